This design comes from an exercise in tuning for small area, a short achievable clock period and few clock cycles on the open sky130 flow, not from production work. Where RTL was checked, it was by simulation tests only, not by an equivalence proof against the original. Order is by start time. A run may have started before the one above it ended, and the first run may already hold edits. Some runs may be left out. An edit can pass the tests and still lose a function that they never use. Function not checked in run 3: the RTL went through the layout flow alone.

==> design/flow/design.v <==
`timescale 1ns / 1ps
`default_nettype none
package nnt_pkg;
  localparam logic [1:0] CMD_LOAD  = 2'd0;
  localparam logic [1:0] CMD_RUN   = 2'd1;
  localparam logic [1:0] CMD_CLEAR = 2'd2;
  localparam logic [1:0] ST_OK      = 2'd0;
  localparam logic [1:0] ST_EMPTY   = 2'd1;
  localparam logic [1:0] ST_DROPPED = 2'd2;
  localparam logic [30:0] LEN_MAX = 31'h7FFF_FFFF;
  typedef struct packed {
    logic [1:0]         command;
    logic signed [23:0] coord_x;
    logic signed [23:0] coord_y;
  } in_beat_t;
  typedef struct packed {
    logic [5:0]  city_index;
    logic [30:0] tour_length;
    logic        last;
    logic [1:0]  status;
  } out_beat_t;
endpackage
`default_nettype wire
`timescale 1ns / 1ps
`default_nettype none
module nnt_isqrt (
  input  wire logic        clk,
  input  wire logic        rst_n,
  input  wire logic        start,
  input  wire logic [49:0] radicand,
  output logic             done,
  output logic [24:0]      root
);
  logic [49:0] rem_r, rem_nxt;
  logic [49:0] res_r, res_nxt;
  logic [4:0]  step_r, step_nxt;
  logic        busy_r, busy_nxt;
  logic        done_r, done_nxt;
  logic [51:0] trial;
  logic [51:0] bitv;
  always_comb begin
    bitv = 52'd1 << {step_r, 1'b0};
    trial = {2'b00, res_r} + bitv;
    rem_nxt = rem_r;
    res_nxt = res_r;
    step_nxt = step_r;
    busy_nxt = busy_r;
    done_nxt = 1'b0;
    if (start) begin
      rem_nxt = radicand;
      res_nxt = '0;
      step_nxt = 5'd24;
      busy_nxt = 1'b1;
    end else if (busy_r) begin
      if ({2'b00, rem_r} >= trial) begin
        rem_nxt = rem_r - trial[49:0];
        res_nxt = 50'((({2'b00, res_r} >> 1) + bitv));
      end else begin
        res_nxt = res_r >> 1;
      end
      if (step_r == 5'd0) begin
        busy_nxt = 1'b0;
        done_nxt = 1'b1;
      end else begin
        step_nxt = step_r - 5'd1;
      end
    end
  end
  always_ff @(posedge clk) begin
    if (!rst_n) begin
      busy_r <= 1'b0;
      done_r <= 1'b0;
    end else begin
      busy_r <= busy_nxt;
      done_r <= done_nxt;
    end
    rem_r  <= rem_nxt;
    res_r  <= res_nxt;
    step_r <= step_nxt;
  end
  assign done = done_r;
  assign root = res_r[24:0];
endmodule
`default_nettype wire
`timescale 1ns / 1ps
`default_nettype none
module nearest_neighbour_tour #(
  parameter int MAX_CITIES = 64
) (
  input  wire logic              clk,
  input  wire logic              rst_n,
  input  wire logic              in_valid,
  output logic                   in_stall,
  input  wire logic [49:0]       in_data,
  output logic                   out_valid,
  input  wire logic              out_stall,
  output logic [39:0]            out_data
);
  nnt_pkg::in_beat_t in_beat;
  assign in_beat = nnt_pkg::in_beat_t'(in_data);
  localparam int AW = (MAX_CITIES > 1) ? $clog2(MAX_CITIES) : 1;
  localparam int CW = $clog2(MAX_CITIES + 1);
  localparam logic [CW-1:0] CNT_FULL = CW'(MAX_CITIES);
  typedef enum logic [3:0] {
    S_IDLE, S_START, S_RDCUR, S_SCAN, S_PICK, S_SQRT, S_EMIT, S_WAIT
  } state_t;
  logic [47:0] mem [MAX_CITIES];
  logic [47:0] rd_data_r;
  logic [AW-1:0] rd_addr;
  state_t        state_r;
  logic [CW-1:0] count_r;
  logic          dropped_r;
  logic [MAX_CITIES-1:0] visited_r;
  logic [AW-1:0] cur_r;
  logic [30:0]   total_r;
  logic [1:0]    status_r;
  logic [CW-1:0] pos_r;
  logic          closing_r;
  logic signed [23:0] cur_x_r, cur_y_r;
  logic [CW-1:0] scan_r;
  logic [AW-1:0] idx_d1_r, idx_d2_r;
  logic          vld_d1_r, vld_d2_r, rdcur_r;
  logic [AW-1:0] best_r;
  logic [49:0]   best_sq_r;
  logic          found_r;
  logic          ovalid_r;
  nnt_pkg::out_beat_t obeat_r;
  logic          sq_start;
  logic          sq_done;
  logic [24:0]   sq_root;
  logic signed [24:0] dx, dy;
  logic [23:0]   ax, ay;
  logic [49:0]   sum_sq;
  logic [31:0]   tot_sum;
  assign dx = 25'(signed'(rd_data_r[47:24])) - 25'(cur_x_r);
  assign dy = 25'(signed'(rd_data_r[23:0])) - 25'(cur_y_r);
  assign ax = dx[24] ? 24'(-dx) : dx[23:0];
  assign ay = dy[24] ? 24'(-dy) : dy[23:0];
  logic [47:0] sqx_r, sqy_r;
  always_ff @(posedge clk) begin
    sqx_r <= ax * ax;
    sqy_r <= ay * ay;
  end
  assign sum_sq = {2'b00, sqx_r} + {2'b00, sqy_r};
  assign tot_sum = {1'b0, total_r} + {7'd0, sq_root};
  nnt_isqrt u_isqrt (
    .clk      (clk),
    .rst_n    (rst_n),
    .start    (sq_start),
    .radicand (best_sq_r),
    .done     (sq_done),
    .root     (sq_root)
  );
  assign in_stall  = (state_r != S_IDLE) || ovalid_r;
  assign out_valid = ovalid_r;
  assign out_data  = obeat_r;   
  assign sq_start  = (state_r == S_PICK);
  always_comb begin
    if (state_r == S_RDCUR) begin
      rd_addr = cur_r;
    end else begin
      rd_addr = scan_r[AW-1:0];
    end
  end
  always_ff @(posedge clk) begin
    if (state_r == S_IDLE && !ovalid_r && in_valid &&
        in_beat.command == nnt_pkg::CMD_LOAD && count_r < CNT_FULL) begin
      mem[count_r[AW-1:0]] <= {in_beat.coord_x, in_beat.coord_y};
    end
    rd_data_r <= mem[rd_addr];
  end
  always_ff @(posedge clk) begin
    if (!rst_n) begin
      state_r   <= S_IDLE;
      count_r   <= '0;
      dropped_r <= 1'b0;
      visited_r <= '0;
      cur_r     <= '0;
      total_r   <= '0;
      ovalid_r  <= 1'b0;
      vld_d1_r  <= 1'b0;
      vld_d2_r  <= 1'b0;
      rdcur_r   <= 1'b0;
    end else begin
      if (ovalid_r && !out_stall) begin
        ovalid_r <= 1'b0;
      end
      vld_d1_r <= 1'b0;
      vld_d2_r <= vld_d1_r;
      idx_d2_r <= idx_d1_r;
      rdcur_r  <= 1'b0;
      case (state_r)
        S_IDLE: begin
          if (in_valid && !ovalid_r) begin
            case (in_beat.command)
              nnt_pkg::CMD_LOAD: begin
                if (count_r < CNT_FULL) begin
                  count_r <= count_r + 1'b1;
                end else begin
                  dropped_r <= 1'b1;
                end
              end
              nnt_pkg::CMD_CLEAR: begin
                count_r   <= '0;
                dropped_r <= 1'b0;
              end
              nnt_pkg::CMD_RUN: begin
                if (count_r == '0) begin
                  obeat_r.city_index  <= '0;
                  obeat_r.tour_length <= '0;
                  obeat_r.last        <= 1'b1;
                  obeat_r.status      <= nnt_pkg::ST_EMPTY;
                  ovalid_r            <= 1'b1;
                end else begin
                  status_r  <= dropped_r ? nnt_pkg::ST_DROPPED : nnt_pkg::ST_OK;
                  visited_r <= MAX_CITIES'(1);
                  cur_r     <= '0;
                  total_r   <= '0;
                  pos_r     <= CW'(1);
                  closing_r <= 1'b0;
                  state_r   <= S_START;
                end
              end
              default: begin
              end
            endcase
          end
        end
        S_START: begin
          state_r <= S_RDCUR;
        end
        S_RDCUR: begin
          rdcur_r <= 1'b1;
          scan_r  <= '0;
          found_r <= 1'b0;
          state_r <= S_SCAN;
          if (pos_r == count_r) begin
            closing_r <= 1'b1;
          end
        end
        S_SCAN: begin
          if (rdcur_r) begin
            cur_x_r <= signed'(rd_data_r[47:24]);
            cur_y_r <= signed'(rd_data_r[23:0]);
          end
          if (scan_r < (closing_r ? CW'(1) : count_r)) begin
            vld_d1_r <= closing_r || !visited_r[scan_r[AW-1:0]];
            idx_d1_r <= scan_r[AW-1:0];
            scan_r   <= scan_r + 1'b1;
          end else if (!vld_d1_r && !vld_d2_r && !rdcur_r) begin
            state_r <= S_PICK;
          end
          if (vld_d2_r && (!found_r || sum_sq < best_sq_r)) begin
            found_r   <= 1'b1;
            best_r    <= idx_d2_r;
            best_sq_r <= sum_sq;
          end
        end
        S_PICK: begin
          state_r <= S_SQRT;
        end
        S_SQRT: begin
          if (sq_done) begin
            total_r <= tot_sum[31] ? nnt_pkg::LEN_MAX : tot_sum[30:0];
            state_r <= S_EMIT;
          end
        end
        S_EMIT: begin
          if (!ovalid_r) begin
            obeat_r.city_index  <= 6'(cur_r);
            obeat_r.tour_length <= closing_r ? total_r : '0;
            obeat_r.last        <= closing_r;
            obeat_r.status      <= status_r;
            ovalid_r            <= 1'b1;
            if (closing_r) begin
              state_r <= S_WAIT;
            end else begin
              visited_r[best_r] <= 1'b1;
              cur_r   <= best_r;
              pos_r   <= pos_r + 1'b1;
              state_r <= S_START;
            end
          end
        end
        S_WAIT: begin
          state_r <= S_IDLE;
        end
        default: begin
          state_r <= S_IDLE;
        end
      endcase
    end
  end
endmodule
`default_nettype wire
==> design/flow/run.sh <==
#!/bin/bash
# synth_recipe.tcl (not shown) runs the flow's synth.tcl, then flattens the netlist and writes it again
# the make line also repeats each setting of config.mk as NAME=value (left out here)
make -C /OpenROAD-flow-scripts/flow DESIGN_CONFIG=/design/flow/config.mk WORK_HOME=/design/flow/orfs CLKGATE_MAP_FILE= SYNTH_SCRIPT=/design/flow/synth_recipe.tcl finish
==> design/flow/config.mk <==
export PLATFORM = sky130hd
export DESIGN_NAME = nearest_neighbour_tour
export DESIGN_NICKNAME = nearest_neighbour_tour
export VERILOG_FILES = /design/flow/design.v
export SDC_FILE = /design/flow/constraint.sdc
export NUM_CORES = 4
export LEC_CHECK = 0
export CAP_MARGIN = 20
export CORE_MARGIN = 2
export CORE_UTILIZATION = 40
export PLACE_DENSITY = 0.6
export SLEW_MARGIN = 20
==> design/flow/constraint.sdc <==
create_clock -name core_clock -period 12.0 [get_ports {clk}]
set_input_delay 2.4000 -clock core_clock [delete_from_list [all_inputs] [get_ports {clk}]]
set_output_delay 2.4000 -clock core_clock [all_outputs]
set_load 0.01 [all_outputs]
==> results of run 1 <==
worst max-delay path: cells and delay by family (launching register included):
kind	cells	cell delay, ns
compound gates	16	4.19
xor+xnor	1	0.16
fa+ha+maj	9	4.23
buf+inv	7	0.55
flops	1	0.32
simple gates	6	1.85
cell families after synthesis:
logic type | after synthesis | synth area share, %
buffers and inverters | 1799 | 3.780
DFF | 3609 | 58.03
adders and majority gates | 1479 | 13.72
muxes | 818 | 9.965
AOI/OAI and AO/OA | 1789 | 6.486
xor gates and xnor gates | 360 | 1.786
and+or+nand+nor | 2474 | 6.242
worst min path at each step:
stage / start / end / slack (ns) / cells past startpoint
after global routing: idx_d1_r[2] / idx_d2_r[2] / 0.39 / 0
after detailed placement: idx_d1_r[2] / idx_d2_r[2] / 0.41 / 0
after floorplan: idx_d2_r[0] / best_r[0] / 0.40 / 0
after global placement: idx_d1_r[0] / idx_d2_r[0] / 0.40 / 0
after CTS: idx_d1_r[2] / idx_d2_r[2] / 0.38 / 0
final: idx_d1_r[2] / idx_d2_r[2] / 0.39 / 0
final cells by class:
| cell class | count | area (um^2) | share of cell area, % |
|---|---|---|---|
| Inverter | 1240 | 4654 | 2.302 |
| Multi-Input combinational cell | 6920 | 69980 | 34.61 |
| Sequential cell | 3609 | 105200 | 52.04 |
| Clock buffer | 482 | 10060 | 4.977 |
| Antenna cell | 7 | 17.52 | 0.008663 |
| Clock inverter | 195 | 1765 | 0.8731 |
| Tap cell | 5976 | 7477 | 3.698 |
| Timing Repair Buffer | 354 | 3023 | 1.495 |
placed cells by master (no fill, tap or decap), types with 74 or more instances in the layout:
master and n:
and2_1 232, fa_1 848, nand2_1 879, a31oi_1 168, clkbuf_16 382, xor2_1 133, ha_1 631, buf_4 274
xnor2_1 213, a21oi_1 517, o21ai_0 240, a211oi_1 268, clkbuf_1 87, inv_1 1223, clkinv_1 82, dfxtp_1 314
edfxtp_1 3294, a21o_1 163, and3_1 82, nor2b_1 74, nand3_1 101, nor2_1 701, mux4_2 789, a311oi_1 104
state kept, by name, indices dropped and copies added (netlist names), 24 cells and up:
register / cells
mem: 3072
visited_r: 64
u_isqrt.rem_r: 50
u_isqrt.res_r: 50
best_sq_r: 49
rd_data_r: 48
sqx_r: 47
sqy_r: 47
obeat_r: 40
total_r: 31
cur_x_r: 24
cur_y_r: 24
per-stage QoR:
step / hold WS, ns / std cells / worst slack, ns / area, um^2 / util [%]
finish: 0.3900 / 18780 / 0.5459 / 202200 / 44.72
global route: 0.3867 / 18780 / 0.09790 / 202200 / 44.72
CTS: 0.3762 / 18770 / 0.3910 / 202000 / 44.67
detailed placement: 0.4054 / 18090 / 0.4268 / 190100 / 42.05
global placement: 0.4011 / 18090 / 0.6114 / 190100 / 42.05
floorplan: 0.4003 / 12330 / 1.696 / 181300 / -
metal layers:
layer	track usage [%]	share of wire [%]
met2	34.54	49
met3	2.571	6.4
met5	0	0.0021
met4	5.369	2.8
met1	27.99	42
timing repair:
action,4_1_cts,5_1_grt
setup buffers,0,4
endpoints found under the setup margin,0,6
resized for setup,0,3
==> impl_metrics.yaml, run 1 <==
timing:
  fmax_ghz: 0.08730
  fin_crit_ns: 11.45
  worst_pin_slew_ns: 1.174
  tns_ns: 0
  rsz0062_at_grt: "false"
  fin_skew_ns: 0.07297
  slew_viol_final: 0
  fin_crit_sh_pct: 95.45
  hold_viol: 0
  setup_viol_count_final: 0
  relSlewSlack_pct: 20.92
logic_synthesis:
  synth_edf_count: 3294
  synth_most_common_cell: "edfxtp_1"
  synth_warnings: 2
  ys_ff_latch: 3609
  synth_nets: 13860
  synth_largest_area_cell: "edfxtp_1"
  synth_cell_types: 104
  ys_async_sr_fraction_pct: 0
  synthTopCellsByArea: "edfxtp_1 55%, mux4_2 9.8%, fa_1 9.4%, ha_1 4.4%, dfxtp_1 3.5%"
  syn_area_um2: 181300
  ys_seq_area_share_pct: 58.03
  synth_area_per_cell_um2: 14.71
  synth_common_cells: "3294 x edfxtp_1, 1224 x inv_1, 880 x nand2_1, 848 x fa_1, 789 x mux4_2"
  synth_ff_type: "edfxtp_1"
  syn-instance-count: 12330
  netlist.area_leader.share_pct: 54.55
placement:
  port_buffers: 95
  dp_hpwl_mm: 297.0
  gp_congestion: 0.8748
run:
  cap_violations: 0
setup_path:
  regToRegStartpoint: "cur_y_r[7]"
  reg2reg_depth: 39
  crit_arrival_ns: 12.28
  worstPathMaxFanout: 13
  rr_endpoint: "sqy_r[44]"
  crit_path_start: "cur_y_r[7]"
  cp.required_ns: 12.83
  start_kind: "flop"
  crit_path_frequent_cell: "fa_1"
  rrSetupSlack_ns: 0.55
  end_kind: "flop"
  slowest_stage: "fa_1"
  critical_path.endpoint: "sqy_r[44]"
  cpPeakStageDelay_ns: 0.58
  path_class: "flop to flop"
drt:
  wl_per_cell_um: 25.36
  num_vias: 104700
  wirelength_mm: 476.4
  route.detailed.drc: 0
  vias_per_cell: 5.572
  drtIter0Drc: 9980
  ant_nets: 0
  dr.pass1.iters: 6
final_layout:
  fin_nets: 14030
  syn_to_final_growth_pct: 11.51
  fill_cells: 39830
  layout-drive-gt1-share_pct: 14.10
global_routing:
  grt_max_degree: 119
  grt-ovfl-total: 0
  grt_pass1_wl_mm: 704.6
  grt_usage_pct: 20.44
  grt_pass1_vias: 105700
  antenna_found_initial: 11
clocking:
  clk_path_buf_depth: 4
  cts-hold-fix-buffers: 0
  cts_sinks: 3609
  htree_num_levels: 5
  cts_buffers: 372
  path_clk_slew_ns: 0.06
  cts_tree: "built"
  clk_latency_ns: 0.99
  cts_root_buf: "clkbuf_16"
floorplanning:
  dieArea_um2: 458700
  dieWidth_um: 677.3
  io_pins: 96
  coreArea_um2: 452100
  std_cell_rows: 247
  chipHeight_um: 677.3
  start_util_pct: 40.11
worst_hold_path:
  min_path_type: "flop to flop"
outcome:
  status: "finished clean"
Testbench counts, summed over its fixed seeds: cycles 125,429.
Power of run 1 is not shown: the default activity estimate is doubtful for this run.
--- run 2: outline of the changes from run 1 ---
design/flow/design.v: 295 -> 1733 lines; modules unchanged: 0
  nnt_sos: new, 1213 lines, shown in part
  nnt_isqrt: edited, 58 -> 68 lines
  nearest_neighbour_tour: edited, 208 -> 421 lines
  code outside the modules changed too, not shown
==> module nnt_sos as of run 2, first 28 of 1213 lines <==
module nnt_sos (
  input  wire logic [23:0] sx,
  input  wire logic        nx,
  input  wire logic [23:0] sy,
  input  wire logic        ny,
  output logic [48:0]      r0,
  output logic [48:0]      r1
);
  wire w1 = (sx[0] & sx[15]) ^ (sx[1] & sx[14]);
  wire w2 = (sx[0] & sx[15]) & (sx[1] & sx[14]);
  wire w3 = (sx[0] & sx[17]) ^ (sx[1] & sx[16]) ^ (sx[2] & sx[15]);
  wire w4 = ((sx[0] & sx[17]) & (sx[1] & sx[16])) | ((sx[0] & sx[17]) & (sx[2] & sx[15])) | ((sx[1] & sx[16]) & (sx[2] & sx[15]));
  wire w5 = (sx[3] & sx[14]) ^ (sx[4] & sx[13]);
  wire w6 = (sx[3] & sx[14]) & (sx[4] & sx[13]);
  wire w7 = (sx[0] & sx[18]) ^ (sx[1] & sx[17]) ^ (sx[2] & sx[16]);
  wire w8 = ((sx[0] & sx[18]) & (sx[1] & sx[17])) | ((sx[0] & sx[18]) & (sx[2] & sx[16])) | ((sx[1] & sx[17]) & (sx[2] & sx[16]));
  wire w9 = (sx[3] & sx[15]) ^ (sx[4] & sx[14]);
  wire w10 = (sx[3] & sx[15]) & (sx[4] & sx[14]);
  wire w11 = (sx[0] & sx[19]) ^ (sx[1] & sx[18]) ^ (sx[2] & sx[17]);
  wire w12 = ((sx[0] & sx[19]) & (sx[1] & sx[18])) | ((sx[0] & sx[19]) & (sx[2] & sx[17])) | ((sx[1] & sx[18]) & (sx[2] & sx[17]));
  wire w13 = (sx[3] & sx[16]) ^ (sx[4] & sx[15]) ^ (sx[5] & sx[14]);
  wire w14 = ((sx[3] & sx[16]) & (sx[4] & sx[15])) | ((sx[3] & sx[16]) & (sx[5] & sx[14])) | ((sx[4] & sx[15]) & (sx[5] & sx[14]));
  wire w15 = (sx[6] & sx[13]) ^ (sx[7] & sx[12]) ^ (sx[8] & sx[11]);
  wire w16 = ((sx[6] & sx[13]) & (sx[7] & sx[12])) | ((sx[6] & sx[13]) & (sx[8] & sx[11])) | ((sx[7] & sx[12]) & (sx[8] & sx[11]));
  wire w17 = (sx[9] & sx[10]) ^ sx[10];
  wire w18 = (sx[9] & sx[10]) & sx[10];
  wire w19 = (sx[0] & sx[20]) ^ (sx[1] & sx[19]) ^ (sx[2] & sx[18]);
  wire w20 = ((sx[0] & sx[20]) & (sx[1] & sx[19])) | ((sx[0] & sx[20]) & (sx[2] & sx[18])) | ((sx[1] & sx[19]) & (sx[2] & sx[18]));
==> module nnt_isqrt as of run 2 <==
module nnt_isqrt (
  input  wire logic        clk,
  input  wire logic        rst_n,
  input  wire logic        start,
  input  wire logic [48:0] radicand,
  output logic             busy,
  output logic             done,
  output logic [24:0]      root
);
  logic [51:0] rad_r;       
  logic [26:0] rem_r;       
  logic [24:0] root_r;
  logic [3:0]  cnt_r;
  logic        busy_r, done_r;
  logic [28:0] rem1, rem2, trial1, trial2, sub1, sub2;
  logic [24:0] root1, root2;
  logic [26:0] remn1, remn2;
  always_comb begin
    rem1   = {rem_r, rad_r[51:50]};
    trial1 = {2'b00, root_r, 2'b01};
    sub1   = rem1 - trial1;
    if (!sub1[28]) begin
      remn1 = sub1[26:0];
      root1 = {root_r[23:0], 1'b1};
    end else begin
      remn1 = rem1[26:0];
      root1 = {root_r[23:0], 1'b0};
    end
    rem2   = {remn1, rad_r[49:48]};
    trial2 = {2'b00, root1, 2'b01};
    sub2   = rem2 - trial2;
    if (!sub2[28]) begin
      remn2 = sub2[26:0];
      root2 = {root1[23:0], 1'b1};
    end else begin
      remn2 = rem2[26:0];
      root2 = {root1[23:0], 1'b0};
    end
  end
  always_ff @(posedge clk) begin
    if (!rst_n) begin
      busy_r <= 1'b0;
      done_r <= 1'b0;
    end else begin
      done_r <= 1'b0;
      if (start) begin
        busy_r <= 1'b1;
      end else if (busy_r && cnt_r == 4'd0) begin
        busy_r <= 1'b0;
        done_r <= 1'b1;
      end
    end
    if (start) begin
      rad_r  <= {3'b000, radicand};
      rem_r  <= '0;
      root_r <= '0;
      cnt_r  <= 4'd12;
    end else if (busy_r) begin
      rad_r  <= {rad_r[47:0], 4'b0000};
      rem_r  <= remn2;
      root_r <= root2;
      cnt_r  <= cnt_r - 4'd1;
    end
  end
  assign busy = busy_r;
  assign done = done_r;
  assign root = root_r;
endmodule
==> module nearest_neighbour_tour as of run 2 <==
module nearest_neighbour_tour #(
  parameter int MAX_CITIES = 64,
  parameter int P = 4,
  parameter int NSQ = 3
) (
  input  wire logic              clk,
  input  wire logic              rst_n,
  input  wire logic              in_valid,
  output logic                   in_stall,
  input  wire logic [49:0]       in_data,
  output logic                   out_valid,
  input  wire logic              out_stall,
  output logic [39:0]            out_data
);
  localparam int LP   = $clog2(P);
  localparam int ROWS = MAX_CITIES / P;
  localparam int RW   = (ROWS > 1) ? $clog2(ROWS) : 1;
  localparam int KW   = 56;   
  logic        in_stall_r;
  logic        ib_v;
  logic [49:0] ib_d;
  logic        run_pend;
  wire  logic  accept = in_valid && !in_stall_r;
  wire  logic [1:0] ib_cmd = ib_d[49:48];
  logic        busy_r;           
  logic        tail_r;           
  logic [6:0]  count_r;
  logic        dropped_r;
  logic [5:0]  pos0_r;           
  logic [1:0]  status_r;
  logic [6:0]  a_r;              
  logic [5:0]  m_r;              
  logic [23:0] cur_x, cur_y;
  logic [5:0]  cur_id;
  logic [30:0] total_r;
  logic        close_done_r;
  logic        wr_en;
  logic [5:0]  wr_slot;
  logic [53:0] wr_data;
  logic [53:0] rd_q [P];
  logic        rd_v, rd_first, rd_last, rd_close, rd_init;
  logic [RW-1:0] rd_row;
  genvar gl;
  generate
    for (gl = 0; gl < P; gl++) begin : g_bank
      logic [53:0] bank [ROWS];
      always_ff @(posedge clk) begin
        if (wr_en && wr_slot[LP-1:0] == LP'(gl)) begin
          bank[wr_slot[5:LP]] <= wr_data;
        end
        rd_q[gl] <= bank[rd_row];
      end
    end
  endgenerate
  logic          p1_v, p1_first, p1_last, p1_close, p1_init;
  logic [RW-1:0] p1_row;
  logic          p2_v, p2_first, p2_last, p2_close;
  logic [RW-1:0] p2_row;
  logic          p3_v, p3_first, p3_last, p3_close;
  logic [RW-1:0] p3_row;
  always_ff @(posedge clk) begin
    if (!rst_n) begin
      p1_v <= 1'b0; p1_init <= 1'b0;
      p2_v <= 1'b0;
      p3_v <= 1'b0;
    end else begin
      p1_v <= rd_v; p1_init <= rd_init;
      p2_v <= p1_v;
      p3_v <= p2_v;
    end
    p1_first <= rd_first; p1_last <= rd_last; p1_close <= rd_close; p1_row <= rd_row;
    p2_first <= p1_first; p2_last <= p1_last; p2_close <= p1_close; p2_row <= p1_row;
    p3_first <= p2_first; p3_last <= p2_last; p3_close <= p2_close; p3_row <= p2_row;
  end
  logic [23:0] d_sx [P], d_sy [P];
  logic        d_nx [P], d_ny [P];
  logic        d_v [P];
  logic [53:0] d_e [P];           
  logic [48:0] t_r0 [P], t_r1 [P];
  logic        t_v [P];
  logic [53:0] t_e [P];
  logic [6:0]  close_slot;
  assign close_slot = count_r - 7'd1;
  generate
    for (gl = 0; gl < P; gl++) begin : g_lane
      logic [24:0] dx, dy;
      logic [5:0]  slot;
      logic        lv;
      logic [48:0] r0, r1;
      assign slot = {p1_row, LP'(gl)};
      assign dx = {rd_q[gl][53], rd_q[gl][53:30]} - {cur_x[23], cur_x};
      assign dy = {rd_q[gl][29], rd_q[gl][29:6]} - {cur_y[23], cur_y};
      assign lv = p1_close ? (slot == close_slot[5:0])
                           : ({1'b0, slot} < a_r && slot != m_r);
      always_ff @(posedge clk) begin
        d_sx[gl] <= dx[23:0] ^ {24{dx[24]}};
        d_nx[gl] <= dx[24];
        d_sy[gl] <= dy[23:0] ^ {24{dy[24]}};
        d_ny[gl] <= dy[24];
        d_v[gl]  <= lv;
        d_e[gl]  <= rd_q[gl];
      end
      nnt_sos u_sos (
        .sx(d_sx[gl]), .nx(d_nx[gl]), .sy(d_sy[gl]), .ny(d_ny[gl]),
        .r0(r0), .r1(r1)
      );
      always_ff @(posedge clk) begin
        t_r0[gl] <= r0;
        t_r1[gl] <= r1;
        t_v[gl]  <= d_v[gl];
        t_e[gl]  <= d_e[gl];
      end
    end
  endgenerate
  localparam int NC = P + 1;
  logic [KW-1:0] b_key;
  logic [53:0]   b_e;
  logic [5:0]    b_slot;
  logic [KW-1:0] c_key [NC];
  logic [53:0]   c_e [NC];
  logic [5:0]    c_slot [NC];
  logic [NC-1:0] c_win;
  logic [NC-1:0] c_le [NC];
  logic [KW-1:0] w_key;
  logic [53:0]   w_e;
  logic [5:0]    w_slot;
  always_comb begin
    for (int i = 0; i < P; i++) begin
      c_key[i]  = {!t_v[i], t_r0[i] + t_r1[i], t_e[i][5:0]};
      c_e[i]    = t_e[i];
      c_slot[i] = {p3_row, LP'(i)};
    end
    c_key[P]  = p3_first ? {KW{1'b1}} : b_key;
    c_e[P]    = b_e;
    c_slot[P] = b_slot;
    for (int i = 0; i < NC; i++) begin
      for (int j = 0; j < NC; j++) begin
        c_le[i][j] = (j > i) ? (c_key[i] <= c_key[j]) : 1'b0;
      end
    end
    for (int i = 0; i < NC; i++) begin
      c_win[i] = 1'b1;
      for (int j = 0; j < NC; j++) begin
        if (j < i) c_win[i] = c_win[i] & !c_le[j][i];
        if (j > i) c_win[i] = c_win[i] & c_le[i][j];
      end
    end
    w_key  = '0;
    w_e    = '0;
    w_slot = '0;
    for (int i = 0; i < NC; i++) begin
      w_key  = w_key  | ({KW{c_win[i]}} & c_key[i]);
      w_e    = w_e    | ({54{c_win[i]}} & c_e[i]);
      w_slot = w_slot | ({6{c_win[i]}} & c_slot[i]);
    end
  end
  always_ff @(posedge clk) begin
    if (p3_v) begin
      b_key  <= w_key;
      b_e    <= w_e;
      b_slot <= w_slot;
    end
  end
  wire logic leg_end   = p3_v && p3_last && !p3_close;
  wire logic close_end = p3_v && p3_last && p3_close;
  logic          sq_pv;
  logic [48:0]   sq_pd;
  logic [NSQ-1:0] sq_busy, sq_done, sq_start;
  logic [24:0]   sq_root [NSQ];
  logic [24:0]   sq_sum;
  logic [2:0]    sq_cap;       
  generate
    for (gl = 0; gl < NSQ; gl++) begin : g_sq
      nnt_isqrt u_isqrt (
        .clk(clk), .rst_n(rst_n), .start(sq_start[gl]), .radicand(sq_pd),
        .busy(sq_busy[gl]), .done(sq_done[gl]), .root(sq_root[gl])
      );
    end
  endgenerate
  always_comb begin
    sq_start = '0;
    for (int i = NSQ - 1; i >= 0; i--) begin
      if (sq_pv && !sq_busy[i]) begin
        sq_start = NSQ'(1) << i;
      end
    end
    sq_sum = '0;
    for (int i = 0; i < NSQ; i++) begin
      sq_sum = sq_sum | ({25{sq_done[i]}} & sq_root[i]);
    end
    sq_cap = {2'b00, !sq_pv};
    for (int i = 0; i < NSQ; i++) begin
      sq_cap = sq_cap + {2'b00, !sq_busy[i]};
    end
  end
  logic        ov_r, sv_r;
  logic [39:0] od_r, sd_r;
  logic        push;
  logic [39:0] push_d;
  wire  logic  pop = ov_r && !out_stall;
  always_ff @(posedge clk) begin
    if (!rst_n) begin
      ov_r <= 1'b0;
      sv_r <= 1'b0;
    end else begin
      if (pop) begin
        if (sv_r) begin
          od_r <= sd_r;
          sv_r <= push;
          sd_r <= push_d;
        end else begin
          ov_r <= push;
          od_r <= push_d;
        end
      end else if (push) begin
        if (ov_r) begin
          sv_r <= 1'b1;
          sd_r <= push_d;
        end else begin
          ov_r <= 1'b1;
          od_r <= push_d;
        end
      end
    end
  end
  assign out_valid = ov_r;
  assign out_data  = od_r;
  assign in_stall  = in_stall_r;
  typedef enum logic [1:0] { E_IDLE, E_ISSUE, E_WAIT } estate_t;
  estate_t       e_st;
  logic [RW-1:0] e_row, e_lastrow;
  logic [6:0]    e_a;           
  logic          e_close;
  logic [1:0]    e_wait;
  logic          e_prev;        
  logic          e_go;
  logic [6:0]    e_a_next;
  assign e_a_next = e_a - 7'd1;
  assign e_go = (sq_cap >= (e_prev ? 3'd2 : 3'd1)) && !sv_r && !(ov_r && e_prev);
  logic run_req, run_ok, start_run, run_empty, cmd_now;
  logic final_push;
  assign run_req   = !busy_r && (run_pend || (ib_v && ib_cmd == nnt_pkg::CMD_RUN));
  assign run_ok    = !tail_r && !ov_r && !sv_r;
  assign start_run = run_req && run_ok && (count_r != '0);
  assign run_empty = run_req && run_ok && (count_r == '0);
  assign cmd_now   = !busy_r && !run_pend && ib_v && ib_cmd != nnt_pkg::CMD_RUN;
  assign final_push = close_done_r && !sq_pv && sq_busy == '0 && sq_done == '0 && !sv_r;
  always_comb begin
    push   = 1'b0;
    push_d = {cur_id, total_r, 1'b1, status_r};
    if (run_empty) begin
      push   = 1'b1;
      push_d = {6'd0, 31'd0, 1'b1, nnt_pkg::ST_EMPTY};
    end else if (p1_init) begin
      push   = 1'b1;
      push_d = {6'd0, 31'd0, (count_r == 7'd1), status_r};
    end else if (leg_end && a_r != 7'd2) begin
      push   = 1'b1;
      push_d = {w_e[5:0], 31'd0, 1'b0, status_r};
    end else if (final_push) begin
      push   = 1'b1;
    end
  end
  logic busy_nxt, run_pend_nxt;
  always_comb begin
    busy_nxt = busy_r;
    if (start_run) busy_nxt = 1'b1;
    if (e_st == E_ISSUE && e_close && e_go) busy_nxt = 1'b0;
    if (p1_init && count_r == 7'd1) busy_nxt = 1'b0;
    run_pend_nxt = run_req && !run_ok;
  end
  always_ff @(posedge clk) begin
    rd_v     <= 1'b0;
    rd_first <= 1'b0;
    rd_last  <= 1'b0;
    rd_close <= 1'b0;
    rd_init  <= 1'b0;
    wr_en    <= 1'b0;
    sq_pv    <= sq_pv && (sq_start == '0);
    if (sq_done != '0) total_r <= total_r + {6'd0, sq_sum};
    ib_d <= in_data;
    ib_v <= accept;
    if (!rst_n) begin
      in_stall_r   <= 1'b1;
      ib_v         <= 1'b0;
      run_pend     <= 1'b0;
      busy_r       <= 1'b0;
      tail_r       <= 1'b0;
      count_r      <= '0;
      dropped_r    <= 1'b0;
      pos0_r       <= '0;
      e_st         <= E_IDLE;
      sq_pv        <= 1'b0;
      close_done_r <= 1'b0;
    end else begin
      busy_r     <= busy_nxt;
      run_pend   <= run_pend_nxt;
      in_stall_r <= busy_nxt || run_pend_nxt ||
                    (accept && in_data[49:48] == nnt_pkg::CMD_RUN);
      if (cmd_now) begin
        case (ib_cmd)
          nnt_pkg::CMD_LOAD: begin
            if (count_r[6]) begin
              dropped_r <= 1'b1;
            end else begin
              wr_en   <= 1'b1;
              wr_slot <= count_r[5:0];
              wr_data <= {ib_d[47:0], count_r[5:0]};
              count_r <= count_r + 7'd1;
            end
          end
          nnt_pkg::CMD_CLEAR: begin
            count_r   <= '0;
            dropped_r <= 1'b0;
            pos0_r    <= '0;
          end
          default: begin
          end
        endcase
      end
      if (start_run) begin
        tail_r    <= 1'b1;
        status_r  <= dropped_r ? nnt_pkg::ST_DROPPED : nnt_pkg::ST_OK;
        a_r       <= count_r;
        m_r       <= pos0_r;
        total_r   <= '0;
        rd_row    <= pos0_r[5:LP];
        rd_init   <= 1'b1;
        e_a       <= count_r;
        e_prev    <= 1'b0;
        e_close   <= 1'b0;
        e_row     <= '0;
        e_lastrow <= RW'((count_r - 7'd1) >> LP);
        e_st      <= (count_r == 7'd1) ? E_IDLE : E_ISSUE;
      end
      case (e_st)
        E_ISSUE: begin
          if (e_row != '0 || e_go) begin
            rd_v     <= 1'b1;
            rd_row   <= e_close ? RW'(close_slot[5:LP]) : e_row;
            rd_first <= (e_row == '0);
            rd_last  <= e_close || (e_row == e_lastrow);
            rd_close <= e_close;
            if (e_close || e_row == e_lastrow) begin
              e_row  <= '0;
              e_wait <= (e_a_next == 7'd1) ? 2'd3 : 2'd2;
              e_prev <= 1'b1;
              if (e_close) begin
                e_st   <= E_IDLE;
                pos0_r <= close_slot[5:0];
              end else begin
                e_st      <= E_WAIT;
                e_a       <= e_a_next;
                e_lastrow <= RW'((e_a_next - 7'd1) >> LP);
                if (e_a_next == 7'd1) e_close <= 1'b1;
              end
            end else begin
              e_row <= e_row + 1'b1;
            end
          end
        end
        E_WAIT: begin
          e_wait <= e_wait - 2'd1;
          if (e_wait == 2'd1) e_st <= E_ISSUE;
        end
        default: begin
        end
      endcase
      if (p1_init) begin
        cur_x  <= rd_q_sel_x;
        cur_y  <= rd_q_sel_y;
        cur_id <= 6'd0;
        if (count_r == 7'd1) tail_r <= 1'b0;
      end
      if (p1_v && p1_last && !p1_close) begin
        wr_en   <= (m_r != a_last[5:0]);
        wr_slot <= m_r;
        wr_data <= rd_q_last;
      end
      if (p2_v && p2_last && !p2_close) begin
        wr_en   <= 1'b1;
        wr_slot <= a_last[5:0];
        wr_data <= {cur_x, cur_y, cur_id};
      end
      if (leg_end) begin
        cur_x  <= w_e[53:30];
        cur_y  <= w_e[29:6];
        cur_id <= w_e[5:0];
        if (w_slot != a_last[5:0]) m_r <= w_slot;
        a_r    <= a_r - 7'd1;
        sq_pv  <= 1'b1;
        sq_pd  <= w_key[54:6];
      end
      if (close_end) begin
        sq_pv        <= 1'b1;
        sq_pd        <= w_key[54:6];
        close_done_r <= 1'b1;
      end
      if (final_push) begin
        close_done_r <= 1'b0;
        tail_r       <= 1'b0;
      end
    end
  end
  logic [6:0]  a_last;
  logic [23:0] rd_q_sel_x, rd_q_sel_y;
  logic [53:0] rd_q_last;
  assign a_last = a_r - 7'd1;
  always_comb begin
    rd_q_sel_x = '0;
    rd_q_sel_y = '0;
    rd_q_last  = '0;
    for (int i = 0; i < P; i++) begin
      if (pos0_r[LP-1:0] == LP'(i)) begin
        rd_q_sel_x = rd_q[i][53:30];
        rd_q_sel_y = rd_q[i][29:6];
      end
      if (a_last[LP-1:0] == LP'(i)) rd_q_last = rd_q[i];
    end
  end
endmodule
==> run 2 against run 1 <==
Against the previous run:
- hold slack worse by 0.095 ns
- worst setup slack better by 0.50 ns
- register-to-register slack improved by 0.50 ns
- final area rose by 70%
- fmax grew 4.6%
- clock-buffer cell count is 315 higher
- sequential share of layout area down 7.9 points
- critical endpoint is now m_r[5]
- highest routed layer unchanged
==> impl_metrics.yaml, run 2 <==
timing:
  tns_ns: 0
  fin_crit_sh_pct: 91.28
  fin_hold_ws_ns: 0.2948
  fin_skew_ns: 0.1062
  hold_viol: 0
  slew_viol_final: 0
  worst_pin_slew_ns: 1.329
  setup_viol_count_final: 0
  relSlewSlack_pct: 10.99
  fmax_ghz: 0.09130
  fin_crit_ns: 10.95
  rsz0062_at_grt: "false"
floorplanning:
  coreArea_um2: 764300
  std_cell_rows: 321
  dieWidth_um: 880.1
  start_util_pct: 40.17
  chipHeight_um: 880.1
  io_pins: 96
  dieArea_um2: 774600
clocking:
  cts_tree: "built"
  path_clk_slew_ns: 0.06
  cts_setup_buffers: 0
  clk_path_buf_depth: 4
  cts_buffers: 584
  clk_latency_ns: 1.14
  cts_root_buf: "clkbuf_16"
  htree_num_levels: 6
  post_cts_resized: 0
  cts_sinks: 5563
  cts-hold-fix-buffers: 0
logic_synthesis:
  synth_warnings: 33
  synthTopCellsByArea: "edfxtp_1 39%, fa_1 14%, dfxtp_1 10%, mux4_2 8.1%, ha_1 5.6%"
  syn_area_um2: 307000
  ys_async_sr_fraction_pct: 0
  ys_seq_area_share_pct: 49.31
  ys_ff_latch: 5563
  synth_edf_count: 3999
  synth-compound-area-share_pct: 6.147
  synth_cell_types: 96
  synth_area_per_cell_um2: 13.07
  muxShareOfSynthArea_pct: 9.034
  netlist.area_leader.share_pct: 39.11
  synth_largest_area_cell: "edfxtp_1"
  synthAdderAreaFrac_pct: 19.45
  synth_ff_type: "edfxtp_1"
  synth_most_common_cell: "edfxtp_1"
  syn-instance-count: 23490
  synthXorXnorAreaFrac_pct: 2.267
  synth_simple_gate_area_share_pct: 8.669
  synth_common_cells: "3999 x edfxtp_1, 3157 x inv_1, 2119 x fa_1, 1819 x and2_1, 1571 x nand2_1"
  synth_comb_area_leader: "adder cells"
  synth_nets: 27040
global_routing:
  grt_pass1_wl_mm: 1409
  grt_use_met1_pct: 33.77
  grt_usage_pct: 24.98
  grt_pass1_vias: 195000
  use_met2_pct: 40.06
  grt_use_met3_pct: 4.512
  busiest_layer: "met2"
  antenna_found_initial: 111
  grt-ovfl-total: 0
  grt_max_degree: 149
run:
  cap_violations: 0
final_layout:
  fin_nets: 27270
  layout.cells.most_common: "edfxtp_1"
  final_cells: 34530
  fill_cells: 68200
  syn_to_final_growth_pct: 11.70
  layout-drive-gt1-share_pct: 12.75
  final_cell_mix: "3999 x edfxtp_1, 3153 x inv_1, 2119 x fa_1"
  largest_reg_flops: 3456
drt:
  drtIter0Drc: 21350
  ant_nets: 0
  num_vias: 193000
  wl_per_cell_um: 28.48
  wirelength_mm: 983.3
  route.detailed.drc: 0
  dr.pass1.iters: 10
  vias_per_cell: 5.590
placement:
  port_buffers: 95
  placed_cells: 33310
  gp_congestion: 0.9654
  dp_hpwl_mm: 671.6
outcome:
  status: "finished clean"
setup_path:
  start_kind: "flop"
  cp.required_ns: 12.80
  worstPathMaxFanout: 30
  cpPeakStageDelay_ns: 0.60
  slowest_stage: "a221oi_1"
  end_kind: "flop"
  crit_arrival_ns: 11.76
  path_class: "flop to flop"
worst_hold_path:
  min_path_type: "flop to flop"
==> run 2: cell count changes after synthesis, sizes merged, moves of 690 or more <==
cell,delta
nand2,+690
dfxtp,+1249
ha,+747
inv,+1924
edfxtp,+705
fa,+1271
and2,+1587
==> run 2: cell families after synthesis <==
logic type	count (synthesis)
AOI/OAI and AO/OA	2869
xor gates and xnor gates	789
adders and majority gates	3503
buffers and inverters	4184
DFF	5563
muxes	1364
and+or+nand+nor	5214
==> run 2: area by class of cell <==
type | instances | area, um^2 | area share [%]
Timing Repair Buffer | 671 | 5463 | 1.593
Antenna cell | 132 | 330.3 | 0.09632
Sequential cell | 5563 | 151500 | 44.17
Multi-Input combinational cell | 13740 | 141000 | 41.12
Tap cell | 10170 | 12730 | 3.712
Inverter | 3164 | 11880 | 3.463
Clock inverter | 290 | 3466 | 1.011
Clock buffer | 797 | 16580 | 4.834
==> run 2: routing by layer <==
metal / up-vias / routed length (um)
met5: - / 254
met4: 40 / 47280
met3: 1723 / 84530
met2: 8613 / 453400
met1: 100500 / 397800
li1: 82200 / -
==> run 2: per-stage QoR <==
step	instance area, um^2	worst slack (ns)	utilization (%)
final	342900	1.047	44.87
after global routing	342900	0.6641	44.86
after CTS	342600	1.137	44.82
after detailed placement	322600	1.250	42.20
after global placement	322500	1.415	42.19
after floorplan	307000	3.413	-
==> run 2: path summary, 6_finish.rpt <==
check             startpoint          to  slack (ns)  depth (start not counted)
hold / removal    d_e[3][20]  t_e[3][20]        0.29                          0
setup reg to reg  t_r0[2][0]      m_r[5]        1.05                         35
setup / recovery  t_r0[2][0]      m_r[5]        1.05                         35
hold reg to reg   d_e[3][20]  t_e[3][20]        0.29                          0
==> run 2: worst max-delay path, delay by kind of cell, from the launching register on <==
kind	cells	cell delay [ns]
AOI/OAI and AO/OA	22	5.85
and+or+nand+nor	8	2.46
adders and majority gates	3	1.02
buffers and inverters	1	0.57
muxes	1	0.41
DFF	1	0.30
Testbench counts for the RTL of run 2, summed over its fixed seeds: cycles 15,681.
Power of run 2 is left out: the tool's default activity adds up to more than one toggle a clock period on the data nets, which glitch-free logic cannot reach.
==> run 3, diff against run 2 <==
--- a/design/flow/design.v
+++ b/design/flow/design.v
@@ -1239,4 +1239,71 @@
 `timescale 1ns / 1ps
 `default_nettype none
+module nnt_add #(
+  parameter int W = 8
+) (
+  input  wire logic [W-1:0] a,
+  input  wire logic [W-1:0] b,
+  input  wire logic         cin,
+  output logic [W-1:0]      s,
+  output logic              cout
+);
+  localparam int N = W + 1;               
+  localparam int L = $clog2(N);
+  logic [N-1:0] g [L+1];
+  logic [N-1:0] p [L+1];
+  assign g[0] = {a & b, cin};
+  assign p[0] = {a ^ b, 1'b0};
+  genvar lv, i;
+  generate
+    for (lv = 0; lv < L; lv++) begin : g_lv
+      for (i = 0; i < N; i++) begin : g_i
+        if (i >= (1 << lv)) begin : g_op
+          assign g[lv+1][i] = g[lv][i] | (p[lv][i] & g[lv][i-(1<<lv)]);
+          assign p[lv+1][i] = p[lv][i] & p[lv][i-(1<<lv)];
+        end else begin : g_pass
+          assign g[lv+1][i] = g[lv][i];
+          assign p[lv+1][i] = p[lv][i];
+        end
+      end
+    end
+  endgenerate
+  assign s    = p[0][W:1] ^ g[L][W-1:0];
+  assign cout = g[L][W];
+endmodule
+module nnt_lt #(
+  parameter int W = 8
+) (
+  input  wire logic [W-1:0] a,
+  input  wire logic [W-1:0] b,
+  output logic              lt
+);
+  localparam int L = $clog2(W);
+  localparam int N = 1 << L;
+  logic [N-1:0] l [L+1];
+  logic [N-1:0] e [L+1];
+  genvar lv, i;
+  generate
+    for (i = 0; i < N; i++) begin : g_leaf
+      if (i < W) begin : g_bit
+        assign l[0][i] = !a[i] & b[i];
+        assign e[0][i] = !(a[i] ^ b[i]);
+      end else begin : g_pad
+        assign l[0][i] = 1'b0;
+        assign e[0][i] = 1'b1;
+      end
+    end
+    for (lv = 0; lv < L; lv++) begin : g_lv
+      for (i = 0; i < (N >> (lv + 1)); i++) begin : g_i
+        assign l[lv+1][i] = l[lv][2*i+1] | (e[lv][2*i+1] & l[lv][2*i]);
+        assign e[lv+1][i] = e[lv][2*i+1] & e[lv][2*i];
+      end
+      for (i = (N >> (lv + 1)); i < N; i++) begin : g_z
+        assign l[lv+1][i] = 1'b0;
+        assign e[lv+1][i] = 1'b0;
+      end
+    end
+  endgenerate
+  assign lt = l[L][0];
+endmodule
 module nnt_isqrt (
   input  wire logic        clk,
@@ -1253,29 +1320,16 @@
   logic [3:0]  cnt_r;
   logic        busy_r, done_r;
-  logic [28:0] rem1, rem2, trial1, trial2, sub1, sub2;
+  logic [28:0] rem1, rem2, sub1, sub2;
+  logic        ge1, ge2;
   logic [24:0] root1, root2;
   logic [26:0] remn1, remn2;
-  always_comb begin
-    rem1   = {rem_r, rad_r[51:50]};
-    trial1 = {2'b00, root_r, 2'b01};
-    sub1   = rem1 - trial1;
-    if (!sub1[28]) begin
-      remn1 = sub1[26:0];
-      root1 = {root_r[23:0], 1'b1};
-    end else begin
-      remn1 = rem1[26:0];
-      root1 = {root_r[23:0], 1'b0};
-    end
-    rem2   = {remn1, rad_r[49:48]};
-    trial2 = {2'b00, root1, 2'b01};
-    sub2   = rem2 - trial2;
-    if (!sub2[28]) begin
-      remn2 = sub2[26:0];
-      root2 = {root1[23:0], 1'b1};
-    end else begin
-      remn2 = rem2[26:0];
-      root2 = {root1[23:0], 1'b0};
-    end
-  end
+  assign rem1 = {rem_r, rad_r[51:50]};
+  nnt_add #(.W(29)) u_s1 (.a(rem1), .b(~{2'b00, root_r, 2'b01}), .cin(1'b1), .s(sub1), .cout(ge1));
+  assign remn1 = ge1 ? sub1[26:0] : rem1[26:0];
+  assign root1 = {root_r[23:0], ge1};
+  assign rem2 = {remn1, rad_r[49:48]};
+  nnt_add #(.W(29)) u_s2 (.a(rem2), .b(~{2'b00, root1, 2'b01}), .cin(1'b1), .s(sub2), .cout(ge2));
+  assign remn2 = ge2 ? sub2[26:0] : rem2[26:0];
+  assign root2 = {root1[23:0], ge2};
   always_ff @(posedge clk) begin
     if (!rst_n) begin
@@ -1342,8 +1396,11 @@
   logic [6:0]  a_r;              
   logic [5:0]  m_r;              
-  logic [23:0] cur_x, cur_y;
-  logic [5:0]  cur_id;
+  logic [53:0] cur_r;            
   logic [30:0] total_r;
   logic        close_done_r;
+  logic [6:0]  a_last;
+  logic [6:0]  close_slot;
+  assign a_last     = a_r - 7'd1;
+  assign close_slot = count_r - 7'd1;
   logic        wr_en;
   logic [5:0]  wr_slot;
@@ -1370,4 +1427,5 @@
   logic          p3_v, p3_first, p3_last, p3_close;
   logic [RW-1:0] p3_row;
+  logic          p4_v, p4_first, p4_last, p4_close;
   always_ff @(posedge clk) begin
     if (!rst_n) begin
@@ -1375,13 +1433,44 @@
       p2_v <= 1'b0;
       p3_v <= 1'b0;
+      p4_v <= 1'b0;
     end else begin
       p1_v <= rd_v; p1_init <= rd_init;
       p2_v <= p1_v;
       p3_v <= p2_v;
+      p4_v <= p3_v;
     end
     p1_first <= rd_first; p1_last <= rd_last; p1_close <= rd_close; p1_row <= rd_row;
     p2_first <= p1_first; p2_last <= p1_last; p2_close <= p1_close; p2_row <= p1_row;
     p3_first <= p2_first; p3_last <= p2_last; p3_close <= p2_close; p3_row <= p2_row;
+    p4_first <= p3_first; p4_last <= p3_last; p4_close <= p3_close;
   end
+  logic [KW-1:0] rw_key, b_key, f_key;
+  logic [53:0]   rw_e, b_e, f_e;
+  logic [5:0]    rw_slot, b_slot, f_slot;
+  logic          rw_wins;
+  logic          rw_lt;
+  nnt_lt #(.W(KW)) u_rlt (.a(rw_key), .b(b_key), .lt(rw_lt));
+  assign rw_wins = p4_first || rw_lt;
+  assign f_key   = rw_wins ? rw_key  : b_key;
+  assign f_e     = rw_wins ? rw_e    : b_e;
+  assign f_slot  = rw_wins ? rw_slot : b_slot;
+  always_ff @(posedge clk) begin
+    if (p4_v) begin
+      b_key  <= f_key;
+      b_e    <= f_e;
+      b_slot <= f_slot;
+    end
+  end
+  wire logic leg_fin   = p4_v && p4_last && !p4_close;
+  wire logic close_fin = p4_v && p4_last && p4_close;
+  logic [53:0] cur_d;
+  logic [5:0]  m_new;
+  assign m_new = (f_slot == a_last[5:0]) ? m_r : f_slot;
+  assign cur_d = leg_fin ? f_e : cur_r;
+  logic [6:0]  a_d, a_d_last;
+  logic [5:0]  m_d;
+  assign a_d      = leg_fin ? a_last : a_r;
+  assign a_d_last = a_d - 7'd1;
+  assign m_d      = leg_fin ? m_new : m_r;
   logic [23:0] d_sx [P], d_sy [P];
   logic        d_nx [P], d_ny [P];
@@ -1391,6 +1480,4 @@
   logic        t_v [P];
   logic [53:0] t_e [P];
-  logic [6:0]  close_slot;
-  assign close_slot = count_r - 7'd1;
   generate
     for (gl = 0; gl < P; gl++) begin : g_lane
@@ -1400,8 +1487,15 @@
       logic [48:0] r0, r1;
       assign slot = {p1_row, LP'(gl)};
-      assign dx = {rd_q[gl][53], rd_q[gl][53:30]} - {cur_x[23], cur_x};
-      assign dy = {rd_q[gl][29], rd_q[gl][29:6]} - {cur_y[23], cur_y};
-      assign lv = p1_close ? (slot == close_slot[5:0])
-                           : ({1'b0, slot} < a_r && slot != m_r);
+      nnt_add #(.W(25)) u_dx (.a({rd_q[gl][53], rd_q[gl][53:30]}),
+                              .b(~{cur_d[53], cur_d[53:30]}), .cin(1'b1), .s(dx), .cout());
+      nnt_add #(.W(25)) u_dy (.a({rd_q[gl][29], rd_q[gl][29:6]}),
+                              .b(~{cur_d[29], cur_d[29:6]}), .cin(1'b1), .s(dy), .cout());
+      always_comb begin
+        if (p1_close) begin
+          lv = (slot == close_slot[5:0]);
+        end else begin
+          lv = ({1'b0, slot} < a_d) && (slot != m_d);
+        end
+      end
       always_ff @(posedge clk) begin
         d_sx[gl] <= dx[23:0] ^ {24{dx[24]}};
@@ -1424,33 +1518,30 @@
     end
   endgenerate
-  localparam int NC = P + 1;
-  logic [KW-1:0] b_key;
-  logic [53:0]   b_e;
-  logic [5:0]    b_slot;
-  logic [KW-1:0] c_key [NC];
-  logic [53:0]   c_e [NC];
-  logic [5:0]    c_slot [NC];
-  logic [NC-1:0] c_win;
-  logic [NC-1:0] c_le [NC];
+  logic [KW-1:0] c_key [P];
+  logic [P-1:0]  c_win;
+  logic [P-1:0]  c_le [P];
   logic [KW-1:0] w_key;
   logic [53:0]   w_e;
-  logic [5:0]    w_slot;
-  always_comb begin
-    for (int i = 0; i < P; i++) begin
-      c_key[i]  = {!t_v[i], t_r0[i] + t_r1[i], t_e[i][5:0]};
-      c_e[i]    = t_e[i];
-      c_slot[i] = {p3_row, LP'(i)};
-    end
-    c_key[P]  = p3_first ? {KW{1'b1}} : b_key;
-    c_e[P]    = b_e;
-    c_slot[P] = b_slot;
-    for (int i = 0; i < NC; i++) begin
-      for (int j = 0; j < NC; j++) begin
-        c_le[i][j] = (j > i) ? (c_key[i] <= c_key[j]) : 1'b0;
+  logic [LP-1:0] w_lane;
+  generate
+    for (gl = 0; gl < P; gl++) begin : g_ckey
+      logic [48:0] cdist;
+      nnt_add #(.W(49)) u_cpa (.a(t_r0[gl]), .b(t_r1[gl]), .cin(1'b0), .s(cdist), .cout());
+      assign c_key[gl] = {!t_v[gl], cdist, t_e[gl][5:0]};
+    end
+    for (gl = 0; gl < P * P; gl++) begin : g_cle
+      if ((gl % P) > (gl / P)) begin : g_pair
+        logic lt_ji;
+        nnt_lt #(.W(KW)) u_lt (.a(c_key[gl % P]), .b(c_key[gl / P]), .lt(lt_ji));
+        assign c_le[gl / P][gl % P] = !lt_ji;
+      end else begin : g_none
+        assign c_le[gl / P][gl % P] = 1'b0;
       end
     end
-    for (int i = 0; i < NC; i++) begin
+  endgenerate
+  always_comb begin
+    for (int i = 0; i < P; i++) begin
       c_win[i] = 1'b1;
-      for (int j = 0; j < NC; j++) begin
+      for (int j = 0; j < P; j++) begin
         if (j < i) c_win[i] = c_win[i] & !c_le[j][i];
         if (j > i) c_win[i] = c_win[i] & c_le[i][j];
@@ -1459,20 +1550,16 @@
     w_key  = '0;
     w_e    = '0;
-    w_slot = '0;
-    for (int i = 0; i < NC; i++) begin
+    w_lane = '0;
+    for (int i = 0; i < P; i++) begin
       w_key  = w_key  | ({KW{c_win[i]}} & c_key[i]);
-      w_e    = w_e    | ({54{c_win[i]}} & c_e[i]);
-      w_slot = w_slot | ({6{c_win[i]}} & c_slot[i]);
+      w_e    = w_e    | ({54{c_win[i]}} & t_e[i]);
+      w_lane = w_lane | ({LP{c_win[i]}} & LP'(i));
     end
   end
   always_ff @(posedge clk) begin
-    if (p3_v) begin
-      b_key  <= w_key;
-      b_e    <= w_e;
-      b_slot <= w_slot;
-    end
+    rw_key  <= w_key;
+    rw_e    <= w_e;
+    rw_slot <= {p3_row, w_lane};
   end
-  wire logic leg_end   = p3_v && p3_last && !p3_close;
-  wire logic close_end = p3_v && p3_last && p3_close;
   logic          sq_pv;
   logic [48:0]   sq_pd;
@@ -1480,5 +1567,5 @@
   logic [24:0]   sq_root [NSQ];
   logic [24:0]   sq_sum;
-  logic [2:0]    sq_cap;       
+  logic [3:0]    sq_cap;       
   generate
     for (gl = 0; gl < NSQ; gl++) begin : g_sq
@@ -1500,9 +1587,11 @@
       sq_sum = sq_sum | ({25{sq_done[i]}} & sq_root[i]);
     end
-    sq_cap = {2'b00, !sq_pv};
+    sq_cap = {3'b000, !sq_pv};
     for (int i = 0; i < NSQ; i++) begin
-      sq_cap = sq_cap + {2'b00, !sq_busy[i]};
+      sq_cap = sq_cap + {3'b000, !sq_busy[i]};
     end
   end
+  logic [30:0] total_nxt;
+  nnt_add #(.W(31)) u_tot (.a(total_r), .b({6'd0, sq_sum}), .cin(1'b0), .s(total_nxt), .cout());
   logic        ov_r, sv_r;
   logic [39:0] od_r, sd_r;
@@ -1548,5 +1637,5 @@
   logic [6:0]    e_a_next;
   assign e_a_next = e_a - 7'd1;
-  assign e_go = (sq_cap >= (e_prev ? 3'd2 : 3'd1)) && !sv_r && !(ov_r && e_prev);
+  assign e_go = (sq_cap >= (e_prev ? 4'd2 : 4'd1)) && !sv_r && !(ov_r && e_prev);
   logic run_req, run_ok, start_run, run_empty, cmd_now;
   logic final_push;
@@ -1559,5 +1648,5 @@
   always_comb begin
     push   = 1'b0;
-    push_d = {cur_id, total_r, 1'b1, status_r};
+    push_d = {cur_r[5:0], total_r, 1'b1, status_r};
     if (run_empty) begin
       push   = 1'b1;
@@ -1566,7 +1655,7 @@
       push   = 1'b1;
       push_d = {6'd0, 31'd0, (count_r == 7'd1), status_r};
-    end else if (leg_end && a_r != 7'd2) begin
+    end else if (leg_fin && a_r != 7'd2) begin
       push   = 1'b1;
-      push_d = {w_e[5:0], 31'd0, 1'b0, status_r};
+      push_d = {f_e[5:0], 31'd0, 1'b0, status_r};
     end else if (final_push) begin
       push   = 1'b1;
@@ -1581,4 +1670,13 @@
     run_pend_nxt = run_req && !run_ok;
   end
+  logic [53:0] rd_q_pos0, rd_q_last;
+  always_comb begin
+    rd_q_pos0 = '0;
+    rd_q_last = '0;
+    for (int i = 0; i < P; i++) begin
+      if (pos0_r[LP-1:0] == LP'(i)) rd_q_pos0 = rd_q[i];
+      if (a_d_last[LP-1:0] == LP'(i)) rd_q_last = rd_q[i];
+    end
+  end
   always_ff @(posedge clk) begin
     rd_v     <= 1'b0;
@@ -1589,5 +1687,5 @@
     wr_en    <= 1'b0;
     sq_pv    <= sq_pv && (sq_start == '0);
-    if (sq_done != '0) total_r <= total_r + {6'd0, sq_sum};
+    if (sq_done != '0) total_r <= total_nxt;
     ib_d <= in_data;
     ib_v <= accept;
@@ -1679,12 +1777,10 @@
       endcase
       if (p1_init) begin
-        cur_x  <= rd_q_sel_x;
-        cur_y  <= rd_q_sel_y;
-        cur_id <= 6'd0;
+        cur_r <= {rd_q_pos0[53:6], 6'd0};
         if (count_r == 7'd1) tail_r <= 1'b0;
       end
       if (p1_v && p1_last && !p1_close) begin
-        wr_en   <= (m_r != a_last[5:0]);
-        wr_slot <= m_r;
+        wr_en   <= (m_d != a_d_last[5:0]);
+        wr_slot <= m_d;
         wr_data <= rd_q_last;
       end
@@ -1692,18 +1788,16 @@
         wr_en   <= 1'b1;
         wr_slot <= a_last[5:0];
-        wr_data <= {cur_x, cur_y, cur_id};
+        wr_data <= cur_r;
       end
-      if (leg_end) begin
-        cur_x  <= w_e[53:30];
-        cur_y  <= w_e[29:6];
-        cur_id <= w_e[5:0];
-        if (w_slot != a_last[5:0]) m_r <= w_slot;
-        a_r    <= a_r - 7'd1;
-        sq_pv  <= 1'b1;
-        sq_pd  <= w_key[54:6];
+      if (leg_fin) begin
+        cur_r <= f_e;
+        m_r   <= m_new;
+        a_r   <= a_last;
+        sq_pv <= 1'b1;
+        sq_pd <= f_key[54:6];
       end
-      if (close_end) begin
+      if (close_fin) begin
         sq_pv        <= 1'b1;
-        sq_pd        <= w_key[54:6];
+        sq_pd        <= f_key[54:6];
         close_done_r <= 1'b1;
       end
@@ -1714,20 +1808,4 @@
     end
   end
-  logic [6:0]  a_last;
-  logic [23:0] rd_q_sel_x, rd_q_sel_y;
-  logic [53:0] rd_q_last;
-  assign a_last = a_r - 7'd1;
-  always_comb begin
-    rd_q_sel_x = '0;
-    rd_q_sel_y = '0;
-    rd_q_last  = '0;
-    for (int i = 0; i < P; i++) begin
-      if (pos0_r[LP-1:0] == LP'(i)) begin
-        rd_q_sel_x = rd_q[i][53:30];
-        rd_q_sel_y = rd_q[i][29:6];
-      end
-      if (a_last[LP-1:0] == LP'(i)) rd_q_last = rd_q[i];
-    end
-  end
 endmodule
 `default_nettype wire
==> run 3 against run 2 <==
Against the previous run:
- largest cell class unchanged
- clock skew rose by 0.012 ns
- highest routed layer unchanged
- register-to-register slack improved by 2.1 ns
- still clean
- via count fell by 0.91%
- area after synthesis rose by 0.23%
- critical path type unchanged
- synthesized cell count fell by 0.37%
- flip-flop and latch count rose by 114
- critical endpoint is now rw_e[18]
- hold slack got worse by 0.084 ns
==> impl_metrics.yaml, run 3 <==
timing:
  fin_crit_ns: 8.862
  rsz0062_at_grt: "false"
  worst_pin_slew_ns: 1.230
  fin_hold_ws_ns: 0.2104
  fin_skew_ns: 0.1180
  relSlewSlack_pct: 17.38
  tns_ns: 0
  fmax_ghz: 0.1128
  fin_crit_sh_pct: 73.85
  setup_viol_count_final: 0
  slew_viol_final: 0
  hold_viol: 0
setup_path:
  worstPathMaxFanout: 56
  start_kind: "flop"
  path_buf_inv: 2
  crit_arrival_ns: 9.83
  cp.required_ns: 12.97
  cpPeakStageDelay_ns: 1.04
  path_delay_family: "compound AO/OA/AOI/OAI gates"
  regToRegStartpoint: "t_r1[2][0]"
  critical_path_cell_count: 27
  end_kind: "flop"
  path_class: "flop to flop"
  crit_path_frequent_cell: "o21ai_1"
  crit_path_start: "t_r1[2][0]"
  slowest_stage: "nor3_4"
  reg2reg_depth: 27
clocking:
  cts_sinks: 5677
  clk_path_buf_depth: 4
  post_cts_resized: 0
  cts_root_buf: "clkbuf_16"
  cts_buffers: 603
  cts-hold-fix-buffers: 0
  path_clk_slew_ns: 0.06
  htree_num_levels: 6
  cts_setup_buffers: 0
  clk_latency_ns: 1.17
  cts_tree: "built"
drt:
  vias_per_cell: 5.560
  ant_nets: 0
  dr.pass1.iters: 14
  route.detailed.drc: 0
  drtIter0Drc: 20260
  wl_per_cell_um: 27.66
  wirelength_mm: 951.7
  num_vias: 191300
logic_synthesis:
  synth_edf_count: 3999
  synth_largest_area_cell: "edfxtp_1"
  syn-instance-count: 23400
  ys_seq_area_share_pct: 49.94
  synthTopCellsByArea: "edfxtp_1 39%, fa_1 14%, dfxtp_1 11%, mux4_2 8.3%, ha_1 5.0%"
  synth_ff_type: "edfxtp_1"
  syn_area_um2: 307700
  synth_cell_types: 112
  synth_most_common_cell: "edfxtp_1"
  netlist.area_leader.share_pct: 39.02
  ys_ff_latch: 5677
  synth_warnings: 44
  ys_async_sr_fraction_pct: 0
  synth_area_per_cell_um2: 13.15
  synth_nets: 26790
  synth_common_cells: "3999 x edfxtp_1, 3077 x inv_1, 2110 x fa_1, 1866 x and2_1, 1678 x dfxtp_1"
global_routing:
  grt-ovfl-total: 0
  use_met2_pct: 38.63
  grt_use_met3_pct: 4.516
  antenna_found_initial: 68
  grt_pass1_wl_mm: 1372
  busiest_layer: "met2"
  grt_max_degree: 143
  grt_pass1_vias: 194000
  grt_use_met1_pct: 32.44
  grt_usage_pct: 24.17
floorplanning:
  coreArea_um2: 767900
  std_cell_rows: 322
  dieArea_um2: 776300
  chipHeight_um: 881.1
  dieWidth_um: 881.1
  io_pins: 96
  start_util_pct: 40.07
final_layout:
  fin_area_um2: 343200
  layout-drive-gt1-share_pct: 13.00
  fin_nets: 27040
  final_cells: 34400
  seqCellArea_um2: 153800
  layout.cells.most_common: "edfxtp_1"
  final_cell_mix: "3999 x edfxtp_1, 3072 x inv_1, 2110 x fa_1"
  largest_reg_flops: 3456
  fill_cells: 68760
  multi_input_area_um2: 139400
  syn_to_final_growth_pct: 11.53
worst_hold_path:
  whs_path_depth: 0
  min_path_type: "flop to flop"
  hold_start: "d_e[0][21]"
placement:
  placed_cells: 33250
  gp_congestion: 0.9348
  dpl_cell_area_um2: 322900
  dp_hpwl_mm: 634.2
  port_buffers: 95
outcome:
  status: "finished clean"
run:
  cap_violations: 0
[run 3: final cells by class]
type / instances / area share [%]
timing repair buffer: 670 / 1.589
tap: 10210 / 3.721
clock buffer: 818 / 4.947
inverter: 3083 / 3.373
antenna: 34 / 0.02479
clock inverter: 304 / 0.9315
multi-input combinational: 13610 / 40.61
sequential: 5677 / 44.81
[run 3: final timing paths]
path	end	slack, ns
min	t_e[0][21]	0.21
min reg2reg	t_e[0][21]	0.21
max	rw_e[18]	3.14
max reg2reg	rw_e[18]	3.14
[run 3: layer usage]
layer / routed length (um) / part of all wire [%]
met3: 83370 / 8.8
met4: 49490 / 5.2
met2: 437300 / 46
met1: 381400 / 40
met5: 115 / 0.012
[run 3: stage by stage]
| stage | util [%] | setup WS, ns |
|---|---|---|
| after floorplan | - | 3.975 |
| after CTS | 44.68 | 3.183 |
| after detailed placement | 42.05 | 3.244 |
| after global routing | 44.68 | 2.835 |
| after global placement | 42.04 | 3.253 |
| final | 44.69 | 3.138 |
[run 3: cell families (layout without fill, tap and decap cells)]
| group | count (synthesis) | after routing | synth area share, % |
|---|---|---|---|
| XOR/XNOR | 810 | 810 | 2.305 |
| multiplexers | 1411 | 1411 | 9.270 |
| AO/OA/AOI/OAI | 2978 | 2978 | 6.224 |
| adder cells (fa/ha/maj) | 3340 | 3340 | 18.73 |
| AND/OR/NAND/NOR | 5072 | 5072 | 8.491 |
| flip-flops | 5677 | 5677 | 49.94 |
| other | 0 | 34 | 0 |
| buffers and inverters | 4110 | 4875 | 5.043 |
Power of run 3 is left out for the same reason.
==> run 4, diff against run 3 <==
--- a/design/flow/design.v
+++ b/design/flow/design.v
@@ -1320,16 +1320,27 @@
   logic [3:0]  cnt_r;
   logic        busy_r, done_r;
-  logic [28:0] rem1, rem2, sub1, sub2;
+  logic [31:0] z, q8, q16, s8, s16, s24, csa_s, csa_c;
   logic        ge1, ge2;
-  logic [24:0] root1, root2;
-  logic [26:0] remn1, remn2;
-  assign rem1 = {rem_r, rad_r[51:50]};
-  nnt_add #(.W(29)) u_s1 (.a(rem1), .b(~{2'b00, root_r, 2'b01}), .cin(1'b1), .s(sub1), .cout(ge1));
-  assign remn1 = ge1 ? sub1[26:0] : rem1[26:0];
-  assign root1 = {root_r[23:0], ge1};
-  assign rem2 = {remn1, rad_r[49:48]};
-  nnt_add #(.W(29)) u_s2 (.a(rem2), .b(~{2'b00, root1, 2'b01}), .cin(1'b1), .s(sub2), .cout(ge2));
-  assign remn2 = ge2 ? sub2[26:0] : rem2[26:0];
-  assign root2 = {root1[23:0], ge2};
+  logic [26:0] remn2;
+  logic [24:0] root2;
+  assign z   = {1'b0, rem_r, rad_r[51:48]};
+  assign q8  = {4'd0, root_r, 3'b000};
+  assign q16 = {3'd0, root_r, 4'b0000};
+  nnt_add #(.W(32)) u_s8  (.a(z), .b(~(q8 | 32'd1)), .cin(1'b1), .s(s8), .cout());
+  nnt_add #(.W(32)) u_s16 (.a(z), .b(~(q16 | 32'd4)), .cin(1'b1), .s(s16), .cout());
+  assign csa_s = z ^ ~(q16 | 32'd8) ^ ~(q8 | 32'd1);
+  assign csa_c = (z & ~(q16 | 32'd8)) | (z & ~(q8 | 32'd1)) | (~(q16 | 32'd8) & ~(q8 | 32'd1));
+  nnt_add #(.W(32)) u_s24 (.a(csa_s), .b({csa_c[30:0], 1'b1}), .cin(1'b1), .s(s24), .cout());
+  assign ge1 = !s16[31];
+  assign ge2 = ge1 ? !s24[31] : !s8[31];
+  always_comb begin
+    case ({ge1, ge2})
+      2'b11:   remn2 = s24[26:0];
+      2'b10:   remn2 = s16[26:0];
+      2'b01:   remn2 = s8[26:0];
+      default: remn2 = z[26:0];
+    endcase
+  end
+  assign root2 = {root_r[22:0], ge1, ge2};
   always_ff @(posedge clk) begin
     if (!rst_n) begin
@@ -1428,4 +1439,5 @@
   logic [RW-1:0] p3_row;
   logic          p4_v, p4_first, p4_last, p4_close;
+  logic [RW-1:0] p4_row;
   always_ff @(posedge clk) begin
     if (!rst_n) begin
@@ -1443,34 +1455,6 @@
     p2_first <= p1_first; p2_last <= p1_last; p2_close <= p1_close; p2_row <= p1_row;
     p3_first <= p2_first; p3_last <= p2_last; p3_close <= p2_close; p3_row <= p2_row;
-    p4_first <= p3_first; p4_last <= p3_last; p4_close <= p3_close;
+    p4_first <= p3_first; p4_last <= p3_last; p4_close <= p3_close; p4_row <= p3_row;
   end
-  logic [KW-1:0] rw_key, b_key, f_key;
-  logic [53:0]   rw_e, b_e, f_e;
-  logic [5:0]    rw_slot, b_slot, f_slot;
-  logic          rw_wins;
-  logic          rw_lt;
-  nnt_lt #(.W(KW)) u_rlt (.a(rw_key), .b(b_key), .lt(rw_lt));
-  assign rw_wins = p4_first || rw_lt;
-  assign f_key   = rw_wins ? rw_key  : b_key;
-  assign f_e     = rw_wins ? rw_e    : b_e;
-  assign f_slot  = rw_wins ? rw_slot : b_slot;
-  always_ff @(posedge clk) begin
-    if (p4_v) begin
-      b_key  <= f_key;
-      b_e    <= f_e;
-      b_slot <= f_slot;
-    end
-  end
-  wire logic leg_fin   = p4_v && p4_last && !p4_close;
-  wire logic close_fin = p4_v && p4_last && p4_close;
-  logic [53:0] cur_d;
-  logic [5:0]  m_new;
-  assign m_new = (f_slot == a_last[5:0]) ? m_r : f_slot;
-  assign cur_d = leg_fin ? f_e : cur_r;
-  logic [6:0]  a_d, a_d_last;
-  logic [5:0]  m_d;
-  assign a_d      = leg_fin ? a_last : a_r;
-  assign a_d_last = a_d - 7'd1;
-  assign m_d      = leg_fin ? m_new : m_r;
   logic [23:0] d_sx [P], d_sy [P];
   logic        d_nx [P], d_ny [P];
@@ -1488,12 +1472,12 @@
       assign slot = {p1_row, LP'(gl)};
       nnt_add #(.W(25)) u_dx (.a({rd_q[gl][53], rd_q[gl][53:30]}),
-                              .b(~{cur_d[53], cur_d[53:30]}), .cin(1'b1), .s(dx), .cout());
+                              .b(~{cur_r[53], cur_r[53:30]}), .cin(1'b1), .s(dx), .cout());
       nnt_add #(.W(25)) u_dy (.a({rd_q[gl][29], rd_q[gl][29:6]}),
-                              .b(~{cur_d[29], cur_d[29:6]}), .cin(1'b1), .s(dy), .cout());
+                              .b(~{cur_r[29], cur_r[29:6]}), .cin(1'b1), .s(dy), .cout());
       always_comb begin
         if (p1_close) begin
           lv = (slot == close_slot[5:0]);
         end else begin
-          lv = ({1'b0, slot} < a_d) && (slot != m_d);
+          lv = ({1'b0, slot} < a_r) && (slot != m_r);
         end
       end
@@ -1518,30 +1502,55 @@
     end
   endgenerate
-  logic [KW-1:0] c_key [P];
-  logic [P-1:0]  c_win;
-  logic [P-1:0]  c_le [P];
-  logic [KW-1:0] w_key;
-  logic [53:0]   w_e;
-  logic [LP-1:0] w_lane;
+  logic [48:0] u_dist [P];
+  logic        u_v [P];
+  logic [53:0] u_e [P];
   generate
-    for (gl = 0; gl < P; gl++) begin : g_ckey
+    for (gl = 0; gl < P; gl++) begin : g_cpa
       logic [48:0] cdist;
       nnt_add #(.W(49)) u_cpa (.a(t_r0[gl]), .b(t_r1[gl]), .cin(1'b0), .s(cdist), .cout());
-      assign c_key[gl] = {!t_v[gl], cdist, t_e[gl][5:0]};
+      always_ff @(posedge clk) begin
+        u_dist[gl] <= cdist;
+        u_v[gl]    <= t_v[gl];
+        u_e[gl]    <= t_e[gl];
+      end
     end
-    for (gl = 0; gl < P * P; gl++) begin : g_cle
-      if ((gl % P) > (gl / P)) begin : g_pair
+  endgenerate
+  localparam int NC = P + 1;
+  logic [KW-1:0] b_key;
+  logic [53:0]   b_e;
+  logic [5:0]    b_slot;
+  logic [KW-1:0] c_key [NC];
+  logic [53:0]   c_e [NC];
+  logic [5:0]    c_slot [NC];
+  logic [NC-1:0] c_win;
+  logic [NC-1:0] c_le [NC];
+  logic [KW-1:0] w_key;
+  logic [53:0]   w_e;
+  logic [5:0]    w_slot;
+  always_comb begin
+    for (int i = 0; i < P; i++) begin
+      c_key[i]  = {!u_v[i], u_dist[i], u_e[i][5:0]};
+      c_e[i]    = u_e[i];
+      c_slot[i] = {p4_row, LP'(i)};
+    end
+    c_key[P]  = p4_first ? {KW{1'b1}} : b_key;
+    c_e[P]    = b_e;
+    c_slot[P] = b_slot;
+  end
+  generate
+    for (gl = 0; gl < NC * NC; gl++) begin : g_cle
+      if ((gl % NC) > (gl / NC)) begin : g_pair
         logic lt_ji;
-        nnt_lt #(.W(KW)) u_lt (.a(c_key[gl % P]), .b(c_key[gl / P]), .lt(lt_ji));
-        assign c_le[gl / P][gl % P] = !lt_ji;
+        nnt_lt #(.W(KW)) u_lt (.a(c_key[gl % NC]), .b(c_key[gl / NC]), .lt(lt_ji));
+        assign c_le[gl / NC][gl % NC] = !lt_ji;
       end else begin : g_none
-        assign c_le[gl / P][gl % P] = 1'b0;
+        assign c_le[gl / NC][gl % NC] = 1'b0;
       end
     end
   endgenerate
   always_comb begin
-    for (int i = 0; i < P; i++) begin
+    for (int i = 0; i < NC; i++) begin
       c_win[i] = 1'b1;
-      for (int j = 0; j < P; j++) begin
+      for (int j = 0; j < NC; j++) begin
         if (j < i) c_win[i] = c_win[i] & !c_le[j][i];
         if (j > i) c_win[i] = c_win[i] & c_le[i][j];
@@ -1550,16 +1559,22 @@
     w_key  = '0;
     w_e    = '0;
-    w_lane = '0;
-    for (int i = 0; i < P; i++) begin
+    w_slot = '0;
+    for (int i = 0; i < NC; i++) begin
       w_key  = w_key  | ({KW{c_win[i]}} & c_key[i]);
-      w_e    = w_e    | ({54{c_win[i]}} & t_e[i]);
-      w_lane = w_lane | ({LP{c_win[i]}} & LP'(i));
+      w_e    = w_e    | ({54{c_win[i]}} & c_e[i]);
+      w_slot = w_slot | ({6{c_win[i]}} & c_slot[i]);
     end
   end
   always_ff @(posedge clk) begin
-    rw_key  <= w_key;
-    rw_e    <= w_e;
-    rw_slot <= {p3_row, w_lane};
+    if (p4_v) begin
+      b_key  <= w_key;
+      b_e    <= w_e;
+      b_slot <= w_slot;
+    end
   end
+  wire logic leg_fin   = p4_v && p4_last && !p4_close;
+  wire logic close_fin = p4_v && p4_last && p4_close;
+  logic [5:0] m_new;
+  assign m_new = (w_slot == a_last[5:0]) ? m_r : w_slot;
   logic          sq_pv;
   logic [48:0]   sq_pd;
@@ -1593,5 +1608,7 @@
   end
   logic [30:0] total_nxt;
-  nnt_add #(.W(31)) u_tot (.a(total_r), .b({6'd0, sq_sum}), .cin(1'b0), .s(total_nxt), .cout());
+  logic        sum_v_r;
+  logic [24:0] sum_r;
+  nnt_add #(.W(31)) u_tot (.a(total_r), .b({6'd0, sum_r}), .cin(1'b0), .s(total_nxt), .cout());
   logic        ov_r, sv_r;
   logic [39:0] od_r, sd_r;
@@ -1645,5 +1662,5 @@
   assign run_empty = run_req && run_ok && (count_r == '0);
   assign cmd_now   = !busy_r && !run_pend && ib_v && ib_cmd != nnt_pkg::CMD_RUN;
-  assign final_push = close_done_r && !sq_pv && sq_busy == '0 && sq_done == '0 && !sv_r;
+  assign final_push = close_done_r && !sq_pv && sq_busy == '0 && sq_done == '0 && !sum_v_r && !sv_r;
   always_comb begin
     push   = 1'b0;
@@ -1657,5 +1674,5 @@
     end else if (leg_fin && a_r != 7'd2) begin
       push   = 1'b1;
-      push_d = {f_e[5:0], 31'd0, 1'b0, status_r};
+      push_d = {w_e[5:0], 31'd0, 1'b0, status_r};
     end else if (final_push) begin
       push   = 1'b1;
@@ -1676,5 +1693,5 @@
     for (int i = 0; i < P; i++) begin
       if (pos0_r[LP-1:0] == LP'(i)) rd_q_pos0 = rd_q[i];
-      if (a_d_last[LP-1:0] == LP'(i)) rd_q_last = rd_q[i];
+      if (a_last[LP-1:0] == LP'(i)) rd_q_last = rd_q[i];
     end
   end
@@ -1687,5 +1704,7 @@
     wr_en    <= 1'b0;
     sq_pv    <= sq_pv && (sq_start == '0);
-    if (sq_done != '0) total_r <= total_nxt;
+    sum_v_r <= (sq_done != '0);
+    sum_r   <= sq_sum;
+    if (sum_v_r) total_r <= total_nxt;
     ib_d <= in_data;
     ib_v <= accept;
@@ -1702,4 +1721,5 @@
       sq_pv        <= 1'b0;
       close_done_r <= 1'b0;
+      sum_v_r      <= 1'b0;
     end else begin
       busy_r     <= busy_nxt;
@@ -1753,5 +1773,5 @@
             if (e_close || e_row == e_lastrow) begin
               e_row  <= '0;
-              e_wait <= (e_a_next == 7'd1) ? 2'd3 : 2'd2;
+              e_wait <= 2'd3;
               e_prev <= 1'b1;
               if (e_close) begin
@@ -1781,6 +1801,6 @@
       end
       if (p1_v && p1_last && !p1_close) begin
-        wr_en   <= (m_d != a_d_last[5:0]);
-        wr_slot <= m_d;
+        wr_en   <= (m_r != a_last[5:0]);
+        wr_slot <= m_r;
         wr_data <= rd_q_last;
       end
@@ -1791,13 +1811,13 @@
       end
       if (leg_fin) begin
-        cur_r <= f_e;
+        cur_r <= w_e;
         m_r   <= m_new;
         a_r   <= a_last;
         sq_pv <= 1'b1;
-        sq_pd <= f_key[54:6];
+        sq_pd <= w_key[54:6];
       end
       if (close_fin) begin
         sq_pv        <= 1'b1;
-        sq_pd        <= f_key[54:6];
+        sq_pd        <= w_key[54:6];
         close_done_r <= 1'b1;
       end
==> design/flow/flow/run.sh (new file) <==
#!/bin/bash
# The standard layout, with timing repair asked for extra setup slack so
# that the achieved period (clock period less setup slack) shrinks. The SDC,
# clock period and synthesis are the standard flow's own.
set -euo pipefail
bash standard.sh SETUP_SLACK_MARGIN=7 finish > standard_flow.log 2>&1
==> design/flow/standard.sh (new file) <==
#!/bin/bash
# synth_recipe.tcl (not shown) runs the flow's synth.tcl, then flattens the netlist and writes it again
# the make line also repeats each setting of config.mk as NAME=value (left out here)
make -C /OpenROAD-flow-scripts/flow DESIGN_CONFIG=/design/flow/config.mk WORK_HOME=/design/flow/orfs CLKGATE_MAP_FILE= SYNTH_SCRIPT=/design/flow/synth_recipe.tcl "${@:-finish}"
removed: design/flow/run.sh
==> run 4 against run 3 <==
Against the previous run:
- still clean on timing, DRC and antenna
- critical path depth fell by 12
- flip-flop and latch count grew 336
- critical path type unchanged
- wire length increased by 8.3%
- synthesized cell count up 4.5%
- die area is 4.3% higher
- non-clock buffer count fell by 3
- global-route usage grew 0.75 points
- worst setup slack better by 3.8 ns
- clock skew is 0.024 ns lower
- fmax is 75% higher
==> impl_metrics.yaml, run 4 <==
floorplanning:
  start_util_pct: 40.08
  chipHeight_um: 899.9
  dieArea_um2: 809800
  coreArea_um2: 801100
  dieWidth_um: 899.9
  io_pins: 96
  std_cell_rows: 329
global_routing:
  use_met2_pct: 40.17
  grt_usage_pct: 24.92
  grt_use_met1_pct: 33.26
  grt_pass1_vias: 203900
  grt-ovfl-total: 0
  grt_pass1_wl_mm: 1468
  antenna_found_initial: 143
  grt_max_degree: 141
  grt_use_met3_pct: 4.124
  busiest_layer: "met2"
timing:
  fin_crit_ns: 5.050
  rsz0062_at_grt: "true"
  fin_skew_ns: 0.09413
  fin_crit_sh_pct: 42.08
  relSlewSlack_pct: 6.652
  worst_pin_slew_ns: 1.390
  setup_viol_count_final: 0
  slew_viol_final: 0
  fmax_ghz: 0.1980
  tns_ns: 0
  hold_viol: 0
clocking:
  cts-hold-fix-buffers: 0
  cts_sinks: 6013
  cts_root_buf: "clkbuf_16"
  htree_num_levels: 6
  cts_buffers: 639
  clk_path_buf_depth: 4
  cts_tree: "built"
  clk_latency_ns: 1.15
  path_clk_slew_ns: 0.07
logic_synthesis:
  synth_most_common_cell: "edfxtp_1"
  ys_seq_area_share_pct: 49.96
  syn-instance-count: 24450
  synth_warnings: 54
  synthTopCellsByArea: "edfxtp_1 37%, fa_1 14%, dfxtp_1 13%, mux4_2 7.9%, ha_1 5.8%"
  synth_nets: 28170
  synth_edf_count: 3999
  muxShareOfSynthArea_pct: 8.675
  synthAdderAreaFrac_pct: 19.38
  synth_comb_area_leader: "adder cells"
  syn_area_um2: 321000
  synth_simple_gate_area_share_pct: 8.582
  synth_common_cells: "3999 x edfxtp_1, 3057 x inv_1, 2182 x fa_1, 2014 x dfxtp_1, 1826 x and2_1"
  ys_ff_latch: 6013
  synth_cell_types: 108
  synth_largest_area_cell: "edfxtp_1"
  synth-compound-area-share_pct: 6.236
  netlist.area_leader.share_pct: 37.41
  synth_area_per_cell_um2: 13.13
  synth_ff_type: "edfxtp_1"
  ys_async_sr_fraction_pct: 0
  synthXorXnorAreaFrac_pct: 2.330
drt:
  ant_nets: 0
  num_vias: 201900
  drtIter0Drc: 21240
  wl_per_cell_um: 28.37
  dr.pass1.iters: 9
  vias_per_cell: 5.556
  route.detailed.drc: 0
  wirelength_mm: 1031
final_layout:
  fill_cells: 71770
  final_cell_mix: "3999 x edfxtp_1, 3054 x inv_1, 2182 x fa_1"
  layout.cells.most_common: "edfxtp_1"
  layout-drive-gt1-share_pct: 12.72
  largest_reg_flops: 3456
  fin_nets: 28450
  syn_to_final_growth_pct: 12.27
placement:
  dp_hpwl_mm: 695.4
  gp_congestion: 0.9393
  port_buffers: 95
setup_path:
  start_kind: "flop"
  cp.required_ns: 12.90
  path_cells: "inv_1, ha_1, o21a_1, o21a_1, o2111ai_1, and4b_1, o311a_1, o211ai_1, a31oi_1, o21bai_1, a21o_1, nand2_1, a31oi_4, buf_4, xnor2_1"
  path_delay_family: "compound AO/OA/AOI/OAI gates"
  path_buf_inv: 2
  crit_path_frequent_cell: "o21a_1"
  cpPeakStageDelay_ns: 1.15
  crit_arrival_ns: 5.95
  worstPathMaxFanout: 24
  path_class: "flop to flop"
  end_kind: "flop"
  slowest_stage: "xnor2_1"
worst_hold_path:
  min_path_type: "flop to flop"
outcome:
  status: "finished clean"
run:
  cap_violations: 0
==> run 4: worst paths after layout <==
path | from | to | slack [ns] | depth (start not counted)
worst max-delay path | cur_r[30] | d_sx[1][3] | 6.95 | 15
worst min-delay path | t_e[2][6] | u_e[2][6] | 0.29 | 0
worst max register to register | cur_r[30] | d_sx[1][3] | 6.95 | 15
worst min register to register | t_e[2][6] | u_e[2][6] | 0.29 | 0
==> run 4: metrics by stage <==
stage                     instances  utilization (%)  instance area (um^2)  setup WS [ns]  hold WS [ns]
after floorplan               24450                -                321100          6.791        0.3096
after global placement        34630            41.96                336100          5.179        0.3096
after detailed placement      34630            41.99                336300          5.197        0.3121
after CTS                     35850            44.78                358700          7.003        0.2786
after global routing          36310            44.99                360400          6.876        0.2873
final                         36350            45.00                360400          6.950        0.2857
==> run 4: layout make-up <==
type	instances	area [um^2]	share of cell area (%)
antenna	474	1186	0.3291
clock buffer	861	17980	4.989
clock inverter	326	3567	0.9897
inverter	3063	11500	3.191
multi-input combinational	14350	146600	40.67
sequential	6013	160500	44.52
tap	10590	13250	3.677
timing repair buffer	667	5894	1.635
==> run 4: timing repair <==
item                       in CTS  in global routing
cloned                         11                  6
pin swaps                      12                 14
gates resized for setup        75                 75
setup endpoints to repair     337                221
setup buffers                  21                 12
==> run 4: kinds of logic (layout without fill, tap and decap cells) <==
logic type	count (synthesis)	in the layout
fa+ha+maj	3664	3664
xor+xnor	854	854
simple gates	5432	5434
flops	6013	6013
buf+inv	4093	4917
compound gates	3047	3049
mux	1350	1350
other cells	0	474
==> run 4: metal layers <==
layer | wire (um) | share of wire, %
met3 | 85560 | 8.3
met5 | 118 | 0.011
met4 | 54870 | 5.3
met2 | 478200 | 46
met1 | 412400 | 40
Testbench counts for the RTL of run 4, summed over its fixed seeds: cycles 16,871.
Power of run 4 is left out for the same reason.
==> run 5, diff against run 4 <==
--- a/design/flow/design.v
+++ b/design/flow/design.v
@@ -1408,4 +1408,5 @@
   logic [5:0]  m_r;              
   logic [53:0] cur_r;            
+  logic [5:0]  fin_id;           
   logic [30:0] total_r;
   logic        close_done_r;
@@ -1418,6 +1419,10 @@
   logic [53:0] wr_data;
   logic [53:0] rd_q [P];
-  logic        rd_v, rd_first, rd_last, rd_close, rd_init;
+  logic        rd_v, rd_first, rd_last, rd_close, rd_init, rd_stream, rd_skip;
   logic [RW-1:0] rd_row;
+  logic [LP-1:0] rd_slane;
+  logic          stream_ok;      
+  logic          st_v;           
+  logic [5:0]    st_slot;
   genvar gl;
   generate
@@ -1432,6 +1437,7 @@
     end
   endgenerate
-  logic          p1_v, p1_first, p1_last, p1_close, p1_init;
+  logic          p1_v, p1_first, p1_last, p1_close, p1_init, p1_stream, p1_skip;
   logic [RW-1:0] p1_row;
+  logic [LP-1:0] p1_slane;
   logic          p2_v, p2_first, p2_last, p2_close;
   logic [RW-1:0] p2_row;
@@ -1453,4 +1459,5 @@
     end
     p1_first <= rd_first; p1_last <= rd_last; p1_close <= rd_close; p1_row <= rd_row;
+    p1_stream <= rd_stream; p1_skip <= rd_skip; p1_slane <= rd_slane;
     p2_first <= p1_first; p2_last <= p1_last; p2_close <= p1_close; p2_row <= p1_row;
     p3_first <= p2_first; p3_last <= p2_last; p3_close <= p2_close; p3_row <= p2_row;
@@ -1478,4 +1485,8 @@
         if (p1_close) begin
           lv = (slot == close_slot[5:0]);
+        end else if (p1_stream) begin
+          lv = (p1_slane == LP'(gl));
+        end else if (p1_skip) begin
+          lv = 1'b0;
         end else begin
           lv = ({1'b0, slot} < a_r) && (slot != m_r);
@@ -1649,4 +1660,5 @@
   logic [6:0]    e_a;           
   logic          e_close;
+  logic          e_skip;        
   logic [1:0]    e_wait;
   logic          e_prev;        
@@ -1662,11 +1674,16 @@
   assign run_empty = run_req && run_ok && (count_r == '0);
   assign cmd_now   = !busy_r && !run_pend && ib_v && ib_cmd != nnt_pkg::CMD_RUN;
+  logic run_stream;
+  assign run_stream = stream_ok && (count_r != 7'd1);
   assign final_push = close_done_r && !sq_pv && sq_busy == '0 && sq_done == '0 && !sum_v_r && !sv_r;
   always_comb begin
     push   = 1'b0;
-    push_d = {cur_r[5:0], total_r, 1'b1, status_r};
+    push_d = {fin_id, total_r, 1'b1, status_r};
     if (run_empty) begin
       push   = 1'b1;
       push_d = {6'd0, 31'd0, 1'b1, nnt_pkg::ST_EMPTY};
+    end else if (start_run && run_stream) begin
+      push   = 1'b1;
+      push_d = {6'd0, 31'd0, 1'b0, dropped_r ? nnt_pkg::ST_DROPPED : nnt_pkg::ST_OK};
     end else if (p1_init) begin
       push   = 1'b1;
@@ -1683,5 +1700,5 @@
     busy_nxt = busy_r;
     if (start_run) busy_nxt = 1'b1;
-    if (e_st == E_ISSUE && e_close && e_go) busy_nxt = 1'b0;
+    if (p1_v && p1_close) busy_nxt = 1'b0;
     if (p1_init && count_r == 7'd1) busy_nxt = 1'b0;
     run_pend_nxt = run_req && !run_ok;
@@ -1702,5 +1719,8 @@
     rd_close <= 1'b0;
     rd_init  <= 1'b0;
+    rd_stream <= 1'b0;
+    rd_skip  <= 1'b0;
     wr_en    <= 1'b0;
+    st_v     <= 1'b0;
     sq_pv    <= sq_pv && (sq_start == '0);
     sum_v_r <= (sq_done != '0);
@@ -1719,4 +1739,5 @@
       pos0_r       <= '0;
       e_st         <= E_IDLE;
+      stream_ok    <= 1'b1;
       sq_pv        <= 1'b0;
       close_done_r <= 1'b0;
@@ -1737,4 +1758,12 @@
               wr_data <= {ib_d[47:0], count_r[5:0]};
               count_r <= count_r + 7'd1;
+              if (stream_ok) begin
+                if (count_r == '0) begin
+                  cur_r <= {ib_d[47:0], 6'd0};
+                end else begin
+                  st_v    <= 1'b1;
+                  st_slot <= count_r[5:0];
+                end
+              end
             end
           end
@@ -1743,4 +1772,5 @@
             dropped_r <= 1'b0;
             pos0_r    <= '0;
+            stream_ok <= 1'b1;
           end
           default: begin
@@ -1748,5 +1778,13 @@
         endcase
       end
+      if (st_v) begin
+        rd_v      <= 1'b1;
+        rd_row    <= st_slot[5:LP];
+        rd_first  <= (st_slot == 6'd1);
+        rd_stream <= 1'b1;
+        rd_slane  <= st_slot[LP-1:0];
+      end
       if (start_run) begin
+        stream_ok <= 1'b0;
         tail_r    <= 1'b1;
         status_r  <= dropped_r ? nnt_pkg::ST_DROPPED : nnt_pkg::ST_OK;
@@ -1754,10 +1792,11 @@
         m_r       <= pos0_r;
         total_r   <= '0;
-        rd_row    <= pos0_r[5:LP];
-        rd_init   <= 1'b1;
+        if (!run_stream) rd_row <= pos0_r[5:LP];
+        rd_init   <= !run_stream;
         e_a       <= count_r;
         e_prev    <= 1'b0;
         e_close   <= 1'b0;
-        e_row     <= '0;
+        e_skip    <= run_stream;
+        e_row     <= run_stream ? RW'((count_r - 7'd1) >> LP) : '0;
         e_lastrow <= RW'((count_r - 7'd1) >> LP);
         e_st      <= (count_r == 7'd1) ? E_IDLE : E_ISSUE;
@@ -1765,10 +1804,12 @@
       case (e_st)
         E_ISSUE: begin
-          if (e_row != '0 || e_go) begin
+          if ((e_row != '0 && !e_skip) || e_go) begin
             rd_v     <= 1'b1;
             rd_row   <= e_close ? RW'(close_slot[5:LP]) : e_row;
-            rd_first <= (e_row == '0);
+            rd_first <= (e_row == '0) && !e_skip;
             rd_last  <= e_close || (e_row == e_lastrow);
             rd_close <= e_close;
+            rd_skip  <= e_skip;
+            e_skip   <= 1'b0;
             if (e_close || e_row == e_lastrow) begin
               e_row  <= '0;
@@ -1812,4 +1853,5 @@
       if (leg_fin) begin
         cur_r <= w_e;
+        fin_id <= w_e[5:0];
         m_r   <= m_new;
         a_r   <= a_last;
--- a/design/flow/flow/run.sh
+++ b/design/flow/flow/run.sh
@@ -4,3 +4,3 @@
 # clock period and synthesis are the standard flow's own.
 set -euo pipefail
-bash standard.sh SETUP_SLACK_MARGIN=7 finish > standard_flow.log 2>&1
+bash standard.sh SETUP_SLACK_MARGIN=8 finish > standard_flow.log 2>&1
==> run 5 against run 4 <==
Against the previous run:
- now fails the layout checks on max-capacitance violations, max-slew violations
- fmax is 12% higher
- clock skew up 0.0085 ns
- die area grew 0.58%
- largest cell class unchanged
- highest routed layer unchanged
==> impl_metrics.yaml, run 5 <==
floorplanning:
  chipHeight_um: 902.5
  io_pins: 96
  dieArea_um2: 814500
  dieWidth_um: 902.5
  std_cell_rows: 330
  coreArea_um2: 806000
  start_util_pct: 40.07
final_layout:
  fin_util_pct: 47.63
  fill_cells: 69820
  largest_reg_flops: 3456
  layout-drive-gt1-share_pct: 23.20
  final_cell_mix: "4014 x edfxtp_1, 2623 x inv_1, 1784 x dfxtp_1"
  layout.cells.most_common: "edfxtp_1"
  fin_nets: 29580
  syn_to_final_growth_pct: 18.89
worst_hold_path:
  min_path_type: "flop to flop"
timing:
  fin_crit_ns: 4.520
  fmax_ghz: 0.2212
  tns_ns: 0
  hold_viol: 0
  slew_viol_final: 2
  worst_pin_slew_ns: 1.866
  relSlewSlack_pct: -25.28
  fin_crit_sh_pct: 37.67
  fin_skew_ns: 0.1026
  setup_viol_count_final: 0
  rsz0062_at_grt: "true"
setup_path:
  rrSetupSlack_ns: 7.48
  crit_path_start: "d_sx[1][23]"
  path_cells: "buf_12, nand2_4, fa_2, inv_2, fa_1, inv_2, fa_1, inv_2, fa_2, inv_2, fa_2, fa_2, inv_2, fa_2"
  end_kind: "flop"
  regToRegStartpoint: "d_sx[1][23]"
  worstPathMaxFanout: 5
  cp.required_ns: 13.03
  path_delay_family: "adder cells"
  start_kind: "flop"
  critical_path.endpoint: "t_r1[1][31]"
  rr_endpoint: "t_r1[1][31]"
  cpPeakStageDelay_ns: 0.54
  crit_arrival_ns: 5.55
  reg2reg_depth: 14
  path_buf_inv: 6
  critical_path_cell_count: 14
  slowest_stage: "fa_2"
  path_class: "flop to flop"
clocking:
  cts_buffers: 633
  cts_sinks: 6036
  clk_latency_ns: 1.17
  cts_root_buf: "clkbuf_16"
  path_clk_slew_ns: 0.06
  cts-hold-fix-buffers: 0
  cts_tree: "built"
  clk_path_buf_depth: 4
  htree_num_levels: 6
global_routing:
  antenna_found_initial: 141
  grt-ovfl-total: 0
  grt_max_degree: 133
  grt_usage_pct: 26.80
  grt_pass1_vias: 211800
  grt_pass1_wl_mm: 1570
logic_synthesis:
  synth_common_cells: "4014 x edfxtp_1, 3078 x inv_1, 2182 x fa_1, 2022 x dfxtp_1, 1810 x and2_1"
  synth_ff_type: "edfxtp_1"
  synth_nets: 28380
  ys_seq_area_share_pct: 49.86
  synth_largest_area_cell: "edfxtp_1"
  synth_cell_types: 104
  synthTopCellsByArea: "edfxtp_1 37%, fa_1 14%, dfxtp_1 13%, mux4_2 7.9%, ha_1 5.7%"
  ys_ff_latch: 6036
  syn_area_um2: 322900
  synth_warnings: 54
  ys_async_sr_fraction_pct: 0
  synth_most_common_cell: "edfxtp_1"
  netlist.area_leader.share_pct: 37.33
  synth_edf_count: 4014
  synth_area_per_cell_um2: 13.09
  syn-instance-count: 24660
drt:
  wl_per_cell_um: 30.15
  dr.pass1.iters: 8
  num_vias: 211800
  wirelength_mm: 1130
  ant_nets: 0
  vias_per_cell: 5.653
  route.detailed.drc: 0
  drtIter0Drc: 24170
placement:
  port_buffers: 95
  dp_hpwl_mm: 695.7
  gp_congestion: 0.9400
run:
  cap_violations: 1
outcome:
  status: "complete, but fails checks"
  check.faults: "max-capacitance violations, max-slew violations"
## run 5: changes by cell type in the layout (fill, tap and decap cells not counted), moves of 234 or more
cell / change
fa_1: -584
inv_1: -431
and2_4: +234
and2_1: -248
inv_2: +431
fa_2: +584
buf_4: +256
buf_12: +241
## run 5: worst min-delay path by stage
| stage | from | endpoint | slack [ns] | depth (start not counted) |
|---|---|---|---|---|
| after floorplan | rd_close | p1_close | 0.31 | 0 |
| after global placement | d_e[3][53] | t_e[3][53] | 0.31 | 0 |
| after detailed placement | p2_row[0] | p3_row[0] | 0.31 | 0 |
| after CTS | d_e[0][16] | t_e[0][16] | 0.29 | 0 |
| after global routing | d_e[0][16] | t_e[0][16] | 0.27 | 0 |
| final | d_e[0][16] | t_e[0][16] | 0.28 | 0 |
## run 5: metal layers
metal  global-route usage, %  vias to the layer above  share of wire, %
met4                   14.31                       42               6.8
met2                   42.55                    10520                45
met5                       0                        -             0.023
li1                        -                    88970                 -
met1                   34.11                   109700                38
met3                   6.428                     2631                10
## run 5: stage by stage
stage          cells  cell area [um^2]  setup WS (ns)  hold slack (ns)
2_1_floorplan  24660            325800          7.690           0.3096
3_3_place_gp   34960            339200          5.020           0.3098
3_5_place_dp   34970            339500          4.959           0.3121
5_1_grt        37430            383800          7.401           0.2705
6_report       37470            383900          7.480           0.2817
4_1_cts        36890            376700          7.520           0.2857
## run 5: cell families after synthesis
kind of cell	Yosys count	synth area share (%)
simple gates	5479	8.686
xor+xnor	832	2.257
compound gates	3193	6.549
flops	6036	49.86
mux	1324	8.528
buf+inv	4136	4.848
fa+ha+maj	3664	19.27
## run 5: worst register-to-register path, cell delays in order (launching register included)
cell and delay (ns):
dfxtp_4 0.52, buf_12 0.20, nand2_4 0.05, fa_2 0.53
inv_2 0.04, fa_1 0.50, inv_2 0.05, fa_1 0.53
inv_2 0.05, fa_2 0.52, inv_2 0.04, fa_2 0.35
fa_2 0.55, inv_2 0.04, fa_2 0.52
## run 5: area by class of cell
type | count | area (um^2) | share of cell area (%)
Sequential cell | 6036 | 161700 | 42.12
Multi-Input combinational cell | 14500 | 154100 | 40.14
Timing Repair Buffer | 1609 | 20620 | 5.372
Clock buffer | 871 | 17990 | 4.687
Tap cell | 10790 | 13500 | 3.517
Inverter | 3082 | 11690 | 3.045
Clock inverter | 300 | 3581 | 0.9327
Antenna cell | 284 | 710.7 | 0.1851
## run 5: what timing repair did
item | in CTS | in global routing
gates resized for setup | 1898 | 1029
cloned | 110 | 40
setup endpoints to repair | 1186 | 916
setup buffers | 638 | 256
pin swaps | 713 | 601
Testbench counts for the RTL of run 5, summed over its fixed seeds: cycles 16,560.
Power of run 5 is left out for the same reason.
==> run 6, diff against run 5 <==
--- a/design/flow/design.v
+++ b/design/flow/design.v
@@ -1258,7 +1258,7 @@
     for (lv = 0; lv < L; lv++) begin : g_lv
       for (i = 0; i < N; i++) begin : g_i
-        if (i >= (1 << lv)) begin : g_op
-          assign g[lv+1][i] = g[lv][i] | (p[lv][i] & g[lv][i-(1<<lv)]);
-          assign p[lv+1][i] = p[lv][i] & p[lv][i-(1<<lv)];
+        if ((i >> lv) % 2 == 1) begin : g_op
+          assign g[lv+1][i] = g[lv][i] | (p[lv][i] & g[lv][((i >> lv) << lv) - 1]);
+          assign p[lv+1][i] = p[lv][i] & p[lv][((i >> lv) << lv) - 1];
         end else begin : g_pass
           assign g[lv+1][i] = g[lv][i];
@@ -1425,4 +1425,8 @@
   logic          st_v;           
   logic [5:0]    st_slot;
+  logic [RW-1:0] rd_addr;
+  logic [5:0]    b_rd_slot;
+  logic          leg_fin_q;
+  assign rd_addr = leg_fin_q ? b_rd_slot[5:LP] : rd_row;
   genvar gl;
   generate
@@ -1433,6 +1437,6 @@
           bank[wr_slot[5:LP]] <= wr_data;
         end
-        rd_q[gl] <= bank[rd_row];
       end
+      assign rd_q[gl] = bank[rd_addr];
     end
   endgenerate
@@ -1446,18 +1450,23 @@
   logic          p4_v, p4_first, p4_last, p4_close;
   logic [RW-1:0] p4_row;
+  assign p1_v      = rd_v;
+  assign p1_init   = rd_init;
+  assign p1_first  = rd_first;
+  assign p1_last   = rd_last;
+  assign p1_close  = rd_close;
+  assign p1_row    = rd_row;
+  assign p1_stream = rd_stream;
+  assign p1_skip   = rd_skip;
+  assign p1_slane  = rd_slane;
   always_ff @(posedge clk) begin
     if (!rst_n) begin
-      p1_v <= 1'b0; p1_init <= 1'b0;
       p2_v <= 1'b0;
       p3_v <= 1'b0;
       p4_v <= 1'b0;
     end else begin
-      p1_v <= rd_v; p1_init <= rd_init;
       p2_v <= p1_v;
       p3_v <= p2_v;
       p4_v <= p3_v;
     end
-    p1_first <= rd_first; p1_last <= rd_last; p1_close <= rd_close; p1_row <= rd_row;
-    p1_stream <= rd_stream; p1_skip <= rd_skip; p1_slane <= rd_slane;
     p2_first <= p1_first; p2_last <= p1_last; p2_close <= p1_close; p2_row <= p1_row;
     p3_first <= p2_first; p3_last <= p2_last; p3_close <= p2_close; p3_row <= p2_row;
@@ -1467,8 +1476,8 @@
   logic        d_nx [P], d_ny [P];
   logic        d_v [P];
-  logic [53:0] d_e [P];           
+  logic [5:0]  d_id [P];          
   logic [48:0] t_r0 [P], t_r1 [P];
   logic        t_v [P];
-  logic [53:0] t_e [P];
+  logic [5:0]  t_id [P];
   generate
     for (gl = 0; gl < P; gl++) begin : g_lane
@@ -1499,5 +1508,5 @@
         d_ny[gl] <= dy[24];
         d_v[gl]  <= lv;
-        d_e[gl]  <= rd_q[gl];
+        d_id[gl] <= rd_q[gl][5:0];
       end
       nnt_sos u_sos (
@@ -1509,5 +1518,5 @@
         t_r1[gl] <= r1;
         t_v[gl]  <= d_v[gl];
-        t_e[gl]  <= d_e[gl];
+        t_id[gl] <= d_id[gl];
       end
     end
@@ -1515,5 +1524,5 @@
   logic [48:0] u_dist [P];
   logic        u_v [P];
-  logic [53:0] u_e [P];
+  logic [5:0]  u_id [P];
   generate
     for (gl = 0; gl < P; gl++) begin : g_cpa
@@ -1523,5 +1532,5 @@
         u_dist[gl] <= cdist;
         u_v[gl]    <= t_v[gl];
-        u_e[gl]    <= t_e[gl];
+        u_id[gl]   <= t_id[gl];
       end
     end
@@ -1529,22 +1538,18 @@
   localparam int NC = P + 1;
   logic [KW-1:0] b_key;
-  logic [53:0]   b_e;
   logic [5:0]    b_slot;
   logic [KW-1:0] c_key [NC];
-  logic [53:0]   c_e [NC];
   logic [5:0]    c_slot [NC];
   logic [NC-1:0] c_win;
   logic [NC-1:0] c_le [NC];
   logic [KW-1:0] w_key;
-  logic [53:0]   w_e;
+  logic [LP-1:0] w_lane;
   logic [5:0]    w_slot;
   always_comb begin
     for (int i = 0; i < P; i++) begin
-      c_key[i]  = {!u_v[i], u_dist[i], u_e[i][5:0]};
-      c_e[i]    = u_e[i];
+      c_key[i]  = {!u_v[i], u_dist[i], u_id[i]};
       c_slot[i] = {p4_row, LP'(i)};
     end
     c_key[P]  = p4_first ? {KW{1'b1}} : b_key;
-    c_e[P]    = b_e;
     c_slot[P] = b_slot;
   end
@@ -1569,20 +1574,36 @@
     end
     w_key  = '0;
-    w_e    = '0;
+    w_lane = '0;
     w_slot = '0;
     for (int i = 0; i < NC; i++) begin
       w_key  = w_key  | ({KW{c_win[i]}} & c_key[i]);
-      w_e    = w_e    | ({54{c_win[i]}} & c_e[i]);
       w_slot = w_slot | ({6{c_win[i]}} & c_slot[i]);
     end
+    for (int i = 0; i < P; i++) begin
+      w_lane = w_lane | ({LP{c_win[i]}} & LP'(i));
+    end
   end
   always_ff @(posedge clk) begin
     if (p4_v) begin
       b_key  <= w_key;
-      b_e    <= w_e;
       b_slot <= w_slot;
     end
   end
   wire logic leg_fin   = p4_v && p4_last && !p4_close;
+  assign leg_fin_q = leg_fin;
+  assign b_rd_slot = (b_slot == a_last[5:0]) ? m_r : b_slot;
+  logic [53:0] lr_e [P];          
+  logic [53:0] rd_q_best;
+  always_ff @(posedge clk) begin
+    if (p1_v && p1_last) begin
+      for (int i = 0; i < P; i++) lr_e[i] <= rd_q[i];
+    end
+  end
+  always_comb begin
+    rd_q_best = '0;
+    for (int i = 0; i < P; i++) begin
+      if (b_rd_slot[LP-1:0] == LP'(i)) rd_q_best = rd_q[i];
+    end
+  end
   wire logic close_fin = p4_v && p4_last && p4_close;
   logic [5:0] m_new;
@@ -1691,5 +1712,5 @@
     end else if (leg_fin && a_r != 7'd2) begin
       push   = 1'b1;
-      push_d = {w_e[5:0], 31'd0, 1'b0, status_r};
+      push_d = {w_key[5:0], 31'd0, 1'b0, status_r};
     end else if (final_push) begin
       push   = 1'b1;
@@ -1852,6 +1873,6 @@
       end
       if (leg_fin) begin
-        cur_r <= w_e;
-        fin_id <= w_e[5:0];
+        cur_r <= c_win[P] ? rd_q_best : lr_e[w_lane];
+        fin_id <= w_key[5:0];
         m_r   <= m_new;
         a_r   <= a_last;
--- a/design/flow/config.mk
+++ b/design/flow/config.mk
@@ -8,5 +8,5 @@
 export CAP_MARGIN = 20
 export CORE_MARGIN = 2
-export CORE_UTILIZATION = 40
-export PLACE_DENSITY = 0.6
+export CORE_UTILIZATION = 50
+export PLACE_DENSITY = 0.65
 export SLEW_MARGIN = 20
==> run 6 against run 5 <==
Against the previous run:
- the run now fails in global routing
- synthesized cell count rose by 4.5%
- area after synthesis shrank 3.9%
==> impl_metrics.yaml, run 6 <==
outcome:
  status: "did not finish"
  first-error: "[ERROR GRT-0232] Routing congestion too high. Check the congestion heatmap in the GUI."
  stop_stage: "global routing"
logic_synthesis:
  synth_nets: 29560
  synth_cell_types: 100
  ys_ff_latch: 5393
  netlist.area_leader.share_pct: 40.42
  synth_common_cells: "4176 x edfxtp_1, 3173 x inv_1, 2626 x nand2_1, 2254 x fa_1, 1829 x and2_1"
  synth_most_common_cell: "edfxtp_1"
  synth_edf_count: 4176
  ys_seq_area_share_pct: 48.27
  synthTopCellsByArea: "edfxtp_1 40%, fa_1 15%, dfxtp_1 7.9%, ha_1 5.9%, inv_1 3.8%"
  synth_warnings: 54
  ys_async_sr_fraction_pct: 0
  synth_largest_area_cell: "edfxtp_1"
  syn_area_um2: 310300
  synth_ff_type: "edfxtp_1"
  syn-instance-count: 25780
  synth_area_per_cell_um2: 12.04
placement:
  gp_congestion: 1.001
  port_buffers: 95
  dp_hpwl_mm: 738.7
global_routing:
  grt_usage_pct: 41.13
  grt-ovfl-total: 2
  grt_max_degree: 77
floorplanning:
  start_util_pct: 50.15
  io_pins: 96
  chipHeight_um: 791.7
  dieWidth_um: 791.7
  std_cell_rows: 289
clocking:
  cts_sinks: 5393
  clk_path_buf_depth: 4
  cts_root_buf: "clkbuf_16"
  cts-hold-fix-buffers: 0
  htree_num_levels: 6
  cts_buffers: 584
==> run 6: how the worst max path moves through the flow <==
stage / slack, ns / to / startpoint / depth (start not counted)
2_1_floorplan: 6.47 / d_sy[1][22] / a_r[2] / 29
3_3_place_gp: 3.66 / d_sy[3][2] / a_r[0] / 26
3_5_place_dp: 3.47 / d_sy[3][2] / a_r[0] / 26
4_1_cts: 5.89 / d_sy[3][20] / a_r[2] / 30
==> run 6: metal layers <==
metal,GRT overflow,GRT usage (%)
met4,1,30.91
met1,1,49.23
met5,0,1.036
met3,0,17.30
met2,0,59.06
==> run 6: kinds of logic after synthesis <==
kind of cell | Yosys count | share of synthesized area (%)
simple gates | 6953 | 11.02
flops | 5393 | 48.27
buf+inv | 4445 | 5.520
fa+ha+maj | 3725 | 20.48
compound gates | 3666 | 8.046
mux | 851 | 4.560
xor+xnor | 743 | 2.111
==> run 6: per-stage QoR <==
stage | instance area, um^2 | setup WS, ns | cells
after CTS | 370900 | 5.894 | 35910
after detailed placement | 323800 | 3.472 | 33480
after global placement | 323600 | 3.660 | 33480
after floorplan | 314400 | 6.470 | 25780
==> run 6: what timing repair did <==
| action | in CTS |
|---|---|
| endpoints found under the hold margin | 0 |
| gates cloned | 236 |
| gates resized for setup | 3159 |
| setup endpoints to repair | 1340 |
| pin swaps | 848 |
| setup buffers | 1127 |
Testbench counts for the RTL of run 6, summed over its fixed seeds: cycles 16,432.
==> run 7, diff against run 6 <==
--- a/design/flow/design.v
+++ b/design/flow/design.v
@@ -29,5 +29,6 @@
   input  wire logic        ny,
   output logic [48:0]      r0,
-  output logic [48:0]      r1
+  output logic [48:0]      r1,
+  output logic [48:0]      r2
 );
   wire w1 = (sx[0] & sx[15]) ^ (sx[1] & sx[14]);
@@ -1137,102 +1138,7 @@
   wire w1105 = w1012 ^ w1013 ^ (sy[22] & sy[23]);
   wire w1106 = (w1012 & w1013) | (w1012 & (sy[22] & sy[23])) | (w1013 & (sy[22] & sy[23]));
-  wire w1107 = w1015 ^ sy[0];
-  wire w1108 = w1015 & sy[0];
-  wire w1109 = w1016 ^ (nx & sx[0]) ^ (ny & sy[0]);
-  wire w1110 = (w1016 & (nx & sx[0])) | (w1016 & (ny & sy[0])) | ((nx & sx[0]) & (ny & sy[0]));
-  wire w1111 = w1017 ^ sy[1] ^ (ny & sy[1]);
-  wire w1112 = (w1017 & sy[1]) | (w1017 & (ny & sy[1])) | (sy[1] & (ny & sy[1]));
-  wire w1113 = w1018 ^ w1019 ^ (ny & sy[2]);
-  wire w1114 = (w1018 & w1019) | (w1018 & (ny & sy[2])) | (w1019 & (ny & sy[2]));
-  wire w1115 = w1020 ^ w1021 ^ (ny & sy[3]);
-  wire w1116 = (w1020 & w1021) | (w1020 & (ny & sy[3])) | (w1021 & (ny & sy[3]));
-  wire w1117 = w1022 ^ w1023 ^ w853;
-  wire w1118 = (w1022 & w1023) | (w1022 & w853) | (w1023 & w853);
-  wire w1119 = w1024 ^ w1025 ^ w857;
-  wire w1120 = (w1024 & w1025) | (w1024 & w857) | (w1025 & w857);
-  wire w1121 = w1026 ^ w1027 ^ w861;
-  wire w1122 = (w1026 & w1027) | (w1026 & w861) | (w1027 & w861);
-  wire w1123 = w1028 ^ w1029 ^ w865;
-  wire w1124 = (w1028 & w1029) | (w1028 & w865) | (w1029 & w865);
-  wire w1125 = w1030 ^ w1031 ^ w869;
-  wire w1126 = (w1030 & w1031) | (w1030 & w869) | (w1031 & w869);
-  wire w1127 = w1032 ^ w1033 ^ w873;
-  wire w1128 = (w1032 & w1033) | (w1032 & w873) | (w1033 & w873);
-  wire w1129 = w1034 ^ w1035 ^ w877;
-  wire w1130 = (w1034 & w1035) | (w1034 & w877) | (w1035 & w877);
-  wire w1131 = w1036 ^ w1037 ^ w881;
-  wire w1132 = (w1036 & w1037) | (w1036 & w881) | (w1037 & w881);
-  wire w1133 = w1038 ^ w1039 ^ w885;
-  wire w1134 = (w1038 & w1039) | (w1038 & w885) | (w1039 & w885);
-  wire w1135 = w1040 ^ w1041 ^ w889;
-  wire w1136 = (w1040 & w1041) | (w1040 & w889) | (w1041 & w889);
-  wire w1137 = w1042 ^ w1043 ^ w893;
-  wire w1138 = (w1042 & w1043) | (w1042 & w893) | (w1043 & w893);
-  wire w1139 = w1044 ^ w1045 ^ w897;
-  wire w1140 = (w1044 & w1045) | (w1044 & w897) | (w1045 & w897);
-  wire w1141 = w1046 ^ w1047 ^ w901;
-  wire w1142 = (w1046 & w1047) | (w1046 & w901) | (w1047 & w901);
-  wire w1143 = w1048 ^ w1049 ^ w905;
-  wire w1144 = (w1048 & w1049) | (w1048 & w905) | (w1049 & w905);
-  wire w1145 = w1050 ^ w1051 ^ w909;
-  wire w1146 = (w1050 & w1051) | (w1050 & w909) | (w1051 & w909);
-  wire w1147 = w1052 ^ w1053 ^ w913;
-  wire w1148 = (w1052 & w1053) | (w1052 & w913) | (w1053 & w913);
-  wire w1149 = w1054 ^ w1055 ^ w917;
-  wire w1150 = (w1054 & w1055) | (w1054 & w917) | (w1055 & w917);
-  wire w1151 = w1056 ^ w1057 ^ w921;
-  wire w1152 = (w1056 & w1057) | (w1056 & w921) | (w1057 & w921);
-  wire w1153 = w1058 ^ w1059 ^ w925;
-  wire w1154 = (w1058 & w1059) | (w1058 & w925) | (w1059 & w925);
-  wire w1155 = w1060 ^ w1061 ^ w929;
-  wire w1156 = (w1060 & w1061) | (w1060 & w929) | (w1061 & w929);
-  wire w1157 = w1062 ^ w1063 ^ w933;
-  wire w1158 = (w1062 & w1063) | (w1062 & w933) | (w1063 & w933);
-  wire w1159 = w1064 ^ w1065 ^ w937;
-  wire w1160 = (w1064 & w1065) | (w1064 & w937) | (w1065 & w937);
-  wire w1161 = w1066 ^ w1067 ^ w941;
-  wire w1162 = (w1066 & w1067) | (w1066 & w941) | (w1067 & w941);
-  wire w1163 = w1068 ^ w1069 ^ w945;
-  wire w1164 = (w1068 & w1069) | (w1068 & w945) | (w1069 & w945);
-  wire w1165 = w1070 ^ w1071 ^ w949;
-  wire w1166 = (w1070 & w1071) | (w1070 & w949) | (w1071 & w949);
-  wire w1167 = w1072 ^ w1073 ^ w953;
-  wire w1168 = (w1072 & w1073) | (w1072 & w953) | (w1073 & w953);
-  wire w1169 = w1074 ^ w1075 ^ w957;
-  wire w1170 = (w1074 & w1075) | (w1074 & w957) | (w1075 & w957);
-  wire w1171 = w1076 ^ w1077 ^ w961;
-  wire w1172 = (w1076 & w1077) | (w1076 & w961) | (w1077 & w961);
-  wire w1173 = w1078 ^ w1079 ^ w965;
-  wire w1174 = (w1078 & w1079) | (w1078 & w965) | (w1079 & w965);
-  wire w1175 = w1080 ^ w1081 ^ w969;
-  wire w1176 = (w1080 & w1081) | (w1080 & w969) | (w1081 & w969);
-  wire w1177 = w1082 ^ w1083 ^ w973;
-  wire w1178 = (w1082 & w1083) | (w1082 & w973) | (w1083 & w973);
-  wire w1179 = w1084 ^ w1085 ^ w977;
-  wire w1180 = (w1084 & w1085) | (w1084 & w977) | (w1085 & w977);
-  wire w1181 = w1086 ^ w1087 ^ w981;
-  wire w1182 = (w1086 & w1087) | (w1086 & w981) | (w1087 & w981);
-  wire w1183 = w1088 ^ w1089 ^ w985;
-  wire w1184 = (w1088 & w1089) | (w1088 & w985) | (w1089 & w985);
-  wire w1185 = w1090 ^ w1091 ^ w989;
-  wire w1186 = (w1090 & w1091) | (w1090 & w989) | (w1091 & w989);
-  wire w1187 = w1092 ^ w1093 ^ w993;
-  wire w1188 = (w1092 & w1093) | (w1092 & w993) | (w1093 & w993);
-  wire w1189 = w1094 ^ w1095 ^ w997;
-  wire w1190 = (w1094 & w1095) | (w1094 & w997) | (w1095 & w997);
-  wire w1191 = w1096 ^ w1097 ^ w1001;
-  wire w1192 = (w1096 & w1097) | (w1096 & w1001) | (w1097 & w1001);
-  wire w1193 = w1098 ^ w1099 ^ w1005;
-  wire w1194 = (w1098 & w1099) | (w1098 & w1005) | (w1099 & w1005);
-  wire w1195 = w1100 ^ w1101 ^ w1009;
-  wire w1196 = (w1100 & w1101) | (w1100 & w1009) | (w1101 & w1009);
-  wire w1197 = w1102 ^ w1103 ^ (sy[21] & sy[23]);
-  wire w1198 = (w1102 & w1103) | (w1102 & (sy[21] & sy[23])) | (w1103 & (sy[21] & sy[23]));
-  wire w1199 = w1104 ^ w1105 ^ sy[23];
-  wire w1200 = (w1104 & w1105) | (w1104 & sy[23]) | (w1105 & sy[23]);
-  wire w1201 = w1106 ^ w1014;
-  wire w1202 = w1106 & w1014;
-  assign r0 = {w1202, w1200, w1198, w1196, w1194, w1192, w1190, w1188, w1186, w1184, w1182, w1180, w1178, w1176, w1174, w1172, w1170, w1168, w1166, w1164, w1162, w1160, w1158, w1156, w1154, w1152, w1150, w1148, w1146, w1144, w1142, w1140, w1138, w1136, w1134, w1132, w1130, w1128, w1126, w1124, w1122, w1120, w1118, w1116, w1114, w1112, w1110, w1108, w1107};
-  assign r1 = {1'b0, w1201, w1199, w1197, w1195, w1193, w1191, w1189, w1187, w1185, w1183, w1181, w1179, w1177, w1175, w1173, w1171, w1169, w1167, w1165, w1163, w1161, w1159, w1157, w1155, w1153, w1151, w1149, w1147, w1145, w1143, w1141, w1139, w1137, w1135, w1133, w1131, w1129, w1127, w1125, w1123, w1121, w1119, w1117, w1115, w1113, w1111, w1109, ny};
+  assign r0 = {1'b0, w1106, w1104, w1102, w1100, w1098, w1096, w1094, w1092, w1090, w1088, w1086, w1084, w1082, w1080, w1078, w1076, w1074, w1072, w1070, w1068, w1066, w1064, w1062, w1060, w1058, w1056, w1054, w1052, w1050, w1048, w1046, w1044, w1042, w1040, w1038, w1036, w1034, w1032, w1030, w1028, w1026, w1024, w1022, w1020, w1018, w1017, w1016, w1015};
+  assign r1 = {1'b0, w1014, w1105, w1103, w1101, w1099, w1097, w1095, w1093, w1091, w1089, w1087, w1085, w1083, w1081, w1079, w1077, w1075, w1073, w1071, w1069, w1067, w1065, w1063, w1061, w1059, w1057, w1055, w1053, w1051, w1049, w1047, w1045, w1043, w1041, w1039, w1037, w1035, w1033, w1031, w1029, w1027, w1025, w1023, w1021, w1019, sy[1], (nx & sx[0]), sy[0]};
+  assign r2 = {1'b0, 1'b0, sy[23], (sy[21] & sy[23]), w1009, w1005, w1001, w997, w993, w989, w985, w981, w977, w973, w969, w965, w961, w957, w953, w949, w945, w941, w937, w933, w929, w925, w921, w917, w913, w909, w905, w901, w897, w893, w889, w885, w881, w877, w873, w869, w865, w861, w857, w853, (ny & sy[3]), (ny & sy[2]), (ny & sy[1]), (ny & sy[0]), ny};
 endmodule
 `default_nettype wire
@@ -1240,5 +1146,6 @@
 `default_nettype none
 module nnt_add #(
-  parameter int W = 8
+  parameter int W = 8,
+  parameter bit KS = 1'b0
 ) (
   input  wire logic [W-1:0] a,
@@ -1258,5 +1165,8 @@
     for (lv = 0; lv < L; lv++) begin : g_lv
       for (i = 0; i < N; i++) begin : g_i
-        if ((i >> lv) % 2 == 1) begin : g_op
+        if (KS && i >= (1 << lv)) begin : g_ks
+          assign g[lv+1][i] = g[lv][i] | (p[lv][i] & g[lv][i-(1<<lv)]);
+          assign p[lv+1][i] = p[lv][i] & p[lv][i-(1<<lv)];
+        end else if (!KS && (i >> lv) % 2 == 1) begin : g_op
           assign g[lv+1][i] = g[lv][i] | (p[lv][i] & g[lv][((i >> lv) << lv) - 1]);
           assign p[lv+1][i] = p[lv][i] & p[lv][((i >> lv) << lv) - 1];
@@ -1419,5 +1329,9 @@
   logic [53:0] wr_data;
   logic [53:0] rd_q [P];
-  logic        rd_v, rd_first, rd_last, rd_close, rd_init, rd_stream, rd_skip;
+  localparam int NC = P + 1;
+  logic [NC-1:0] c_win;
+  logic [53:0]   b_e;              
+  logic [5:0]    b_slot;
+  logic        rd_v, rd_first, rd_last, rd_close, rd_init, rd_stream, rd_skip, rd_spec;
   logic [RW-1:0] rd_row;
   logic [LP-1:0] rd_slane;
@@ -1425,8 +1339,4 @@
   logic          st_v;           
   logic [5:0]    st_slot;
-  logic [RW-1:0] rd_addr;
-  logic [5:0]    b_rd_slot;
-  logic          leg_fin_q;
-  assign rd_addr = leg_fin_q ? b_rd_slot[5:LP] : rd_row;
   genvar gl;
   generate
@@ -1437,9 +1347,9 @@
           bank[wr_slot[5:LP]] <= wr_data;
         end
+        rd_q[gl] <= bank[rd_row];
       end
-      assign rd_q[gl] = bank[rd_addr];
     end
   endgenerate
-  logic          p1_v, p1_first, p1_last, p1_close, p1_init, p1_stream, p1_skip;
+  logic          p1_v, p1_first, p1_last, p1_close, p1_init, p1_stream, p1_skip, p1_spec;
   logic [RW-1:0] p1_row;
   logic [LP-1:0] p1_slane;
@@ -1450,13 +1360,14 @@
   logic          p4_v, p4_first, p4_last, p4_close;
   logic [RW-1:0] p4_row;
-  assign p1_v      = rd_v;
-  assign p1_init   = rd_init;
-  assign p1_first  = rd_first;
-  assign p1_last   = rd_last;
-  assign p1_close  = rd_close;
-  assign p1_row    = rd_row;
-  assign p1_stream = rd_stream;
-  assign p1_skip   = rd_skip;
-  assign p1_slane  = rd_slane;
+  logic          spec_kill;       
+  always_ff @(posedge clk) begin
+    if (!rst_n) begin
+      p1_v <= 1'b0; p1_init <= 1'b0;
+    end else begin
+      p1_v <= rd_v && !spec_kill; p1_init <= rd_init;
+    end
+    p1_first <= rd_first; p1_last <= rd_last; p1_close <= rd_close; p1_row <= rd_row;
+    p1_stream <= rd_stream; p1_skip <= rd_skip; p1_slane <= rd_slane; p1_spec <= rd_spec;
+  end
   always_ff @(posedge clk) begin
     if (!rst_n) begin
@@ -1465,5 +1376,5 @@
       p4_v <= 1'b0;
     end else begin
-      p2_v <= p1_v;
+      p2_v <= p1_v && !spec_kill;
       p3_v <= p2_v;
       p4_v <= p3_v;
@@ -1476,8 +1387,15 @@
   logic        d_nx [P], d_ny [P];
   logic        d_v [P];
-  logic [5:0]  d_id [P];          
-  logic [48:0] t_r0 [P], t_r1 [P];
+  logic [53:0] d_e [P];           
+  logic [48:0] t_r0 [P], t_r1 [P], t_r2 [P];
   logic        t_v [P];
-  logic [5:0]  t_id [P];
+  logic [53:0] t_e [P];
+  logic [53:0] cur_d;
+  logic [6:0]  a_d;
+  logic [5:0]  m_d, m_spec;
+  assign m_spec = (b_slot == a_last[5:0]) ? m_r : b_slot;
+  assign cur_d  = p1_spec ? b_e : cur_r;
+  assign a_d    = p1_spec ? a_last : a_r;
+  assign m_d    = p1_spec ? m_spec : m_r;
   generate
     for (gl = 0; gl < P; gl++) begin : g_lane
@@ -1485,10 +1403,10 @@
       logic [5:0]  slot;
       logic        lv;
-      logic [48:0] r0, r1;
+      logic [48:0] r0, r1, r2;
       assign slot = {p1_row, LP'(gl)};
       nnt_add #(.W(25)) u_dx (.a({rd_q[gl][53], rd_q[gl][53:30]}),
-                              .b(~{cur_r[53], cur_r[53:30]}), .cin(1'b1), .s(dx), .cout());
+                              .b(~{cur_d[53], cur_d[53:30]}), .cin(1'b1), .s(dx), .cout());
       nnt_add #(.W(25)) u_dy (.a({rd_q[gl][29], rd_q[gl][29:6]}),
-                              .b(~{cur_r[29], cur_r[29:6]}), .cin(1'b1), .s(dy), .cout());
+                              .b(~{cur_d[29], cur_d[29:6]}), .cin(1'b1), .s(dy), .cout());
       always_comb begin
         if (p1_close) begin
@@ -1499,5 +1417,5 @@
           lv = 1'b0;
         end else begin
-          lv = ({1'b0, slot} < a_r) && (slot != m_r);
+          lv = ({1'b0, slot} < a_d) && (slot != m_d);
         end
       end
@@ -1508,15 +1426,16 @@
         d_ny[gl] <= dy[24];
         d_v[gl]  <= lv;
-        d_id[gl] <= rd_q[gl][5:0];
+        d_e[gl]  <= rd_q[gl];
       end
       nnt_sos u_sos (
         .sx(d_sx[gl]), .nx(d_nx[gl]), .sy(d_sy[gl]), .ny(d_ny[gl]),
-        .r0(r0), .r1(r1)
+        .r0(r0), .r1(r1), .r2(r2)
       );
       always_ff @(posedge clk) begin
         t_r0[gl] <= r0;
         t_r1[gl] <= r1;
+        t_r2[gl] <= r2;
         t_v[gl]  <= d_v[gl];
-        t_id[gl] <= d_id[gl];
+        t_e[gl]  <= d_e[gl];
       end
     end
@@ -1524,32 +1443,35 @@
   logic [48:0] u_dist [P];
   logic        u_v [P];
-  logic [5:0]  u_id [P];
+  logic [53:0] u_e [P];
   generate
     for (gl = 0; gl < P; gl++) begin : g_cpa
       logic [48:0] cdist;
-      nnt_add #(.W(49)) u_cpa (.a(t_r0[gl]), .b(t_r1[gl]), .cin(1'b0), .s(cdist), .cout());
+      logic [48:0] cs_s, cs_c;
+      assign cs_s = t_r0[gl] ^ t_r1[gl] ^ t_r2[gl];
+      assign cs_c = (t_r0[gl] & t_r1[gl]) | (t_r0[gl] & t_r2[gl]) | (t_r1[gl] & t_r2[gl]);
+      nnt_add #(.W(49), .KS(1'b1)) u_cpa (.a(cs_s), .b({cs_c[47:0], 1'b0}), .cin(1'b0), .s(cdist), .cout());
       always_ff @(posedge clk) begin
         u_dist[gl] <= cdist;
         u_v[gl]    <= t_v[gl];
-        u_id[gl]   <= t_id[gl];
+        u_e[gl]    <= t_e[gl];
       end
     end
   endgenerate
-  localparam int NC = P + 1;
   logic [KW-1:0] b_key;
-  logic [5:0]    b_slot;
   logic [KW-1:0] c_key [NC];
+  logic [53:0]   c_e [NC];
   logic [5:0]    c_slot [NC];
-  logic [NC-1:0] c_win;
   logic [NC-1:0] c_le [NC];
   logic [KW-1:0] w_key;
-  logic [LP-1:0] w_lane;
+  logic [53:0]   w_e;
   logic [5:0]    w_slot;
   always_comb begin
     for (int i = 0; i < P; i++) begin
-      c_key[i]  = {!u_v[i], u_dist[i], u_id[i]};
+      c_key[i]  = {!u_v[i], u_dist[i], u_e[i][5:0]};
+      c_e[i]    = u_e[i];
       c_slot[i] = {p4_row, LP'(i)};
     end
     c_key[P]  = p4_first ? {KW{1'b1}} : b_key;
+    c_e[P]    = b_e;
     c_slot[P] = b_slot;
   end
@@ -1574,41 +1496,33 @@
     end
     w_key  = '0;
-    w_lane = '0;
+    w_e    = '0;
     w_slot = '0;
     for (int i = 0; i < NC; i++) begin
       w_key  = w_key  | ({KW{c_win[i]}} & c_key[i]);
+      w_e    = w_e    | ({54{c_win[i]}} & c_e[i]);
       w_slot = w_slot | ({6{c_win[i]}} & c_slot[i]);
     end
-    for (int i = 0; i < P; i++) begin
-      w_lane = w_lane | ({LP{c_win[i]}} & LP'(i));
-    end
   end
   always_ff @(posedge clk) begin
     if (p4_v) begin
       b_key  <= w_key;
+      b_e    <= w_e;
       b_slot <= w_slot;
     end
   end
   wire logic leg_fin   = p4_v && p4_last && !p4_close;
-  assign leg_fin_q = leg_fin;
-  assign b_rd_slot = (b_slot == a_last[5:0]) ? m_r : b_slot;
-  logic [53:0] lr_e [P];          
-  logic [53:0] rd_q_best;
-  always_ff @(posedge clk) begin
-    if (p1_v && p1_last) begin
-      for (int i = 0; i < P; i++) lr_e[i] <= rd_q[i];
-    end
-  end
-  always_comb begin
-    rd_q_best = '0;
-    for (int i = 0; i < P; i++) begin
-      if (b_rd_slot[LP-1:0] == LP'(i)) rd_q_best = rd_q[i];
-    end
-  end
   wire logic close_fin = p4_v && p4_last && p4_close;
+  assign spec_kill = p1_v && p1_spec && !c_win[P];
   logic [5:0] m_new;
   assign m_new = (w_slot == a_last[5:0]) ? m_r : w_slot;
+  localparam int QD = 2;
+  logic [QD-1:0] sq_qv;             
+  logic [48:0]   sq_qd [QD];
   logic          sq_pv;
   logic [48:0]   sq_pd;
+  assign sq_pv = sq_qv[0];
+  assign sq_pd = sq_qd[0];
+  logic          sq_in;
+  logic [48:0]   sq_in_d;
   logic [NSQ-1:0] sq_busy, sq_done, sq_start;
   logic [24:0]   sq_root [NSQ];
@@ -1634,5 +1548,6 @@
       sq_sum = sq_sum | ({25{sq_done[i]}} & sq_root[i]);
     end
-    sq_cap = {3'b000, !sq_pv};
+    sq_cap = '0;
+    for (int i = 0; i < QD; i++) sq_cap = sq_cap + {3'b000, !sq_qv[i]};
     for (int i = 0; i < NSQ; i++) begin
       sq_cap = sq_cap + {3'b000, !sq_busy[i]};
@@ -1682,4 +1597,5 @@
   logic          e_close;
   logic          e_skip;        
+  logic          e_spec;        
   logic [1:0]    e_wait;
   logic          e_prev;        
@@ -1697,5 +1613,7 @@
   logic run_stream;
   assign run_stream = stream_ok && (count_r != 7'd1);
-  assign final_push = close_done_r && !sq_pv && sq_busy == '0 && sq_done == '0 && !sum_v_r && !sv_r;
+  assign sq_in   = leg_fin || close_fin;
+  assign sq_in_d = w_key[54:6];
+  assign final_push = close_done_r && sq_qv == '0 && sq_busy == '0 && sq_done == '0 && !sum_v_r && !sv_r;
   always_comb begin
     push   = 1'b0;
@@ -1712,5 +1630,5 @@
     end else if (leg_fin && a_r != 7'd2) begin
       push   = 1'b1;
-      push_d = {w_key[5:0], 31'd0, 1'b0, status_r};
+      push_d = {w_e[5:0], 31'd0, 1'b0, status_r};
     end else if (final_push) begin
       push   = 1'b1;
@@ -1742,7 +1660,21 @@
     rd_stream <= 1'b0;
     rd_skip  <= 1'b0;
+    rd_spec  <= 1'b0;
     wr_en    <= 1'b0;
     st_v     <= 1'b0;
-    sq_pv    <= sq_pv && (sq_start == '0);
+    for (int i = 0; i < QD; i++) begin
+      logic nv, pv;
+      logic [48:0] nd;
+      nv = (sq_start != '0) ? ((i + 1 < QD) ? sq_qv[i+1] : 1'b0) : sq_qv[i];
+      nd = (sq_start != '0) ? sq_qd[(i + 1 < QD) ? i + 1 : i] : sq_qd[i];
+      pv = (i == 0) ? 1'b1 : ((sq_start != '0) ? sq_qv[i] : sq_qv[i-1]);
+      if (!nv && pv && sq_in) begin
+        sq_qv[i] <= 1'b1;
+        sq_qd[i] <= sq_in_d;
+      end else begin
+        sq_qv[i] <= nv;
+        sq_qd[i] <= nd;
+      end
+    end
     sum_v_r <= (sq_done != '0);
     sum_r   <= sq_sum;
@@ -1761,5 +1693,5 @@
       e_st         <= E_IDLE;
       stream_ok    <= 1'b1;
-      sq_pv        <= 1'b0;
+      sq_qv        <= '0;
       close_done_r <= 1'b0;
       sum_v_r      <= 1'b0;
@@ -1819,10 +1751,17 @@
         e_close   <= 1'b0;
         e_skip    <= run_stream;
+        e_spec    <= 1'b0;
         e_row     <= run_stream ? RW'((count_r - 7'd1) >> LP) : '0;
         e_lastrow <= RW'((count_r - 7'd1) >> LP);
         e_st      <= (count_r == 7'd1) ? E_IDLE : E_ISSUE;
       end
-      case (e_st)
+      if (spec_kill) begin
+        rd_v     <= 1'b1;
+        rd_row   <= '0;
+        rd_first <= 1'b1;
+        e_row    <= RW'(1);
+      end else case (e_st)
         E_ISSUE: begin
+          e_spec <= 1'b0;
           if ((e_row != '0 && !e_skip) || e_go) begin
             rd_v     <= 1'b1;
@@ -1832,8 +1771,14 @@
             rd_close <= e_close;
             rd_skip  <= e_skip;
+            rd_spec  <= e_spec;
             e_skip   <= 1'b0;
             if (e_close || e_row == e_lastrow) begin
               e_row  <= '0;
-              e_wait <= 2'd3;
+              if ((e_row != '0 || e_skip) && !e_close && e_a_next > 7'(2 * P)) begin
+                e_wait <= 2'd2;
+                e_spec <= 1'b1;
+              end else begin
+                e_wait <= 2'd3;
+              end
               e_prev <= 1'b1;
               if (e_close) begin
@@ -1873,14 +1818,10 @@
       end
       if (leg_fin) begin
-        cur_r <= c_win[P] ? rd_q_best : lr_e[w_lane];
-        fin_id <= w_key[5:0];
+        cur_r <= w_e;
+        fin_id <= w_e[5:0];
         m_r   <= m_new;
         a_r   <= a_last;
-        sq_pv <= 1'b1;
-        sq_pd <= w_key[54:6];
       end
       if (close_fin) begin
-        sq_pv        <= 1'b1;
-        sq_pd        <= w_key[54:6];
         close_done_r <= 1'b1;
       end
--- a/design/flow/config.mk
+++ b/design/flow/config.mk
@@ -6,7 +6,7 @@
 export NUM_CORES = 4
 export LEC_CHECK = 0
-export CAP_MARGIN = 20
+export CAP_MARGIN = 30
 export CORE_MARGIN = 2
-export CORE_UTILIZATION = 50
-export PLACE_DENSITY = 0.65
-export SLEW_MARGIN = 20
+export CORE_UTILIZATION = 40
+export PLACE_DENSITY = 0.6
+export SLEW_MARGIN = 30
==> run 7 against run 6 <==
Against the previous run:
- now clean on timing, DRC and antenna
- synthesized cell count fell by 8.4%
- area after synthesis rose by 4.0%
==> impl_metrics.yaml, run 7 <==
drt:
  route.detailed.drc: 0
  wl_per_cell_um: 29.55
  dr.pass1.iters: 10
  num_vias: 202400
  wirelength_mm: 1072
  drtIter0Drc: 21930
  vias_per_cell: 5.582
  ant_nets: 0
logic_synthesis:
  syn_area_um2: 322500
  synth_nets: 27380
  synth_area_per_cell_um2: 13.65
  synth_most_common_cell: "edfxtp_1"
  synth_ff_type: "edfxtp_1"
  synth_edf_count: 4064
  ys_seq_area_share_pct: 51.52
  synthTopCellsByArea: "edfxtp_1 38%, fa_1 14%, dfxtp_1 14%, mux4_2 7.9%, ha_1 5.7%"
  netlist.area_leader.share_pct: 37.84
  ys_ff_latch: 6269
  synth_largest_area_cell: "edfxtp_1"
  synth_cell_types: 94
  ys_async_sr_fraction_pct: 0
  synth_warnings: 58
  synth_common_cells: "4064 x edfxtp_1, 2337 x inv_1, 2247 x fa_1, 2205 x dfxtp_1, 1815 x and2_1"
  syn-instance-count: 23620
placement:
  gp_congestion: 0.9100
  port_buffers: 95
  dp_hpwl_mm: 681.1
  place_ws_ns: 4.871
final_layout:
  fin_util_pct: 47.43
  layout.cells.most_common: "edfxtp_1"
  largest_reg_flops: 3456
  seqCellArea_um2: 166800
  layout-drive-gt1-share_pct: 20.18
  multi_input_area_um2: 151200
  fin_nets: 28440
  syn_to_final_growth_pct: 18.11
  final_cell_mix: "4064 x edfxtp_1, 2234 x inv_1, 2141 x fa_1"
  fill_cells: 69060
timing:
  fmax_ghz: 0.2091
  tns_ns: 0
  relSlewSlack_pct: 13.48
  worst_pin_slew_ns: 1.291
  fin_crit_ns: 4.782
  hold_viol: 0
  fin_hold_ws_ns: 0.2663
  timing.final.ws_setup_ns: 7.218
  setup_viol_count_final: 0
  rsz0062_at_grt: "true"
  slew_viol_final: 0
  fin_skew_ns: 0.1342
  fin_crit_sh_pct: 39.85
setup_path:
  path_class: "flop to flop"
  crit_arrival_ns: 5.61
  worstPathMaxFanout: 8
  start_kind: "flop"
  end_kind: "flop"
  cp.required_ns: 12.83
global_routing:
  antenna_found_initial: 123
  grt-ovfl-total: 0
  grt_pass1_wl_mm: 1487
  grt_usage_pct: 25.18
  grt_pass1_vias: 205000
  grt_max_degree: 118
floorplanning:
  dieArea_um2: 813500
  chipHeight_um: 902.0
  io_pins: 96
  start_util_pct: 40.16
  coreArea_um2: 803100
  dieWidth_um: 902.0
  std_cell_rows: 329
worst_hold_path:
  min_path_type: "flop to flop"
clocking:
  cts_sinks: 6269
  cts_root_buf: "clkbuf_16"
  path_clk_slew_ns: 0.06
  htree_num_levels: 6
  clk_path_buf_depth: 4
  cts_tree: "built"
  clk_latency_ns: 1.19
  cts_buffers: 659
run:
  cap_violations: 0
outcome:
  status: "finished clean"
==> run 7: metrics by stage <==
step,cells,area [um^2]
after floorplan,23620,323100
after global placement,33920,338200
after detailed placement,33930,338500
after CTS,35630,372300
after global routing,36210,380800
final,36260,380900
==> run 7: layer usage <==
| metal | track usage, % | part of all wire (%) | vias to the layer above |
|---|---|---|---|
| met4 | 12.31 | 6.2 | 20 |
| met1 | 33.09 | 39 | 105600 |
| li1 | - | - | 85400 |
| met2 | 40.63 | 46 | 9288 |
| met3 | 4.359 | 8.8 | 2076 |
| met5 | 0 | 0.012 | - |
==> run 7: final timing paths <==
| check | cells after the start | start | end | slack [ns] |
|---|---|---|---|---|
| worst max-delay path | 17 | p4_first | m_r[3] | 7.22 |
| worst max register to register | 17 | p4_first | m_r[3] | 7.22 |
| worst min-delay path | 0 | d_e[1][19] | t_e[1][19] | 0.27 |
| worst min register to register | 0 | d_e[1][19] | t_e[1][19] | 0.27 |
==> run 7: kinds of logic (layout without fill, tap and decap cells) <==
kind of cell    count (synthesis)  after routing  synth area share, %
fa+ha+maj                    3707           3707                19.61
compound gates               2689           2693                5.467
mux                          1456           1456                8.948
simple gates                 5299           5303                8.283
buf+inv                      3389           5006                3.959
xor+xnor                      813            813                2.208
flops                        6269           6269                51.52
other cells                     0            254                    0
==> run 7: layout make-up <==
cell class / instances / share of cell area (%)
diodes: 254 / 0.1669
clock buffers: 907 / 4.853
clock inverters: 321 / 1.055
inverters: 2338 / 2.320
multi-input cells: 13970 / 39.70
flip-flops and latches: 6269 / 43.78
well taps: 10760 / 3.533
repair buffers: 1440 / 4.584
==> run 7: repair_timing <==
| action | 4_1_cts | 5_1_grt |
|---|---|---|
| setup buffers | 405 | 306 |
| gates cloned | 70 | 67 |
| endpoints found under the setup margin | 1118 | 932 |
| hold buffers | 0 | 0 |
| pin swaps | 496 | 419 |
| gates resized for setup | 1629 | 899 |
==> run 7: worst max-delay path, cell delays in order (launching register included) <==
cell and delay, ns:
dfxtp_4 0.37, buf_12 0.16, buf_16 0.16, nor2_4 0.05
ha_4 0.26, nand4_1 0.24, nor4_4 0.53, o21ai_4 0.16
a31oi_4 0.24, o211ai_1 0.14, o31ai_2 0.30, buf_4 0.19
nand3_4 0.12, nor2_4 0.29, a211oi_2 0.13, or4_4 0.54
a2111oi_4 0.38, a31oi_4 0.19
Testbench counts for the RTL of run 7, summed over its fixed seeds: cycles 15,324.
Power of run 7 is not shown: the default activity estimate is doubtful for this run.
==> run 8, diff against run 7 <==
--- a/design/flow/design.v
+++ b/design/flow/design.v
@@ -1515,5 +1515,10 @@
   assign spec_kill = p1_v && p1_spec && !c_win[P];
   logic [5:0] m_new;
-  assign m_new = (w_slot == a_last[5:0]) ? m_r : w_slot;
+  always_comb begin
+    m_new = '0;
+    for (int i = 0; i < NC; i++) begin
+      m_new = m_new | ({6{c_win[i]}} & ((c_slot[i] == a_last[5:0]) ? m_r : c_slot[i]));
+    end
+  end
   localparam int QD = 2;
   logic [QD-1:0] sq_qv;             
==> run 8 against run 7 <==
Against the previous run:
- global-route usage grew 0.86 points
- sequential share of layout area shrank 0.35 points
- die area grew 0.30%
- area after synthesis grew 0.30%
- flip-flop and latch count is the same
- critical endpoint is now cur_r[26]
- worst setup slack gained 0.23 ns
- clock skew shrank 0.0085 ns
- critical path depth grew 5
==> impl_metrics.yaml, run 8 <==
drt:
  vias_per_cell: 5.659
  wl_per_cell_um: 30.59
  wirelength_mm: 1110
  drtIter0Drc: 23090
  ant_nets: 0
  dr.pass1.iters: 9
  num_vias: 205300
  route.detailed.drc: 0
setup_path:
  reg2reg_depth: 22
  path_cells: "buf_12, buf_16, nor2_4, ha_4, nor4bb_4, o21a_1, o21a_1, o211ai_1, a311oi_4, nor4_4, o211ai_1, buf_4, nand2_4, nor4_4, buf_12, buf_12, buf_16, buf_6, buf_6, buf_8, a222oi_1, a31oi_1"
  cpPeakStageDelay_ns: 0.43
  slowest_stage: "o211ai_1"
  worstPathMaxFanout: 8
  path_class: "flop to flop"
  crit_path_frequent_cell: "buf_12"
  cp.required_ns: 12.83
  path_delay_family: "compound AO/OA/AOI/OAI gates"
  regToRegStartpoint: "p4_first"
  end_kind: "flop"
  rr_endpoint: "cur_r[26]"
  path_buf_inv: 9
  start_kind: "flop"
  rrSetupSlack_ns: 7.45
  crit_arrival_ns: 5.39
worst_hold_path:
  min_path_type: "flop to flop"
  hold_end: "t_e[1][40]"
  whs_path_depth: 0
  hold_start: "d_e[1][40]"
logic_synthesis:
  ys_seq_area_share_pct: 51.37
  ys_async_sr_fraction_pct: 0
  synth_edf_count: 4064
  syn-instance-count: 23690
  synth_common_cells: "4064 x edfxtp_1, 2355 x inv_1, 2247 x fa_1, 2205 x dfxtp_1, 1811 x and2_1"
  synthTopCellsByArea: "edfxtp_1 38%, fa_1 14%, dfxtp_1 14%, mux4_2 7.6%, ha_1 5.6%"
  synth_warnings: 58
  synth_ff_type: "edfxtp_1"
  synth_largest_area_cell: "edfxtp_1"
  ys_ff_latch: 6269
  synth_area_per_cell_um2: 13.66
  synth_nets: 27450
  netlist.area_leader.share_pct: 37.72
  synth_cell_types: 110
  synth_most_common_cell: "edfxtp_1"
  syn_area_um2: 323500
final_layout:
  final_cells: 36270
  layout.cells.most_common: "edfxtp_1"
  fin_nets: 28540
  final_cell_mix: "4064 x edfxtp_1, 2240 x inv_1, 2126 x fa_1"
  fill_cells: 69500
  layout-drive-gt1-share_pct: 20.89
  largest_reg_flops: 3456
  syn_to_final_growth_pct: 18.67
timing:
  slew_viol_final: 0
  fin_crit_sh_pct: 37.95
  worst_pin_slew_ns: 1.289
  fin_hold_ws_ns: 0.2717
  relSlewSlack_pct: 13.78
  fin_skew_ns: 0.1258
  setup_viol_count_final: 0
  fin_crit_ns: 4.554
  fmax_ghz: 0.2196
  rsz0062_at_grt: "true"
  tns_ns: 0
  hold_viol: 0
floorplanning:
  dieWidth_um: 903.3
  io_pins: 96
  chipHeight_um: 903.3
  dieArea_um2: 815900
  start_util_pct: 40.10
  coreArea_um2: 806800
  std_cell_rows: 330
clocking:
  cts-hold-fix-buffers: 0
  cts_root_buf: "clkbuf_16"
  cts_buffers: 651
  clk_latency_ns: 1.18
  clk_path_buf_depth: 4
  htree_num_levels: 6
  cts_tree: "built"
  cts_sinks: 6269
  path_clk_slew_ns: 0.06
run:
  cap_violations: 0
global_routing:
  antenna_found_initial: 167
  grt_pass1_wl_mm: 1532
  grt_pass1_vias: 206200
  grt_usage_pct: 26.04
  grt_max_degree: 118
  grt-ovfl-total: 0
placement:
  port_buffers: 95
  placed_cells: 34000
  dp_hpwl_mm: 684.3
  gp_congestion: 0.9150
outcome:
  status: "finished clean"
-- run 8: cell types whose count changed after synthesis, sizes merged, moves of 52 or more --
cell    before   now
nor2       763   661
a22oi       71   166
nand2     1700  1554
a211oi     129   205
nor3       174   112
buf        142   208
a21o       276   423
a222oi     125    73
nor2b      169   253
-- run 8: what timing repair did --
item                       in CTS  in global routing
pin swaps                     382                597
setup endpoints to repair    1016                907
setup buffers                 458                298
gates resized for setup      1713               1052
hold endpoints to repair        0                  0
cloned                         92                 67
-- run 8: stage by stage --
| step | setup WS (ns) | util [%] | cell area [um^2] |
|---|---|---|---|
| floorplan | 7.884 | - | 323700 |
| global route | 7.402 | 47.57 | 383800 |
| CTS | 7.378 | 46.45 | 374800 |
| global placement | 5.067 | 41.97 | 338600 |
| finish | 7.446 | 47.58 | 383900 |
| detailed placement | 4.949 | 42.02 | 339000 |
-- run 8: cells by family after synthesis --
kind of cell               Yosys count  synth area share (%)
DFF                               6269                 51.37
and+or+nand+nor                   5089                 8.087
adders and majority gates         3707                 19.55
buffers and inverters             3432                 4.037
AOI/OAI and AO/OA                 2991                 6.188
muxes                             1387                 8.570
xor gates and xnor gates           810                 2.195
-- run 8: area by class of cell --
class / count / area [um^2] / area share, %
diodes: 139 / 347.8 / 0.09061
clock buffers: 890 / 18270 / 4.759
clock inverters: 329 / 3970 / 1.034
inverters: 2358 / 8907 / 2.320
multi-input cells: 14000 / 153300 / 39.94
flip-flops and latches: 6269 / 166700 / 43.43
well taps: 10790 / 13500 / 3.517
repair buffers: 1499 / 18860 / 4.913
-- run 8: worst max-delay path by stage --
stage	startpoint	slack [ns]	to	cells past startpoint
2_1_floorplan	rst_n	7.88	sd_r[0]	3
6_report	p4_first	7.45	cur_r[26]	22
4_1_cts	od_r[38]	7.38	out_data[38]	1
5_1_grt	p4_first	7.40	cur_r[25]	22
3_3_place_gp	p4_first	5.07	cur_r[15]	16
3_5_place_dp	p4_first	4.95	cur_r[6]	16
-- run 8: worst register-to-register path, delay by kind of cell (launching register included) --
| family | cells | cell delay, ns |
|---|---|---|
| AO/OA/AOI/OAI | 7 | 1.72 |
| buffers and inverters | 9 | 1.32 |
| flip-flops | 1 | 0.35 |
| AND/OR/NAND/NOR | 5 | 0.69 |
| adder cells (fa/ha/maj) | 1 | 0.22 |
-- run 8: layer usage --
layer,wire length [um],share of wire [%],global-route usage [%]
met3,110600,10,5.458
met1,425900,38,34.27
met5,416,0.037,0
met2,502000,45,41.21
met4,70720,6.4,12.75
Testbench counts for the RTL of run 8, summed over its fixed seeds: cycles 15,324.
Power of run 8 is not shown: the default activity estimate is doubtful for this run.
==> run 9, diff against run 8 <==
--- a/design/flow/design.v
+++ b/design/flow/design.v
@@ -29,6 +29,5 @@
   input  wire logic        ny,
   output logic [48:0]      r0,
-  output logic [48:0]      r1,
-  output logic [48:0]      r2
+  output logic [48:0]      r1
 );
   wire w1 = (sx[0] & sx[15]) ^ (sx[1] & sx[14]);
@@ -1138,7 +1137,102 @@
   wire w1105 = w1012 ^ w1013 ^ (sy[22] & sy[23]);
   wire w1106 = (w1012 & w1013) | (w1012 & (sy[22] & sy[23])) | (w1013 & (sy[22] & sy[23]));
-  assign r0 = {1'b0, w1106, w1104, w1102, w1100, w1098, w1096, w1094, w1092, w1090, w1088, w1086, w1084, w1082, w1080, w1078, w1076, w1074, w1072, w1070, w1068, w1066, w1064, w1062, w1060, w1058, w1056, w1054, w1052, w1050, w1048, w1046, w1044, w1042, w1040, w1038, w1036, w1034, w1032, w1030, w1028, w1026, w1024, w1022, w1020, w1018, w1017, w1016, w1015};
-  assign r1 = {1'b0, w1014, w1105, w1103, w1101, w1099, w1097, w1095, w1093, w1091, w1089, w1087, w1085, w1083, w1081, w1079, w1077, w1075, w1073, w1071, w1069, w1067, w1065, w1063, w1061, w1059, w1057, w1055, w1053, w1051, w1049, w1047, w1045, w1043, w1041, w1039, w1037, w1035, w1033, w1031, w1029, w1027, w1025, w1023, w1021, w1019, sy[1], (nx & sx[0]), sy[0]};
-  assign r2 = {1'b0, 1'b0, sy[23], (sy[21] & sy[23]), w1009, w1005, w1001, w997, w993, w989, w985, w981, w977, w973, w969, w965, w961, w957, w953, w949, w945, w941, w937, w933, w929, w925, w921, w917, w913, w909, w905, w901, w897, w893, w889, w885, w881, w877, w873, w869, w865, w861, w857, w853, (ny & sy[3]), (ny & sy[2]), (ny & sy[1]), (ny & sy[0]), ny};
+  wire w1107 = w1015 ^ sy[0];
+  wire w1108 = w1015 & sy[0];
+  wire w1109 = w1016 ^ (nx & sx[0]) ^ (ny & sy[0]);
+  wire w1110 = (w1016 & (nx & sx[0])) | (w1016 & (ny & sy[0])) | ((nx & sx[0]) & (ny & sy[0]));
+  wire w1111 = w1017 ^ sy[1] ^ (ny & sy[1]);
+  wire w1112 = (w1017 & sy[1]) | (w1017 & (ny & sy[1])) | (sy[1] & (ny & sy[1]));
+  wire w1113 = w1018 ^ w1019 ^ (ny & sy[2]);
+  wire w1114 = (w1018 & w1019) | (w1018 & (ny & sy[2])) | (w1019 & (ny & sy[2]));
+  wire w1115 = w1020 ^ w1021 ^ (ny & sy[3]);
+  wire w1116 = (w1020 & w1021) | (w1020 & (ny & sy[3])) | (w1021 & (ny & sy[3]));
+  wire w1117 = w1022 ^ w1023 ^ w853;
+  wire w1118 = (w1022 & w1023) | (w1022 & w853) | (w1023 & w853);
+  wire w1119 = w1024 ^ w1025 ^ w857;
+  wire w1120 = (w1024 & w1025) | (w1024 & w857) | (w1025 & w857);
+  wire w1121 = w1026 ^ w1027 ^ w861;
+  wire w1122 = (w1026 & w1027) | (w1026 & w861) | (w1027 & w861);
+  wire w1123 = w1028 ^ w1029 ^ w865;
+  wire w1124 = (w1028 & w1029) | (w1028 & w865) | (w1029 & w865);
+  wire w1125 = w1030 ^ w1031 ^ w869;
+  wire w1126 = (w1030 & w1031) | (w1030 & w869) | (w1031 & w869);
+  wire w1127 = w1032 ^ w1033 ^ w873;
+  wire w1128 = (w1032 & w1033) | (w1032 & w873) | (w1033 & w873);
+  wire w1129 = w1034 ^ w1035 ^ w877;
+  wire w1130 = (w1034 & w1035) | (w1034 & w877) | (w1035 & w877);
+  wire w1131 = w1036 ^ w1037 ^ w881;
+  wire w1132 = (w1036 & w1037) | (w1036 & w881) | (w1037 & w881);
+  wire w1133 = w1038 ^ w1039 ^ w885;
+  wire w1134 = (w1038 & w1039) | (w1038 & w885) | (w1039 & w885);
+  wire w1135 = w1040 ^ w1041 ^ w889;
+  wire w1136 = (w1040 & w1041) | (w1040 & w889) | (w1041 & w889);
+  wire w1137 = w1042 ^ w1043 ^ w893;
+  wire w1138 = (w1042 & w1043) | (w1042 & w893) | (w1043 & w893);
+  wire w1139 = w1044 ^ w1045 ^ w897;
+  wire w1140 = (w1044 & w1045) | (w1044 & w897) | (w1045 & w897);
+  wire w1141 = w1046 ^ w1047 ^ w901;
+  wire w1142 = (w1046 & w1047) | (w1046 & w901) | (w1047 & w901);
+  wire w1143 = w1048 ^ w1049 ^ w905;
+  wire w1144 = (w1048 & w1049) | (w1048 & w905) | (w1049 & w905);
+  wire w1145 = w1050 ^ w1051 ^ w909;
+  wire w1146 = (w1050 & w1051) | (w1050 & w909) | (w1051 & w909);
+  wire w1147 = w1052 ^ w1053 ^ w913;
+  wire w1148 = (w1052 & w1053) | (w1052 & w913) | (w1053 & w913);
+  wire w1149 = w1054 ^ w1055 ^ w917;
+  wire w1150 = (w1054 & w1055) | (w1054 & w917) | (w1055 & w917);
+  wire w1151 = w1056 ^ w1057 ^ w921;
+  wire w1152 = (w1056 & w1057) | (w1056 & w921) | (w1057 & w921);
+  wire w1153 = w1058 ^ w1059 ^ w925;
+  wire w1154 = (w1058 & w1059) | (w1058 & w925) | (w1059 & w925);
+  wire w1155 = w1060 ^ w1061 ^ w929;
+  wire w1156 = (w1060 & w1061) | (w1060 & w929) | (w1061 & w929);
+  wire w1157 = w1062 ^ w1063 ^ w933;
+  wire w1158 = (w1062 & w1063) | (w1062 & w933) | (w1063 & w933);
+  wire w1159 = w1064 ^ w1065 ^ w937;
+  wire w1160 = (w1064 & w1065) | (w1064 & w937) | (w1065 & w937);
+  wire w1161 = w1066 ^ w1067 ^ w941;
+  wire w1162 = (w1066 & w1067) | (w1066 & w941) | (w1067 & w941);
+  wire w1163 = w1068 ^ w1069 ^ w945;
+  wire w1164 = (w1068 & w1069) | (w1068 & w945) | (w1069 & w945);
+  wire w1165 = w1070 ^ w1071 ^ w949;
+  wire w1166 = (w1070 & w1071) | (w1070 & w949) | (w1071 & w949);
+  wire w1167 = w1072 ^ w1073 ^ w953;
+  wire w1168 = (w1072 & w1073) | (w1072 & w953) | (w1073 & w953);
+  wire w1169 = w1074 ^ w1075 ^ w957;
+  wire w1170 = (w1074 & w1075) | (w1074 & w957) | (w1075 & w957);
+  wire w1171 = w1076 ^ w1077 ^ w961;
+  wire w1172 = (w1076 & w1077) | (w1076 & w961) | (w1077 & w961);
+  wire w1173 = w1078 ^ w1079 ^ w965;
+  wire w1174 = (w1078 & w1079) | (w1078 & w965) | (w1079 & w965);
+  wire w1175 = w1080 ^ w1081 ^ w969;
+  wire w1176 = (w1080 & w1081) | (w1080 & w969) | (w1081 & w969);
+  wire w1177 = w1082 ^ w1083 ^ w973;
+  wire w1178 = (w1082 & w1083) | (w1082 & w973) | (w1083 & w973);
+  wire w1179 = w1084 ^ w1085 ^ w977;
+  wire w1180 = (w1084 & w1085) | (w1084 & w977) | (w1085 & w977);
+  wire w1181 = w1086 ^ w1087 ^ w981;
+  wire w1182 = (w1086 & w1087) | (w1086 & w981) | (w1087 & w981);
+  wire w1183 = w1088 ^ w1089 ^ w985;
+  wire w1184 = (w1088 & w1089) | (w1088 & w985) | (w1089 & w985);
+  wire w1185 = w1090 ^ w1091 ^ w989;
+  wire w1186 = (w1090 & w1091) | (w1090 & w989) | (w1091 & w989);
+  wire w1187 = w1092 ^ w1093 ^ w993;
+  wire w1188 = (w1092 & w1093) | (w1092 & w993) | (w1093 & w993);
+  wire w1189 = w1094 ^ w1095 ^ w997;
+  wire w1190 = (w1094 & w1095) | (w1094 & w997) | (w1095 & w997);
+  wire w1191 = w1096 ^ w1097 ^ w1001;
+  wire w1192 = (w1096 & w1097) | (w1096 & w1001) | (w1097 & w1001);
+  wire w1193 = w1098 ^ w1099 ^ w1005;
+  wire w1194 = (w1098 & w1099) | (w1098 & w1005) | (w1099 & w1005);
+  wire w1195 = w1100 ^ w1101 ^ w1009;
+  wire w1196 = (w1100 & w1101) | (w1100 & w1009) | (w1101 & w1009);
+  wire w1197 = w1102 ^ w1103 ^ (sy[21] & sy[23]);
+  wire w1198 = (w1102 & w1103) | (w1102 & (sy[21] & sy[23])) | (w1103 & (sy[21] & sy[23]));
+  wire w1199 = w1104 ^ w1105 ^ sy[23];
+  wire w1200 = (w1104 & w1105) | (w1104 & sy[23]) | (w1105 & sy[23]);
+  wire w1201 = w1106 ^ w1014;
+  wire w1202 = w1106 & w1014;
+  assign r0 = {w1202, w1200, w1198, w1196, w1194, w1192, w1190, w1188, w1186, w1184, w1182, w1180, w1178, w1176, w1174, w1172, w1170, w1168, w1166, w1164, w1162, w1160, w1158, w1156, w1154, w1152, w1150, w1148, w1146, w1144, w1142, w1140, w1138, w1136, w1134, w1132, w1130, w1128, w1126, w1124, w1122, w1120, w1118, w1116, w1114, w1112, w1110, w1108, w1107};
+  assign r1 = {1'b0, w1201, w1199, w1197, w1195, w1193, w1191, w1189, w1187, w1185, w1183, w1181, w1179, w1177, w1175, w1173, w1171, w1169, w1167, w1165, w1163, w1161, w1159, w1157, w1155, w1153, w1151, w1149, w1147, w1145, w1143, w1141, w1139, w1137, w1135, w1133, w1131, w1129, w1127, w1125, w1123, w1121, w1119, w1117, w1115, w1113, w1111, w1109, ny};
 endmodule
 `default_nettype wire
@@ -1333,5 +1427,5 @@
   logic [53:0]   b_e;              
   logic [5:0]    b_slot;
-  logic        rd_v, rd_first, rd_last, rd_close, rd_init, rd_stream, rd_skip, rd_spec;
+  logic        rd_v, rd_first, rd_last, rd_fin, rd_close, rd_init, rd_stream, rd_skip, rd_spec;
   logic [RW-1:0] rd_row;
   logic [LP-1:0] rd_slane;
@@ -1352,4 +1446,5 @@
   endgenerate
   logic          p1_v, p1_first, p1_last, p1_close, p1_init, p1_stream, p1_skip, p1_spec;
+  logic          p1_fin, p2_fin, p3_fin, p4_fin;
   logic [RW-1:0] p1_row;
   logic [LP-1:0] p1_slane;
@@ -1365,8 +1460,10 @@
       p1_v <= 1'b0; p1_init <= 1'b0;
     end else begin
-      p1_v <= rd_v && !spec_kill; p1_init <= rd_init;
+      p1_v <= rd_v; p1_init <= rd_init;
     end
-    p1_first <= rd_first; p1_last <= rd_last; p1_close <= rd_close; p1_row <= rd_row;
+    p1_first <= rd_first || spec_kill; p1_last <= rd_last; p1_close <= rd_close; p1_row <= rd_row;
+    p1_fin <= rd_fin && !spec_kill;
     p1_stream <= rd_stream; p1_skip <= rd_skip; p1_slane <= rd_slane; p1_spec <= rd_spec;
+    use_b <= rd_spec || (p4_v && p4_fin && !p4_close);
   end
   always_ff @(posedge clk) begin
@@ -1383,4 +1480,5 @@
     p3_first <= p2_first; p3_last <= p2_last; p3_close <= p2_close; p3_row <= p2_row;
     p4_first <= p3_first; p4_last <= p3_last; p4_close <= p3_close; p4_row <= p3_row;
+    p2_fin <= p1_fin; p3_fin <= p2_fin; p4_fin <= p3_fin;
   end
   logic [23:0] d_sx [P], d_sy [P];
@@ -1388,5 +1486,5 @@
   logic        d_v [P];
   logic [53:0] d_e [P];           
-  logic [48:0] t_r0 [P], t_r1 [P], t_r2 [P];
+  logic [48:0] t_r0 [P], t_r1 [P];
   logic        t_v [P];
   logic [53:0] t_e [P];
@@ -1394,8 +1492,12 @@
   logic [6:0]  a_d;
   logic [5:0]  m_d, m_spec;
+  logic        leg_fin_q, close_fin_q;
+  logic [5:0]  m_fin;
   assign m_spec = (b_slot == a_last[5:0]) ? m_r : b_slot;
-  assign cur_d  = p1_spec ? b_e : cur_r;
+  assign m_fin  = (b_slot == a_r[5:0]) ? m_r : b_slot;
+  logic        use_b;              
+  assign cur_d  = use_b ? b_e : cur_r;
   assign a_d    = p1_spec ? a_last : a_r;
-  assign m_d    = p1_spec ? m_spec : m_r;
+  assign m_d    = p1_spec ? m_spec : (leg_fin_q ? m_fin : m_r);
   generate
     for (gl = 0; gl < P; gl++) begin : g_lane
@@ -1403,9 +1505,9 @@
       logic [5:0]  slot;
       logic        lv;
-      logic [48:0] r0, r1, r2;
+      logic [48:0] r0, r1;
       assign slot = {p1_row, LP'(gl)};
-      nnt_add #(.W(25)) u_dx (.a({rd_q[gl][53], rd_q[gl][53:30]}),
+      nnt_add #(.W(25), .KS(1'b1)) u_dx (.a({rd_q[gl][53], rd_q[gl][53:30]}),
                               .b(~{cur_d[53], cur_d[53:30]}), .cin(1'b1), .s(dx), .cout());
-      nnt_add #(.W(25)) u_dy (.a({rd_q[gl][29], rd_q[gl][29:6]}),
+      nnt_add #(.W(25), .KS(1'b1)) u_dy (.a({rd_q[gl][29], rd_q[gl][29:6]}),
                               .b(~{cur_d[29], cur_d[29:6]}), .cin(1'b1), .s(dy), .cout());
       always_comb begin
@@ -1430,10 +1532,9 @@
       nnt_sos u_sos (
         .sx(d_sx[gl]), .nx(d_nx[gl]), .sy(d_sy[gl]), .ny(d_ny[gl]),
-        .r0(r0), .r1(r1), .r2(r2)
+        .r0(r0), .r1(r1)
       );
       always_ff @(posedge clk) begin
         t_r0[gl] <= r0;
         t_r1[gl] <= r1;
-        t_r2[gl] <= r2;
         t_v[gl]  <= d_v[gl];
         t_e[gl]  <= d_e[gl];
@@ -1447,8 +1548,5 @@
     for (gl = 0; gl < P; gl++) begin : g_cpa
       logic [48:0] cdist;
-      logic [48:0] cs_s, cs_c;
-      assign cs_s = t_r0[gl] ^ t_r1[gl] ^ t_r2[gl];
-      assign cs_c = (t_r0[gl] & t_r1[gl]) | (t_r0[gl] & t_r2[gl]) | (t_r1[gl] & t_r2[gl]);
-      nnt_add #(.W(49), .KS(1'b1)) u_cpa (.a(cs_s), .b({cs_c[47:0], 1'b0}), .cin(1'b0), .s(cdist), .cout());
+      nnt_add #(.W(49)) u_cpa (.a(t_r0[gl]), .b(t_r1[gl]), .cin(1'b0), .s(cdist), .cout());
       always_ff @(posedge clk) begin
         u_dist[gl] <= cdist;
@@ -1511,12 +1609,14 @@
     end
   end
-  wire logic leg_fin   = p4_v && p4_last && !p4_close;
-  wire logic close_fin = p4_v && p4_last && p4_close;
+  wire logic leg_fin   = p4_v && p4_fin && !p4_close;
+  wire logic close_fin = p4_v && p4_fin && p4_close;
   assign spec_kill = p1_v && p1_spec && !c_win[P];
-  logic [5:0] m_new;
-  always_comb begin
-    m_new = '0;
-    for (int i = 0; i < NC; i++) begin
-      m_new = m_new | ({6{c_win[i]}} & ((c_slot[i] == a_last[5:0]) ? m_r : c_slot[i]));
+  always_ff @(posedge clk) begin
+    if (!rst_n) begin
+      leg_fin_q   <= 1'b0;
+      close_fin_q <= 1'b0;
+    end else begin
+      leg_fin_q   <= leg_fin;
+      close_fin_q <= close_fin;
     end
   end
@@ -1608,5 +1708,6 @@
   logic [6:0]    e_a_next;
   assign e_a_next = e_a - 7'd1;
-  assign e_go = (sq_cap >= (e_prev ? 4'd2 : 4'd1)) && !sv_r && !(ov_r && e_prev);
+  assign e_go = ((sq_cap - {3'b000, sq_in}) >= (e_prev ? 4'd2 : 4'd1)) &&
+                (e_prev ? !(ov_r || sv_r || push) : !(sv_r || (ov_r && push)));
   logic run_req, run_ok, start_run, run_empty, cmd_now;
   logic final_push;
@@ -1618,6 +1719,6 @@
   logic run_stream;
   assign run_stream = stream_ok && (count_r != 7'd1);
-  assign sq_in   = leg_fin || close_fin;
-  assign sq_in_d = w_key[54:6];
+  assign sq_in   = leg_fin_q || close_fin_q;
+  assign sq_in_d = b_key[54:6];
   assign final_push = close_done_r && sq_qv == '0 && sq_busy == '0 && sq_done == '0 && !sum_v_r && !sv_r;
   always_comb begin
@@ -1633,7 +1734,7 @@
       push   = 1'b1;
       push_d = {6'd0, 31'd0, (count_r == 7'd1), status_r};
-    end else if (leg_fin && a_r != 7'd2) begin
+    end else if (leg_fin_q && a_r != 7'd1) begin
       push   = 1'b1;
-      push_d = {w_e[5:0], 31'd0, 1'b0, status_r};
+      push_d = {b_key[5:0], 31'd0, 1'b0, status_r};
     end else if (final_push) begin
       push   = 1'b1;
@@ -1648,4 +1749,6 @@
     run_pend_nxt = run_req && !run_ok;
   end
+  logic [5:0] m_d_sw;                 
+  assign m_d_sw = leg_fin_q ? m_fin : m_r;
   logic [53:0] rd_q_pos0, rd_q_last;
   always_comb begin
@@ -1661,4 +1764,5 @@
     rd_first <= 1'b0;
     rd_last  <= 1'b0;
+    rd_fin   <= 1'b0;
     rd_close <= 1'b0;
     rd_init  <= 1'b0;
@@ -1764,6 +1868,5 @@
         rd_v     <= 1'b1;
         rd_row   <= '0;
-        rd_first <= 1'b1;
-        e_row    <= RW'(1);
+        rd_fin   <= rd_fin;
       end else case (e_st)
         E_ISSUE: begin
@@ -1774,4 +1877,5 @@
             rd_first <= (e_row == '0) && !e_skip;
             rd_last  <= e_close || (e_row == e_lastrow);
+            rd_fin   <= e_close || (e_row == e_lastrow);
             rd_close <= e_close;
             rd_skip  <= e_skip;
@@ -1780,5 +1884,5 @@
             if (e_close || e_row == e_lastrow) begin
               e_row  <= '0;
-              if ((e_row != '0 || e_skip) && !e_close && e_a_next > 7'(2 * P)) begin
+              if ((e_row != '0 || e_skip) && !e_close && e_a_next > 7'(P)) begin
                 e_wait <= 2'd2;
                 e_spec <= 1'b1;
@@ -1813,6 +1917,6 @@
       end
       if (p1_v && p1_last && !p1_close) begin
-        wr_en   <= (m_r != a_last[5:0]);
-        wr_slot <= m_r;
+        wr_en   <= (m_d_sw != a_last[5:0]);
+        wr_slot <= m_d_sw;
         wr_data <= rd_q_last;
       end
@@ -1823,10 +1927,12 @@
       end
       if (leg_fin) begin
-        cur_r <= w_e;
-        fin_id <= w_e[5:0];
-        m_r   <= m_new;
         a_r   <= a_last;
       end
-      if (close_fin) begin
+      if (leg_fin_q) begin
+        cur_r  <= b_e;
+        fin_id <= b_key[5:0];
+        m_r    <= m_fin;
+      end
+      if (close_fin_q) begin
         close_done_r <= 1'b1;
       end
==> run 9 against run 8 <==
Against the previous run:
- utilization rose by 0.17 points
- synthesized cell count up 0.66%
- largest cell class unchanged
- fmax increased by 1.2%
- global-route usage rose by 0.25 points
- wire length shrank 1.0%
- die area fell by 1.2%
- clock-buffer cell count down 11
- flip-flop and latch count down 174
- worst setup slack better by 0.056 ns
- critical path type unchanged
- hold slack gained 0.0012 ns
==> impl_metrics.yaml, run 9 <==
clocking:
  cts-hold-fix-buffers: 0
  clk_latency_ns: 1.20
  clk_path_buf_depth: 4
  cts_sinks: 6095
  path_clk_slew_ns: 0.07
  htree_num_levels: 6
  cts_tree: "built"
  cts_root_buf: "clkbuf_16"
  cts_buffers: 637
placement:
  gp_congestion: 0.9486
  dp_hpwl_mm: 683.5
  port_buffers: 95
final_layout:
  syn_to_final_growth_pct: 19.05
  final_cell_mix: "4064 x edfxtp_1, 2253 x inv_1, 2066 x nand2_1"
  multi_input_area_um2: 150400
  layout.cells.most_common: "edfxtp_1"
  fill_cells: 68490
  largest_reg_flops: 3456
  seqCellArea_um2: 163400
  fin_nets: 28850
  layout-drive-gt1-share_pct: 23.56
timing:
  worst_pin_slew_ns: 1.245
  slew_viol_final: 0
  tns_ns: 0
  relSlewSlack_pct: 17.00
  setup_viol_count_final: 0
  fin_crit_ns: 4.498
  fin_hold_ws_ns: 0.2728
  rsz0062_at_grt: "true"
  hold_viol: 0
  fin_crit_sh_pct: 37.48
  fmax_ghz: 0.2223
  fin_skew_ns: 0.1455
setup_path:
  crit_path_frequent_cell: "fa_2"
  worstPathMaxFanout: 5
  slowest_stage: "fa_1"
  path_cells: "buf_12, nand2_2, fa_1, fa_1, inv_2, fa_2, inv_1, fa_2, fa_2, fa_1, inv_1, fa_2"
  regToRegStartpoint: "d_sy[3][3]"
  start_kind: "flop"
  end_kind: "flop"
  path_class: "flop to flop"
  cpPeakStageDelay_ns: 0.61
  path_delay_family: "adder cells"
  crit_arrival_ns: 5.42
  cp.required_ns: 12.93
  path_buf_inv: 4
  crit_path_start: "d_sy[3][3]"
global_routing:
  grt-ovfl-total: 0
  grt_use_met1_pct: 33.77
  grt_max_degree: 117
  busiest_layer: "met2"
  grt_use_met3_pct: 5.905
  use_met2_pct: 41.23
  grt_pass1_vias: 205600
  grt_usage_pct: 26.29
  antenna_found_initial: 122
  grt_pass1_wl_mm: 1529
logic_synthesis:
  synth_warnings: 56
  syn_area_um2: 319700
  synth_most_common_cell: "edfxtp_1"
  synth_common_cells: "4064 x edfxtp_1, 2656 x inv_1, 2224 x fa_1, 2143 x nand2_1, 2031 x dfxtp_1"
  ys_seq_area_share_pct: 50.89
  synth_area_per_cell_um2: 13.41
  ys_async_sr_fraction_pct: 0
  netlist.area_leader.share_pct: 38.17
  synth_cell_types: 110
  synth_edf_count: 4064
  synthTopCellsByArea: "edfxtp_1 38%, fa_1 14%, dfxtp_1 13%, mux4_2 7.9%, ha_1 5.8%"
  synth_largest_area_cell: "edfxtp_1"
  synth_nets: 27600
  synth_ff_type: "edfxtp_1"
  ys_ff_latch: 6095
  syn-instance-count: 23840
floorplanning:
  io_pins: 96
  start_util_pct: 40.12
  dieWidth_um: 898.0
  coreArea_um2: 797000
  dieArea_um2: 806500
  std_cell_rows: 328
  chipHeight_um: 898.0
worst_hold_path:
  min_path_type: "flop to flop"
  hold_start: "d_e[3][1]"
drt:
  num_vias: 205600
  vias_per_cell: 5.652
  drtIter0Drc: 23270
  ant_nets: 0
  wl_per_cell_um: 30.18
  wirelength_mm: 1098
  route.detailed.drc: 0
  dr.pass1.iters: 12
outcome:
  status: "finished clean"
run:
  cap_violations: 0
==> run 9: area by class of cell <==
class	instances	area share [%]
clock inverters	307	1.006
flip-flops and latches	6095	42.92
multi-input cells	14030	39.53
inverters	2657	2.633
well taps	10560	3.471
clock buffers	879	4.761
repair buffers	1664	5.563
diodes	183	0.1203
==> run 9: metal layers <==
metal | wire (um) | share of wire (%)
met5 | 309 | 0.028
met3 | 108200 | 9.9
met1 | 413300 | 38
met4 | 82750 | 7.5
met2 | 493300 | 45
==> run 9: cells by family (layout without fill, tap and decap cells) <==
family          after synthesis  count (layout)  share of synthesized area [%]
mux                        1445            1445                          8.990
simple gates               5353            5357                          8.131
buf+inv                    3726            5507                          4.396
xor+xnor                    804             804                          2.207
flops                      6095            6095                          50.89
compound gates             2711            2717                          5.657
other cells                   0             183                              0
fa+ha+maj                  3708            3708                          19.73
==> run 9: path summary, 6_finish.rpt <==
path	to	slack [ns]	depth (start not counted)
max	t_r1[3][26]	7.50	12
min	t_e[3][1]	0.27	0
max reg2reg	t_r1[3][26]	7.50	12
min reg2reg	t_e[3][1]	0.27	0
==> run 9: per-stage QoR <==
stage          area, um^2  setup slack, ns  instances  util [%]
5_1_grt            380500            7.440      36320     47.74
4_1_cts            374100            7.504      35920     46.94
2_1_floorplan      323000            7.684      23840         -
6_report           380600            7.502      36380     47.76
3_3_place_gp       335400            5.141      33880     42.08
3_5_place_dp       335800            5.134      33900     42.14
==> run 9: what timing repair did <==
action,4_1_cts,5_1_grt
cloned,119,31
gates resized for setup,1872,919
endpoints found under the setup margin,1322,874
pin swaps,637,603
setup buffers,716,244
Testbench counts for the RTL of run 9, summed over its fixed seeds: cycles 15,164.
Power of run 9 is not shown: default switching activity piles up to over one toggle a cycle in this logic, so the estimate is an artifact.
==> run 10, diff against run 9 <==
--- a/design/flow/flow/run.sh
+++ b/design/flow/flow/run.sh
@@ -4,3 +4,3 @@
 # clock period and synthesis are the standard flow's own.
 set -euo pipefail
-bash standard.sh SETUP_SLACK_MARGIN=8 finish > standard_flow.log 2>&1
+bash standard.sh SETUP_SLACK_MARGIN=7.5 finish > standard_flow.log 2>&1
==> run 10 against run 9 <==
Against the previous run:
- area after synthesis unchanged
- clock skew is 0.047 ns lower
- clock-buffer cell count down 15
- flip-flop and latch count unchanged
- first-iteration DRC count decreased by 1.7%
- wire length decreased by 5.5%
- critical path type unchanged
- largest cell class unchanged
- highest routed layer unchanged
==> impl_metrics.yaml, run 10 <==
outcome:
  status: "finished clean"
drt:
  wl_per_cell_um: 29.00
  dr.pass1.iters: 9
  drtIter0Drc: 22870
  route.detailed.drc: 0
  wirelength_mm: 1038
  vias_per_cell: 5.605
  num_vias: 200600
  ant_nets: 0
setup_path:
  worstPathMaxFanout: 14
  cp.required_ns: 12.99
  rrSetupSlack_ns: 7.48
  start_kind: "flop"
  crit_arrival_ns: 5.51
  path_class: "flop to flop"
  end_kind: "flop"
timing:
  fmax_ghz: 0.2210
  slew_viol_final: 0
  hold_viol: 0
  rsz0062_at_grt: "true"
  fin_crit_sh_pct: 37.70
  fin_crit_ns: 4.525
  tns_ns: 0
  fin_skew_ns: 0.09831
  worst_pin_slew_ns: 1.159
  setup_viol_count_final: 0
  relSlewSlack_pct: 22.65
floorplanning:
  coreArea_um2: 797000
  dieArea_um2: 806500
  io_pins: 96
  start_util_pct: 40.12
  chipHeight_um: 898.0
  std_cell_rows: 328
  dieWidth_um: 898.0
clocking:
  clk_latency_ns: 1.15
  cts_root_buf: "clkbuf_16"
  htree_num_levels: 6
  cts_sinks: 6095
  cts_buffers: 631
  cts_tree: "built"
  clk_path_buf_depth: 4
  cts-hold-fix-buffers: 0
  path_clk_slew_ns: 0.06
logic_synthesis:
  synth_nets: 27600
  syn_area_um2: 319700
  synth_warnings: 56
  ys_async_sr_fraction_pct: 0
  synth_edf_count: 4064
  synth_area_per_cell_um2: 13.41
  syn-instance-count: 23840
  synth_ff_type: "edfxtp_1"
  netlist.area_leader.share_pct: 38.17
  ys_seq_area_share_pct: 50.89
  ys_ff_latch: 6095
  synth_cell_types: 110
  synthTopCellsByArea: "edfxtp_1 38%, fa_1 14%, dfxtp_1 13%, mux4_2 7.9%, ha_1 5.8%"
  synth_most_common_cell: "edfxtp_1"
  synth_largest_area_cell: "edfxtp_1"
  synth_common_cells: "4064 x edfxtp_1, 2656 x inv_1, 2224 x fa_1, 2143 x nand2_1, 2031 x dfxtp_1"
global_routing:
  grt_max_degree: 158
  antenna_found_initial: 122
  grt-ovfl-total: 0
  grt_usage_pct: 24.36
  grt_pass1_vias: 201200
  grt_pass1_wl_mm: 1438
final_layout:
  syn_to_final_growth_pct: 14.83
  final_cell_mix: "4064 x edfxtp_1, 2613 x inv_1, 2136 x nand2_1"
  layout-drive-gt1-share_pct: 15.58
  largest_reg_flops: 3456
  seqCellArea_um2: 163200
  fill_cells: 69750
  layout.cells.most_common: "edfxtp_1"
  multi_input_area_um2: 145300
  fin_nets: 28200
run:
  cap_violations: 0
worst_hold_path:
  min_path_type: "flop to flop"
placement:
  port_buffers: 95
  gp_congestion: 0.9522
  dp_hpwl_mm: 671.4
run 10: cell counts after synthesis:
Identical to the previous run, type by type.
run 10: cell families (layout without fill, tap and decap cells):
kind of cell,Yosys count,in the layout,share of synthesized area (%)
xor+xnor,804,804,2.207
flops,6095,6095,50.89
compound gates,2711,2717,5.657
buf+inv,3726,4857,4.396
mux,1445,1445,8.990
fa+ha+maj,3708,3708,19.73
simple gates,5353,5355,8.131
other cells,0,247,0
run 10: timing repair:
action,CTS,global route
gates resized for setup,553,570
setup buffers,81,181
pin swaps,46,179
endpoints found under the setup margin,557,473
cloned,44,86
run 10: area by class of cell:
type / instances / share of cell area (%)
multi-input cells: 14030 / 39.58
repair buffers: 1027 / 3.610
diodes: 247 / 0.1684
well taps: 10560 / 3.599
flip-flops and latches: 6095 / 44.46
clock inverters: 309 / 1.074
inverters: 2657 / 2.721
clock buffers: 864 / 4.794
run 10: metal layers:
metal,vias to the layer above,global-route usage [%],part of all wire [%]
met4,30,12.19,6.6
met5,-,0,0.020
met1,104000,32.35,39
li1,84730,-,-
met3,2072,4.282,9.4
met2,9726,38.74,45
run 10: through the flow:
stage          worst slack, ns  area, um^2  hold WS [ns]  util (%)  cells
2_1_floorplan            6.952      319800        0.3096         -  23840
3_3_place_gp             5.542      334700        0.3095     42.00  33940
3_5_place_dp             5.482      335500        0.3121     42.10  33970
4_1_cts                  7.458      361100        0.2845     45.30  35270
5_1_grt                  7.403      367000        0.3025     46.04  35720
6_report                 7.475      367100        0.2893     46.07  35790
run 10: final timing paths:
check         startpoint          end  cells past startpoint
max          d_sy[0][18]  t_r1[0][25]                     13
min           t_e[0][24]   u_e[0][24]                      0
max reg2reg  d_sy[0][18]  t_r1[0][25]                     13
min reg2reg   t_e[0][24]   u_e[0][24]                      0
run 10: worst max-delay path: stages (launching register included):
cell and delay [ns]:
dfxtp_4 0.35, buf_12 0.15, and2_4 0.23, fa_1 0.49, inv_2 0.04, fa_2 0.53
inv_2 0.04, fa_2 0.56, inv_2 0.04, fa_2 0.39, fa_2 0.55, fa_1 0.42
inv_1 0.08, fa_1 0.42
Power of run 10 is left out for the same reason.
==> run 11, diff against run 10 <==
--- a/design/flow/config.mk
+++ b/design/flow/config.mk
@@ -8,5 +8,5 @@
 export CAP_MARGIN = 30
 export CORE_MARGIN = 2
-export CORE_UTILIZATION = 40
-export PLACE_DENSITY = 0.6
+export CORE_UTILIZATION = 45
+export PLACE_DENSITY = 0.62
 export SLEW_MARGIN = 30
==> run 11 against run 10 <==
Against the previous run:
- still clean
- first-iteration DRC count down 0.69%
- via count down 0.59%
- fmax down 3.1%
- clock skew up 0.051 ns
- cell count down 3.3%
- worst setup slack worse by 0.15 ns
- die area down 11%
- utilization up 5.5 points
- largest cell class unchanged
==> impl_metrics.yaml, run 11 <==
logic_synthesis:
  synth_edf_count: 4064
  synthXorXnorAreaFrac_pct: 2.207
  ys_ff_latch: 6095
  synth_cell_types: 110
  synthAdderAreaFrac_pct: 19.73
  synth_simple_gate_area_share_pct: 8.131
  synth_area_per_cell_um2: 13.41
  netlist.area_leader.share_pct: 38.17
  synth_largest_area_cell: "edfxtp_1"
  synth_warnings: 56
  synth_nets: 27600
  syn-instance-count: 23840
  muxShareOfSynthArea_pct: 8.990
  synth_common_cells: "4064 x edfxtp_1, 2656 x inv_1, 2224 x fa_1, 2143 x nand2_1, 2031 x dfxtp_1"
  synth_most_common_cell: "edfxtp_1"
  syn_area_um2: 319700
  ys_async_sr_fraction_pct: 0
  synth_ff_type: "edfxtp_1"
  synth-compound-area-share_pct: 5.657
  synth_comb_area_leader: "adder cells"
  synthTopCellsByArea: "edfxtp_1 38%, fa_1 14%, dfxtp_1 13%, mux4_2 7.9%, ha_1 5.8%"
  ys_seq_area_share_pct: 50.89
timing:
  rsz0062_at_grt: "true"
  tns_ns: 0
  slew_viol_final: 0
  timing.final.ws_setup_ns: 7.329
  hold_viol: 0
  setup_viol_count_final: 0
  fin_crit_sh_pct: 38.93
  fin_crit_ns: 4.671
  fin_hold_ws_ns: 0.2220
  fin_skew_ns: 0.1493
  worst_pin_slew_ns: 1.114
  fmax_ghz: 0.2141
  relSlewSlack_pct: 25.74
final_layout:
  final_cell_mix: "4064 x edfxtp_1, 2601 x inv_1, 2136 x nand2_1"
  largest_reg_flops: 3456
  layout.cells.most_common: "edfxtp_1"
  fin_nets: 28170
  layout-drive-gt1-share_pct: 15.81
  syn_to_final_growth_pct: 14.28
setup_path:
  end_kind: "flop"
  cp.required_ns: 12.97
  crit_arrival_ns: 5.65
  path_class: "flop to flop"
  start_kind: "flop"
  worstPathMaxFanout: 54
floorplanning:
  dieWidth_um: 846.9
  start_util_pct: 45.16
  dieArea_um2: 717200
  chipHeight_um: 846.9
  std_cell_rows: 309
  io_pins: 96
  coreArea_um2: 707900
global_routing:
  grt-ovfl-total: 0
  grt_pass1_vias: 198700
  grt_max_degree: 107
  grt_pass1_wl_mm: 1421
  antenna_found_initial: 119
  grt_usage_pct: 27.26
clocking:
  cts_root_buf: "clkbuf_16"
  htree_num_levels: 6
  cts_sinks: 6095
  clk_path_buf_depth: 4
  cts_tree: "built"
  clk_latency_ns: 1.19
  cts_buffers: 625
  cts-hold-fix-buffers: 0
  path_clk_slew_ns: 0.06
drt:
  drtIter0Drc: 22710
  num_vias: 199400
  wirelength_mm: 1016
  vias_per_cell: 5.762
  dr.pass1.iters: 10
  route.detailed.drc: 0
  wl_per_cell_um: 29.36
  ant_nets: 0
worst_hold_path:
  min_path_type: "flop to flop"
placement:
  port_buffers: 95
  gp_congestion: 0.9625
  place_ws_ns: 5.376
  dp_hpwl_mm: 657.3
outcome:
  status: "finished clean"
run:
  cap_violations: 0
[run 11: cell counts after synthesis]
Identical to the previous run, type by type.
[run 11: path summary, 6_finish.rpt]
check               start         end  slack, ns  cells after the start
max reg2reg  u_dist[2][8]      b_e[1]       7.33                     13
max          u_dist[2][8]      b_e[1]       7.33                     13
min reg2reg    d_e[2][37]  t_e[2][37]       0.22                      0
min            d_e[2][37]  t_e[2][37]       0.22                      0
[run 11: worst max-delay path, stage by stage (launching register included)]
cell      delay [ns]
dfxtp_1         0.63
inv_1           0.14
ha_1            0.32
a21o_1          0.17
a21oi_2         0.30
o21ai_0         0.17
a221o_1         0.49
a221o_1         0.38
nor2_1          0.50
and4_4          0.55
buf_12          0.42
a22o_1          0.20
a221oi_1        0.06
nand2_1         0.11
[run 11: final cells by class]
type,count,area [um^2]
clock buffers,871,17850
well taps,9485,11870
clock inverters,283,3503
inverters,2657,9977
multi-input cells,14030,145600
repair buffers,1001,12950
flip-flops and latches,6095,163200
diodes,185,462.9
fillers,59070,342500
[run 11: cells by family (layout without fill, tap and decap cells)]
logic type,count (synthesis),in the layout
flip-flops,6095,6095
AND/OR/NAND/NOR,5353,5356
buffers and inverters,3726,4812
adder cells (fa/ha/maj),3708,3708
AO/OA/AOI/OAI,2711,2713
multiplexers,1445,1445
XOR/XNOR,804,804
other,0,185
[run 11: repair_timing]
action,in CTS,in global routing
gates cloned,49,67
setup endpoints to repair,529,458
setup buffers,117,141
pin swaps,78,215
resized for setup,606,552
[run 11: routing by layer]
metal	track usage (%)	share of wire [%]	up-vias
met5	0	0.023	-
met4	13.32	6.3	34
li1	-	-	84560
met2	43.00	46	9667
met1	36.37	39	103100
met3	5.348	9.5	2025
[run 11: metrics by stage]
stage                     cells  util, %  instance area, um^2
after CTS                 34200    50.87               360100
after detailed placement  32880    47.19               334000
after floorplan           23840        -               319800
final                     34600    51.61               365400
after global placement    32850    47.07               333200
after global routing      34560    51.60               365300
Power of run 11 is left out for the same reason.
==> run 12, diff against run 11 <==
--- a/design/flow/config.mk
+++ b/design/flow/config.mk
@@ -8,5 +8,7 @@
 export CAP_MARGIN = 30
 export CORE_MARGIN = 2
-export CORE_UTILIZATION = 45
-export PLACE_DENSITY = 0.62
+export CORE_UTILIZATION = 40
+export CTS_CLUSTER_DIAMETER = 100
+export CTS_CLUSTER_SIZE = 20
+export PLACE_DENSITY = 0.6
 export SLEW_MARGIN = 30
==> run 12 against run 11 <==
Against the previous run:
- first-iteration DRC count is 0.49% higher
- sequential share of layout area grew 1.0 points
- critical path type unchanged
- flip-flop and latch count did not move
- worst setup slack improved by 0.18 ns
- wire length up 1.5%
- synthesized cell count stayed put
- cell count rose by 2.0%
- fmax is 3.9% higher
- utilization fell by 6.8 points
- global-route usage is 3.0 points lower
- clock-buffer cell count down 276
==> impl_metrics.yaml, run 12 <==
global_routing:
  grt_usage_pct: 24.27
  grt_pass1_wl_mm: 1431
  antenna_found_initial: 111
  grt_max_degree: 158
  grt-ovfl-total: 0
  grt_pass1_vias: 198400
timing:
  setup_viol_count_final: 0
  tns_ns: 0
  slew_viol_final: 0
  fin_crit_ns: 4.495
  timing.final.ws_setup_ns: 7.505
  fin_crit_sh_pct: 37.46
  relSlewSlack_pct: 23.09
  fmax_ghz: 0.2225
  fin_skew_ns: 0.08413
  worst_pin_slew_ns: 1.152
  rsz0062_at_grt: "true"
  hold_viol: 0
logic_synthesis:
  synth_ff_type: "edfxtp_1"
  synth_warnings: 56
  synth_edf_count: 4064
  ys_async_sr_fraction_pct: 0
  ys_seq_area_share_pct: 50.89
  syn_area_um2: 319700
  synth_largest_area_cell: "edfxtp_1"
  synthTopCellsByArea: "edfxtp_1 38%, fa_1 14%, dfxtp_1 13%, mux4_2 7.9%, ha_1 5.8%"
  synth_area_per_cell_um2: 13.41
  ys_ff_latch: 6095
  synth_cell_types: 110
  netlist.area_leader.share_pct: 38.17
  synth_common_cells: "4064 x edfxtp_1, 2656 x inv_1, 2224 x fa_1, 2143 x nand2_1, 2031 x dfxtp_1"
  syn-instance-count: 23840
  synth_most_common_cell: "edfxtp_1"
  synth_nets: 27600
setup_path:
  rr_endpoint: "t_r1[3][26]"
  path_cells: "buf_12, clkbuf_16, and2_4, fa_1, inv_1, fa_1, inv_1, fa_1, inv_1, fa_1, fa_2, fa_1, inv_1, fa_1"
  path_class: "flop to flop"
  cpPeakStageDelay_ns: 0.54
  end_kind: "flop"
  worstPathMaxFanout: 6
  crit_path_start: "d_sx[3][23]"
  slowest_stage: "fa_2"
  reg2reg_depth: 14
  crit_path_frequent_cell: "fa_1"
  critical_path.endpoint: "t_r1[3][26]"
  regToRegStartpoint: "d_sx[3][23]"
  cp.required_ns: 12.93
  start_kind: "flop"
  crit_arrival_ns: 5.42
  rrSetupSlack_ns: 7.50
clocking:
  clk_latency_ns: 1.09
  htree_num_levels: 5
  cts-hold-fix-buffers: 0
  cts_sinks: 6095
  clk_path_buf_depth: 4
  path_clk_slew_ns: 0.09
  cts_tree: "built"
  cts_root_buf: "clkbuf_16"
  cts_buffers: 362
drt:
  wl_per_cell_um: 29.23
  wirelength_mm: 1031
  vias_per_cell: 5.639
  ant_nets: 0
  route.detailed.drc: 0
  drtIter0Drc: 22830
  dr.pass1.iters: 14
  num_vias: 199000
final_layout:
  fin_area_um2: 357300
  largest_reg_flops: 3456
  syn_to_final_growth_pct: 11.74
  fin_nets: 27980
  layout-drive-gt1-share_pct: 14.08
  layout.cells.most_common: "edfxtp_1"
  final_cell_mix: "4064 x edfxtp_1, 2597 x inv_1, 2137 x nand2_1"
  final_cells: 35290
placement:
  place_ws_ns: 5.482
  dp_hpwl_mm: 671.4
  gp_congestion: 0.9522
  dpl_cell_area_um2: 335500
  port_buffers: 95
  placed_cells: 33970
floorplanning:
  io_pins: 96
  std_cell_rows: 328
  dieWidth_um: 898.0
  chipHeight_um: 898.0
  start_util_pct: 40.12
  coreArea_um2: 797000
  dieArea_um2: 806500
outcome:
  status: "finished clean"
worst_hold_path:
  min_path_type: "flop to flop"
run:
  cap_violations: 0
run 12: cell counts after synthesis:
Identical to the previous run, type by type.
run 12: stage by stage:
| stage | util [%] | hold WS (ns) |
|---|---|---|
| floorplan | - | 0.3096 |
| global placement | 42.00 | 0.3095 |
| detailed placement | 42.10 | 0.3121 |
| CTS | 44.07 | 0.2946 |
| global route | 44.81 | 0.3027 |
| finish | 44.83 | 0.3087 |
run 12: worst min-delay path by stage:
stage,startpoint,to,cells past startpoint
2_1_floorplan,rd_close,p1_close,0
3_3_place_gp,d_e[0][13],t_e[0][13],0
3_5_place_dp,p1_first,p2_first,0
4_1_cts,t_e[1][32],u_e[1][32],0
5_1_grt,t_e[1][32],u_e[1][32],0
6_report,d_e[1][26],t_e[1][26],0
run 12: cell families after synthesis:
| logic type | Yosys count | synth area share, % |
|---|---|---|
| AND/OR/NAND/NOR | 5353 | 8.131 |
| adder cells (fa/ha/maj) | 3708 | 19.73 |
| multiplexers | 1445 | 8.990 |
| XOR/XNOR | 804 | 2.207 |
| AO/OA/AOI/OAI | 2711 | 5.657 |
| flip-flops | 6095 | 50.89 |
| buffers and inverters | 3726 | 4.396 |
run 12: area by class of cell:
type                            count  area (um^2)
Inverter                         2657         9988
Tap cell                        10560        13210
Multi-Input combinational cell  14030       145300
Sequential cell                  6095       163300
Clock buffer                      595        10100
Antenna cell                      212        530.5
Fill cell                       70650       439700
Clock inverter                     64        993.5
Timing Repair Buffer             1073        13870
run 12: critical path: cells and delay by family, from the launching register on:
kind | cells | cell delay, ns
buf+inv | 6 | 0.54
simple gates | 1 | 0.14
fa+ha+maj | 7 | 3.30
flops | 1 | 0.37
run 12: what timing repair did:
| item | CTS | global route |
|---|---|---|
| endpoints found under the setup margin | 554 | 445 |
| cloned | 50 | 88 |
| gates resized for setup | 601 | 587 |
| setup buffers | 108 | 193 |
| pin swaps | 56 | 198 |
| endpoints found under the hold margin | 0 | 0 |
run 12: metal layers:
| layer | vias up | GRT usage (%) | routed length, um | part of all wire [%] |
|---|---|---|---|---|
| met3 | 1959 | 3.974 | 91010 | 8.8 |
| met5 | - | 0 | 170 | 0.016 |
| met4 | 24 | 11.73 | 65250 | 6.3 |
| met1 | 103800 | 32.31 | 403800 | 39 |
| li1 | 84010 | - | - | - |
| met2 | 9205 | 38.93 | 471100 | 46 |
Power of run 12 is left out for the same reason.

## what the ideal ports hide
Ports are ideal in the flow. The routed layouts listed here were re-timed in OpenROAD.
Step 1 assumes that a clkbuf_16 drives the clock port and a buf_2 every other input.
Step 2, shift: input delay + t, output delay - t, t = (earliest + latest rising clock arrival at the registers) / 2. This alone moves slack from input paths to output paths.
Slacks: no drivers / after step 1 / after step 2; pairs: no drivers / after step 1.
| run | shift t [ns] | setup WS [ns] | clock arrival spread, ns | worst slew at a driven data input, ns | cell pins on the clock port's net |
|---|---|---|---|---|---|
| run 1 | 1.062 | 0.546 / 0.546 / 0.546 | 0.083 / 0.082 | 0.16 | 1 |
| run 2 | 1.244 | 1.047 / 1.047 / 1.047 | 0.107 / 0.107 | 0.16 | 1 |
| run 3 | 1.247 | 3.138 / 3.138 / 3.138 | 0.120 / 0.119 | 0.21 | 1 |
| run 4 | 1.248 | 6.950 / 6.940 / 6.391 | 0.098 / 0.098 | 0.23 | 1 |
| run 5 | 1.276 | 7.480 / 7.480 / 6.976 | 0.119 / 0.119 | 0.08 | 1 |
| run 7 | 1.277 | 7.218 / 7.218 / 6.892 | 0.143 / 0.143 | 0.13 | 1 |
| run 8 | 1.264 | 7.446 / 7.316 / 6.953 | 0.129 / 0.128 | 0.12 | 1 |
| run 9 | 1.292 | 7.502 / 7.502 / 6.989 | 0.149 / 0.149 | 0.20 | 1 |
| run 10 | 1.263 | 7.475 / 7.434 / 6.889 | 0.106 / 0.106 | 0.21 | 1 |
| run 11 | 1.258 | 7.329 / 7.329 / 6.467 | 0.155 / 0.154 | 0.22 | 1 |
| run 12 | 1.199 | 7.505 / 7.467 / 6.928 | 0.088 / 0.088 | 0.21 | 1 |
The setup slack of run 11, which loses most, moves by 0.000 ns with the drivers and by -0.862 ns with both steps.
